Background: an optimization exercise with open tools, aiming at a short achievable clock period and few clock cycles per item. Do not read the settings as production practice. In this exercise RTL edits were held to simulation tests only and were not proved equivalent to the original. Order is by start time. A run may have started before the one above it ended, and the first run may already hold edits. The series may have gaps, and a smaller design here may also do less where the tests do not look.

## flow/run.sh

```bash
#!/bin/bash
# synth_recipe.tcl (not shown) runs the flow's synth.tcl, then flattens the netlist and writes it again
# the make line also repeats each setting of config.mk as NAME=value (left out here)
make -C /OpenROAD-flow-scripts/flow DESIGN_CONFIG=/design/flow/config.mk WORK_HOME=/design/flow/orfs CLKGATE_MAP_FILE= SYNTH_SCRIPT=/design/flow/synth_recipe.tcl finish
```

## flow/config.mk

```make
export PLATFORM = sky130hd
export DESIGN_NAME = query_latency_size_stats_top
export DESIGN_NICKNAME = query_latency_size_stats_top
export VERILOG_FILES = /design/flow/design.v
export SDC_FILE = /design/flow/constraint.sdc
export NUM_CORES = 4
export LEC_CHECK = 0
export CAP_MARGIN = 20
export CORE_MARGIN = 2
export CORE_UTILIZATION = 40
export SLEW_MARGIN = 20
```

## flow/constraint.sdc

```tcl
create_clock -name core_clock -period 10.0 [get_ports {clk}]
set_input_delay 2.0000 -clock core_clock [delete_from_list [all_inputs] [get_ports {clk}]]
set_output_delay 2.0000 -clock core_clock [all_outputs]
set_load 0.01 [all_outputs]
```

## flow/design.v

```verilog
package qls_pkg;
  localparam logic [2:0] ACT_ENABLE  = 3'd0;
  localparam logic [2:0] ACT_DISABLE = 3'd1;
  localparam logic [2:0] ACT_START   = 3'd2;
  localparam logic [2:0] ACT_STOP    = 3'd3;
  localparam logic [2:0] ACT_TICK    = 3'd4;
  localparam int QDEPTH = 2;
  typedef enum logic [2:0] {
    CMD_NONE,
    CMD_ENABLE,
    CMD_DISABLE,
    CMD_START,
    CMD_STOP_FAIL,
    CMD_STOP_OK,
    CMD_TICK
  } cmd_t;
  typedef struct packed {
    cmd_t        cmd;
    logic [31:0] byte_count;
  } cmd_word_t;
  typedef enum logic [1:0] {
    BST_IDLE,
    BST_MUL,
    BST_DIV_START,
    BST_DIV_WAIT
  } bst_t;
  typedef struct packed {
    logic        enabled;
    logic [31:0] query_total;
    logic [31:0] error_total;
    logic [31:0] bytes_least;
    logic [31:0] bytes_mean;
    logic [31:0] bytes_most;
    logic [31:0] millis_least;
    logic [31:0] millis_mean;
    logic [31:0] millis_most;
  } snap_t;
endpackage
module qls_div #(
  parameter int QW = 32
) (
  input  logic             clk,
  input  logic             rst_n,
  input  logic             start,
  input  logic [QW+32:0]   num,
  input  logic [32:0]      den,
  output logic             done,
  output logic [QW-1:0]    quot,
  output logic [32:0]      rem
);
  localparam int CNT_W = $clog2(QW + 1);
  logic             busy_r;
  logic             done_r;
  logic [CNT_W-1:0] cnt_r;
  logic [32:0]      rem_r;
  logic [QW-1:0]    quo_r;
  logic [32:0]      den_r;
  logic [33:0]      trial;
  logic [33:0]      diff;
  logic             ge;
  assign trial = {rem_r, quo_r[QW-1]};
  assign diff  = trial - {1'b0, den_r};
  assign ge    = (trial >= {1'b0, den_r});
  assign done  = done_r;
  assign quot  = quo_r;
  assign rem   = rem_r;
  always_ff @(posedge clk) begin
    if (!rst_n) begin
      busy_r <= 1'b0;
      done_r <= 1'b0;
      cnt_r  <= '0;
    end else begin
      done_r <= 1'b0;
      if (start) begin
        busy_r <= 1'b1;
        cnt_r  <= CNT_W'(QW);
      end else if (busy_r) begin
        cnt_r <= cnt_r - CNT_W'(1);
        if (cnt_r == CNT_W'(1)) begin
          busy_r <= 1'b0;
          done_r <= 1'b1;
        end
      end
    end
  end
  always_ff @(posedge clk) begin
    if (start) begin
      rem_r <= num[QW+32:QW];
      quo_r <= num[QW-1:0];
      den_r <= den;
    end else if (busy_r) begin
      rem_r <= ge ? diff[32:0] : trial[32:0];
      quo_r <= {quo_r[QW-2:0], ge};
    end
  end
endmodule
module qls_front (
  input  logic               clk,
  input  logic               rst_n,
  input  logic               in_valid,
  output logic               in_ready,
  input  logic [2:0]         in_action,
  input  logic [31:0]        in_byte_count,
  output logic               cmd_valid,
  output qls_pkg::cmd_word_t cmd_word,
  input  logic               cmd_pop
);
  localparam int PTR_W = $clog2(qls_pkg::QDEPTH);
  logic [34:0]        q_r [qls_pkg::QDEPTH];
  logic [PTR_W-1:0]   wr_ptr_r;
  logic [PTR_W-1:0]   rd_ptr_r;
  logic [PTR_W:0]     count_r;
  qls_pkg::cmd_word_t cls;
  logic               accept;
  assign in_ready    = (count_r != (PTR_W+1)'(qls_pkg::QDEPTH));
  assign accept      = in_valid && in_ready;
  assign cmd_valid   = (count_r != '0);
  assign cmd_word    = q_r[rd_ptr_r];
  always_comb begin
    cls.byte_count = in_byte_count;
    unique case (in_action)
      qls_pkg::ACT_ENABLE:  cls.cmd = qls_pkg::CMD_ENABLE;
      qls_pkg::ACT_DISABLE: cls.cmd = qls_pkg::CMD_DISABLE;
      qls_pkg::ACT_START:   cls.cmd = qls_pkg::CMD_START;
      qls_pkg::ACT_STOP:    cls.cmd = (in_byte_count == 32'd0) ? qls_pkg::CMD_STOP_FAIL
                                                                : qls_pkg::CMD_STOP_OK;
      qls_pkg::ACT_TICK:    cls.cmd = qls_pkg::CMD_TICK;
      default:              cls.cmd = qls_pkg::CMD_NONE;
    endcase
  end
  always_ff @(posedge clk) begin
    if (!rst_n) begin
      wr_ptr_r <= '0;
      rd_ptr_r <= '0;
      count_r  <= '0;
    end else begin
      if (accept) begin
        wr_ptr_r <= wr_ptr_r + PTR_W'(1);
      end
      if (cmd_pop) begin
        rd_ptr_r <= rd_ptr_r + PTR_W'(1);
      end
      if (accept && !cmd_pop) begin
        count_r <= count_r + (PTR_W+1)'(1);
      end else if (!accept && cmd_pop) begin
        count_r <= count_r - (PTR_W+1)'(1);
      end
    end
  end
  always_ff @(posedge clk) begin
    if (accept) begin
      q_r[wr_ptr_r] <= cls;
    end
  end
endmodule
module qls_back #(
  parameter int STAT_WIDTH = 32
) (
  input  logic               clk,
  input  logic               rst_n,
  input  logic               cmd_valid,
  input  qls_pkg::cmd_word_t cmd_word,
  output logic               cmd_pop,
  output logic               out_valid,
  input  logic               out_ready,
  output qls_pkg::snap_t     snap
);
  localparam int          SW         = STAT_WIDTH;
  localparam logic [31:0] BYTE_LIMIT = 32'((64'd1 << SW) - 64'd1);
  localparam logic        SEL_TIME   = 1'b0;
  localparam logic        SEL_BYTES  = 1'b1;
  qls_pkg::bst_t   state_r, state_nxt;
  logic            collecting_r;
  logic            open_r;
  logic [SW-1:0]   elapsed_r;
  logic [31:0]     succ_r;
  logic [31:0]     fail_r;
  logic [SW-1:0]   least_r [2];
  logic [SW-1:0]   mean_r  [2];
  logic [SW-1:0]   most_r  [2];
  logic [SW-1:0]   bval_r;
  logic            sel_r;
  logic [SW+31:0]  prod_r;
  logic            out_valid_r;
  logic            slot_free;
  logic            fold_go;
  logic            fold_done;
  logic            result_set;
  logic            div_start;
  logic            div_done;
  logic [SW+32:0]  div_num;
  logic [32:0]     div_den;
  logic [SW-1:0]   div_quot;
  logic [32:0]     div_rem;
  logic            round_up;
  logic [SW-1:0]   cur_val;
  logic [SW-1:0]   mean_new;
  logic [SW-1:0]   bsat;
  assign slot_free = !out_valid_r || out_ready;
  assign fold_go   = (cmd_word.cmd == qls_pkg::CMD_STOP_OK) && collecting_r && open_r;
  assign cur_val   = (sel_r == SEL_BYTES) ? bval_r : elapsed_r;
  assign div_num   = {1'b0, prod_r} + {33'd0, cur_val};
  assign div_den   = {1'b0, succ_r} + 33'd1;
  assign round_up  = ({div_rem, 1'b0} >= {1'b0, div_den});
  assign mean_new  = div_quot + SW'(round_up);
  assign bsat      = (cmd_word.byte_count > BYTE_LIMIT) ? '1 : cmd_word.byte_count[SW-1:0];
  qls_div #(.QW(SW)) u_div (
    .clk   (clk),
    .rst_n (rst_n),
    .start (div_start),
    .num   (div_num),
    .den   (div_den),
    .done  (div_done),
    .quot  (div_quot),
    .rem   (div_rem)
  );
  always_comb begin
    state_nxt = state_r;
    unique case (state_r)
      qls_pkg::BST_IDLE: begin
        if (cmd_valid && slot_free && fold_go) begin
          state_nxt = qls_pkg::BST_MUL;
        end
      end
      qls_pkg::BST_MUL:       state_nxt = qls_pkg::BST_DIV_START;
      qls_pkg::BST_DIV_START: state_nxt = qls_pkg::BST_DIV_WAIT;
      qls_pkg::BST_DIV_WAIT: begin
        if (div_done) begin
          state_nxt = (sel_r == SEL_TIME) ? qls_pkg::BST_MUL : qls_pkg::BST_IDLE;
        end
      end
      default:                state_nxt = qls_pkg::BST_IDLE;
    endcase
  end
  always_comb begin
    cmd_pop    = 1'b0;
    div_start  = 1'b0;
    fold_done  = 1'b0;
    unique case (state_r)
      qls_pkg::BST_IDLE:      cmd_pop   = cmd_valid && slot_free;
      qls_pkg::BST_DIV_START: div_start = 1'b1;
      qls_pkg::BST_DIV_WAIT:  fold_done = div_done;
      default: ;
    endcase
    result_set = (cmd_pop && !fold_go) || (fold_done && (sel_r == SEL_BYTES));
  end
  always_ff @(posedge clk) begin
    if (!rst_n) begin
      state_r      <= qls_pkg::BST_IDLE;
      collecting_r <= 1'b0;
      open_r       <= 1'b0;
      elapsed_r    <= '0;
      succ_r       <= '0;
      fail_r       <= '0;
      out_valid_r  <= 1'b0;
      for (int i = 0; i < 2; i++) begin
        least_r[i] <= '0;
        mean_r[i]  <= '0;
        most_r[i]  <= '0;
      end
    end else begin
      state_r <= state_nxt;
      if (result_set) begin
        out_valid_r <= 1'b1;
      end else if (out_ready) begin
        out_valid_r <= 1'b0;
      end
      if (cmd_pop) begin
        unique case (cmd_word.cmd)
          qls_pkg::CMD_ENABLE: begin
            if (!collecting_r) begin
              collecting_r <= 1'b1;
              succ_r       <= '0;
              fail_r       <= '0;
              for (int i = 0; i < 2; i++) begin
                least_r[i] <= '0;
                mean_r[i]  <= '0;
                most_r[i]  <= '0;
              end
            end
          end
          qls_pkg::CMD_DISABLE: collecting_r <= 1'b0;
          qls_pkg::CMD_START: begin
            if (collecting_r) begin
              open_r    <= 1'b1;
              elapsed_r <= '0;
            end
          end
          qls_pkg::CMD_STOP_FAIL: begin
            if (collecting_r && open_r) begin
              fail_r <= fail_r + 32'd1;
              open_r <= 1'b0;
            end
          end
          qls_pkg::CMD_STOP_OK: begin
            if (collecting_r && open_r) begin
              open_r <= 1'b0;
            end
          end
          qls_pkg::CMD_TICK: begin
            if (open_r && (elapsed_r != '1)) begin
              elapsed_r <= elapsed_r + SW'(1);
            end
          end
          default: ;
        endcase
      end
      if (fold_done) begin
        if ((least_r[sel_r] == '0) || (cur_val < least_r[sel_r])) begin
          least_r[sel_r] <= cur_val;
        end
        if (cur_val > most_r[sel_r]) begin
          most_r[sel_r] <= cur_val;
        end
        mean_r[sel_r] <= mean_new;
        if (sel_r == SEL_BYTES) begin
          succ_r <= succ_r + 32'd1;
        end
      end
    end
  end
  always_ff @(posedge clk) begin
    if (cmd_pop) begin
      bval_r <= bsat;
      sel_r  <= SEL_TIME;
    end else if (fold_done) begin
      sel_r  <= SEL_BYTES;
    end
    if (state_r == qls_pkg::BST_MUL) begin
      prod_r <= {{SW{1'b0}}, succ_r} * {32'd0, mean_r[sel_r]};
    end
  end
  assign out_valid          = out_valid_r;
  assign snap.enabled       = collecting_r;
  assign snap.query_total   = succ_r;
  assign snap.error_total   = fail_r;
  assign snap.bytes_least   = 32'(least_r[SEL_BYTES]);
  assign snap.bytes_mean    = 32'(mean_r[SEL_BYTES]);
  assign snap.bytes_most    = 32'(most_r[SEL_BYTES]);
  assign snap.millis_least  = 32'(least_r[SEL_TIME]);
  assign snap.millis_mean   = 32'(mean_r[SEL_TIME]);
  assign snap.millis_most   = 32'(most_r[SEL_TIME]);
endmodule
module query_latency_size_stats_top #(
  parameter int STAT_WIDTH = 32
) (
  input  logic        clk,
  input  logic        rst_n,
  input  logic        in_valid,
  output logic        in_ready,
  input  logic [2:0]  in_action,
  input  logic [31:0] in_byte_count,
  output logic        out_valid,
  input  logic        out_ready,
  output logic        out_enabled,
  output logic [31:0] out_query_total,
  output logic [31:0] out_error_total,
  output logic [31:0] out_bytes_least,
  output logic [31:0] out_bytes_mean,
  output logic [31:0] out_bytes_most,
  output logic [31:0] out_millis_least,
  output logic [31:0] out_millis_mean,
  output logic [31:0] out_millis_most
);
  logic               cmd_valid;
  logic               cmd_pop;
  qls_pkg::cmd_word_t cmd_word;
  qls_pkg::snap_t     snap;
  qls_front u_front (
    .clk           (clk),
    .rst_n         (rst_n),
    .in_valid      (in_valid),
    .in_ready      (in_ready),
    .in_action     (in_action),
    .in_byte_count (in_byte_count),
    .cmd_valid     (cmd_valid),
    .cmd_word      (cmd_word),
    .cmd_pop       (cmd_pop)
  );
  qls_back #(.STAT_WIDTH(STAT_WIDTH)) u_back (
    .clk       (clk),
    .rst_n     (rst_n),
    .cmd_valid (cmd_valid),
    .cmd_word  (cmd_word),
    .cmd_pop   (cmd_pop),
    .out_valid (out_valid),
    .out_ready (out_ready),
    .snap      (snap)
  );
  assign out_enabled      = snap.enabled;
  assign out_query_total  = snap.query_total;
  assign out_error_total  = snap.error_total;
  assign out_bytes_least  = snap.bytes_least;
  assign out_bytes_mean   = snap.bytes_mean;
  assign out_bytes_most   = snap.bytes_most;
  assign out_millis_least = snap.millis_least;
  assign out_millis_mean  = snap.millis_mean;
  assign out_millis_most  = snap.millis_most;
endmodule
```

==> impl_metrics.json, run 1 <==
{
  "status": "timing/DRC/antenna clean",
  "mostFrequentLayoutCells": "inv_1, fa_1, nand2_1",
  "synth-seq-area-share": 0.250,
  "drc": 0,
  "port_buffers": 297,
  "cp_max_fo": 26,
  "syn_inst": 6550,
  "cts_buffers": 61,
  "fill_cells": 15200,
  "dieArea_um2": 163000,
  "max-cap-violations": 0,
  "grt_util_met2": 0.397,
  "hold_violations": 0,
  "report.final.slew_viol_count": 0,
  "fin_worst_skew_ps": 67.3,
  "routed_wirelength_um": 197000,
  "fin_crit_ps": 9560,
  "cts_tree": "built",
  "wl_per_cell_um": 22.3,
  "synth_area_um2": 63900,
  "cts-hold-fix-buffers": 0,
  "synth_cell_type_count": 90,
  "drt-initial-drc-count": 3411,
  "hold_class": "reg2reg",
  "gr-max-usage-layer": "met2",
  "final.setup.tns_ps": 0,
  "async_flop_share": 0,
  "drive_above_1_share": 0.0578,
  "globalRouteOverflowTotal": 0,
  "start_kind": "flop",
  "max-slew-margin-rel": 0.244,
  "synth_flop_cell": "edfxtp_1",
  "num_io_pins": 298,
  "multi_input_area_um2": 42800,
  "max_freq_mhz": 105,
  "gp_congestion": 0.952,
  "fp.coreArea_um2": 159000,
  "dr.pass1.iters": 6,
  "grtUsageMet3": 0.0379,
  "cp.arrival_ps": 9950,
  "hold_start": "u_back.u_div.cnt_r[0]$_SDFFE_PP0P_",
  "die_w_um": 404,
  "final_common_cell": "inv_1",
  "clock_path_buffers": 3,
  "tightestPinTransition_ps": 1130,
  "rsz0062_at_grt": "no",
  "ys_warn_count": 3,
  "use_met1": 0.332,
  "cp-end-kind": "flop",
  "initial_core_util": 0.403,
  "syn_to_final_growth_pct": 11.9,
  "regArea_um2": 16000,
  "post-dp-hpwl_um": 156000,
  "final_core_utilization": 0.451,
  "setup_viol": 0,
  "synth-seq-cells": 572,
  "htreeDepth": 2,
  "dieHeight_um": 404,
  "crit_type": "reg2reg",
  "layout.nets": 8071,
  "synth_edf_count": 456,
  "vias": 47000,
  "clkSinkCount": 572,
  "viasPerCell": 5.32,
  "grt_pass1_wl_um": 305000,
  "grt_pass1_vias": 49300,
  "antenna_left": 0,
  "period_share": 0.956,
  "clock_latency_ps": 680,
  "ctsRootBufferMaster": "clkbuf_16",
  "grt_max_degree": 76,
  "clkTransAtPathRegs_ps": 70,
  "rows": 146,
  "required_ps": 10400,
  "antenna_found_initial": 4,
  "gr-usage-all-layers": 0.244,
  "synthesis.nets": 7922,
  "avgSynthCellArea_um2": 9.76
}
-- state kept, by name (all words and copies together), names as in the netlist, 33 cells and up, named ones only --
| signal | count |
|---|---|
| u_back.least_r | 64 |
| u_back.mean_r | 64 |
| u_back.most_r | 64 |
| u_back.prod_r | 64 |
| u_back.u_div.den_r | 33 |
| u_back.u_div.rem_r | 33 |
| u_front.q_r | 70 |
-- what timing repair did --
| item | in CTS | in global routing |
|---|---|---|
| endpoints found under the setup margin | 0 | 3 |
| setup buffers | 0 | 1 |
| gates resized for setup | 0 | 1 |
-- metrics by stage --
| stage | instance area (um^2) | setup WS [ps] | cells | hold WS, ps |
|---|---|---|---|---|
| finish | 71500 | 444 | 8829 | 483 |
| global route | 71500 | 58.8 | 8824 | 531 |
| CTS | 71500 | 47.7 | 8823 | 487 |
| detailed placement | 69300 | 78.2 | 8707 | 477 |
| global placement | 69300 | 290 | 8707 | 467 |
| floorplan | 63900 | 964 | 6550 | 454 |
-- metal layers --
| layer | wire length, um | up-vias |
|---|---|---|
| met3 | 12700 | 322 |
| li1 | - | 21200 |
| met4 | 7470 | 0 |
| met1 | 84500 | 23900 |
| met2 | 92500 | 1574 |
| met5 | 0 | - |
-- Yosys cell counts, drive strengths merged, types with 9 or more instances --
master      n  area [um^2]
a21boi     38          289
a211oi     25          205
a2111oi    14          148
a21oi     213         1070
or2        10         65.1
xor2      130         1140
fa        898        18000
edfxtp    456        13700
or3        23          144
nand4      75          475
o211ai     16          120
mux2      104         1170
nor2b     104          651
nand2     648         2430
and3       45          282
nor3       37          185
nand2b     25          164
nor3b      27          203
nand3      97          495
and2      513         3210
o31ai       9         67.6
ha        435         5440
a21o      122          916
inv      1060         3980
buf        25          116
dfxtp     116         2320
o21bai     20          150
mux2i      80          805
nor2      428         1610
xnor2     129         1130
o21ai     135          683
and4       15          131
o21a       27          204
a31oi      25          156
clkbuf    316         1190
nor4       23          159
-- path summary, 6_finish.rpt --
kind              cells past startpoint                                 end  slack (ps)
hold / removal                        2  u_back.u_div.cnt_r[0]$_SDFFE_PP0P_         480
setup / recovery                     27         u_back.prod_r[63]$_DFFE_PN_         440
hold reg to reg                       2  u_back.u_div.cnt_r[0]$_SDFFE_PP0P_         480
setup reg to reg                     27         u_back.prod_r[63]$_DFFE_PN_         440
-- worst max-delay path, stage by stage, from the launching register on --
cell and delay, ps:
dfxtp_4 580, buf_12 250, mux2i_4 310, buf_4 390
nor2b_1 130, fa_1 520, fa_1 530, inv_1 60
fa_1 500, fa_1 520, inv_1 50, fa_1 480
fa_1 540, fa_1 590, inv_1 70, fa_1 540
inv_1 50, ha_1 440, nand4_1 170, or4_1 570
a2111oi_1 610, a211oi_1 110, buf_4 210, a311oi_1 400
o21a_1 180, o21a_1 140, o221ai_1 140, xnor2_1 150
-- kinds of logic (layout without fill, tap and decap cells) --
group,after synthesis,in the layout,synth area share
buffers and inverters,1404,1606,0.0828
adder cells (fa/ha/maj),1333,1333,0.366
XOR/XNOR,259,259,0.0355
other,0,5,0
multiplexers,184,184,0.0310
AO/OA/AOI/OAI,709,709,0.0722
flip-flops,572,572,0.250
AND/OR/NAND/NOR,2089,2089,0.162
-- layout make-up --
| class | count | area share |
|---|---|---|
| Tap cell | 2072 | 0.0362 |
| Clock buffer | 68 | 0.0217 |
| Clock inverter | 48 | 0.00852 |
| Timing Repair Buffer | 427 | 0.0556 |
| Multi-Input combinational cell | 4574 | 0.598 |
| Sequential cell | 572 | 0.224 |
| Inverter | 1063 | 0.0558 |
| Antenna cell | 5 | 0.000175 |
Testbench counts, summed over its fixed seeds: cycles 180,234, items 30,830.
Power of run 1 is not shown: the default activity estimate is doubtful for this run.
==> run 2: changes to the inputs <==
==> flow/design.v (replaced) <==
package qls_pkg;
  localparam logic [2:0] ACT_ENABLE  = 3'd0;
  localparam logic [2:0] ACT_DISABLE = 3'd1;
  localparam logic [2:0] ACT_START   = 3'd2;
  localparam logic [2:0] ACT_STOP    = 3'd3;
  localparam logic [2:0] ACT_TICK    = 3'd4;
  localparam int EQ_DEPTH = 64;
  localparam int FQ_DEPTH = 8;
  localparam int RQ_DEPTH = 8;
  localparam int TAG_EN   = 0;   
  localparam int TAG_CLR  = 1;   
  localparam int TAG_FOLD = 2;   
  localparam int TAG_FAIL = 3;   
endpackage
module qls_div_step #(
  parameter int NW = 12
) (
  input  logic [NW+3:0]         pp,
  input  logic [15:1][NW+3:0]   mul,
  output logic [3:0]            digit,
  output logic [NW-1:0]         rem
);
  logic [15:0]          ge;
  logic [15:0][NW-1:0]  diff;
  logic [15:0]          one;
  logic [NW+4:0]        sub;
  always_comb begin
    ge[0]   = 1'b1;
    diff[0] = pp[NW-1:0];
    for (int k = 1; k < 16; k++) begin
      sub     = {1'b0, pp} - {1'b0, mul[k]};
      ge[k]   = !sub[NW+4];
      diff[k] = sub[NW-1:0];
    end
    for (int k = 0; k < 16; k++) begin
      one[k] = ge[k] && ((k == 15) ? 1'b1 : !ge[(k + 1) % 16]);
    end
    digit = '0;
    rem   = '0;
    for (int k = 0; k < 16; k++) begin
      digit = digit | ({4{one[k]}} & 4'(k));
      rem   = rem | ({NW{one[k]}} & diff[k]);
    end
  end
endmodule
module qls_div #(
  parameter int NW = 12
) (
  input  logic         clk,
  input  logic         rst_n,
  input  logic         req_valid,
  input  logic [64:0]  req,
  output logic         req_pop,
  input  logic         res_space,
  output logic         res_push,
  output logic [191:0] res
);
  typedef enum logic [1:0] {
    M_IDLE,
    M_ITER,
    M_FIN
  } mst_t;
  mst_t         st_r;
  logic [5:0]   cnt_r;
  logic [31:0]  n_r;       
  logic [32:0]  den_r;     
  logic         n0_r;      
  logic         small_r;   
  logic         nar_r;     
  logic [32:0]  dw_r;      
  logic [15:1][NW+3:0] mul_r;
  logic [31:0]  m_r  [2];
  logic [31:0]  lo_r [2];
  logic [31:0]  hi_r [2];
  logic [35:0]  l_r  [2];
  logic [NW-1:0] rn_r[2];    
  logic [32:0]  rw_r [2];    
  logic [31:0]  q_r  [2];
  logic         neg_r[2];
  logic         clr;
  logic         first;
  logic [31:0]  n_u;
  logic [31:0]  n_nx;
  logic [33:0]  h0, h1;
  logic [31:0]  v    [2];
  logic [31:0]  lo_e [2];
  logic [31:0]  hi_e [2];
  logic [33:0]  a_pos[2];
  logic [33:0]  a_neg[2];
  logic [32:0]  a    [2];
  logic [3:0]   digit[2];
  logic [NW-1:0] rem [2];
  logic [33:0]  wsub [2];
  logic [31:0]  m_new[2];
  logic         iter;
  assign clr   = req[64];
  assign v[0]  = req[63:32];
  assign v[1]  = req[31:0];
  assign first = clr || n0_r;
  assign n_u   = clr ? 32'd0 : n_r;
  assign n_nx  = n_u + 32'd1;
  assign h1    = {2'b00, den_r[32:1]};
  assign h0    = {3'b000, n_r[31:1]};
  assign iter  = (st_r == M_ITER);
  assign req_pop = (st_r == M_IDLE) && req_valid && res_space;
  for (genvar j = 0; j < 2; j++) begin : g_trio
    logic [33:0] ve, me, ps, pc, ns, nc;
    assign ve = {2'b00, v[j]};
    assign me = {2'b00, m_r[j]};
    assign ps = ve ^ ~me ^ h1;
    assign pc = {(ve[32:0] & ~me[32:0]) | (ve[32:0] & h1[32:0]) | (~me[32:0] & h1[32:0]), 1'b1};
    assign ns = ~ve ^ me ^ h0;
    assign nc = {(~ve[32:0] & me[32:0]) | (~ve[32:0] & h0[32:0]) | (me[32:0] & h0[32:0]), 1'b1};
    assign a_pos[j] = ps + pc;
    assign a_neg[j] = ns + nc;
    assign a[j]     = a_pos[j][33] ? a_neg[j][32:0] : a_pos[j][32:0];
    assign lo_e[j]  = clr ? 32'd0 : lo_r[j];
    assign hi_e[j]  = clr ? 32'd0 : hi_r[j];
    assign m_new[j] = neg_r[j] ? (m_r[j] - q_r[j]) : (m_r[j] + q_r[j]);
    qls_div_step #(.NW(NW)) u_step (
      .pp    ({rn_r[j], l_r[j][35:32]}),
      .mul   (mul_r),
      .digit (digit[j]),
      .rem   (rem[j])
    );
    assign wsub[j] = {rw_r[j], l_r[j][35]} - {1'b0, dw_r};
    always_ff @(posedge clk) begin
      if (!rst_n) begin
        m_r[j]  <= '0;
        lo_r[j] <= '0;
        hi_r[j] <= '0;
      end else if (req_pop) begin
        if (first) m_r[j] <= v[j];
        lo_r[j] <= ((lo_e[j] == 32'd0) || (v[j] < lo_e[j])) ? v[j] : lo_e[j];
        hi_r[j] <= (v[j] > hi_e[j]) ? v[j] : hi_e[j];
      end else if (st_r == M_FIN) begin
        m_r[j]  <= m_new[j];
      end
    end
    always_ff @(posedge clk) begin
      if (req_pop) begin
        neg_r[j] <= a_pos[j][33] && !first;
        q_r[j]   <= '0;
        rn_r[j]  <= {{(NW-1){1'b0}}, a[j][32]};
        rw_r[j]  <= {32'd0, a[j][32]};
        l_r[j]   <= {a[j][31:0], 4'd0};
      end else if (iter) begin
        rn_r[j] <= rem[j];
        if (nar_r) begin
          l_r[j] <= {l_r[j][31:0], 4'd0};
          q_r[j] <= {q_r[j][27:0], digit[j]};
        end else begin
          rw_r[j] <= wsub[j][33] ? {rw_r[j][31:0], l_r[j][35]} : wsub[j][32:0];
          l_r[j]  <= {l_r[j][34:0], 1'b0};
          q_r[j]  <= {q_r[j][30:0], !wsub[j][33]};
        end
      end
    end
  end
  always_ff @(posedge clk) begin
    if (!rst_n) begin
      st_r    <= M_IDLE;
      n_r     <= '0;
      n0_r    <= 1'b1;
      den_r   <= 33'd1;
      cnt_r   <= '0;
      nar_r   <= 1'b1;
      small_r <= 1'b1;
      dw_r    <= 33'd1;
    end else begin
      small_r <= (den_r < 33'(64'd1 << NW));
      unique case (st_r)
        M_IDLE: begin
          if (req_pop) begin
            st_r  <= first ? M_FIN : M_ITER;
            n_r   <= n_nx;
            n0_r  <= (n_nx == 32'd0);
            den_r <= {1'b0, n_nx} + 33'd1;
            cnt_r <= small_r ? 6'd8 : 6'd32;
            nar_r <= small_r;
            dw_r  <= den_r;
          end
        end
        M_ITER: begin
          cnt_r <= cnt_r - 6'd1;
          if (cnt_r == 6'd1) st_r <= M_FIN;
        end
        M_FIN:   st_r <= M_IDLE;
        default: st_r <= M_IDLE;
      endcase
    end
  end
  always_ff @(posedge clk) begin
    if (st_r == M_FIN) begin
      for (int k = 1; k < 16; k++) begin
        mul_r[k] <= (NW+4)'(den_r[NW-1:0] * (NW+4)'(k));
      end
    end
  end
  assign res_push = (st_r == M_FIN);
  assign res = {lo_r[1], m_new[1], hi_r[1], lo_r[0], m_new[0], hi_r[0]};
endmodule
module qls_front (
  input  logic        clk,
  input  logic        rst_n,
  input  logic        in_valid,
  input  logic        in_ready,
  input  logic [2:0]  in_action,
  input  logic [31:0] in_byte_count,
  output logic        tag_push,
  output logic [3:0]  tag,
  output logic        fold_push,
  output logic [64:0] fold_req
);
  logic        ir_v;
  logic [2:0]  ir_act;
  logic [31:0] ir_b;
  logic        en_r;
  logic        open_r;
  logic        clrp_r;    
  logic [31:0] el_r;
  logic        b_zero;
  logic        stop_ok;
  always_ff @(posedge clk) begin
    if (!rst_n) ir_v <= 1'b0;
    else        ir_v <= in_valid && in_ready;
    ir_act <= in_action;
    ir_b   <= in_byte_count;
  end
  assign b_zero  = (ir_b == 32'd0);
  assign stop_ok = (ir_act == qls_pkg::ACT_STOP) && en_r && open_r && !b_zero;
  always_comb begin
    tag = '0;
    tag[qls_pkg::TAG_EN] = en_r;
    unique case (ir_act)
      qls_pkg::ACT_ENABLE: begin
        tag[qls_pkg::TAG_EN]  = 1'b1;
        tag[qls_pkg::TAG_CLR] = !en_r;
      end
      qls_pkg::ACT_DISABLE: tag[qls_pkg::TAG_EN] = 1'b0;
      qls_pkg::ACT_STOP: begin
        tag[qls_pkg::TAG_FOLD] = en_r && open_r && !b_zero;
        tag[qls_pkg::TAG_FAIL] = en_r && open_r && b_zero;
      end
      default: ;
    endcase
  end
  assign tag_push  = ir_v;
  assign fold_push = ir_v && stop_ok;
  assign fold_req  = {clrp_r, el_r, ir_b};
  always_ff @(posedge clk) begin
    if (!rst_n) begin
      en_r   <= 1'b0;
      open_r <= 1'b0;
      clrp_r <= 1'b0;
      el_r   <= '0;
    end else if (ir_v) begin
      unique case (ir_act)
        qls_pkg::ACT_ENABLE: begin
          if (!en_r) begin
            en_r   <= 1'b1;
            clrp_r <= 1'b1;
          end
        end
        qls_pkg::ACT_DISABLE: en_r <= 1'b0;
        qls_pkg::ACT_START: begin
          if (en_r) begin
            open_r <= 1'b1;
            el_r   <= '0;
          end
        end
        qls_pkg::ACT_STOP: begin
          if (en_r && open_r) begin
            open_r <= 1'b0;
            if (!b_zero) clrp_r <= 1'b0;
          end
        end
        qls_pkg::ACT_TICK: begin
          if (open_r && (el_r != 32'hFFFF_FFFF)) el_r <= el_r + 32'd1;
        end
        default: ;
      endcase
    end
  end
endmodule
module qls_fifo #(
  parameter int W = 8,
  parameter int D = 4
) (
  input  logic         clk,
  input  logic         rst_n,
  input  logic         push,
  input  logic [W-1:0] wdata,
  input  logic         pop,
  output logic [W-1:0] rdata,
  output logic         nonempty,
  output logic [$clog2(D):0] count
);
  localparam int PW = $clog2(D);
  logic [W-1:0]  mem_r [D];
  logic [PW-1:0] wr_r;
  logic [PW-1:0] rd_r;
  logic [PW:0]   cnt_r;
  logic          ne_r;
  assign rdata    = mem_r[rd_r];
  assign nonempty = ne_r;
  assign count    = cnt_r;
  always_ff @(posedge clk) begin
    if (!rst_n) begin
      wr_r  <= '0;
      rd_r  <= '0;
      cnt_r <= '0;
      ne_r  <= 1'b0;
    end else begin
      if (push) wr_r <= wr_r + PW'(1);
      if (pop)  rd_r <= rd_r + PW'(1);
      if (push && !pop) begin
        cnt_r <= cnt_r + (PW+1)'(1);
        ne_r  <= 1'b1;
      end else if (!push && pop) begin
        cnt_r <= cnt_r - (PW+1)'(1);
        ne_r  <= (cnt_r != (PW+1)'(1));
      end
    end
  end
  always_ff @(posedge clk) begin
    if (push) mem_r[wr_r] <= wdata;
  end
endmodule
module qls_queue #(
  parameter int W = 8,
  parameter int D = 4
) (
  input  logic         clk,
  input  logic         rst_n,
  input  logic         push,
  input  logic [W-1:0] wdata,
  input  logic         pop,
  output logic [W-1:0] head,
  output logic         head_valid,
  output logic [$clog2(D):0] count
);
  logic         hv_r;
  logic [W-1:0] hd_r;
  logic         fill;
  logic         f_push;
  logic         f_pop;
  logic         f_ne;
  logic [W-1:0] f_rdata;
  assign fill   = !hv_r || pop;
  assign f_pop  = fill && f_ne;
  assign f_push = push;
  qls_fifo #(.W(W), .D(D)) u_fifo (
    .clk      (clk),
    .rst_n    (rst_n),
    .push     (f_push),
    .wdata    (wdata),
    .pop      (f_pop),
    .rdata    (f_rdata),
    .nonempty (f_ne),
    .count    (count)
  );
  always_ff @(posedge clk) begin
    if (!rst_n) begin
      hv_r <= 1'b0;
    end else if (fill) begin
      hv_r <= f_ne;
    end
  end
  always_ff @(posedge clk) begin
    if (fill) hd_r <= f_rdata;
  end
  assign head       = hd_r;
  assign head_valid = hv_r;
endmodule
module qls_back (
  input  logic         clk,
  input  logic         rst_n,
  input  logic         tag_valid,
  input  logic [3:0]   tag,
  output logic         tag_pop,
  input  logic         res_valid,
  input  logic [191:0] res,
  output logic         res_pop,
  output logic         out_valid,
  input  logic         out_ready,
  output logic         out_enabled,
  output logic [31:0]  out_query_total,
  output logic [31:0]  out_error_total,
  output logic [191:0] out_stats
);
  logic         ov_r;
  logic         en_r;
  logic [31:0]  qt_r;
  logic [31:0]  et_r;
  logic [191:0] st_r;
  logic         can;
  assign can     = tag_valid && (!tag[qls_pkg::TAG_FOLD] || res_valid);
  assign tag_pop = can && (!ov_r || out_ready);
  assign res_pop = tag_pop && tag[qls_pkg::TAG_FOLD];
  always_ff @(posedge clk) begin
    if (!rst_n) begin
      ov_r <= 1'b0;
      en_r <= 1'b0;
      qt_r <= '0;
      et_r <= '0;
      st_r <= '0;
    end else if (tag_pop) begin
      ov_r <= 1'b1;
      en_r <= tag[qls_pkg::TAG_EN];
      if (tag[qls_pkg::TAG_CLR]) begin
        qt_r <= '0;
        et_r <= '0;
        st_r <= '0;
      end else begin
        if (tag[qls_pkg::TAG_FAIL]) et_r <= et_r + 32'd1;
        if (tag[qls_pkg::TAG_FOLD]) begin
          qt_r <= qt_r + 32'd1;
          st_r <= res;
        end
      end
    end else if (out_ready) begin
      ov_r <= 1'b0;
    end
  end
  assign out_valid       = ov_r;
  assign out_enabled     = en_r;
  assign out_query_total = qt_r;
  assign out_error_total = et_r;
  assign out_stats       = st_r;
endmodule
module query_latency_size_stats_top #(
  parameter int STAT_WIDTH = 32
) (
  input  logic        clk,
  input  logic        rst_n,
  input  logic        in_valid,
  output logic        in_ready,
  input  logic [2:0]  in_action,
  input  logic [31:0] in_byte_count,
  output logic        out_valid,
  input  logic        out_ready,
  output logic        out_enabled,
  output logic [31:0] out_query_total,
  output logic [31:0] out_error_total,
  output logic [31:0] out_bytes_least,
  output logic [31:0] out_bytes_mean,
  output logic [31:0] out_bytes_most,
  output logic [31:0] out_millis_least,
  output logic [31:0] out_millis_mean,
  output logic [31:0] out_millis_most
);
  localparam int EQW = $clog2(qls_pkg::EQ_DEPTH);
  localparam int FQW = $clog2(qls_pkg::FQ_DEPTH);
  localparam int RQW = $clog2(qls_pkg::RQ_DEPTH);
  logic         in_ready_r;
  logic         tag_push, tag_valid, tag_pop;
  logic [3:0]   tag_in, tag_out;
  logic         fold_push, req_valid, req_pop;
  logic [64:0]  req_in, req_out;
  logic         res_push, res_valid, res_pop;
  logic [191:0] res_in, res_out;
  logic [EQW:0] eq_cnt;
  logic [FQW:0] fq_cnt;
  logic [RQW:0] rq_cnt;
  logic [191:0] stats;
  always_ff @(posedge clk) begin
    if (!rst_n) in_ready_r <= 1'b1;
    else        in_ready_r <= (eq_cnt <= (EQW+1)'(qls_pkg::EQ_DEPTH - 4)) &&
                              (fq_cnt <= (FQW+1)'(qls_pkg::FQ_DEPTH - 4));
  end
  assign in_ready = in_ready_r;
  qls_front u_front (
    .clk           (clk),
    .rst_n         (rst_n),
    .in_valid      (in_valid),
    .in_ready      (in_ready_r),
    .in_action     (in_action),
    .in_byte_count (in_byte_count),
    .tag_push      (tag_push),
    .tag           (tag_in),
    .fold_push     (fold_push),
    .fold_req      (req_in)
  );
  qls_queue #(.W(4), .D(qls_pkg::EQ_DEPTH)) u_eq (
    .clk      (clk),
    .rst_n    (rst_n),
    .push     (tag_push),
    .wdata    (tag_in),
    .pop      (tag_pop),
    .head       (tag_out),
    .head_valid (tag_valid),
    .count    (eq_cnt)
  );
  qls_queue #(.W(65), .D(qls_pkg::FQ_DEPTH)) u_fq (
    .clk      (clk),
    .rst_n    (rst_n),
    .push     (fold_push),
    .wdata    (req_in),
    .pop      (req_pop),
    .head       (req_out),
    .head_valid (req_valid),
    .count    (fq_cnt)
  );
  qls_div u_mean (
    .clk       (clk),
    .rst_n     (rst_n),
    .req_valid (req_valid),
    .req       (req_out),
    .req_pop   (req_pop),
    .res_space (rq_cnt < (RQW+1)'(qls_pkg::RQ_DEPTH)),
    .res_push  (res_push),
    .res       (res_in)
  );
  qls_fifo #(.W(192), .D(qls_pkg::RQ_DEPTH)) u_rq (
    .clk      (clk),
    .rst_n    (rst_n),
    .push     (res_push),
    .wdata    (res_in),
    .pop      (res_pop),
    .rdata    (res_out),
    .nonempty (res_valid),
    .count    (rq_cnt)
  );
  qls_back u_back (
    .clk             (clk),
    .rst_n           (rst_n),
    .tag_valid       (tag_valid),
    .tag             (tag_out),
    .tag_pop         (tag_pop),
    .res_valid       (res_valid),
    .res             (res_out),
    .res_pop         (res_pop),
    .out_valid       (out_valid),
    .out_ready       (out_ready),
    .out_enabled     (out_enabled),
    .out_query_total (out_query_total),
    .out_error_total (out_error_total),
    .out_stats       (stats)
  );
  assign {out_bytes_least, out_bytes_mean, out_bytes_most,
          out_millis_least, out_millis_mean, out_millis_most} = stats;
endmodule
--- a/flow/config.mk
+++ b/flow/config.mk
@@ -5,7 +5,9 @@
 export SDC_FILE = /design/flow/constraint.sdc
 export NUM_CORES = 4
 export LEC_CHECK = 0
+export ABC_CLOCK_PERIOD_IN_PS = 3000
 export CAP_MARGIN = 20
 export CORE_MARGIN = 2
-export CORE_UTILIZATION = 40
+export CORE_UTILIZATION = 55
+export SETUP_SLACK_MARGIN = 5
 export SLEW_MARGIN = 20
==> run 2 against run 1 <==
Against the previous run:
- still clean on timing, DRC and antenna
- first-iteration DRC count grew to 3.7 times the previous value
- wire length grew to 2.7 times the previous value
- core utilization up 17 points
- synthesized area increased to 2.7 times the previous value
- synthesized cell count up 110%
- worst setup slack better by 4600 ps
- sequential share of layout area is 26 points higher
- non-clock buffer count rose by 134
- critical path depth is 9 lower
- cell count increased by 110%
- clock-buffer cell count up 426
- highest routed layer is now met5
==> impl_metrics.json, run 2 <==
{
  "dp.cells": 17600,
  "ctsRootBufferMaster": "clkbuf_16",
  "synthesis.nets": 14600,
  "largest_reg_flops": 1536,
  "ys_warn_count": 44,
  "status": "timing/DRC/antenna clean",
  "synth-seq-cells": 3382,
  "mostFrequentLayoutCells": "edfxtp_1, nor2_1, ha_1",
  "drt-initial-drc-count": 12600,
  "die_w_um": 560,
  "synth_largest_area_cell": "edfxtp_1",
  "dieHeight_um": 560,
  "gr-usage-all-layers": 0.332,
  "whs_endpoint": "u_mean.dw_r[18]$_SDFFE_PN0P_",
  "cp_max_fo": 8,
  "fp.coreArea_um2": 308000,
  "yosys-top-cells-area": "edfxtp_1, dfxtp_1, mux4_2, ha_1, a21oi_1",
  "cts_buffers": 358,
  "routed_wirelength_um": 530000,
  "grt_max_degree": 155,
  "required_ps": 10680,
  "port_buffers": 297,
  "tightestPinTransition_ps": 1290,
  "hold_violations": 0,
  "critPathMostFrequentCell": "a21o_1",
  "syn_to_final_growth_pct": 12.5,
  "fin_crit_ps": 4910,
  "rows": 204,
  "synth_most_common_cell": "edfxtp_1",
  "clock_latency_ps": 990,
  "max_freq_mhz": 204,
  "r2r_cells": 18,
  "hold-path-cell-count": 2,
  "fill_cells": 23900,
  "final_core_utilization": 0.621,
  "async_flop_share": 0,
  "avgSynthCellArea_um2": 12.6,
  "vias": 116000,
  "cp.arrival_ps": 5590,
  "clkTransAtPathRegs_ps": 60,
  "synth_edf_count": 2554,
  "crit_buf_inv": 1,
  "syn_inst": 13500,
  "gp_congestion": 1.04,
  "dr.pass1.iters": 7,
  "crit_type": "reg2reg",
  "yosys-top-cells-count": "edfxtp_1, nor2_1, ha_1",
  "fin_worst_skew_ps": 94.8,
  "largest-register": "u_rq.mem_r",
  "num_io_pins": 298,
  "antenna_left": 0,
  "largestRegisters": "u_rq.mem_r (1536), u_fq.u_fifo.mem_r (520), u_eq.u_fifo.mem_r (256)",
  "htreeDepth": 5,
  "period_share": 0.491,
  "final.setup.tns_ps": 0,
  "setup_ws_ps": 5090,
  "worstReg2RegStart": "u_mean.q_r[0][2]$_SDFFE_PP0P_",
  "fin_cells": 18300,
  "layout.nets": 15000,
  "crit_family": "compound AO/OA/AOI/OAI gates",
  "synth_area_um2": 170000,
  "preCtsSetupSlack_ps": 4380,
  "hold_start": "u_mean.dw_r[18]$_SDFFE_PN0P_",
  "worst_path_max_delay_cell": "or3_1",
  "final_common_cell": "edfxtp_1",
  "drc": 0,
  "viasPerCell": 6.33,
  "netlist.area_leader.share": 0.451,
  "cp-end-kind": "flop",
  "max-slew-margin-rel": 0.137,
  "grt_pass1_wl_um": 771000,
  "initial_core_util": 0.552,
  "synth-seq-area-share": 0.548,
  "wl_per_cell_um": 29.0,
  "cts_tree": "built",
  "rsz0062_at_grt": "yes",
  "path_cells": "or3_1 -> nor3b_4 -> nand3b_1 -> nor3b_2 -> nor2_1 -> xnor2_1 -> ha_1 -> a21o_1 -> a21o_1 -> a21o_1 -> a21o_1 -> a22o_1 -> a211oi_1 -> o21bai_1 -> a311oi_2 -> a21oi_1 -> xor2_2 -> buf_4",
  "dieArea_um2": 314000,
  "ff2ff_setup_slack_ps": 5090,
  "setup_viol": 0,
  "clock_path_buffers": 4,
  "grt_pass1_vias": 113000,
  "report.final.slew_viol_count": 0,
  "drive_above_1_share": 0.120,
  "clkSinkCount": 3382,
  "max-cap-violations": 0,
  "post-dp-hpwl_um": 371000,
  "synth_flop_cell": "edfxtp_1",
  "hold_class": "reg2reg",
  "r2r-end": "u_rq.mem_r[1][63]$_DFFE_PP_",
  "antenna_found_initial": 40,
  "synth_cell_type_count": 99,
  "critPathMaxStageDelay_ps": 510,
  "globalRouteOverflowTotal": 0,
  "start_kind": "flop"
}
-- run 2: final cells by class --
type	instances	area [um^2]	share of cell area
Sequential cell	3382	93300	0.488
Timing Repair Buffer	561	5250	0.0274
Antenna cell	9	22.5	0.000118
Clock inverter	173	1950	0.0102
Inverter	860	3260	0.0170
Tap cell	4120	5150	0.0269
Multi-Input combinational cell	8686	72500	0.379
Clock buffer	494	9930	0.0519
-- run 2: repair_timing --
item | in CTS | in global routing
setup buffers | 4 | 30
pin swaps | 4 | 5
cloned | 1 | 1
gates resized for setup | 31 | 54
endpoints found under the setup margin | 215 | 399
hold buffers | 0 | 0
-- run 2: cells by family (layout without fill, tap and decap cells) --
| kind of cell | count (synthesis) | after routing | share of synthesized area |
|---|---|---|---|
| compound gates | 2752 | 2753 | 0.105 |
| xor+xnor | 717 | 717 | 0.0369 |
| fa+ha+maj | 1097 | 1097 | 0.0896 |
| buf+inv | 1414 | 2088 | 0.0313 |
| flops | 3382 | 3382 | 0.548 |
| mux | 1064 | 1064 | 0.107 |
| other cells | 0 | 9 | 0 |
| simple gates | 3054 | 3055 | 0.0825 |
-- run 2: worst max-delay path by stage --
stage,start,end,slack [ps],cells after the start
after floorplan,u_mean.st_r[0]$_SDFFE_PN0P_,u_rq.mem_r[4][0]$_DFFE_PP_,2760,3
after global placement,u_mean.den_r[4]$_SDFFE_PN0P_,u_mean.l_r[1][32]$_DFFE_PP_,4570,15
after detailed placement,u_mean.den_r[3]$_SDFFE_PN0P_,u_mean.l_r[0][27]$_DFFE_PP_,4380,14
after CTS,u_mean.q_r[0][7]$_SDFFE_PP0P_,u_rq.mem_r[2][60]$_DFFE_PP_,5010,14
after global routing,u_mean.q_r[0][7]$_SDFFE_PP0P_,u_rq.mem_r[3][63]$_DFFE_PP_,4900,18
final,u_mean.q_r[0][2]$_SDFFE_PP0P_,u_rq.mem_r[1][63]$_DFFE_PP_,5090,18
-- run 2: stage by stage --
step,hold slack [ps],instance area [um^2]
after floorplan,436,170000
after global placement,444,179000
after detailed placement,446,179000
after CTS,454,191000
after global routing,477,191000
final,455,191000
-- run 2: metal layers --
layer,up-vias,routed length (um),GRT usage
met1,58100,218000,0.463
met3,1111,44300,0.0534
met5,-,67,0
met2,5181,237000,0.510
met4,10,30700,0.163
li1,51400,-,-
-- run 2: worst min-delay path, cell delays in order, from the launching register on --
cell,delay (ps)
dfxtp_1,310
nand2_1,50
a21oi_1,50
Testbench counts for the RTL of run 2, summed over its fixed seeds: cycles 31,291, items 30,830.
Power of run 2 is not shown: the default activity estimate is doubtful for this run.
==> run 3: changes to the inputs <==
--- a/flow/design.v
+++ b/flow/design.v
@@ -13,7 +13,7 @@
   localparam int TAG_FAIL = 3;   
 endpackage
 module qls_div_step #(
-  parameter int NW = 12
+  parameter int NW = 8
 ) (
   input  logic [NW+3:0]         pp,
   input  logic [15:1][NW+3:0]   mul,
@@ -43,8 +43,21 @@
     end
   end
 endmodule
+module qls_csa #(
+  parameter int W = 34
+) (
+  input  logic [W-1:0] x,
+  input  logic [W-1:0] y,
+  input  logic [W-1:0] z,
+  input  logic         cin,
+  output logic [W-1:0] s,
+  output logic [W-1:0] c
+);
+  assign s = x ^ y ^ z;
+  assign c = {(x[W-2:0] & y[W-2:0]) | (x[W-2:0] & z[W-2:0]) | (y[W-2:0] & z[W-2:0]), cin};
+endmodule
 module qls_div #(
-  parameter int NW = 12
+  parameter int NW = 8
 ) (
   input  logic         clk,
   input  logic         rst_n,
@@ -53,109 +66,165 @@
   output logic         req_pop,
   input  logic         res_space,
   output logic         res_push,
-  output logic [191:0] res
+  output logic [191:0] res,
+  output logic [1:0]   busy
 );
-  typedef enum logic [1:0] {
+  typedef enum logic [2:0] {
     M_IDLE,
+    M_ADD,
     M_ITER,
     M_FIN
   } mst_t;
   mst_t         st_r;
-  logic [5:0]   cnt_r;
+  logic [6:0]   cnt_r;
+  logic         ph_r;      
   logic [31:0]  n_r;       
   logic [32:0]  den_r;     
   logic         n0_r;      
   logic         small_r;   
   logic         nar_r;     
   logic [32:0]  dw_r;      
+  logic         clr_r;     
   logic [15:1][NW+3:0] mul_r;
-  logic [31:0]  m_r  [2];
+  logic [33:0]  ma_r [2];    
+  logic [33:0]  mb_r [2];
   logic [31:0]  lo_r [2];
   logic [31:0]  hi_r [2];
+  logic [31:0]  v_r  [2];    
+  logic [33:0]  ps_r [2], pc_r [2];    
+  logic [33:0]  ns_r [2], nc_r [2];    
   logic [35:0]  l_r  [2];
   logic [NW-1:0] rn_r[2];    
   logic [32:0]  rw_r [2];    
+  logic [33:0]  wt_r [2];    
+  logic [17:0]  wl_r [2];    
   logic [31:0]  q_r  [2];
   logic         neg_r[2];
   logic         clr;
   logic         first;
-  logic [31:0]  n_u;
-  logic [31:0]  n_nx;
   logic [33:0]  h0, h1;
   logic [31:0]  v    [2];
-  logic [31:0]  lo_e [2];
-  logic [31:0]  hi_e [2];
-  logic [33:0]  a_pos[2];
-  logic [33:0]  a_neg[2];
-  logic [32:0]  a    [2];
   logic [3:0]   digit[2];
   logic [NW-1:0] rem [2];
-  logic [33:0]  wsub [2];
-  logic [31:0]  m_new[2];
-  logic         iter;
+  logic         fin;
   assign clr   = req[64];
   assign v[0]  = req[63:32];
   assign v[1]  = req[31:0];
   assign first = clr || n0_r;
-  assign n_u   = clr ? 32'd0 : n_r;
-  assign n_nx  = n_u + 32'd1;
   assign h1    = {2'b00, den_r[32:1]};
   assign h0    = {3'b000, n_r[31:1]};
-  assign iter  = (st_r == M_ITER);
-  assign req_pop = (st_r == M_IDLE) && req_valid && res_space;
+  assign fin   = (st_r == M_FIN);
+  assign req_pop = ((st_r == M_IDLE) || fin) && req_valid && res_space;
+  logic         ra_v_r, rb_v_r;
+  logic [33:0]  ra_r [2], rb_r [2];
+  logic [15:0]  rl_r [2];
+  logic         rl_c_r [2];
+  logic [15:0]  rah_r [2], rbh_r [2];
+  logic [31:0]  rlo_r [2], rhi_r [2];
   for (genvar j = 0; j < 2; j++) begin : g_trio
-    logic [33:0] ve, me, ps, pc, ns, nc;
-    assign ve = {2'b00, v[j]};
-    assign me = {2'b00, m_r[j]};
-    assign ps = ve ^ ~me ^ h1;
-    assign pc = {(ve[32:0] & ~me[32:0]) | (ve[32:0] & h1[32:0]) | (~me[32:0] & h1[32:0]), 1'b1};
-    assign ns = ~ve ^ me ^ h0;
-    assign nc = {(~ve[32:0] & me[32:0]) | (~ve[32:0] & h0[32:0]) | (me[32:0] & h0[32:0]), 1'b1};
-    assign a_pos[j] = ps + pc;
-    assign a_neg[j] = ns + nc;
-    assign a[j]     = a_pos[j][33] ? a_neg[j][32:0] : a_pos[j][32:0];
-    assign lo_e[j]  = clr ? 32'd0 : lo_r[j];
-    assign hi_e[j]  = clr ? 32'd0 : hi_r[j];
-    assign m_new[j] = neg_r[j] ? (m_r[j] - q_r[j]) : (m_r[j] + q_r[j]);
+    logic [33:0] qe, qx, qy, fq;
+    logic [33:0] s1, c1, s2, c2, s3, c3;
+    logic [33:0] t1, d1, t2, d2, t3, d3;
+    logic [33:0] fs, fc;
+    logic [17:0] plo, nlo;
+    logic [17:0] phi0, phi1, nhi0, nhi1;
+    logic [16:0] phi, nhi;
+    logic [32:0] a;
+    logic [17:0] wlo;
+    logic [17:0] whi;
+    assign qe = {2'b00, q_r[j]};
+    assign qx = neg_r[j] ? qe : ~qe;
+    assign qy = neg_r[j] ? ~qe : qe;
+    qls_csa u_p1 (.x({2'b00, v[j]}), .y(h1), .z(~ma_r[j]), .cin(1'b1), .s(s1), .c(c1));
+    qls_csa u_p2 (.x(s1), .y(c1), .z(~mb_r[j]), .cin(1'b1), .s(s2), .c(c2));
+    qls_csa u_p3 (.x(s2), .y(c2), .z(qx), .cin(!neg_r[j]), .s(s3), .c(c3));
+    qls_csa u_n1 (.x(~{2'b00, v[j]}), .y(h0), .z(ma_r[j]), .cin(1'b1), .s(t1), .c(d1));
+    qls_csa u_n2 (.x(t1), .y(d1), .z(mb_r[j]), .cin(neg_r[j]), .s(t2), .c(d2));
+    qls_csa u_n3 (.x(t2), .y(d2), .z(qy), .cin(1'b0), .s(t3), .c(d3));
+    qls_csa u_f (.x(ma_r[j]), .y(mb_r[j]), .z(neg_r[j] ? ~qe : qe), .cin(neg_r[j]), .s(fs), .c(fc));
+    assign plo  = {1'b0, ps_r[j][16:0]} + {1'b0, pc_r[j][16:0]};
+    assign nlo  = {1'b0, ns_r[j][16:0]} + {1'b0, nc_r[j][16:0]};
+    assign phi0 = {1'b0, ps_r[j][33:17]} + {1'b0, pc_r[j][33:17]};
+    assign phi1 = {1'b0, ps_r[j][33:17]} + {1'b0, pc_r[j][33:17]} + 18'd1;
+    assign nhi0 = {1'b0, ns_r[j][33:17]} + {1'b0, nc_r[j][33:17]};
+    assign nhi1 = {1'b0, ns_r[j][33:17]} + {1'b0, nc_r[j][33:17]} + 18'd1;
+    assign phi  = plo[17] ? phi1[16:0] : phi0[16:0];
+    assign nhi  = nlo[17] ? nhi1[16:0] : nhi0[16:0];
+    assign a = phi[16] ? {nhi[15:0], nlo[16:0]} : {phi[15:0], plo[16:0]};
     qls_div_step #(.NW(NW)) u_step (
       .pp    ({rn_r[j], l_r[j][35:32]}),
       .mul   (mul_r),
       .digit (digit[j]),
       .rem   (rem[j])
     );
-    assign wsub[j] = {rw_r[j], l_r[j][35]} - {1'b0, dw_r};
+    assign wlo = {1'b0, rw_r[j][15:0], l_r[j][35]} - {1'b0, dw_r[16:0]};
+    assign whi = {1'b0, wt_r[j][33:17]} - {2'b00, dw_r[32:17]} - {17'd0, wl_r[j][17]};
+    always_ff @(posedge clk) begin
+      if (req_pop) begin
+        ps_r[j] <= s3;
+        pc_r[j] <= c3;
+        ns_r[j] <= t3;
+        nc_r[j] <= d3;
+        v_r[j]  <= v[j];
+      end
+    end
     always_ff @(posedge clk) begin
       if (!rst_n) begin
-        m_r[j]  <= '0;
+        ma_r[j] <= '0;
+        mb_r[j] <= '0;
         lo_r[j] <= '0;
         hi_r[j] <= '0;
-      end else if (req_pop) begin
-        if (first) m_r[j] <= v[j];
-        lo_r[j] <= ((lo_e[j] == 32'd0) || (v[j] < lo_e[j])) ? v[j] : lo_e[j];
-        hi_r[j] <= (v[j] > hi_e[j]) ? v[j] : hi_e[j];
-      end else if (st_r == M_FIN) begin
-        m_r[j]  <= m_new[j];
+      end else begin
+        if (req_pop && first) begin
+          ma_r[j] <= {2'b00, v[j]};
+          mb_r[j] <= '0;
+        end else if (fin) begin
+          ma_r[j] <= fs;
+          mb_r[j] <= fc;
+        end
+        if (st_r == M_ADD) begin
+          lo_r[j] <= (clr_r || (lo_r[j] == 32'd0) || (v_r[j] < lo_r[j])) ? v_r[j] : lo_r[j];
+          hi_r[j] <= (clr_r || (v_r[j] > hi_r[j])) ? v_r[j] : hi_r[j];
+        end
       end
     end
     always_ff @(posedge clk) begin
-      if (req_pop) begin
-        neg_r[j] <= a_pos[j][33] && !first;
+      if (req_pop || fin) begin
+        neg_r[j] <= 1'b0;
         q_r[j]   <= '0;
-        rn_r[j]  <= {{(NW-1){1'b0}}, a[j][32]};
-        rw_r[j]  <= {32'd0, a[j][32]};
-        l_r[j]   <= {a[j][31:0], 4'd0};
-      end else if (iter) begin
-        rn_r[j] <= rem[j];
+      end else if (st_r == M_ADD && cnt_r != 7'd0) begin
+        neg_r[j] <= phi[16];
+        rn_r[j]  <= {{(NW-1){1'b0}}, a[32]};
+        rw_r[j]  <= {32'd0, a[32]};
+        l_r[j]   <= {a[31:0], 4'd0};
+      end else if (st_r == M_ITER) begin
         if (nar_r) begin
-          l_r[j] <= {l_r[j][31:0], 4'd0};
-          q_r[j] <= {q_r[j][27:0], digit[j]};
+          rn_r[j] <= rem[j];
+          l_r[j]  <= {l_r[j][31:0], 4'd0};
+          q_r[j]  <= {q_r[j][27:0], digit[j]};
+        end else if (!ph_r) begin
+          wt_r[j] <= {rw_r[j], l_r[j][35]};
+          wl_r[j] <= wlo;
         end else begin
-          rw_r[j] <= wsub[j][33] ? {rw_r[j][31:0], l_r[j][35]} : wsub[j][32:0];
+          rw_r[j] <= whi[17] ? wt_r[j][32:0] : {whi[15:0], wl_r[j][16:0]};
           l_r[j]  <= {l_r[j][34:0], 1'b0};
-          q_r[j]  <= {q_r[j][30:0], !wsub[j][33]};
+          q_r[j]  <= {q_r[j][30:0], !whi[17]};
         end
       end
     end
+    always_ff @(posedge clk) begin
+      if (fin) begin
+        ra_r[j] <= fs;
+        rb_r[j] <= fc;
+      end
+      if (ra_v_r) begin
+        {rl_c_r[j], rl_r[j]} <= {1'b0, ra_r[j][15:0]} + {1'b0, rb_r[j][15:0]};
+        rah_r[j] <= ra_r[j][31:16];
+        rbh_r[j] <= rb_r[j][31:16];
+        rlo_r[j] <= lo_r[j];
+        rhi_r[j] <= hi_r[j];
+      end
+    end
   end
   always_ff @(posedge clk) begin
     if (!rst_n) begin
@@ -164,41 +233,56 @@
       n0_r    <= 1'b1;
       den_r   <= 33'd1;
       cnt_r   <= '0;
+      ph_r    <= 1'b0;
       nar_r   <= 1'b1;
       small_r <= 1'b1;
       dw_r    <= 33'd1;
+      clr_r   <= 1'b0;
     end else begin
-      small_r <= (den_r < 33'(64'd1 << NW));
-      unique case (st_r)
-        M_IDLE: begin
-          if (req_pop) begin
-            st_r  <= first ? M_FIN : M_ITER;
-            n_r   <= n_nx;
-            n0_r  <= (n_nx == 32'd0);
-            den_r <= {1'b0, n_nx} + 33'd1;
-            cnt_r <= small_r ? 6'd8 : 6'd32;
-            nar_r <= small_r;
-            dw_r  <= den_r;
+      small_r <= (den_r[32:NW] == '0);
+      if (req_pop) begin
+        st_r  <= M_ADD;
+        n_r   <= clr ? 32'd1 : n_r + 32'd1;
+        n0_r  <= !clr && (n_r == 32'hFFFF_FFFF);
+        den_r <= clr ? 33'd2 : (den_r[32] ? 33'd1 : den_r + 33'd1);
+        cnt_r <= first ? 7'd0 : (small_r ? 7'd8 : 7'd64);
+        ph_r  <= 1'b0;
+        nar_r <= small_r;
+        dw_r  <= den_r;
+        clr_r <= clr;
+      end else begin
+        unique case (st_r)
+          M_IDLE: ;
+          M_ADD:  st_r <= (cnt_r == 7'd0) ? M_FIN : M_ITER;
+          M_ITER: begin
+            cnt_r <= cnt_r - 7'd1;
+            if (!nar_r) ph_r <= !ph_r;
+            if (cnt_r == 7'd1) st_r <= M_FIN;
           end
-        end
-        M_ITER: begin
-          cnt_r <= cnt_r - 6'd1;
-          if (cnt_r == 6'd1) st_r <= M_FIN;
-        end
-        M_FIN:   st_r <= M_IDLE;
-        default: st_r <= M_IDLE;
-      endcase
+          M_FIN:   st_r <= M_IDLE;
+          default: st_r <= M_IDLE;
+        endcase
+      end
     end
   end
   always_ff @(posedge clk) begin
-    if (st_r == M_FIN) begin
-      for (int k = 1; k < 16; k++) begin
-        mul_r[k] <= (NW+4)'(den_r[NW-1:0] * (NW+4)'(k));
-      end
+    for (int k = 1; k < 16; k++) begin
+      mul_r[k] <= (NW+4)'(dw_r[NW-1:0] * (NW+4)'(k));
+    end
+  end
+  always_ff @(posedge clk) begin
+    if (!rst_n) begin
+      ra_v_r  <= 1'b0;
+      rb_v_r  <= 1'b0;
+    end else begin
+      ra_v_r  <= fin;
+      rb_v_r  <= ra_v_r;
     end
   end
-  assign res_push = (st_r == M_FIN);
-  assign res = {lo_r[1], m_new[1], hi_r[1], lo_r[0], m_new[0], hi_r[0]};
+  assign res_push = rb_v_r;
+  assign res = {rlo_r[1], rah_r[1] + rbh_r[1] + 16'(rl_c_r[1]), rl_r[1], rhi_r[1],
+                rlo_r[0], rah_r[0] + rbh_r[0] + 16'(rl_c_r[0]), rl_r[0], rhi_r[0]};
+  assign busy = 2'(st_r != M_IDLE) + 2'(ra_v_r) + 2'(rb_v_r);
 endmodule
 module qls_front (
   input  logic        clk,
@@ -285,7 +369,8 @@
 endmodule
 module qls_fifo #(
   parameter int W = 8,
-  parameter int D = 4
+  parameter int D = 4,
+  parameter bit WALL = 1'b0
 ) (
   input  logic         clk,
   input  logic         rst_n,
@@ -324,12 +409,13 @@
     end
   end
   always_ff @(posedge clk) begin
-    if (push) mem_r[wr_r] <= wdata;
+    if (WALL ? (cnt_r != (PW+1)'(D)) : push) mem_r[wr_r] <= wdata;
   end
 endmodule
 module qls_queue #(
   parameter int W = 8,
-  parameter int D = 4
+  parameter int D = 4,
+  parameter bit WALL = 1'b0
 ) (
   input  logic         clk,
   input  logic         rst_n,
@@ -350,7 +436,7 @@
   assign fill   = !hv_r || pop;
   assign f_pop  = fill && f_ne;
   assign f_push = push;
-  qls_fifo #(.W(W), .D(D)) u_fifo (
+  qls_fifo #(.W(W), .D(D), .WALL(WALL)) u_fifo (
     .clk      (clk),
     .rst_n    (rst_n),
     .push     (f_push),
@@ -464,6 +550,9 @@
   logic [FQW:0] fq_cnt;
   logic [RQW:0] rq_cnt;
   logic [191:0] stats;
+  logic [1:0]   m_busy;
+  logic         res_space;
+  assign res_space = ({1'b0, rq_cnt} + (RQW+2)'(m_busy)) < (RQW+2)'(qls_pkg::RQ_DEPTH);
   always_ff @(posedge clk) begin
     if (!rst_n) in_ready_r <= 1'b1;
     else        in_ready_r <= (eq_cnt <= (EQW+1)'(qls_pkg::EQ_DEPTH - 4)) &&
@@ -492,7 +581,7 @@
     .head_valid (tag_valid),
     .count    (eq_cnt)
   );
-  qls_queue #(.W(65), .D(qls_pkg::FQ_DEPTH)) u_fq (
+  qls_queue #(.W(65), .D(qls_pkg::FQ_DEPTH), .WALL(1'b1)) u_fq (
     .clk      (clk),
     .rst_n    (rst_n),
     .push     (fold_push),
@@ -508,9 +597,10 @@
     .req_valid (req_valid),
     .req       (req_out),
     .req_pop   (req_pop),
-    .res_space (rq_cnt < (RQW+1)'(qls_pkg::RQ_DEPTH)),
+    .res_space (res_space),
     .res_push  (res_push),
-    .res       (res_in)
+    .res       (res_in),
+    .busy      (m_busy)
   );
   qls_fifo #(.W(192), .D(qls_pkg::RQ_DEPTH)) u_rq (
     .clk      (clk),
==> flow/flow/run.sh (new file) <==
#!/bin/bash
set -uo pipefail
bash standard.sh SETUP_SLACK_MARGIN=6.5 finish > make_finish.log 2>&1
status=$?
tail -20 make_finish.log
exit $status
==> flow/standard.sh (new file) <==
#!/bin/bash
# synth_recipe.tcl (not shown) runs the flow's synth.tcl, then flattens the netlist and writes it again
# the make line also repeats each setting of config.mk as NAME=value (left out here)
make -C /OpenROAD-flow-scripts/flow DESIGN_CONFIG=/design/flow/config.mk WORK_HOME=/design/flow/orfs CLKGATE_MAP_FILE= SYNTH_SCRIPT=/design/flow/synth_recipe.tcl "${@:-finish}"
--- a/flow/config.mk
+++ b/flow/config.mk
@@ -8,6 +8,5 @@
 export ABC_CLOCK_PERIOD_IN_PS = 3000
 export CAP_MARGIN = 20
 export CORE_MARGIN = 2
-export CORE_UTILIZATION = 55
-export SETUP_SLACK_MARGIN = 5
+export CORE_UTILIZATION = 45
 export SLEW_MARGIN = 20
removed: flow/run.sh
==> run 3 against run 2 <==
Against the previous run:
- still clean on timing, DRC and antenna
- clock-buffer cell count is 80 higher
- register-to-register slack better by 1100 ps
- cell count grew 15%
- non-clock buffer count grew 340
- design area up 20%
- critical path depth is 4 lower
- global-route usage is 10 points lower
- critical endpoint is now u_mean.l_r[1][29]$_DFFE_PP_
- highest routed layer unchanged
==> impl_metrics.json, run 3 <==
{
  "viasPerCell": 5.50,
  "ys_warn_count": 62,
  "crit_buf_inv": 3,
  "antenna_left": 0,
  "synth_flop_cell": "edfxtp_1",
  "globalRouteOverflowTotal": 0,
  "drc": 0,
  "largest_reg_flops": 1536,
  "avgSynthCellArea_um2": 14.0,
  "layout.nets": 16200,
  "synth_most_common_cell": "edfxtp_1",
  "path_cells": "ha_4 -> buf_6 -> o211ai_1 -> o21a_2 -> o31a_1 -> or3_4 -> or3_4 -> and4bb_1 -> a21boi_4 -> or2_4 -> buf_12 -> buf_16 -> nor3b_4 -> o31ai_2",
  "cts_buffers": 441,
  "grt_pass1_wl_um": 763000,
  "syn_to_final_growth_pct": 17.2,
  "fin_crit_ps": 3810,
  "start_kind": "flop",
  "port_buffers": 297,
  "dieHeight_um": 664,
  "yosys-top-cells-area": "edfxtp_1, dfxtp_1, mux4_2, fa_1, ha_1",
  "initial_core_util": 0.452,
  "cp_max_fo": 5,
  "max-slew-margin-rel": 0.143,
  "report.final.slew_viol_count": 0,
  "rows": 242,
  "gp_congestion": 0.928,
  "synth-seq-area-share": 0.599,
  "synth_cell_type_count": 98,
  "syn_inst": 14000,
  "post-dp-hpwl_um": 340000,
  "clkTransAtPathRegs_ps": 70,
  "drt-initial-drc-count": 10200,
  "ctsRootBufferMaster": "clkbuf_16",
  "die_w_um": 664,
  "clock_latency_ps": 1040,
  "wl_per_cell_um": 24.8,
  "fin_worst_skew_ps": 108,
  "grt_pass1_vias": 114000,
  "worst_path_max_delay_cell": "edfxtp_1",
  "netlist.area_leader.share": 0.508,
  "routed_wirelength_um": 520000,
  "async_flop_share": 0,
  "synth_edf_count": 3315,
  "synth_largest_area_cell": "edfxtp_1",
  "synth_area_um2": 196000,
  "period_share": 0.381,
  "antenna_found_initial": 37,
  "gr-usage-all-layers": 0.231,
  "crit_type": "reg2reg",
  "hold_violations": 0,
  "setup_viol": 0,
  "cp-end-kind": "flop",
  "final.setup.tns_ps": 0,
  "dieArea_um2": 441000,
  "crit_family": "simple AND/OR/NAND/NOR gates",
  "hold_class": "reg2reg",
  "drive_above_1_share": 0.200,
  "clock_path_buffers": 4,
  "grt_max_degree": 172,
  "critPathMaxStageDelay_ps": 420,
  "vias": 115000,
  "largestRegisters": "u_rq.mem_r (1536), u_fq.u_fifo.mem_r (520), u_eq.u_fifo.mem_r (256)",
  "required_ps": 10690,
  "yosys-top-cells-count": "edfxtp_1, inv_1, dfxtp_1",
  "clkSinkCount": 4207,
  "final_common_cell": "edfxtp_1",
  "status": "timing/DRC/antenna clean",
  "mostFrequentLayoutCells": "edfxtp_1, inv_1, nand2_1",
  "rsz0062_at_grt": "yes",
  "num_io_pins": 298,
  "cts_tree": "built",
  "synthesis.nets": 15400,
  "fp.coreArea_um2": 434000,
  "dr.pass1.iters": 6,
  "critPathMostFrequentCell": "or3_4",
  "synth-seq-cells": 4207,
  "ff2ff_setup_slack_ps": 6190,
  "tightestPinTransition_ps": 1280,
  "htreeDepth": 5,
  "cp.arrival_ps": 4500,
  "max_freq_mhz": 263,
  "largest-register": "u_rq.mem_r",
  "max-cap-violations": 0
}
[run 3: area by class of cell]
type	count	area, um^2
fill	35700	204000
sequential	4207	118000
multi-input combinational	7878	74700
clock buffer	574	12100
timing repair buffer	901	9720
tap	5734	7170
inverter	1437	5430
clock inverter	262	2770
antenna	12	30.0
timing repair inverter	2	17.5
[run 3: path summary, 6_finish.rpt]
kind | from | to | cells past startpoint
hold reg to reg | u_mean.rb_r[0][25]$_DFFE_PP_ | u_mean.rbh_r[0][9]$_DFFE_PP_ | 0
setup reg to reg | u_mean.pc_r[1][21]$_DFFE_PP_ | u_mean.l_r[1][29]$_DFFE_PP_ | 14
hold / removal | u_mean.rb_r[0][25]$_DFFE_PP_ | u_mean.rbh_r[0][9]$_DFFE_PP_ | 0
setup / recovery | u_mean.pc_r[1][21]$_DFFE_PP_ | u_mean.l_r[1][29]$_DFFE_PP_ | 14
[run 3: repair_timing]
action / in CTS / in global routing
hold buffers: 0 / 0
setup buffers: 271 / 139
endpoints found under the setup margin: 1699 / 1058
cloned: 37 / 5
pin swaps: 211 / 172
resized for setup: 2234 / 281
[run 3: cell families (layout without fill, tap and decap cells)]
group | after synthesis | after routing | share of synthesized area
buffers and inverters | 1946 | 3176 | 0.0374
DFF | 4207 | 4207 | 0.599
other | 0 | 12 | 0
muxes | 1154 | 1154 | 0.0976
and+or+nand+nor | 2760 | 2769 | 0.0673
AOI/OAI and AO/OA | 1945 | 1946 | 0.0646
xor gates and xnor gates | 712 | 712 | 0.0318
adders and majority gates | 1297 | 1297 | 0.102
[run 3: per-stage QoR]
stage,area [um^2],std cells,hold slack (ps),utilization,setup slack [ps]
global placement,206000,19700,366,0.475,3510
detailed placement,206000,19700,372,0.475,3520
CTS,228000,20800,353,0.524,6220
global route,230000,21000,384,0.529,6080
finish,230000,21000,351,0.529,6190
floorplan,196000,14000,400,-,4420
[run 3: routing by layer]
metal	wire length (um)	vias up	track usage	share of wire
met1	232000	58700	0.331	0.45
met3	29800	768	0.0300	0.057
met2	238000	3169	0.366	0.46
met4	19900	6	0.0793	0.038
li1	-	52800	-	-
met5	46	-	0	0.000088
Testbench counts for the RTL of run 3, summed over its fixed seeds: cycles 31,315, items 30,830.
Power of run 3 is not shown: the default activity estimate is doubtful for this run.
==> run 4: changes to the inputs <==
--- a/flow/design.v
+++ b/flow/design.v
@@ -71,7 +71,8 @@
 );
   typedef enum logic [2:0] {
     M_IDLE,
-    M_ADD,
+    M_ADD1,
+    M_ADD2,
     M_ITER,
     M_FIN
   } mst_t;
@@ -93,6 +94,8 @@
   logic [31:0]  v_r  [2];    
   logic [33:0]  ps_r [2], pc_r [2];    
   logic [33:0]  ns_r [2], nc_r [2];    
+  logic [17:0]  pl_r [2], nl_r [2];    
+  logic [16:0]  psh_r[2], pch_r[2], nsh_r[2], nch_r[2];
   logic [35:0]  l_r  [2];
   logic [NW-1:0] rn_r[2];    
   logic [32:0]  rw_r [2];    
@@ -127,8 +130,7 @@
     logic [33:0] t1, d1, t2, d2, t3, d3;
     logic [33:0] fs, fc;
     logic [17:0] plo, nlo;
-    logic [17:0] phi0, phi1, nhi0, nhi1;
-    logic [16:0] phi, nhi;
+    logic [17:0] phi, nhi;
     logic [32:0] a;
     logic [17:0] wlo;
     logic [17:0] whi;
@@ -142,14 +144,10 @@
     qls_csa u_n2 (.x(t1), .y(d1), .z(mb_r[j]), .cin(neg_r[j]), .s(t2), .c(d2));
     qls_csa u_n3 (.x(t2), .y(d2), .z(qy), .cin(1'b0), .s(t3), .c(d3));
     qls_csa u_f (.x(ma_r[j]), .y(mb_r[j]), .z(neg_r[j] ? ~qe : qe), .cin(neg_r[j]), .s(fs), .c(fc));
-    assign plo  = {1'b0, ps_r[j][16:0]} + {1'b0, pc_r[j][16:0]};
-    assign nlo  = {1'b0, ns_r[j][16:0]} + {1'b0, nc_r[j][16:0]};
-    assign phi0 = {1'b0, ps_r[j][33:17]} + {1'b0, pc_r[j][33:17]};
-    assign phi1 = {1'b0, ps_r[j][33:17]} + {1'b0, pc_r[j][33:17]} + 18'd1;
-    assign nhi0 = {1'b0, ns_r[j][33:17]} + {1'b0, nc_r[j][33:17]};
-    assign nhi1 = {1'b0, ns_r[j][33:17]} + {1'b0, nc_r[j][33:17]} + 18'd1;
-    assign phi  = plo[17] ? phi1[16:0] : phi0[16:0];
-    assign nhi  = nlo[17] ? nhi1[16:0] : nhi0[16:0];
+    assign plo = {1'b0, pl_r[j][16:0]};
+    assign nlo = {1'b0, nl_r[j][16:0]};
+    assign phi = {1'b0, psh_r[j]} + {1'b0, pch_r[j]} + {17'd0, pl_r[j][17]};
+    assign nhi = {1'b0, nsh_r[j]} + {1'b0, nch_r[j]} + {17'd0, nl_r[j][17]};
     assign a = phi[16] ? {nhi[15:0], nlo[16:0]} : {phi[15:0], plo[16:0]};
     qls_div_step #(.NW(NW)) u_step (
       .pp    ({rn_r[j], l_r[j][35:32]}),
@@ -167,6 +165,14 @@
         nc_r[j] <= d3;
         v_r[j]  <= v[j];
       end
+      if (st_r == M_ADD1) begin
+        pl_r[j]  <= {1'b0, ps_r[j][16:0]} + {1'b0, pc_r[j][16:0]};
+        nl_r[j]  <= {1'b0, ns_r[j][16:0]} + {1'b0, nc_r[j][16:0]};
+        psh_r[j] <= ps_r[j][33:17];
+        pch_r[j] <= pc_r[j][33:17];
+        nsh_r[j] <= ns_r[j][33:17];
+        nch_r[j] <= nc_r[j][33:17];
+      end
     end
     always_ff @(posedge clk) begin
       if (!rst_n) begin
@@ -182,7 +188,7 @@
           ma_r[j] <= fs;
           mb_r[j] <= fc;
         end
-        if (st_r == M_ADD) begin
+        if (st_r == M_ADD1) begin
           lo_r[j] <= (clr_r || (lo_r[j] == 32'd0) || (v_r[j] < lo_r[j])) ? v_r[j] : lo_r[j];
           hi_r[j] <= (clr_r || (v_r[j] > hi_r[j])) ? v_r[j] : hi_r[j];
         end
@@ -192,7 +198,7 @@
       if (req_pop || fin) begin
         neg_r[j] <= 1'b0;
         q_r[j]   <= '0;
-      end else if (st_r == M_ADD && cnt_r != 7'd0) begin
+      end else if (st_r == M_ADD2) begin
         neg_r[j] <= phi[16];
         rn_r[j]  <= {{(NW-1){1'b0}}, a[32]};
         rw_r[j]  <= {32'd0, a[32]};
@@ -241,7 +247,7 @@
     end else begin
       small_r <= (den_r[32:NW] == '0);
       if (req_pop) begin
-        st_r  <= M_ADD;
+        st_r  <= M_ADD1;
         n_r   <= clr ? 32'd1 : n_r + 32'd1;
         n0_r  <= !clr && (n_r == 32'hFFFF_FFFF);
         den_r <= clr ? 33'd2 : (den_r[32] ? 33'd1 : den_r + 33'd1);
@@ -253,7 +259,8 @@
       end else begin
         unique case (st_r)
           M_IDLE: ;
-          M_ADD:  st_r <= (cnt_r == 7'd0) ? M_FIN : M_ITER;
+          M_ADD1: st_r <= (cnt_r == 7'd0) ? M_FIN : M_ADD2;
+          M_ADD2: st_r <= M_ITER;
           M_ITER: begin
             cnt_r <= cnt_r - 7'd1;
             if (!nar_r) ph_r <= !ph_r;
==> run 4 against run 3 <==
Against the previous run:
- highest routed layer unchanged
- worst setup slack got worse by 250 ps
- critical path type unchanged
- cell count rose by 0.78%
- first-iteration DRC count rose by 3.6%
==> impl_metrics.json, run 4 <==
{
  "ctsRootBufferMaster": "clkbuf_16",
  "synth_most_common_cell": "edfxtp_1",
  "cts_buffers": 463,
  "clkSinkCount": 4412,
  "synth_edf_count": 3519,
  "syn_to_final_growth_pct": 16.3,
  "cp_max_fo": 2,
  "antenna_left": 0,
  "grt_util_met2": 0.358,
  "drive_above_1_share": 0.186,
  "fp.coreArea_um2": 445000,
  "cp.arrival_ps": 4770,
  "synthAdderAreaFrac": 0.0996,
  "cp-end-kind": "flop",
  "synth_area_um2": 201000,
  "routed_wirelength_um": 527000,
  "ys_warn_count": 74,
  "grtUsageMet3": 0.0265,
  "setup_viol": 0,
  "grt_max_degree": 202,
  "yosys-top-cells-count": "edfxtp_1, inv_1, dfxtp_1",
  "crit_type": "reg2reg",
  "globalRouteOverflowTotal": 0,
  "synth_xor_area_frac": 0.0285,
  "gp_congestion": 0.950,
  "viasPerCell": 5.50,
  "fill_cells": 36800,
  "muxShareOfSynthArea": 0.0927,
  "synth_comb_area_leader": "adder cells",
  "synth-simple-area-share": 0.0637,
  "use_met1": 0.338,
  "gr-usage-all-layers": 0.228,
  "hold_violations": 0,
  "drt-initial-drc-count": 10600,
  "antenna_found_initial": 26,
  "yosys-top-cells-area": "edfxtp_1, dfxtp_1, mux4_2, fa_1, ha_1",
  "grt_pass1_vias": 114000,
  "final_common_cell": "edfxtp_1",
  "max-slew-margin-rel": 0.108,
  "htreeDepth": 5,
  "netlist.area_leader.share": 0.526,
  "dieArea_um2": 452000,
  "required_ps": 10710,
  "final.setup.tns_ps": 0,
  "status": "timing/DRC/antenna clean",
  "wl_per_cell_um": 24.9,
  "dieHeight_um": 672,
  "fin_worst_skew_ps": 93.0,
  "setup_ws_ps": 5940,
  "vias": 116000,
  "cts-hold-fix-buffers": 0,
  "grt_pass1_wl_um": 767000,
  "mostFrequentLayoutCells": "edfxtp_1, inv_1, nand2_1",
  "synth_flop_cell": "edfxtp_1",
  "clock_latency_ps": 1040,
  "initial_core_util": 0.451,
  "max_freq_mhz": 246,
  "syn_inst": 14000,
  "synth-seq-area-share": 0.615,
  "port_buffers": 297,
  "die_w_um": 672,
  "start_kind": "flop",
  "post-dp-hpwl_um": 345000,
  "rows": 245,
  "largest_reg_flops": 1536,
  "layout.nets": 16100,
  "gr-max-usage-layer": "met2",
  "synth_cell_type_count": 97,
  "synth_largest_area_cell": "edfxtp_1",
  "dr.pass1.iters": 6,
  "largestRegisters": "u_rq.mem_r (1536), u_fq.u_fifo.mem_r (520), u_eq.u_fifo.mem_r (256)",
  "synth_compound_area_frac": 0.0636,
  "async_flop_share": 0,
  "clkTransAtPathRegs_ps": 60,
  "rsz0062_at_grt": "yes",
  "num_io_pins": 298,
  "max-cap-violations": 0,
  "clock_path_buffers": 4,
  "hold_class": "reg2reg",
  "report.final.slew_viol_count": 0,
  "period_share": 0.406,
  "avgSynthCellArea_um2": 14.3,
  "synthesis.nets": 15300,
  "fin_crit_ps": 4060,
  "largest-register": "u_rq.mem_r",
  "cts_tree": "built",
  "preCtsSetupSlack_ps": 4310,
  "drc": 0,
  "tightestPinTransition_ps": 1330,
  "synth-seq-cells": 4412
}
-- run 4: kinds of logic after synthesis --
logic type | Yosys count
AOI/OAI and AO/OA | 1928
DFF | 4412
adders and majority gates | 1288
and+or+nand+nor | 2696
buffers and inverters | 1939
muxes | 1103
xor gates and xnor gates | 654
-- run 4: final cells by class --
type,count,area [um^2],area share
clock buffer,650,13100,0.0560
timing repair buffer,816,8690,0.0372
timing repair inverter,2,17.5,0.0000750
tap,5928,7420,0.0318
clock inverter,225,2570,0.0110
inverter,1444,5460,0.0234
multi-input combinational,7679,72200,0.309
antenna,14,35.0,0.000150
sequential,4412,124000,0.531
-- run 4: final timing paths --
path / from / endpoint / slack, ps / depth (start not counted)
worst max-delay path: u_mean.wt_r[0][17]$_DFFE_PP_ / u_mean.rw_r[0][29]$_SDFFCE_PP0P_ / 5940 / 16
worst min-delay path: u_mean.rb_r[1][20]$_DFFE_PP_ / u_mean.rbh_r[1][4]$_DFFE_PP_ / 390 / 0
worst max register to register: u_mean.wt_r[0][17]$_DFFE_PP_ / u_mean.rw_r[0][29]$_SDFFCE_PP0P_ / 5940 / 16
worst min register to register: u_mean.rb_r[1][20]$_DFFE_PP_ / u_mean.rbh_r[1][4]$_DFFE_PP_ / 390 / 0
-- run 4: worst max-delay path: stages (launching register included) --
cell and delay (ps):
edfxtp_1 420, fa_1 550, inv_1 50, ha_2 170
or2_4 250, fa_2 340, nand2b_4 170, a21oi_4 160
nor2b_1 60, o21a_1 190, o31a_1 290, buf_4 150
buf_6 100, o311a_1 290, o21a_1 190, o311ai_2 280
o31ai_1 110
-- run 4: layer usage --
layer	share of wire	routed length [um]
met1	0.46	240000
met2	0.46	241000
met3	0.060	31800
met4	0.027	14200
met5	0.000047	25
-- run 4: through the flow --
step | cells | hold WS [ps] | cell area [um^2] | util
floorplan | 14000 | 400 | 201000 | -
global placement | 19900 | 401 | 211000 | 0.475
detailed placement | 19900 | 405 | 211000 | 0.475
CTS | 21000 | 379 | 231000 | 0.520
global route | 21200 | 390 | 234000 | 0.525
finish | 21200 | 387 | 234000 | 0.525
-- run 4: timing repair --
| item | 4_1_cts | 5_1_grt |
|---|---|---|
| setup endpoints to repair | 1429 | 735 |
| cloned | 24 | 13 |
| gates resized for setup | 2030 | 223 |
| setup buffers | 194 | 136 |
| pin swaps | 114 | 139 |
Testbench counts for the RTL of run 4, summed over its fixed seeds: cycles 31,622, items 30,830.
Power of run 4 is not shown: the default activity estimate is doubtful for this run.
==> run 5: changes to the inputs <==
--- a/flow/design.v
+++ b/flow/design.v
@@ -71,8 +71,7 @@
 );
   typedef enum logic [2:0] {
     M_IDLE,
-    M_ADD1,
-    M_ADD2,
+    M_ADD,
     M_ITER,
     M_FIN
   } mst_t;
@@ -93,19 +92,18 @@
   logic [31:0]  hi_r [2];
   logic [31:0]  v_r  [2];    
   logic [33:0]  ps_r [2], pc_r [2];    
-  logic [33:0]  ns_r [2], nc_r [2];    
-  logic [17:0]  pl_r [2], nl_r [2];    
-  logic [16:0]  psh_r[2], pch_r[2], nsh_r[2], nch_r[2];
   logic [35:0]  l_r  [2];
   logic [NW-1:0] rn_r[2];    
   logic [32:0]  rw_r [2];    
   logic [33:0]  wt_r [2];    
   logic [17:0]  wl_r [2];    
   logic [31:0]  q_r  [2];
-  logic         neg_r[2];
+  logic         s_r  [2];    
+  logic [32:0]  dm1_r;       
+  logic [32:0]  dm2_r;       
   logic         clr;
   logic         first;
-  logic [33:0]  h0, h1;
+  logic [33:0]  h1;
   logic [31:0]  v    [2];
   logic [3:0]   digit[2];
   logic [NW-1:0] rem [2];
@@ -115,7 +113,6 @@
   assign v[1]  = req[31:0];
   assign first = clr || n0_r;
   assign h1    = {2'b00, den_r[32:1]};
-  assign h0    = {3'b000, n_r[31:1]};
   assign fin   = (st_r == M_FIN);
   assign req_pop = ((st_r == M_IDLE) || fin) && req_valid && res_space;
   logic         ra_v_r, rb_v_r;
@@ -125,30 +122,25 @@
   logic [15:0]  rah_r [2], rbh_r [2];
   logic [31:0]  rlo_r [2], rhi_r [2];
   for (genvar j = 0; j < 2; j++) begin : g_trio
-    logic [33:0] qe, qx, qy, fq;
+    logic [33:0] qs;
     logic [33:0] s1, c1, s2, c2, s3, c3;
-    logic [33:0] t1, d1, t2, d2, t3, d3;
     logic [33:0] fs, fc;
-    logic [17:0] plo, nlo;
-    logic [17:0] phi, nhi;
-    logic [32:0] a;
+    logic [17:0] plo;
+    logic [17:0] phi0, phi1;
+    logic [16:0] phi;
+    logic [32:0] p0;
     logic [17:0] wlo;
     logic [17:0] whi;
-    assign qe = {2'b00, q_r[j]};
-    assign qx = neg_r[j] ? qe : ~qe;
-    assign qy = neg_r[j] ? ~qe : qe;
+    assign qs = {s_r[j], s_r[j], q_r[j]};
     qls_csa u_p1 (.x({2'b00, v[j]}), .y(h1), .z(~ma_r[j]), .cin(1'b1), .s(s1), .c(c1));
     qls_csa u_p2 (.x(s1), .y(c1), .z(~mb_r[j]), .cin(1'b1), .s(s2), .c(c2));
-    qls_csa u_p3 (.x(s2), .y(c2), .z(qx), .cin(!neg_r[j]), .s(s3), .c(c3));
-    qls_csa u_n1 (.x(~{2'b00, v[j]}), .y(h0), .z(ma_r[j]), .cin(1'b1), .s(t1), .c(d1));
-    qls_csa u_n2 (.x(t1), .y(d1), .z(mb_r[j]), .cin(neg_r[j]), .s(t2), .c(d2));
-    qls_csa u_n3 (.x(t2), .y(d2), .z(qy), .cin(1'b0), .s(t3), .c(d3));
-    qls_csa u_f (.x(ma_r[j]), .y(mb_r[j]), .z(neg_r[j] ? ~qe : qe), .cin(neg_r[j]), .s(fs), .c(fc));
-    assign plo = {1'b0, pl_r[j][16:0]};
-    assign nlo = {1'b0, nl_r[j][16:0]};
-    assign phi = {1'b0, psh_r[j]} + {1'b0, pch_r[j]} + {17'd0, pl_r[j][17]};
-    assign nhi = {1'b0, nsh_r[j]} + {1'b0, nch_r[j]} + {17'd0, nl_r[j][17]};
-    assign a = phi[16] ? {nhi[15:0], nlo[16:0]} : {phi[15:0], plo[16:0]};
+    qls_csa u_p3 (.x(s2), .y(c2), .z(~qs), .cin(1'b1), .s(s3), .c(c3));
+    qls_csa u_f (.x(ma_r[j]), .y(mb_r[j]), .z(qs), .cin(1'b0), .s(fs), .c(fc));
+    assign plo  = {1'b0, ps_r[j][16:0]} + {1'b0, pc_r[j][16:0]};
+    assign phi0 = {1'b0, ps_r[j][33:17]} + {1'b0, pc_r[j][33:17]};
+    assign phi1 = {1'b0, ps_r[j][33:17]} + {1'b0, pc_r[j][33:17]} + 18'd1;
+    assign phi  = plo[17] ? phi1[16:0] : phi0[16:0];
+    assign p0 = phi[16] ? (phi[15] ? dm1_r : dm2_r) : {32'd0, phi[15]};
     qls_div_step #(.NW(NW)) u_step (
       .pp    ({rn_r[j], l_r[j][35:32]}),
       .mul   (mul_r),
@@ -161,18 +153,8 @@
       if (req_pop) begin
         ps_r[j] <= s3;
         pc_r[j] <= c3;
-        ns_r[j] <= t3;
-        nc_r[j] <= d3;
         v_r[j]  <= v[j];
       end
-      if (st_r == M_ADD1) begin
-        pl_r[j]  <= {1'b0, ps_r[j][16:0]} + {1'b0, pc_r[j][16:0]};
-        nl_r[j]  <= {1'b0, ns_r[j][16:0]} + {1'b0, nc_r[j][16:0]};
-        psh_r[j] <= ps_r[j][33:17];
-        pch_r[j] <= pc_r[j][33:17];
-        nsh_r[j] <= ns_r[j][33:17];
-        nch_r[j] <= nc_r[j][33:17];
-      end
     end
     always_ff @(posedge clk) begin
       if (!rst_n) begin
@@ -188,7 +170,7 @@
           ma_r[j] <= fs;
           mb_r[j] <= fc;
         end
-        if (st_r == M_ADD1) begin
+        if (st_r == M_ADD) begin
           lo_r[j] <= (clr_r || (lo_r[j] == 32'd0) || (v_r[j] < lo_r[j])) ? v_r[j] : lo_r[j];
           hi_r[j] <= (clr_r || (v_r[j] > hi_r[j])) ? v_r[j] : hi_r[j];
         end
@@ -196,13 +178,13 @@
     end
     always_ff @(posedge clk) begin
       if (req_pop || fin) begin
-        neg_r[j] <= 1'b0;
+        s_r[j]   <= 1'b0;
         q_r[j]   <= '0;
-      end else if (st_r == M_ADD2) begin
-        neg_r[j] <= phi[16];
-        rn_r[j]  <= {{(NW-1){1'b0}}, a[32]};
-        rw_r[j]  <= {32'd0, a[32]};
-        l_r[j]   <= {a[31:0], 4'd0};
+      end else if (st_r == M_ADD && cnt_r != 7'd0) begin
+        s_r[j]   <= phi[16];
+        rn_r[j]  <= p0[NW-1:0];
+        rw_r[j]  <= p0;
+        l_r[j]   <= {phi[14:0], plo[16:0], 4'd0};
       end else if (st_r == M_ITER) begin
         if (nar_r) begin
           rn_r[j] <= rem[j];
@@ -243,11 +225,13 @@
       nar_r   <= 1'b1;
       small_r <= 1'b1;
       dw_r    <= 33'd1;
+      dm1_r   <= '0;
+      dm2_r   <= '0;
       clr_r   <= 1'b0;
     end else begin
       small_r <= (den_r[32:NW] == '0);
       if (req_pop) begin
-        st_r  <= M_ADD1;
+        st_r  <= M_ADD;
         n_r   <= clr ? 32'd1 : n_r + 32'd1;
         n0_r  <= !clr && (n_r == 32'hFFFF_FFFF);
         den_r <= clr ? 33'd2 : (den_r[32] ? 33'd1 : den_r + 33'd1);
@@ -255,12 +239,13 @@
         ph_r  <= 1'b0;
         nar_r <= small_r;
         dw_r  <= den_r;
+        dm1_r <= {1'b0, n_r};
+        dm2_r <= {1'b0, n_r} - 33'd1;
         clr_r <= clr;
       end else begin
         unique case (st_r)
           M_IDLE: ;
-          M_ADD1: st_r <= (cnt_r == 7'd0) ? M_FIN : M_ADD2;
-          M_ADD2: st_r <= M_ITER;
+          M_ADD:  st_r <= (cnt_r == 7'd0) ? M_FIN : M_ITER;
           M_ITER: begin
             cnt_r <= cnt_r - 7'd1;
             if (!nar_r) ph_r <= !ph_r;
==> run 5 against run 4 <==
Against the previous run:
- still clean on timing, DRC and antenna
- register-to-register slack barely moved
- sequential share of layout area rose by 0.064 points
- critical path depth fell by 3
- die area fell by 7.3%
- wire length fell by 7.2%
- global-route usage rose by 0.20 points
- core utilization fell by 0.063 points
- design area fell by 7.4%
- non-clock buffer count fell by 39
- synthesized cell count fell by 5.6%
- cell count fell by 6.7%
- synthesized area fell by 7.3%
- largest cell class unchanged
==> impl_metrics.json, run 5 <==
{
  "status": "timing/DRC/antenna clean",
  "synth_most_common_cell": "edfxtp_1",
  "max-slew-margin-rel": 0.134,
  "clkTransAtPathRegs_ps": 60,
  "gr-usage-all-layers": 0.230,
  "critPathMaxStageDelay_ps": 620,
  "grt_pass1_wl_um": 722000,
  "drive_above_1_share": 0.194,
  "synth_cell_type_count": 103,
  "r2r_cells": 13,
  "fin_worst_skew_ps": 79.8,
  "hold_slack_ps": 413,
  "grtUsageMet3": 0.0351,
  "path_cells": "clkinvlp_4 -> buf_4 -> ha_1 -> nor2b_1 -> o21a_1 -> o21a_1 -> o21ai_0 -> a21oi_1 -> o21ai_0 -> a2bb2oi_1 -> nand4_1 -> nor4_2 -> o22ai_1",
  "synth_largest_area_cell": "edfxtp_1",
  "port_buffers": 297,
  "globalRouteOverflowTotal": 0,
  "drt-initial-drc-count": 11100,
  "layout.nets": 15000,
  "ff2ff_setup_slack_ps": 5940,
  "fin_cells": 19700,
  "fin_crit_ps": 4060,
  "cts_buffers": 425,
  "hold_violations": 0,
  "max_freq_mhz": 246,
  "routed_wirelength_um": 489000,
  "crit_buf_inv": 2,
  "largest_reg_flops": 1536,
  "synth_edf_count": 3181,
  "dieArea_um2": 419000,
  "mostFrequentLayoutCells": "edfxtp_1, nor2_1, inv_1",
  "synth-seq-cells": 4136,
  "synth_flop_cell": "edfxtp_1",
  "crit_family": "compound AO/OA/AOI/OAI gates",
  "startpoint": "u_mean.mul_r[98]$_DFF_P_",
  "largestRegisters": "u_rq.mem_r (1536), u_fq.u_fifo.mem_r (520), u_eq.u_fifo.mem_r (256)",
  "gp_congestion": 0.958,
  "synthesis.nets": 14300,
  "cp_max_fo": 7,
  "avgSynthCellArea_um2": 14.1,
  "largest-register": "u_rq.mem_r",
  "post-dp-hpwl_um": 309000,
  "fp.coreArea_um2": 413000,
  "final.setup.tns_ps": 0,
  "clock_path_buffers": 4,
  "synth-seq-area-share": 0.616,
  "crit_type": "reg2reg",
  "clkSinkCount": 4136,
  "cts_tree": "built",
  "r2r-end": "u_mean.rn_r[1][5]$_DFFE_PP_",
  "viasPerCell": 5.63,
  "syn_inst": 13200,
  "report.final.slew_viol_count": 0,
  "period_share": 0.406,
  "dp.cells": 18600,
  "max-cap-violations": 0,
  "antenna_left": 0,
  "vias": 111000,
  "cp.arrival_ps": 4750,
  "drc": 0,
  "rsz0062_at_grt": "yes",
  "grt_max_degree": 150,
  "dr.pass1.iters": 8,
  "syn_to_final_growth_pct": 16.3,
  "start_kind": "flop",
  "die_w_um": 647,
  "num_io_pins": 298,
  "ys_warn_count": 58,
  "tightestPinTransition_ps": 1300,
  "grt_util_met2": 0.348,
  "final_common_cell": "edfxtp_1",
  "hold_class": "reg2reg",
  "gr-max-usage-layer": "met2",
  "setup_viol": 0,
  "clock_latency_ps": 1000,
  "yosys-top-cells-area": "edfxtp_1, dfxtp_1, mux4_2, ha_1, mux2i_1",
  "synth_area_um2": 186000,
  "htreeDepth": 5,
  "cp-end-kind": "flop",
  "endpoint": "u_mean.rn_r[1][5]$_DFFE_PP_",
  "antenna_found_initial": 24,
  "netlist.area_leader.share": 0.513,
  "ctsRootBufferMaster": "clkbuf_16",
  "worst_path_max_delay_cell": "o21ai_0",
  "yosys-top-cells-count": "edfxtp_1, nor2_1, inv_1",
  "rows": 236,
  "use_met1": 0.347,
  "cts-hold-fix-buffers": 0,
  "worstReg2RegStart": "u_mean.mul_r[98]$_DFF_P_",
  "required_ps": 10690,
  "wl_per_cell_um": 24.8,
  "initial_core_util": 0.451,
  "dieHeight_um": 647,
  "grt_pass1_vias": 109000,
  "hold-path-cell-count": 0,
  "async_flop_share": 0,
  "cp.depth": 13
}
## run 5: how the worst min path moves through the flow
stage                                     to                    startpoint
4_1_cts         u_mean.wt_r[1][27]$_DFFE_PP_  u_mean.rw_r[1][26]$_DFFE_PP_
2_1_floorplan   u_mean.rah_r[0][0]$_DFFE_PP_  u_mean.ra_r[0][16]$_DFFE_PP_
3_3_place_gp   u_mean.rah_r[1][12]$_DFFE_PP_  u_mean.ra_r[1][28]$_DFFE_PP_
6_report        u_mean.rah_r[0][2]$_DFFE_PP_  u_mean.ra_r[0][18]$_DFFE_PP_
5_1_grt         u_mean.rbh_r[0][2]$_DFFE_PP_  u_mean.rb_r[0][18]$_DFFE_PP_
3_5_place_dp   u_mean.rah_r[0][15]$_DFFE_PP_  u_mean.ra_r[0][31]$_DFFE_PP_
## run 5: final cells by class
cell class,instances,area (um^2)
Timing Repair Buffer,777,8310
Antenna cell,7,17.5
Fill cell,34300,196000
Inverter,1097,4150
Clock buffer,577,11700
Sequential cell,4136,115000
Tap cell,5474,6850
Timing Repair inverter,3,26.3
Clock inverter,215,2170
Multi-Input combinational cell,7459,68100
## run 5: worst register-to-register path, cell delays in order, from the launching register on
cell and delay (ps):
dfxtp_1 350, clkinvlp_4 100, buf_4 180, ha_1 330, nor2b_1 160, o21a_1 210
o21a_1 190, o21ai_0 210, a21oi_1 170, o21ai_0 620, a2bb2oi_1 330, nand4_1 160
nor4_2 610, o22ai_1 160
## run 5: kinds of logic (layout without fill, tap and decap cells)
family                   Yosys count  in the layout  share of synthesized area
multiplexers                    1314           1314                      0.111
AND/OR/NAND/NOR                 2723           2728                     0.0679
AO/OA/AOI/OAI                   1879           1880                     0.0651
flip-flops                      4136           4136                      0.616
other                              0              7                          0
XOR/XNOR                         503            503                     0.0239
buffers and inverters           1642           2669                     0.0333
adder cells (fa/ha/maj)         1034           1034                     0.0824
## run 5: metal layers
metal / part of all wire / wire length, um / up-vias
met4: 0.026 / 12900 / 4
met3: 0.068 / 33400 / 650
met2: 0.44 / 216000 / 3562
met5: 0.000053 / 26 / -
li1: - / - / 50500
met1: 0.46 / 227000 / 56500
## run 5: what timing repair did
| item | CTS | global route |
|---|---|---|
| pin swaps | 99 | 107 |
| endpoints found under the setup margin | 1578 | 774 |
| endpoints found under the hold margin | 0 | 0 |
| resized for setup | 1967 | 240 |
| setup buffers | 211 | 74 |
| cloned | 34 | 5 |
## run 5: through the flow
step | area (um^2) | util | setup slack, ps
after CTS | 214000 | 0.520 | 6010
after global routing | 216000 | 0.524 | 5880
final | 216000 | 0.524 | 5940
after global placement | 196000 | 0.475 | 4090
after detailed placement | 196000 | 0.475 | 4050
after floorplan | 186000 | - | 3310
Testbench counts for the RTL of run 5, summed over its fixed seeds: cycles 31,315, items 30,830.
Power of run 5 is not shown: the default activity estimate is doubtful for this run.
==> run 6: changes to the inputs <==
--- a/flow/design.v
+++ b/flow/design.v
@@ -471,6 +471,8 @@
   logic         en_r;
   logic [31:0]  qt_r;
   logic [31:0]  et_r;
+  logic [31:0]  qt1_r;    
+  logic [31:0]  et1_r;    
   logic [191:0] st_r;
   logic         can;
   assign can     = tag_valid && (!tag[qls_pkg::TAG_FOLD] || res_valid);
@@ -491,9 +493,9 @@
         et_r <= '0;
         st_r <= '0;
       end else begin
-        if (tag[qls_pkg::TAG_FAIL]) et_r <= et_r + 32'd1;
+        if (tag[qls_pkg::TAG_FAIL]) et_r <= et1_r;
         if (tag[qls_pkg::TAG_FOLD]) begin
-          qt_r <= qt_r + 32'd1;
+          qt_r <= qt1_r;
           st_r <= res;
         end
       end
@@ -501,6 +503,15 @@
       ov_r <= 1'b0;
     end
   end
+  always_ff @(posedge clk) begin
+    if (!rst_n || (tag_pop && tag[qls_pkg::TAG_CLR])) begin
+      qt1_r <= 32'd1;
+      et1_r <= 32'd1;
+    end else begin
+      qt1_r <= qt_r + 32'd1;
+      et1_r <= et_r + 32'd1;
+    end
+  end
   assign out_valid       = ov_r;
   assign out_enabled     = en_r;
   assign out_query_total = qt_r;
==> run 6 against run 5 <==
Against the previous run:
- sequential share of layout area up 0.15 points
- die area down 0.11%
- via count up 0.22%
- synthesized area down 0.11%
- flip-flop and latch count up 64
- clock-buffer cell count up 37
- maximum frequency down 2.7%
- first-iteration DRC count down 9.9%
- register-to-register slack worse by 110 ps
- wire length up 5.0%
- synthesized cell count down 0.96%
- critical endpoint is now u_mean.rn_r[0][0]$_DFFE_PP_
- highest routed layer unchanged
==> impl_metrics.json, run 6 <==
{
  "status": "timing/DRC/antenna clean",
  "cp-end-kind": "flop",
  "synth_largest_area_cell": "edfxtp_1",
  "antenna_left": 0,
  "final.setup.tns_ps": 0,
  "synth-seq-area-share": 0.624,
  "async_flop_share": 0,
  "clock_latency_ps": 1020,
  "syn_to_final_growth_pct": 17.5,
  "viasPerCell": 5.66,
  "die_w_um": 647,
  "endpoint": "u_mean.rn_r[0][0]$_DFFE_PP_",
  "drive_above_1_share": 0.201,
  "wl_per_cell_um": 26.1,
  "clkSinkCount": 4200,
  "largest_reg_flops": 1536,
  "max-cap-violations": 0,
  "cp_max_fo": 4,
  "fp.coreArea_um2": 412000,
  "synthesis.nets": 14200,
  "drc": 0,
  "cts_buffers": 434,
  "tightestPinTransition_ps": 1180,
  "grt_max_degree": 163,
  "grt_pass1_vias": 113000,
  "rsz0062_at_grt": "yes",
  "crit_type": "reg2reg",
  "hold_slack_ps": 413,
  "gr-usage-all-layers": 0.240,
  "synth_most_common_cell": "edfxtp_1",
  "ys_warn_count": 58,
  "htreeDepth": 5,
  "routed_wirelength_um": 513000,
  "regArea_um2": 117000,
  "max-slew-margin-rel": 0.214,
  "initial_core_util": 0.451,
  "grt_pass1_wl_um": 749000,
  "fill_cells": 33400,
  "startpoint": "u_mean.pc_r[0][17]$_DFFE_PP_",
  "ff2ff_setup_slack_ps": 5830,
  "num_io_pins": 298,
  "synth_cell_type_count": 101,
  "synth_edf_count": 3181,
  "synth_area_um2": 186000,
  "synth-seq-cells": 4200,
  "hold_class": "reg2reg",
  "globalRouteOverflowTotal": 0,
  "vias": 111000,
  "max_freq_mhz": 240,
  "antenna_found_initial": 29,
  "avgSynthCellArea_um2": 14.2,
  "mostFrequentLayoutCells": "edfxtp_1, nor2_1, inv_1",
  "gp_congestion": 0.925,
  "dieHeight_um": 647,
  "rows": 236,
  "ctsRootBufferMaster": "clkbuf_16",
  "setup_viol": 0,
  "dr.pass1.iters": 5,
  "required_ps": 10710,
  "dieArea_um2": 418000,
  "largestRegisters": "u_rq.mem_r (1536), u_fq.u_fifo.mem_r (520), u_eq.u_fifo.mem_r (256)",
  "report.final.slew_viol_count": 0,
  "yosys-top-cells-area": "edfxtp_1, dfxtp_1, mux4_2, ha_1, fa_1",
  "port_buffers": 297,
  "drt-initial-drc-count": 9955,
  "post-dp-hpwl_um": 326000,
  "synth_flop_cell": "edfxtp_1",
  "r2r_cells": 17,
  "cts-hold-fix-buffers": 0,
  "r2r-end": "u_mean.rn_r[0][0]$_DFFE_PP_",
  "netlist.area_leader.share": 0.514,
  "cp.arrival_ps": 4880,
  "period_share": 0.417,
  "largest-register": "u_rq.mem_r",
  "final_common_cell": "edfxtp_1",
  "clock_path_buffers": 4,
  "yosys-top-cells-count": "edfxtp_1, nor2_1, inv_1",
  "multi_input_area_um2": 67100,
  "syn_inst": 13100,
  "fin_crit_ps": 4170,
  "hold_violations": 0,
  "cts_tree": "built",
  "layout.nets": 14900,
  "fin_worst_skew_ps": 68.6,
  "worstReg2RegStart": "u_mean.pc_r[0][17]$_DFFE_PP_",
  "clkTransAtPathRegs_ps": 60,
  "start_kind": "flop"
}
[run 6: changes by cell type after synthesis, sizes merged, moves of 23 or more]
cell and delta:
or3 -30, nor2 +106, nand3 -48, a32oi -40, o311ai -36, nor3 -64, a22oi +70, and3 -31
o211ai -23, dfxtp +64
[run 6: worst min path at each step]
stage                                  from                       endpoint  slack, ps  cells after the start
2_1_floorplan  u_mean.ra_r[0][16]$_DFFE_PP_   u_mean.rah_r[0][0]$_DFFE_PP_        400                      0
3_5_place_dp   u_mean.ra_r[0][20]$_DFFE_PP_   u_mean.rah_r[0][4]$_DFFE_PP_        400                      0
4_1_cts        u_mean.rb_r[0][27]$_DFFE_PP_  u_mean.rbh_r[0][11]$_DFFE_PP_        420                      0
6_report       u_mean.ra_r[1][22]$_DFFE_PP_   u_mean.rah_r[1][6]$_DFFE_PP_        410                      0
5_1_grt        u_mean.rw_r[0][23]$_DFFE_PP_   u_mean.wt_r[0][24]$_DFFE_PP_        420                      0
3_3_place_gp   u_mean.rw_r[0][27]$_DFFE_PP_   u_mean.wt_r[0][28]$_DFFE_PP_        400                      0
[run 6: layout make-up]
cell class / count / share of cell area
Sequential cell: 4200 / 0.533
Multi-Input combinational cell: 7307 / 0.307
Clock buffer: 614 / 0.0564
Timing Repair Buffer: 808 / 0.0407
Tap cell: 5474 / 0.0314
Inverter: 1080 / 0.0188
Clock inverter: 204 / 0.0118
Timing Repair inverter: 4 / 0.000160
Antenna cell: 9 / 0.000103
[run 6: metal layers]
layer | vias to the layer above | routed length (um) | global-route usage
li1 | 49800 | - | -
met1 | 57200 | 221000 | 0.331
met2 | 3607 | 245000 | 0.394
met3 | 822 | 29000 | 0.0314
met4 | 4 | 19100 | 0.0789
met5 | - | 18 | 0
[run 6: repair_timing]
| action | in CTS | in global routing |
|---|---|---|
| cloned | 32 | 12 |
| gates resized for setup | 2145 | 274 |
| pin swaps | 115 | 124 |
| endpoints found under the setup margin | 1454 | 813 |
| setup buffers | 225 | 87 |
[run 6: logic make-up (layout without fill, tap and decap cells)]
kind of cell | Yosys count | in the layout | synth area share
AO/OA/AOI/OAI | 1820 | 1821 | 0.0624
other | 0 | 9 | 0
buffers and inverters | 1604 | 2710 | 0.0326
adder cells (fa/ha/maj) | 1034 | 1034 | 0.0825
multiplexers | 1300 | 1300 | 0.111
flip-flops | 4200 | 4200 | 0.624
AND/OR/NAND/NOR | 2613 | 2619 | 0.0628
XOR/XNOR | 533 | 533 | 0.0253
[run 6: worst max-delay path, stage by stage (launching register included)]
cell	delay [ps]
edfxtp_1	380
ha_2	220
fa_2	360
a21o_1	200
a22o_1	210
o41ai_2	300
xor2_1	110
buf_4	160
nor4_4	340
buf_4	170
nand4_1	130
and4bb_2	410
xnor2_4	90
buf_12	180
buf_8	130
a311oi_4	280
buf_6	160
a21oi_2	30
[run 6: stage by stage]
stage	instance area (um^2)	util	setup slack (ps)	instances
2_1_floorplan	186000	-	3490	13100
3_3_place_gp	196000	0.475	4840	18500
3_5_place_dp	196000	0.475	4730	18500
4_1_cts	216000	0.524	5860	19600
5_1_grt	218000	0.530	5660	19700
6_report	218000	0.530	5830	19700
Testbench counts for the RTL of run 6, summed over its fixed seeds: cycles 31,315, items 30,830.
Power of run 6 is not shown: the default activity estimate is doubtful for this run.
==> run 7: changes to the inputs <==
--- a/flow/design.v
+++ b/flow/design.v
@@ -71,13 +71,14 @@
 );
   typedef enum logic [2:0] {
     M_IDLE,
-    M_ADD,
+    M_ADD1,
+    M_ADD2,
     M_ITER,
     M_FIN
   } mst_t;
   mst_t         st_r;
   logic [6:0]   cnt_r;
-  logic         ph_r;      
+  logic [1:0]   ph_r;      
   logic [31:0]  n_r;       
   logic [32:0]  den_r;     
   logic         n0_r;      
@@ -92,11 +93,13 @@
   logic [31:0]  hi_r [2];
   logic [31:0]  v_r  [2];    
   logic [33:0]  ps_r [2], pc_r [2];    
+  logic [17:0]  plo_r[2], phi0_r[2], phi1_r[2];
   logic [35:0]  l_r  [2];
   logic [NW-1:0] rn_r[2];    
   logic [32:0]  rw_r [2];    
   logic [33:0]  wt_r [2];    
   logic [17:0]  wl_r [2];    
+  logic [17:0]  wh_r [2];    
   logic [31:0]  q_r  [2];
   logic         s_r  [2];    
   logic [32:0]  dm1_r;       
@@ -139,7 +142,7 @@
     assign plo  = {1'b0, ps_r[j][16:0]} + {1'b0, pc_r[j][16:0]};
     assign phi0 = {1'b0, ps_r[j][33:17]} + {1'b0, pc_r[j][33:17]};
     assign phi1 = {1'b0, ps_r[j][33:17]} + {1'b0, pc_r[j][33:17]} + 18'd1;
-    assign phi  = plo[17] ? phi1[16:0] : phi0[16:0];
+    assign phi  = plo_r[j][17] ? phi1_r[j][16:0] : phi0_r[j][16:0];
     assign p0 = phi[16] ? (phi[15] ? dm1_r : dm2_r) : {32'd0, phi[15]};
     qls_div_step #(.NW(NW)) u_step (
       .pp    ({rn_r[j], l_r[j][35:32]}),
@@ -155,6 +158,11 @@
         pc_r[j] <= c3;
         v_r[j]  <= v[j];
       end
+      if (st_r == M_ADD1) begin
+        plo_r[j]  <= plo;
+        phi0_r[j] <= phi0;
+        phi1_r[j] <= phi1;
+      end
     end
     always_ff @(posedge clk) begin
       if (!rst_n) begin
@@ -170,7 +178,7 @@
           ma_r[j] <= fs;
           mb_r[j] <= fc;
         end
-        if (st_r == M_ADD) begin
+        if (st_r == M_ADD1) begin
           lo_r[j] <= (clr_r || (lo_r[j] == 32'd0) || (v_r[j] < lo_r[j])) ? v_r[j] : lo_r[j];
           hi_r[j] <= (clr_r || (v_r[j] > hi_r[j])) ? v_r[j] : hi_r[j];
         end
@@ -180,23 +188,25 @@
       if (req_pop || fin) begin
         s_r[j]   <= 1'b0;
         q_r[j]   <= '0;
-      end else if (st_r == M_ADD && cnt_r != 7'd0) begin
+      end else if (st_r == M_ADD2) begin
         s_r[j]   <= phi[16];
         rn_r[j]  <= p0[NW-1:0];
         rw_r[j]  <= p0;
-        l_r[j]   <= {phi[14:0], plo[16:0], 4'd0};
+        l_r[j]   <= {phi[14:0], plo_r[j][16:0], 4'd0};
       end else if (st_r == M_ITER) begin
         if (nar_r) begin
           rn_r[j] <= rem[j];
           l_r[j]  <= {l_r[j][31:0], 4'd0};
           q_r[j]  <= {q_r[j][27:0], digit[j]};
-        end else if (!ph_r) begin
+        end else if (ph_r == 2'd0) begin
           wt_r[j] <= {rw_r[j], l_r[j][35]};
           wl_r[j] <= wlo;
+        end else if (ph_r == 2'd1) begin
+          wh_r[j] <= whi;
         end else begin
-          rw_r[j] <= whi[17] ? wt_r[j][32:0] : {whi[15:0], wl_r[j][16:0]};
+          rw_r[j] <= wh_r[j][17] ? wt_r[j][32:0] : {wh_r[j][15:0], wl_r[j][16:0]};
           l_r[j]  <= {l_r[j][34:0], 1'b0};
-          q_r[j]  <= {q_r[j][30:0], !whi[17]};
+          q_r[j]  <= {q_r[j][30:0], !wh_r[j][17]};
         end
       end
     end
@@ -221,7 +231,7 @@
       n0_r    <= 1'b1;
       den_r   <= 33'd1;
       cnt_r   <= '0;
-      ph_r    <= 1'b0;
+      ph_r    <= 2'd0;
       nar_r   <= 1'b1;
       small_r <= 1'b1;
       dw_r    <= 33'd1;
@@ -231,12 +241,12 @@
     end else begin
       small_r <= (den_r[32:NW] == '0);
       if (req_pop) begin
-        st_r  <= M_ADD;
+        st_r  <= M_ADD1;
         n_r   <= clr ? 32'd1 : n_r + 32'd1;
         n0_r  <= !clr && (n_r == 32'hFFFF_FFFF);
         den_r <= clr ? 33'd2 : (den_r[32] ? 33'd1 : den_r + 33'd1);
-        cnt_r <= first ? 7'd0 : (small_r ? 7'd8 : 7'd64);
-        ph_r  <= 1'b0;
+        cnt_r <= first ? 7'd0 : (small_r ? 7'd8 : 7'd96);
+        ph_r  <= 2'd0;
         nar_r <= small_r;
         dw_r  <= den_r;
         dm1_r <= {1'b0, n_r};
@@ -245,10 +255,11 @@
       end else begin
         unique case (st_r)
           M_IDLE: ;
-          M_ADD:  st_r <= (cnt_r == 7'd0) ? M_FIN : M_ITER;
+          M_ADD1: st_r <= (cnt_r == 7'd0) ? M_FIN : M_ADD2;
+          M_ADD2: st_r <= M_ITER;
           M_ITER: begin
             cnt_r <= cnt_r - 7'd1;
-            if (!nar_r) ph_r <= !ph_r;
+            if (!nar_r) ph_r <= (ph_r == 2'd2) ? 2'd0 : ph_r + 2'd1;
             if (cnt_r == 7'd1) st_r <= M_FIN;
           end
           M_FIN:   st_r <= M_IDLE;
@@ -555,7 +566,10 @@
   logic [191:0] stats;
   logic [1:0]   m_busy;
   logic         res_space;
-  assign res_space = ({1'b0, rq_cnt} + (RQW+2)'(m_busy)) < (RQW+2)'(qls_pkg::RQ_DEPTH);
+  always_ff @(posedge clk) begin
+    if (!rst_n) res_space <= 1'b1;
+    else        res_space <= ({1'b0, rq_cnt} + (RQW+2)'(m_busy)) < (RQW+2)'(qls_pkg::RQ_DEPTH - 1);
+  end
   always_ff @(posedge clk) begin
     if (!rst_n) in_ready_r <= 1'b1;
     else        in_ready_r <= (eq_cnt <= (EQW+1)'(qls_pkg::EQ_DEPTH - 4)) &&
==> run 7 against run 6 <==
Against the previous run:
- via count increased by 0.77%
- non-clock buffer count decreased by 130
- maximum frequency increased by 17%
- flip-flop and latch count increased by 141
- first-iteration DRC count increased by 0.52%
- worst setup slack improved by 590 ps
- critical path depth decreased by 16
- clock-buffer cell count decreased by 2
- core utilization decreased by 1.1 points
- synthesized cell count increased by 3.5%
- die area increased by 2.7%
- hold slack got worse by 5.8 ps
- critical path type is now reg2out
- critical endpoint is now out_valid
- largest cell class unchanged
- highest routed layer unchanged
==> impl_metrics.json, run 7 <==
{
  "grt_pass1_vias": 110000,
  "cp.depth": 1,
  "grt_max_degree": 152,
  "synth_area_um2": 191000,
  "rsz0062_at_grt": "yes",
  "dieHeight_um": 655,
  "hold_start": "u_mean.rb_r[0][31]$_DFFE_PP_",
  "fp.coreArea_um2": 423000,
  "hold_violations": 0,
  "cts_buffers": 452,
  "viasPerCell": 5.55,
  "vias": 112000,
  "path_cells": "buf_6",
  "gr-usage-all-layers": 0.229,
  "async_flop_share": 0,
  "synth_largest_area_cell": "edfxtp_1",
  "initial_core_util": 0.451,
  "antenna_found_initial": 31,
  "largest_reg_flops": 1536,
  "muxShareOfSynthArea": 0.104,
  "crit_buf_inv": 1,
  "max_freq_mhz": 279,
  "mostFrequentLayoutCells": "edfxtp_1, nor2_1, inv_1",
  "cts_tree": "built",
  "drt-initial-drc-count": 10000,
  "synth_most_common_cell": "edfxtp_1",
  "ctsRootBufferMaster": "clkbuf_16",
  "critPathMaxStageDelay_ps": 460,
  "cp-end-kind": "primary output",
  "yosys-top-cells-count": "edfxtp_1, nor2_1, inv_1",
  "dieArea_um2": 430000,
  "r2r-end": "u_mean.rn_r[1][0]$_DFFE_PP_",
  "crit_family": "flip-flops",
  "port_buffers": 297,
  "clock_path_buffers": 4,
  "clkSinkCount": 4341,
  "layout.nets": 15200,
  "synth_xor_area_frac": 0.0248,
  "globalRouteOverflowTotal": 0,
  "hold_class": "reg2reg",
  "final.setup.tns_ps": 0,
  "grt_pass1_wl_um": 735000,
  "antenna_left": 0,
  "syn_to_final_growth_pct": 15.0,
  "synth-simple-area-share": 0.0688,
  "status": "timing/DRC/antenna clean",
  "yosys-top-cells-area": "edfxtp_1, dfxtp_1, mux4_2, ha_1, fa_1",
  "rows": 239,
  "cts-hold-fix-buffers": 0,
  "synth_flop_cell": "edfxtp_1",
  "clock_latency_ps": 1010,
  "ys_warn_count": 66,
  "start_kind": "flop",
  "crit_type": "reg2out",
  "worst_path_max_delay_cell": "dfxtp_4",
  "max-cap-violations": 0,
  "synth_edf_count": 3319,
  "report.final.slew_viol_count": 0,
  "synth_comb_area_leader": "multiplexers",
  "netlist.area_leader.share": 0.522,
  "synthAdderAreaFrac": 0.0801,
  "htreeDepth": 5,
  "dr.pass1.iters": 6,
  "die_w_um": 655,
  "hold-path-cell-count": 0,
  "final_common_cell": "edfxtp_1",
  "cp_max_fo": 2,
  "synth_cell_type_count": 84,
  "fin_crit_ps": 3580,
  "routed_wirelength_um": 498000,
  "r2r_cells": 12,
  "worstReg2RegStart": "u_mean.l_r[1][34]$_DFFE_PP_",
  "cp.arrival_ps": 1580,
  "drive_above_1_share": 0.174,
  "num_io_pins": 298,
  "wl_per_cell_um": 24.6,
  "clkTransAtPathRegs_ps": 70,
  "synthesis.nets": 14600,
  "avgSynthCellArea_um2": 14.1,
  "fin_worst_skew_ps": 78.6,
  "drc": 0,
  "syn_inst": 13600,
  "gp_congestion": 0.942,
  "ff2ff_setup_slack_ps": 6440,
  "setup_viol": 0,
  "synth-seq-cells": 4341,
  "max-slew-margin-rel": 0.211,
  "synth_compound_area_frac": 0.0610,
  "required_ps": 8000,
  "largestRegisters": "u_rq.mem_r (1536), u_fq.u_fifo.mem_r (520), u_eq.u_fifo.mem_r (256)",
  "tightestPinTransition_ps": 1180,
  "synth-seq-area-share": 0.629,
  "period_share": 0.358,
  "post-dp-hpwl_um": 327000,
  "largest-register": "u_rq.mem_r",
  "fill_cells": 35400,
  "whs_endpoint": "u_mean.rbh_r[0][15]$_DFFE_PP_"
}
[run 7: cell count changes in the layout (fill, tap and decap cells not counted), sizes merged, moves of 18 or more]
cell	delta
nand2	+370
edfxtp	+138
buf	-114
nor2	-108
mux2i	-68
a211oi	-57
a311oi	+56
a21oi	+52
clkinv	+43
nor2b	+39
o21ai	-25
nor3	+23
o22ai	-18
xor2	+18
[run 7: final cells by class]
| class | count | area, um^2 | share of cell area |
|---|---|---|---|
| Antenna cell | 17 | 42.5 | 0.000194 |
| Clock buffer | 612 | 12700 | 0.0578 |
| Clock inverter | 244 | 2430 | 0.0111 |
| Inverter | 1089 | 4140 | 0.0188 |
| Multi-Input combinational cell | 7592 | 66000 | 0.300 |
| Sequential cell | 4341 | 121000 | 0.549 |
| Tap cell | 5663 | 7090 | 0.0323 |
| Timing Repair Buffer | 678 | 6620 | 0.0301 |
| Timing Repair inverter | 2 | 17.5 | 0.0000797 |
[run 7: how the worst max path moves through the flow]
stage,from,endpoint,slack (ps)
after detailed placement,out_ready,u_eq.u_fifo.cnt_r[4]$_SDFFE_PN0P_,4310
after global placement,out_ready,u_eq.u_fifo.cnt_r[4]$_SDFFE_PN0P_,4300
after global routing,u_mean.l_r[1][32]$_DFFE_PP_,u_mean.rn_r[1][1]$_DFFE_PP_,6330
after CTS,u_back.en_r$_SDFFE_PN0P_,out_enabled,6290
final,u_back.ov_r$_SDFFE_PN0P_,out_valid,6420
after floorplan,u_rq.wr_r[2]$_SDFFE_PN0P_,u_rq.mem_r[0][0]$_DFFE_PP_,4450
[run 7: cells by family after synthesis]
kind of cell | Yosys count
and+or+nand+nor | 2956
AOI/OAI and AO/OA | 1832
DFF | 4341
xor gates and xnor gates | 541
buffers and inverters | 1630
muxes | 1230
adders and majority gates | 1030
[run 7: stage by stage]
stage                      util  setup WS [ps]  cell area, um^2  hold WS [ps]  std cells
after CTS                 0.517           6290           219000           405      20200
after global placement    0.475           4300           201000           400      19200
after floorplan               -           4450           191000           400      13600
after global routing      0.519           6330           220000           413      20200
after detailed placement  0.475           4310           201000           405      19200
final                     0.519           6420           220000           407      20200
[run 7: repair_timing]
item | in CTS | in global routing
cloned | 4 | 2
pin swaps | 30 | 47
gates resized for setup | 1781 | 146
setup buffers | 157 | 39
hold endpoints to repair | 0 | 0
setup endpoints to repair | 802 | 599
[run 7: routing by layer]
metal | global-route usage | share of wire | up-vias
met1 | 0.341 | 0.46 | 57200
li1 | - | - | 51100
met3 | 0.0309 | 0.060 | 706
met2 | 0.351 | 0.45 | 3298
met5 | 0 | 0.00011 | -
met4 | 0.0644 | 0.029 | 8
Testbench counts for the RTL of run 7, summed over its fixed seeds: cycles 31,622, items 30,830.
Power of run 7 is not shown: the default activity estimate is doubtful for this run.
==> run 8: changes to the inputs <==
--- a/flow/config.mk
+++ b/flow/config.mk
@@ -8,5 +8,5 @@
 export ABC_CLOCK_PERIOD_IN_PS = 3000
 export CAP_MARGIN = 20
 export CORE_MARGIN = 2
-export CORE_UTILIZATION = 45
+export CORE_UTILIZATION = 55
 export SLEW_MARGIN = 20
==> run 8 against run 7 <==
Against the previous run:
- die area is 18% lower
- cell count down 5.4%
- core utilization grew 11 points
- synthesized area stayed put
- maximum frequency is 1.3% lower
- first-iteration DRC count is 0.35% higher
- wire length increased by 3.2%
- worst setup slack worse by 47 ps
- design area decreased by 0.63%
- hold slack about the same
==> impl_metrics.json, run 8 <==
{
  "status": "timing/DRC/antenna clean",
  "cts_tree": "built",
  "synth_most_common_cell": "edfxtp_1",
  "vias": 113000,
  "dieHeight_um": 593,
  "hold_slack_ps": 407,
  "async_flop_share": 0,
  "drt-initial-drc-count": 10000,
  "syn_inst": 13600,
  "fin_worst_skew_ps": 66.8,
  "max-cap-violations": 0,
  "path_cells": "inv_2 -> ha_4 -> buf_4 -> fa_2 -> nor2b_4 -> o21a_1 -> o21a_2 -> o21ai_4 -> nor4b_4 -> nor3_1 -> buf_4 -> or4_4 -> a222oi_1 -> o21ai_0",
  "ff2ff_setup_slack_ps": 6370,
  "hold_violations": 0,
  "tightestPinTransition_ps": 1190,
  "gp_congestion": 0.934,
  "largest_reg_flops": 1536,
  "yosys-top-cells-area": "edfxtp_1, dfxtp_1, mux4_2, ha_1, fa_1",
  "fill_cells": 25600,
  "setup_viol": 0,
  "endpoint": "u_mean.rn_r[1][1]$_DFFE_PP_",
  "fin_crit_ps": 3630,
  "htreeDepth": 5,
  "grt_pass1_vias": 113000,
  "port_buffers": 297,
  "layout.nets": 15200,
  "dr.pass1.iters": 6,
  "fin_cells": 19100,
  "clkTransAtPathRegs_ps": 60,
  "fp.coreArea_um2": 346000,
  "clkSinkCount": 4341,
  "netlist.area_leader.share": 0.522,
  "synth-seq-area-share": 0.629,
  "clock_latency_ps": 990,
  "dieArea_um2": 352000,
  "routed_wirelength_um": 514000,
  "initial_core_util": 0.552,
  "report.final.slew_viol_count": 0,
  "avgSynthCellArea_um2": 14.1,
  "largest-register": "u_rq.mem_r",
  "final.setup.tns_ps": 0,
  "synth-seq-cells": 4341,
  "max-slew-margin-rel": 0.209,
  "antenna_left": 0,
  "viasPerCell": 5.93,
  "startpoint": "u_mean.l_r[1][32]$_DFFE_PP_",
  "worstReg2RegStart": "u_mean.l_r[1][32]$_DFFE_PP_",
  "largestRegisters": "u_rq.mem_r (1536), u_fq.u_fifo.mem_r (520), u_eq.u_fifo.mem_r (256)",
  "hold_class": "reg2reg",
  "ys_warn_count": 66,
  "wl_per_cell_um": 26.8,
  "synth_flop_cell": "edfxtp_1",
  "cp-end-kind": "flop",
  "start_kind": "flop",
  "required_ps": 10670,
  "crit_type": "reg2reg",
  "syn_to_final_growth_pct": 14.3,
  "synth_area_um2": 191000,
  "r2r_cells": 14,
  "grt_pass1_wl_um": 752000,
  "num_io_pins": 298,
  "rows": 216,
  "critPathMaxStageDelay_ps": 570,
  "worst_path_max_delay_cell": "or4_4",
  "yosys-top-cells-count": "edfxtp_1, nor2_1, inv_1",
  "gr-usage-all-layers": 0.290,
  "clock_path_buffers": 4,
  "period_share": 0.363,
  "drc": 0,
  "post-dp-hpwl_um": 339000,
  "max_freq_mhz": 276,
  "cp.arrival_ps": 4300,
  "rsz0062_at_grt": "yes",
  "antenna_found_initial": 30,
  "die_w_um": 593,
  "ctsRootBufferMaster": "clkbuf_16",
  "final_common_cell": "edfxtp_1",
  "synth_largest_area_cell": "edfxtp_1",
  "globalRouteOverflowTotal": 0,
  "critPathMostFrequentCell": "buf_4",
  "mostFrequentLayoutCells": "edfxtp_1, nor2_1, inv_1",
  "cp_max_fo": 7,
  "synth_cell_type_count": 84,
  "cts_buffers": 441,
  "r2r-end": "u_mean.rn_r[1][1]$_DFFE_PP_",
  "synth_edf_count": 3319,
  "grt_max_degree": 157,
  "synthesis.nets": 14600,
  "dp.cells": 18100,
  "drive_above_1_share": 0.177
}
## run 8: cells by family (layout without fill, tap and decap cells)
family                   count (synthesis)  in the layout  share of synthesized area
multiplexers                          1230           1230                      0.104
adder cells (fa/ha/maj)               1030           1030                     0.0801
other                                    0             20                          0
AND/OR/NAND/NOR                       2956           2958                     0.0688
AO/OA/AOI/OAI                         1832           1832                     0.0610
XOR/XNOR                               541            541                     0.0248
flip-flops                            4341           4341                      0.629
buffers and inverters                 1630           2611                     0.0321
## run 8: area by class of cell
type / count / area, um^2 / area share
Sequential cell: 4341 / 121000 / 0.553
Multi-Input combinational cell: 7591 / 66200 / 0.303
Clock buffer: 603 / 12400 / 0.0567
Timing Repair Buffer: 685 / 6480 / 0.0297
Tap cell: 4578 / 5730 / 0.0262
Inverter: 1089 / 4170 / 0.0191
Clock inverter: 233 / 2500 / 0.0115
Antenna cell: 20 / 50.0 / 0.000229
Timing Repair inverter: 1 / 8.76 / 0.0000401
## run 8: metrics by stage
stage          utilization  cell area (um^2)  worst slack, ps
2_1_floorplan            -            191000             4450
3_3_place_gp         0.577            200000             4260
3_5_place_dp         0.577            200000             4260
4_1_cts              0.627            217000             6330
5_1_grt              0.631            218000             6270
6_report             0.631            218000             6370
## run 8: worst min path at each step
stage | cells after the start | endpoint | start | slack, ps
final | 0 | u_mean.rbh_r[0][10]$_DFFE_PP_ | u_mean.rb_r[0][26]$_DFFE_PP_ | 410
after global routing | 0 | u_mean.rbh_r[0][10]$_DFFE_PP_ | u_mean.rb_r[0][26]$_DFFE_PP_ | 420
after CTS | 0 | u_mean.rbh_r[0][10]$_DFFE_PP_ | u_mean.rb_r[0][26]$_DFFE_PP_ | 410
after detailed placement | 0 | u_mean.rah_r[0][3]$_DFFE_PP_ | u_mean.ra_r[0][19]$_DFFE_PP_ | 400
after global placement | 0 | u_mean.wt_r[0][32]$_DFFE_PP_ | u_mean.rw_r[0][31]$_DFFE_PP_ | 400
after floorplan | 0 | u_mean.rah_r[0][0]$_DFFE_PP_ | u_mean.ra_r[0][16]$_DFFE_PP_ | 400
## run 8: critical path, delay by kind of cell (launching register included)
family | cells | cell delay [ps]
compound gates | 5 | 1070
simple gates | 4 | 1000
fa+ha+maj | 2 | 410
flops | 1 | 420
buf+inv | 3 | 420
## run 8: what timing repair did
action	CTS	global route
endpoints found under the setup margin	965	478
setup buffers	141	66
gates cloned	5	1
hold buffers	0	0
pin swaps	29	48
gates resized for setup	1812	161
## run 8: metal layers
layer / track usage / part of all wire / up-vias / wire length (um)
met5: 0 / 0.000078 / - / 40
met3: 0.0411 / 0.065 / 646 / 33300
met4: 0.0846 / 0.033 / 6 / 16900
li1: - / - / 51100 / -
met1: 0.427 / 0.45 / 58100 / 229000
met2: 0.453 / 0.46 / 3548 / 235000
Power of run 8 is not shown: the default activity estimate is doubtful for this run.
==> run 9: changes to the inputs <==
--- a/flow/design.v
+++ b/flow/design.v
@@ -67,14 +67,13 @@
   input  logic         res_space,
   output logic         res_push,
   output logic [191:0] res,
-  output logic [1:0]   busy
+  output logic [2:0]   busy
 );
-  typedef enum logic [2:0] {
+  typedef enum logic [1:0] {
     M_IDLE,
     M_ADD1,
     M_ADD2,
-    M_ITER,
-    M_FIN
+    M_ITER
   } mst_t;
   mst_t         st_r;
   logic [6:0]   cnt_r;
@@ -86,6 +85,8 @@
   logic         nar_r;     
   logic [32:0]  dw_r;      
   logic         clr_r;     
+  logic         fin_r;     
+  logic         early_r;   
   logic [15:1][NW+3:0] mul_r;
   logic [33:0]  ma_r [2];    
   logic [33:0]  mb_r [2];
@@ -111,13 +112,15 @@
   logic [3:0]   digit[2];
   logic [NW-1:0] rem [2];
   logic         fin;
+  logic         last;      
   assign clr   = req[64];
   assign v[0]  = req[63:32];
   assign v[1]  = req[31:0];
   assign first = clr || n0_r;
   assign h1    = {2'b00, den_r[32:1]};
-  assign fin   = (st_r == M_FIN);
-  assign req_pop = ((st_r == M_IDLE) || fin) && req_valid && res_space;
+  assign fin   = fin_r;
+  assign last  = (st_r == M_ITER) && nar_r && (cnt_r == 7'd1);
+  assign req_pop = ((st_r == M_IDLE) || (last && !first)) && req_valid && res_space;
   logic         ra_v_r, rb_v_r;
   logic [33:0]  ra_r [2], rb_r [2];
   logic [15:0]  rl_r [2];
@@ -125,8 +128,9 @@
   logic [15:0]  rah_r [2], rbh_r [2];
   logic [31:0]  rlo_r [2], rhi_r [2];
   for (genvar j = 0; j < 2; j++) begin : g_trio
-    logic [33:0] qs;
+    logic [33:0] qs, qsx;
     logic [33:0] s1, c1, s2, c2, s3, c3;
+    logic [33:0] e1, f1;
     logic [33:0] fs, fc;
     logic [17:0] plo;
     logic [17:0] phi0, phi1;
@@ -134,14 +138,16 @@
     logic [32:0] p0;
     logic [17:0] wlo;
     logic [17:0] whi;
-    assign qs = {s_r[j], s_r[j], q_r[j]};
+    assign qs  = {s_r[j], s_r[j], q_r[j]};
+    assign qsx = last ? {s_r[j], s_r[j], q_r[j][27:0], 4'd0} : qs;
     qls_csa u_p1 (.x({2'b00, v[j]}), .y(h1), .z(~ma_r[j]), .cin(1'b1), .s(s1), .c(c1));
     qls_csa u_p2 (.x(s1), .y(c1), .z(~mb_r[j]), .cin(1'b1), .s(s2), .c(c2));
-    qls_csa u_p3 (.x(s2), .y(c2), .z(~qs), .cin(1'b1), .s(s3), .c(c3));
+    qls_csa u_p3 (.x(s2), .y(c2), .z(~qsx), .cin(1'b1), .s(s3), .c(c3));
+    qls_csa u_d (.x(ps_r[j]), .y(pc_r[j]), .z(~{30'd0, early_r ? q_r[j][3:0] : 4'd0}), .cin(1'b1), .s(e1), .c(f1));
     qls_csa u_f (.x(ma_r[j]), .y(mb_r[j]), .z(qs), .cin(1'b0), .s(fs), .c(fc));
-    assign plo  = {1'b0, ps_r[j][16:0]} + {1'b0, pc_r[j][16:0]};
-    assign phi0 = {1'b0, ps_r[j][33:17]} + {1'b0, pc_r[j][33:17]};
-    assign phi1 = {1'b0, ps_r[j][33:17]} + {1'b0, pc_r[j][33:17]} + 18'd1;
+    assign plo  = {1'b0, e1[16:0]} + {1'b0, f1[16:0]};
+    assign phi0 = {1'b0, e1[33:17]} + {1'b0, f1[33:17]};
+    assign phi1 = {1'b0, e1[33:17]} + {1'b0, f1[33:17]} + 18'd1;
     assign phi  = plo_r[j][17] ? phi1_r[j][16:0] : phi0_r[j][16:0];
     assign p0 = phi[16] ? (phi[15] ? dm1_r : dm2_r) : {32'd0, phi[15]};
     qls_div_step #(.NW(NW)) u_step (
@@ -185,7 +191,14 @@
       end
     end
     always_ff @(posedge clk) begin
-      if (req_pop || fin) begin
+      if (!rst_n) begin
+        s_r[j]   <= 1'b0;
+        q_r[j]   <= '0;
+      end else if (st_r == M_ITER && nar_r) begin
+        rn_r[j] <= rem[j];
+        l_r[j]  <= {l_r[j][31:0], 4'd0};
+        q_r[j]  <= {q_r[j][27:0], digit[j]};
+      end else if (fin) begin
         s_r[j]   <= 1'b0;
         q_r[j]   <= '0;
       end else if (st_r == M_ADD2) begin
@@ -194,11 +207,7 @@
         rw_r[j]  <= p0;
         l_r[j]   <= {phi[14:0], plo_r[j][16:0], 4'd0};
       end else if (st_r == M_ITER) begin
-        if (nar_r) begin
-          rn_r[j] <= rem[j];
-          l_r[j]  <= {l_r[j][31:0], 4'd0};
-          q_r[j]  <= {q_r[j][27:0], digit[j]};
-        end else if (ph_r == 2'd0) begin
+        if (ph_r == 2'd0) begin
           wt_r[j] <= {rw_r[j], l_r[j][35]};
           wl_r[j] <= wlo;
         end else if (ph_r == 2'd1) begin
@@ -212,15 +221,15 @@
     end
     always_ff @(posedge clk) begin
       if (fin) begin
-        ra_r[j] <= fs;
-        rb_r[j] <= fc;
+        ra_r[j]  <= fs;
+        rb_r[j]  <= fc;
+        rlo_r[j] <= lo_r[j];
+        rhi_r[j] <= hi_r[j];
       end
       if (ra_v_r) begin
         {rl_c_r[j], rl_r[j]} <= {1'b0, ra_r[j][15:0]} + {1'b0, rb_r[j][15:0]};
         rah_r[j] <= ra_r[j][31:16];
         rbh_r[j] <= rb_r[j][31:16];
-        rlo_r[j] <= lo_r[j];
-        rhi_r[j] <= hi_r[j];
       end
     end
   end
@@ -238,7 +247,10 @@
       dm1_r   <= '0;
       dm2_r   <= '0;
       clr_r   <= 1'b0;
+      fin_r   <= 1'b0;
+      early_r <= 1'b0;
     end else begin
+      fin_r <= ((st_r == M_ITER) && (cnt_r == 7'd1)) || ((st_r == M_ADD1) && (cnt_r == 7'd0));
       small_r <= (den_r[32:NW] == '0);
       if (req_pop) begin
         st_r  <= M_ADD1;
@@ -252,17 +264,17 @@
         dm1_r <= {1'b0, n_r};
         dm2_r <= {1'b0, n_r} - 33'd1;
         clr_r <= clr;
+        early_r <= last;
       end else begin
         unique case (st_r)
           M_IDLE: ;
-          M_ADD1: st_r <= (cnt_r == 7'd0) ? M_FIN : M_ADD2;
+          M_ADD1: st_r <= (cnt_r == 7'd0) ? M_IDLE : M_ADD2;
           M_ADD2: st_r <= M_ITER;
           M_ITER: begin
             cnt_r <= cnt_r - 7'd1;
             if (!nar_r) ph_r <= (ph_r == 2'd2) ? 2'd0 : ph_r + 2'd1;
-            if (cnt_r == 7'd1) st_r <= M_FIN;
+            if (cnt_r == 7'd1) st_r <= M_IDLE;
           end
-          M_FIN:   st_r <= M_IDLE;
           default: st_r <= M_IDLE;
         endcase
       end
@@ -285,7 +297,7 @@
   assign res_push = rb_v_r;
   assign res = {rlo_r[1], rah_r[1] + rbh_r[1] + 16'(rl_c_r[1]), rl_r[1], rhi_r[1],
                 rlo_r[0], rah_r[0] + rbh_r[0] + 16'(rl_c_r[0]), rl_r[0], rhi_r[0]};
-  assign busy = 2'(st_r != M_IDLE) + 2'(ra_v_r) + 2'(rb_v_r);
+  assign busy = 3'(st_r != M_IDLE) + 3'(fin_r) + 3'(ra_v_r) + 3'(rb_v_r);
 endmodule
 module qls_front (
   input  logic        clk,
@@ -564,7 +576,7 @@
   logic [FQW:0] fq_cnt;
   logic [RQW:0] rq_cnt;
   logic [191:0] stats;
-  logic [1:0]   m_busy;
+  logic [2:0]   m_busy;
   logic         res_space;
   always_ff @(posedge clk) begin
     if (!rst_n) res_space <= 1'b1;
--- a/flow/config.mk
+++ b/flow/config.mk
@@ -8,5 +8,5 @@
 export ABC_CLOCK_PERIOD_IN_PS = 3000
 export CAP_MARGIN = 20
 export CORE_MARGIN = 2
-export CORE_UTILIZATION = 55
+export CORE_UTILIZATION = 45
 export SLEW_MARGIN = 20
==> run 9 against run 8 <==
Against the previous run:
- synthesized area up 2.2%
- clock-buffer cell count up 8
- core utilization down 11 points
- die area up 25%
- maximum frequency down 2.3%
- clock skew up 51 ps
- global-route usage down 7.0 points
- worst setup slack worse by 86 ps
==> impl_metrics.json, run 9 <==
{
  "status": "timing/DRC/antenna clean",
  "port_buffers": 297,
  "clkSinkCount": 4342,
  "max-cap-violations": 0,
  "synth_edf_count": 3319,
  "viasPerCell": 5.56,
  "max_freq_mhz": 269,
  "drive_above_1_share": 0.179,
  "cts-hold-fix-buffers": 0,
  "grt_pass1_wl_um": 735000,
  "cts_buffers": 450,
  "die_w_um": 663,
  "layout.nets": 15600,
  "num_io_pins": 298,
  "clock_path_buffers": 4,
  "setup_viol": 0,
  "gp_congestion": 0.921,
  "grt_pass1_vias": 112000,
  "hold_class": "reg2reg",
  "clock_latency_ps": 1050,
  "async_flop_share": 0,
  "tightestPinTransition_ps": 1110,
  "yosys-top-cells-count": "edfxtp_1, inv_1, dfxtp_1",
  "startpoint": "u_mean.l_r[1][32]$_DFFE_PP_",
  "synth_area_um2": 195000,
  "period_share": 0.372,
  "dieHeight_um": 663,
  "dieArea_um2": 439000,
  "fin_worst_skew_ps": 118,
  "largest-register": "u_rq.mem_r",
  "crit_type": "reg2reg",
  "syn_inst": 13800,
  "wl_per_cell_um": 24.2,
  "ctsRootBufferMaster": "clkbuf_16",
  "cp-end-kind": "flop",
  "synthesis.nets": 15000,
  "antenna_left": 0,
  "synth_most_common_cell": "edfxtp_1",
  "largestRegisters": "u_rq.mem_r (1536), u_fq.u_fifo.mem_r (520), u_eq.u_fifo.mem_r (256)",
  "largest_reg_flops": 1536,
  "max-slew-margin-rel": 0.256,
  "worstReg2RegStart": "u_mean.l_r[1][32]$_DFFE_PP_",
  "post-dp-hpwl_um": 318000,
  "antenna_found_initial": 28,
  "yosys-top-cells-area": "edfxtp_1, dfxtp_1, mux4_2, ha_1, mux2i_1",
  "report.final.slew_viol_count": 0,
  "drt-initial-drc-count": 10200,
  "hold_violations": 0,
  "final_common_cell": "edfxtp_1",
  "grt_max_degree": 142,
  "avgSynthCellArea_um2": 14.1,
  "required_ps": 10730,
  "mostFrequentLayoutCells": "edfxtp_1, inv_1, nand2_1",
  "htreeDepth": 5,
  "dr.pass1.iters": 7,
  "rows": 241,
  "gr-usage-all-layers": 0.220,
  "routed_wirelength_um": 498000,
  "start_kind": "flop",
  "synth_cell_type_count": 92,
  "final.setup.tns_ps": 0,
  "hold_start": "u_mean.ra_r[0][22]$_DFFE_PP_",
  "ys_warn_count": 66,
  "netlist.area_leader.share": 0.511,
  "cts_tree": "built",
  "drc": 0,
  "initial_core_util": 0.452,
  "globalRouteOverflowTotal": 0,
  "cp_max_fo": 4,
  "synth_largest_area_cell": "edfxtp_1",
  "fin_crit_ps": 3720,
  "vias": 114000,
  "synth-seq-cells": 4342,
  "synth-seq-area-share": 0.615,
  "clkTransAtPathRegs_ps": 60,
  "synth_flop_cell": "edfxtp_1",
  "rsz0062_at_grt": "yes",
  "fp.coreArea_um2": 432000,
  "syn_to_final_growth_pct": 15.2,
  "cp.arrival_ps": 4450
}
run 9: stage by stage:
stage	hold slack, ps	cell area (um^2)	setup WS (ps)	instances	utilization
CTS	365	223000	6290	20500	0.518
global route	388	225000	6230	20500	0.521
global placement	401	205000	4620	19400	0.476
floorplan	400	195000	3730	13800	-
finish	360	225000	6280	20500	0.521
detailed placement	405	205000	4570	19400	0.476
run 9: cells by family after synthesis:
family	after synthesis	share of synthesized area
multiplexers	1337	0.107
adder cells (fa/ha/maj)	1103	0.0832
flip-flops	4342	0.615
AND/OR/NAND/NOR	2988	0.0739
XOR/XNOR	536	0.0240
AO/OA/AOI/OAI	1827	0.0634
buffers and inverters	1693	0.0327
run 9: layer usage:
layer,part of all wire,track usage,vias to the layer above
met4,0.030,0.0657,6
met1,0.46,0.324,57900
met3,0.057,0.0282,700
met5,0.000070,0,-
li1,-,-,52300
met2,0.45,0.343,3193
run 9: area by class of cell:
class / instances / area, um^2
fillers: 35900 / 207000
flip-flops and latches: 4342 / 121000
multi-input cells: 7801 / 70700
clock buffers: 611 / 12500
repair buffers: 711 / 7140
well taps: 5710 / 7140
inverters: 1112 / 4200
clock inverters: 240 / 2470
diodes: 11 / 27.5
repair inverters: 1 / 8.76
run 9: critical path, cell delays in order (launching register included):
cell      delay, ps
edfxtp_1        420
inv_2           100
ha_4            140
inv_2            40
fa_2            400
a21o_4          250
a21oi_4         190
nor2b_4          70
o31a_1          310
o41a_1          350
and4_4          200
or2_4           240
o41a_1          440
a221o_1         320
run 9: final timing paths:
check / cells past startpoint / endpoint / slack (ps)
worst min register to register: 0 / u_mean.rah_r[0][6]$_DFFE_PP_ / 360
worst min-delay path: 0 / u_mean.rah_r[0][6]$_DFFE_PP_ / 360
worst max-delay path: 13 / u_mean.rn_r[1][0]$_DFFE_PP_ / 6280
worst max register to register: 13 / u_mean.rn_r[1][0]$_DFFE_PP_ / 6280
run 9: repair_timing:
item	CTS	global route
gates resized for setup	1872	196
endpoints found under the setup margin	1433	437
gates cloned	11	8
setup buffers	168	65
pin swaps	67	104
Testbench counts for the RTL of run 9, summed over its fixed seeds: cycles 31,323, items 30,830.
Power of run 9 is not shown: the default activity estimate is doubtful for this run.
==> run 10: changes to the inputs <==
--- a/flow/design.v
+++ b/flow/design.v
@@ -13,7 +13,7 @@
   localparam int TAG_FAIL = 3;   
 endpackage
 module qls_div_step #(
-  parameter int NW = 8
+  parameter int NW = 7
 ) (
   input  logic [NW+3:0]         pp,
   input  logic [15:1][NW+3:0]   mul,
@@ -57,7 +57,7 @@
   assign c = {(x[W-2:0] & y[W-2:0]) | (x[W-2:0] & z[W-2:0]) | (y[W-2:0] & z[W-2:0]), cin};
 endmodule
 module qls_div #(
-  parameter int NW = 8
+  parameter int NW = 7
 ) (
   input  logic         clk,
   input  logic         rst_n,
==> run 10 against run 9 <==
Against the previous run:
- design area is 1.8% lower
- highest routed layer is now met4
- cell count is 1.7% lower
- worst setup slack better by 160 ps
- die area is 1.8% lower
==> impl_metrics.json, run 10 <==
{
  "critPathMaxStageDelay_ps": 520,
  "dieHeight_um": 657,
  "drt-initial-drc-count": 10100,
  "cp-end-kind": "flop",
  "syn_inst": 13500,
  "synth_most_common_cell": "edfxtp_1",
  "cts_buffers": 444,
  "start_kind": "flop",
  "cts_tree": "built",
  "port_buffers": 297,
  "viasPerCell": 5.56,
  "gp_congestion": 0.886,
  "synth_edf_count": 3317,
  "netlist.area_leader.share": 0.520,
  "clkTransAtPathRegs_ps": 60,
  "final.setup.tns_ps": 0,
  "num_io_pins": 298,
  "hold_class": "reg2reg",
  "grt_pass1_vias": 110000,
  "synth_cell_type_count": 96,
  "required_ps": 10720,
  "synth-seq-area-share": 0.626,
  "path_cells": "inv_1 -> ha_1 -> inv_1 -> ha_1 -> nand4_1 -> a21oi_4 -> a2111oi_4 -> o31ai_1 -> a21oi_2 -> xnor2_2 -> or4b_4 -> xnor2_1",
  "clock_latency_ps": 1020,
  "crit_type": "reg2reg",
  "synthesis.nets": 14600,
  "vias": 112000,
  "fp.coreArea_um2": 424000,
  "dieArea_um2": 431000,
  "post-dp-hpwl_um": 324000,
  "clock_path_buffers": 4,
  "die_w_um": 657,
  "ctsRootBufferMaster": "clkbuf_16",
  "async_flop_share": 0,
  "largest-register": "u_rq.mem_r",
  "clkSinkCount": 4332,
  "yosys-top-cells-count": "edfxtp_1, nor2_1, inv_1",
  "fin_crit_ps": 3550,
  "tightestPinTransition_ps": 1240,
  "synth_area_um2": 192000,
  "dr.pass1.iters": 6,
  "antenna_left": 0,
  "hold_slack_ps": 401,
  "cp_max_fo": 9,
  "avgSynthCellArea_um2": 14.2,
  "status": "timing/DRC/antenna clean",
  "rsz0062_at_grt": "yes",
  "grt_max_degree": 170,
  "rows": 239,
  "max-slew-margin-rel": 0.168,
  "wl_per_cell_um": 24.7,
  "worst_path_max_delay_cell": "or4b_4",
  "hold_violations": 0,
  "initial_core_util": 0.452,
  "largest_reg_flops": 1536,
  "drc": 0,
  "max_freq_mhz": 282,
  "max-cap-violations": 0,
  "synth-seq-cells": 4332,
  "setup_viol": 0,
  "grt_pass1_wl_um": 737000,
  "period_share": 0.355,
  "fin_worst_skew_ps": 98.3,
  "synth_largest_area_cell": "edfxtp_1",
  "layout.nets": 15200,
  "report.final.slew_viol_count": 0,
  "ys_warn_count": 66,
  "drive_above_1_share": 0.177,
  "yosys-top-cells-area": "edfxtp_1, dfxtp_1, mux4_2, ha_1, mux2i_1",
  "mostFrequentLayoutCells": "edfxtp_1, nor2_1, inv_1",
  "cp.arrival_ps": 4270,
  "syn_to_final_growth_pct": 15.2,
  "final_common_cell": "edfxtp_1",
  "globalRouteOverflowTotal": 0,
  "gr-usage-all-layers": 0.227,
  "routed_wirelength_um": 499000,
  "largestRegisters": "u_rq.mem_r (1536), u_fq.u_fifo.mem_r (520), u_eq.u_fifo.mem_r (256)",
  "antenna_found_initial": 28,
  "htreeDepth": 5,
  "synth_flop_cell": "edfxtp_1"
}
==> run 10: changes by cell type after synthesis, sizes merged, moves of 48 or more <==
| cell | previous run | this run |
|---|---|---|
| nor3b | 13 | 65 |
| and2 | 261 | 45 |
| nor2b | 172 | 57 |
| a211oi | 28 | 193 |
| a21boi | 116 | 12 |
| nand3b | 66 | 18 |
| nor2 | 589 | 1298 |
| nand3 | 273 | 141 |
| o211a | 165 | 4 |
| a21oi | 287 | 685 |
| o21ai | 521 | 284 |
| nand2 | 1020 | 618 |
==> run 10: per-stage QoR <==
| stage | instances | instance area, um^2 | setup slack (ps) | util |
|---|---|---|---|---|
| finish | 20200 | 221000 | 6450 | 0.521 |
| global placement | 19100 | 202000 | 4300 | 0.476 |
| detailed placement | 19100 | 202000 | 4250 | 0.476 |
| global route | 20200 | 221000 | 6340 | 0.521 |
| floorplan | 13500 | 192000 | 3880 | - |
| CTS | 20100 | 220000 | 6350 | 0.518 |
==> run 10: what timing repair did <==
item,CTS,global route
setup buffers,146,49
gates cloned,9,1
pin swaps,42,48
endpoints found under the setup margin,1552,600
hold buffers,0,0
gates resized for setup,1789,139
==> run 10: cell families (layout without fill, tap and decap cells) <==
family | after synthesis | after routing | share of synthesized area
buffers and inverters | 1631 | 2616 | 0.0321
and+or+nand+nor | 2795 | 2799 | 0.0659
other | 0 | 6 | 0
xor gates and xnor gates | 489 | 489 | 0.0224
DFF | 4332 | 4332 | 0.626
AOI/OAI and AO/OA | 1853 | 1853 | 0.0613
muxes | 1369 | 1369 | 0.111
adders and majority gates | 1062 | 1062 | 0.0819
==> run 10: critical path: cells and delay by family, from the launching register on <==
| kind | cells | cell delay, ps |
|---|---|---|
| AO/OA/AOI/OAI | 4 | 870 |
| AND/OR/NAND/NOR | 2 | 850 |
| adder cells (fa/ha/maj) | 2 | 700 |
| XOR/XNOR | 2 | 480 |
| flip-flops | 1 | 330 |
| buffers and inverters | 2 | 90 |
==> run 10: final timing paths <==
kind	from	endpoint	slack [ps]	cells after the start
hold reg to reg	u_mean.rb_r[1][16]$_DFFE_PP_	u_mean.rbh_r[1][0]$_DFFE_PP_	400	0
setup / recovery	u_mean.ps_r[0][26]$_DFFE_PP_	u_mean.phi1_r[0][16]$_DFFE_PP_	6450	12
setup reg to reg	u_mean.ps_r[0][26]$_DFFE_PP_	u_mean.phi1_r[0][16]$_DFFE_PP_	6450	12
hold / removal	u_mean.rb_r[1][16]$_DFFE_PP_	u_mean.rbh_r[1][0]$_DFFE_PP_	400	0
==> run 10: area by class of cell <==
type	count	area, um^2
Clock buffer	623	12600
Fill cell	35400	203000
Antenna cell	6	15.0
Timing Repair Buffer	689	6740
Timing Repair inverter	1	8.76
Inverter	1081	4110
Tap cell	5663	7090
Clock inverter	222	2490
Sequential cell	4332	120000
Multi-Input combinational cell	7572	67300
==> run 10: layer usage <==
metal | part of all wire | wire (um) | track usage | vias to the layer above
li1 | - | - | - | 51200
met1 | 0.45 | 227000 | 0.335 | 57200
met2 | 0.46 | 229000 | 0.357 | 3182
met3 | 0.060 | 29700 | 0.0285 | 626
met4 | 0.028 | 13800 | 0.0599 | 0
met5 | 0 | 0 | 0 | -
Testbench counts for the RTL of run 10, summed over its fixed seeds: cycles 31,323, items 30,830.
Power of run 10 is not shown: the default activity estimate is doubtful for this run.
==> run 11: changes to the inputs <==
--- a/flow/design.v
+++ b/flow/design.v
@@ -67,13 +67,14 @@
   input  logic         res_space,
   output logic         res_push,
   output logic [191:0] res,
-  output logic [2:0]   busy
+  output logic [1:0]   busy
 );
-  typedef enum logic [1:0] {
+  typedef enum logic [2:0] {
     M_IDLE,
     M_ADD1,
     M_ADD2,
-    M_ITER
+    M_ITER,
+    M_FIN
   } mst_t;
   mst_t         st_r;
   logic [6:0]   cnt_r;
@@ -85,8 +86,6 @@
   logic         nar_r;     
   logic [32:0]  dw_r;      
   logic         clr_r;     
-  logic         fin_r;     
-  logic         early_r;   
   logic [15:1][NW+3:0] mul_r;
   logic [33:0]  ma_r [2];    
   logic [33:0]  mb_r [2];
@@ -112,15 +111,13 @@
   logic [3:0]   digit[2];
   logic [NW-1:0] rem [2];
   logic         fin;
-  logic         last;      
   assign clr   = req[64];
   assign v[0]  = req[63:32];
   assign v[1]  = req[31:0];
   assign first = clr || n0_r;
   assign h1    = {2'b00, den_r[32:1]};
-  assign fin   = fin_r;
-  assign last  = (st_r == M_ITER) && nar_r && (cnt_r == 7'd1);
-  assign req_pop = ((st_r == M_IDLE) || (last && !first)) && req_valid && res_space;
+  assign fin   = (st_r == M_FIN);
+  assign req_pop = ((st_r == M_IDLE) || fin) && req_valid && res_space;
   logic         ra_v_r, rb_v_r;
   logic [33:0]  ra_r [2], rb_r [2];
   logic [15:0]  rl_r [2];
@@ -128,9 +125,8 @@
   logic [15:0]  rah_r [2], rbh_r [2];
   logic [31:0]  rlo_r [2], rhi_r [2];
   for (genvar j = 0; j < 2; j++) begin : g_trio
-    logic [33:0] qs, qsx;
+    logic [33:0] qs;
     logic [33:0] s1, c1, s2, c2, s3, c3;
-    logic [33:0] e1, f1;
     logic [33:0] fs, fc;
     logic [17:0] plo;
     logic [17:0] phi0, phi1;
@@ -138,16 +134,14 @@
     logic [32:0] p0;
     logic [17:0] wlo;
     logic [17:0] whi;
-    assign qs  = {s_r[j], s_r[j], q_r[j]};
-    assign qsx = last ? {s_r[j], s_r[j], q_r[j][27:0], 4'd0} : qs;
+    assign qs = {s_r[j], s_r[j], q_r[j]};
     qls_csa u_p1 (.x({2'b00, v[j]}), .y(h1), .z(~ma_r[j]), .cin(1'b1), .s(s1), .c(c1));
     qls_csa u_p2 (.x(s1), .y(c1), .z(~mb_r[j]), .cin(1'b1), .s(s2), .c(c2));
-    qls_csa u_p3 (.x(s2), .y(c2), .z(~qsx), .cin(1'b1), .s(s3), .c(c3));
-    qls_csa u_d (.x(ps_r[j]), .y(pc_r[j]), .z(~{30'd0, early_r ? q_r[j][3:0] : 4'd0}), .cin(1'b1), .s(e1), .c(f1));
+    qls_csa u_p3 (.x(s2), .y(c2), .z(~qs), .cin(1'b1), .s(s3), .c(c3));
     qls_csa u_f (.x(ma_r[j]), .y(mb_r[j]), .z(qs), .cin(1'b0), .s(fs), .c(fc));
-    assign plo  = {1'b0, e1[16:0]} + {1'b0, f1[16:0]};
-    assign phi0 = {1'b0, e1[33:17]} + {1'b0, f1[33:17]};
-    assign phi1 = {1'b0, e1[33:17]} + {1'b0, f1[33:17]} + 18'd1;
+    assign plo  = {1'b0, ps_r[j][16:0]} + {1'b0, pc_r[j][16:0]};
+    assign phi0 = {1'b0, ps_r[j][33:17]} + {1'b0, pc_r[j][33:17]};
+    assign phi1 = {1'b0, ps_r[j][33:17]} + {1'b0, pc_r[j][33:17]} + 18'd1;
     assign phi  = plo_r[j][17] ? phi1_r[j][16:0] : phi0_r[j][16:0];
     assign p0 = phi[16] ? (phi[15] ? dm1_r : dm2_r) : {32'd0, phi[15]};
     qls_div_step #(.NW(NW)) u_step (
@@ -191,14 +185,7 @@
       end
     end
     always_ff @(posedge clk) begin
-      if (!rst_n) begin
-        s_r[j]   <= 1'b0;
-        q_r[j]   <= '0;
-      end else if (st_r == M_ITER && nar_r) begin
-        rn_r[j] <= rem[j];
-        l_r[j]  <= {l_r[j][31:0], 4'd0};
-        q_r[j]  <= {q_r[j][27:0], digit[j]};
-      end else if (fin) begin
+      if (req_pop || fin) begin
         s_r[j]   <= 1'b0;
         q_r[j]   <= '0;
       end else if (st_r == M_ADD2) begin
@@ -207,7 +194,11 @@
         rw_r[j]  <= p0;
         l_r[j]   <= {phi[14:0], plo_r[j][16:0], 4'd0};
       end else if (st_r == M_ITER) begin
-        if (ph_r == 2'd0) begin
+        if (nar_r) begin
+          rn_r[j] <= rem[j];
+          l_r[j]  <= {l_r[j][31:0], 4'd0};
+          q_r[j]  <= {q_r[j][27:0], digit[j]};
+        end else if (ph_r == 2'd0) begin
           wt_r[j] <= {rw_r[j], l_r[j][35]};
           wl_r[j] <= wlo;
         end else if (ph_r == 2'd1) begin
@@ -221,15 +212,15 @@
     end
     always_ff @(posedge clk) begin
       if (fin) begin
-        ra_r[j]  <= fs;
-        rb_r[j]  <= fc;
-        rlo_r[j] <= lo_r[j];
-        rhi_r[j] <= hi_r[j];
+        ra_r[j] <= fs;
+        rb_r[j] <= fc;
       end
       if (ra_v_r) begin
         {rl_c_r[j], rl_r[j]} <= {1'b0, ra_r[j][15:0]} + {1'b0, rb_r[j][15:0]};
         rah_r[j] <= ra_r[j][31:16];
         rbh_r[j] <= rb_r[j][31:16];
+        rlo_r[j] <= lo_r[j];
+        rhi_r[j] <= hi_r[j];
       end
     end
   end
@@ -247,10 +238,7 @@
       dm1_r   <= '0;
       dm2_r   <= '0;
       clr_r   <= 1'b0;
-      fin_r   <= 1'b0;
-      early_r <= 1'b0;
     end else begin
-      fin_r <= ((st_r == M_ITER) && (cnt_r == 7'd1)) || ((st_r == M_ADD1) && (cnt_r == 7'd0));
       small_r <= (den_r[32:NW] == '0);
       if (req_pop) begin
         st_r  <= M_ADD1;
@@ -264,17 +252,17 @@
         dm1_r <= {1'b0, n_r};
         dm2_r <= {1'b0, n_r} - 33'd1;
         clr_r <= clr;
-        early_r <= last;
       end else begin
         unique case (st_r)
           M_IDLE: ;
-          M_ADD1: st_r <= (cnt_r == 7'd0) ? M_IDLE : M_ADD2;
+          M_ADD1: st_r <= (cnt_r == 7'd0) ? M_FIN : M_ADD2;
           M_ADD2: st_r <= M_ITER;
           M_ITER: begin
             cnt_r <= cnt_r - 7'd1;
             if (!nar_r) ph_r <= (ph_r == 2'd2) ? 2'd0 : ph_r + 2'd1;
-            if (cnt_r == 7'd1) st_r <= M_IDLE;
+            if (cnt_r == 7'd1) st_r <= M_FIN;
           end
+          M_FIN:   st_r <= M_IDLE;
           default: st_r <= M_IDLE;
         endcase
       end
@@ -297,7 +285,7 @@
   assign res_push = rb_v_r;
   assign res = {rlo_r[1], rah_r[1] + rbh_r[1] + 16'(rl_c_r[1]), rl_r[1], rhi_r[1],
                 rlo_r[0], rah_r[0] + rbh_r[0] + 16'(rl_c_r[0]), rl_r[0], rhi_r[0]};
-  assign busy = 3'(st_r != M_IDLE) + 3'(fin_r) + 3'(ra_v_r) + 3'(rb_v_r);
+  assign busy = 2'(st_r != M_IDLE) + 2'(ra_v_r) + 2'(rb_v_r);
 endmodule
 module qls_front (
   input  logic        clk,
@@ -576,7 +564,7 @@
   logic [FQW:0] fq_cnt;
   logic [RQW:0] rq_cnt;
   logic [191:0] stats;
-  logic [2:0]   m_busy;
+  logic [1:0]   m_busy;
   logic         res_space;
   always_ff @(posedge clk) begin
     if (!rst_n) res_space <= 1'b1;
==> run 11 against run 10 <==
Against the previous run:
- hold slack lost 34 ps
- largest cell class unchanged
- design area down 1.6%
- core utilization is essentially flat
- critical endpoint is now out_bytes_mean[30]
- critical path depth down 11
- via count decreased by 2.2%
- sequential share of layout area increased by 0.89 points
- still clean on timing, DRC and antenna
- worst setup slack better by 9.6 ps
- flip-flop and latch count shrank 1
==> impl_metrics.json, run 11 <==
{
  "cp-end-kind": "primary output",
  "start_kind": "flop",
  "grt_pass1_vias": 108000,
  "synth_most_common_cell": "edfxtp_1",
  "clkTransAtPathRegs_ps": 60,
  "grt_pass1_wl_um": 717000,
  "fin_crit_ps": 3540,
  "ff2ff_setup_slack_ps": 6520,
  "final_core_utilization": 0.521,
  "antenna_found_initial": 17,
  "yosys-top-cells-area": "edfxtp_1, dfxtp_1, mux4_2, ha_1, fa_1",
  "cts_tree": "built",
  "largest-register": "u_rq.mem_r",
  "crit_buf_inv": 1,
  "cts-hold-fix-buffers": 0,
  "synth-seq-area-share": 0.635,
  "hold_start": "u_mean.ra_r[1][26]$_DFFE_PP_",
  "critPathMaxStageDelay_ps": 380,
  "rsz0062_at_grt": "yes",
  "r2r_cells": 11,
  "startpoint": "u_back.st_r[158]$_SDFFE_PN0P_",
  "wl_per_cell_um": 24.6,
  "max-cap-violations": 0,
  "max-slew-margin-rel": 0.216,
  "period_share": 0.354,
  "syn_inst": 13200,
  "gp_congestion": 0.927,
  "fin_worst_skew_ps": 92.8,
  "num_io_pins": 298,
  "dieArea_um2": 425000,
  "path_cells": "buf_6",
  "synth_flop_cell": "edfxtp_1",
  "layout.nets": 14900,
  "routed_wirelength_um": 485000,
  "crit_family": "flip-flops",
  "antenna_left": 0,
  "tightestPinTransition_ps": 1170,
  "hold-path-cell-count": 0,
  "synthesis.nets": 14300,
  "htreeDepth": 5,
  "async_flop_share": 0,
  "setup_ws_ps": 6460,
  "worstReg2RegStart": "u_mean.l_r[0][33]$_DFFE_PP_",
  "setup_viol": 0,
  "hold_class": "reg2reg",
  "initial_core_util": 0.452,
  "post-dp-hpwl_um": 307000,
  "rows": 237,
  "worst_path_max_delay_cell": "dfxtp_4",
  "whs_endpoint": "u_mean.rah_r[1][10]$_DFFE_PP_",
  "vias": 110000,
  "globalRouteOverflowTotal": 0,
  "final.setup.tns_ps": 0,
  "synth_largest_area_cell": "edfxtp_1",
  "mostFrequentLayoutCells": "edfxtp_1, nor2_1, inv_1",
  "preCtsSetupSlack_ps": 4480,
  "synth_cell_type_count": 102,
  "clock_latency_ps": 1030,
  "max_freq_mhz": 282,
  "clkSinkCount": 4331,
  "synth_edf_count": 3317,
  "drc": 0,
  "largestRegisters": "u_rq.mem_r (1536), u_fq.u_fifo.mem_r (520), u_eq.u_fifo.mem_r (256)",
  "status": "timing/DRC/antenna clean",
  "yosys-top-cells-count": "edfxtp_1, nor2_1, inv_1",
  "die_w_um": 652,
  "cts_buffers": 450,
  "dieHeight_um": 652,
  "hold_violations": 0,
  "fp.coreArea_um2": 417000,
  "final_common_cell": "edfxtp_1",
  "cp.arrival_ps": 1540,
  "required_ps": 8000,
  "grt_max_degree": 134,
  "ctsRootBufferMaster": "clkbuf_16",
  "viasPerCell": 5.56,
  "r2r-end": "u_mean.rn_r[0][2]$_DFFE_PP_",
  "avgSynthCellArea_um2": 14.2,
  "netlist.area_leader.share": 0.528,
  "port_buffers": 297,
  "drive_above_1_share": 0.177,
  "drt-initial-drc-count": 9579,
  "ys_warn_count": 66,
  "syn_to_final_growth_pct": 15.1,
  "crit_type": "reg2out",
  "cp_max_fo": 2,
  "gr-usage-all-layers": 0.224,
  "report.final.slew_viol_count": 0,
  "clock_path_buffers": 4,
  "dr.pass1.iters": 6,
  "final_area_um2": 217000,
  "synth-seq-cells": 4331,
  "largest_reg_flops": 1536,
  "synth_area_um2": 189000,
  "place_area_um2": 198000
}
[run 11: layout make-up]
class                           count  area, um^2
Fill cell                       34600      200000
Sequential cell                  4331      120000
Multi-Input combinational cell   7311       64000
Clock buffer                      620       12600
Tap cell                         5497        6880
Timing Repair Buffer              671        6630
Inverter                         1073        4090
Clock inverter                    225        2560
Antenna cell                        7        17.5
Timing Repair inverter              1        8.76
[run 11: how the worst max path moves through the flow]
stage | end | slack [ps] | depth (start not counted)
3_5_place_dp | u_eq.u_fifo.cnt_r[4]$_SDFFE_PN0P_ | 4480 | 11
4_1_cts | u_eq.u_fifo.cnt_r[4]$_SDFFE_PN0P_ | 6350 | 11
3_3_place_gp | u_eq.u_fifo.cnt_r[4]$_SDFFE_PN0P_ | 4520 | 11
2_1_floorplan | u_rq.mem_r[0][0]$_DFFE_PP_ | 4450 | 2
6_report | out_bytes_mean[30] | 6460 | 1
5_1_grt | u_mean.phi1_r[0][16]$_DFFE_PP_ | 6390 | 11
[run 11: kinds of logic after synthesis]
family / after synthesis / share of synthesized area
flip-flops: 4331 / 0.635
AND/OR/NAND/NOR: 2801 / 0.0656
AO/OA/AOI/OAI: 1772 / 0.0595
buffers and inverters: 1613 / 0.0322
multiplexers: 1231 / 0.105
adder cells (fa/ha/maj): 986 / 0.0779
XOR/XNOR: 515 / 0.0241
[run 11: routing by layer]
| metal | share of wire | GRT usage |
|---|---|---|
| met3 | 0.054 | 0.0288 |
| met1 | 0.45 | 0.319 |
| met2 | 0.47 | 0.364 |
| met5 | 0.000027 | 0 |
| met4 | 0.029 | 0.0597 |
[run 11: stage by stage]
step           hold slack [ps]  instances
3_3_place_gp               401      18700
2_1_floorplan              400      13200
5_1_grt                    338      19700
6_report                   367      19700
3_5_place_dp               405      18700
4_1_cts                    343      19700
[run 11: what timing repair did]
action,4_1_cts,5_1_grt
setup buffers,176,30
pin swaps,14,26
resized for setup,1785,113
endpoints found under the setup margin,911,650
cloned,9,2
[run 11: worst register-to-register path: stages (launching register included)]
cell and delay (ps):
edfxtp_1 410, buf_4 210, ha_1 280, nor2b_1 180, o2111a_1 280, nor4b_2 360
nor2_1 240, o21ai_1 290, nand2_2 220, and2_1 220, o31ai_1 410, a31oi_1 140
Testbench counts for the RTL of run 11, summed over its fixed seeds: cycles 31,622, items 30,830.
Power of run 11 is not shown: the default activity estimate is doubtful for this run.
==> run 12: changes to the inputs <==
--- a/flow/design.v
+++ b/flow/design.v
@@ -67,14 +67,13 @@
   input  logic         res_space,
   output logic         res_push,
   output logic [191:0] res,
-  output logic [1:0]   busy
+  output logic [2:0]   busy
 );
-  typedef enum logic [2:0] {
+  typedef enum logic [1:0] {
     M_IDLE,
     M_ADD1,
     M_ADD2,
-    M_ITER,
-    M_FIN
+    M_ITER
   } mst_t;
   mst_t         st_r;
   logic [6:0]   cnt_r;
@@ -86,6 +85,8 @@
   logic         nar_r;     
   logic [32:0]  dw_r;      
   logic         clr_r;     
+  logic         fin_r;     
+  logic         early_r;   
   logic [15:1][NW+3:0] mul_r;
   logic [33:0]  ma_r [2];    
   logic [33:0]  mb_r [2];
@@ -111,13 +112,15 @@
   logic [3:0]   digit[2];
   logic [NW-1:0] rem [2];
   logic         fin;
+  logic         last;      
   assign clr   = req[64];
   assign v[0]  = req[63:32];
   assign v[1]  = req[31:0];
   assign first = clr || n0_r;
   assign h1    = {2'b00, den_r[32:1]};
-  assign fin   = (st_r == M_FIN);
-  assign req_pop = ((st_r == M_IDLE) || fin) && req_valid && res_space;
+  assign fin   = fin_r;
+  assign last  = (st_r == M_ITER) && nar_r && (cnt_r == 7'd1);
+  assign req_pop = ((st_r == M_IDLE) || (last && !first)) && req_valid && res_space;
   logic         ra_v_r, rb_v_r;
   logic [33:0]  ra_r [2], rb_r [2];
   logic [15:0]  rl_r [2];
@@ -125,8 +128,9 @@
   logic [15:0]  rah_r [2], rbh_r [2];
   logic [31:0]  rlo_r [2], rhi_r [2];
   for (genvar j = 0; j < 2; j++) begin : g_trio
-    logic [33:0] qs;
+    logic [33:0] qs, qsx;
     logic [33:0] s1, c1, s2, c2, s3, c3;
+    logic [33:0] e1, f1;
     logic [33:0] fs, fc;
     logic [17:0] plo;
     logic [17:0] phi0, phi1;
@@ -134,14 +138,16 @@
     logic [32:0] p0;
     logic [17:0] wlo;
     logic [17:0] whi;
-    assign qs = {s_r[j], s_r[j], q_r[j]};
+    assign qs  = {s_r[j], s_r[j], q_r[j]};
+    assign qsx = last ? {s_r[j], s_r[j], q_r[j][27:0], 4'd0} : qs;
     qls_csa u_p1 (.x({2'b00, v[j]}), .y(h1), .z(~ma_r[j]), .cin(1'b1), .s(s1), .c(c1));
     qls_csa u_p2 (.x(s1), .y(c1), .z(~mb_r[j]), .cin(1'b1), .s(s2), .c(c2));
-    qls_csa u_p3 (.x(s2), .y(c2), .z(~qs), .cin(1'b1), .s(s3), .c(c3));
+    qls_csa u_p3 (.x(s2), .y(c2), .z(~qsx), .cin(1'b1), .s(s3), .c(c3));
+    qls_csa u_d (.x(ps_r[j]), .y(pc_r[j]), .z(~{30'd0, early_r ? q_r[j][3:0] : 4'd0}), .cin(1'b1), .s(e1), .c(f1));
     qls_csa u_f (.x(ma_r[j]), .y(mb_r[j]), .z(qs), .cin(1'b0), .s(fs), .c(fc));
-    assign plo  = {1'b0, ps_r[j][16:0]} + {1'b0, pc_r[j][16:0]};
-    assign phi0 = {1'b0, ps_r[j][33:17]} + {1'b0, pc_r[j][33:17]};
-    assign phi1 = {1'b0, ps_r[j][33:17]} + {1'b0, pc_r[j][33:17]} + 18'd1;
+    assign plo  = {1'b0, e1[16:0]} + {1'b0, f1[16:0]};
+    assign phi0 = {1'b0, e1[33:17]} + {1'b0, f1[33:17]};
+    assign phi1 = {1'b0, e1[33:17]} + {1'b0, f1[33:17]} + 18'd1;
     assign phi  = plo_r[j][17] ? phi1_r[j][16:0] : phi0_r[j][16:0];
     assign p0 = phi[16] ? (phi[15] ? dm1_r : dm2_r) : {32'd0, phi[15]};
     qls_div_step #(.NW(NW)) u_step (
@@ -185,7 +191,14 @@
       end
     end
     always_ff @(posedge clk) begin
-      if (req_pop || fin) begin
+      if (!rst_n) begin
+        s_r[j]   <= 1'b0;
+        q_r[j]   <= '0;
+      end else if (st_r == M_ITER && nar_r) begin
+        rn_r[j] <= rem[j];
+        l_r[j]  <= {l_r[j][31:0], 4'd0};
+        q_r[j]  <= {q_r[j][27:0], digit[j]};
+      end else if (fin) begin
         s_r[j]   <= 1'b0;
         q_r[j]   <= '0;
       end else if (st_r == M_ADD2) begin
@@ -194,11 +207,7 @@
         rw_r[j]  <= p0;
         l_r[j]   <= {phi[14:0], plo_r[j][16:0], 4'd0};
       end else if (st_r == M_ITER) begin
-        if (nar_r) begin
-          rn_r[j] <= rem[j];
-          l_r[j]  <= {l_r[j][31:0], 4'd0};
-          q_r[j]  <= {q_r[j][27:0], digit[j]};
-        end else if (ph_r == 2'd0) begin
+        if (ph_r == 2'd0) begin
           wt_r[j] <= {rw_r[j], l_r[j][35]};
           wl_r[j] <= wlo;
         end else if (ph_r == 2'd1) begin
@@ -212,15 +221,15 @@
     end
     always_ff @(posedge clk) begin
       if (fin) begin
-        ra_r[j] <= fs;
-        rb_r[j] <= fc;
+        ra_r[j]  <= fs;
+        rb_r[j]  <= fc;
+        rlo_r[j] <= lo_r[j];
+        rhi_r[j] <= hi_r[j];
       end
       if (ra_v_r) begin
         {rl_c_r[j], rl_r[j]} <= {1'b0, ra_r[j][15:0]} + {1'b0, rb_r[j][15:0]};
         rah_r[j] <= ra_r[j][31:16];
         rbh_r[j] <= rb_r[j][31:16];
-        rlo_r[j] <= lo_r[j];
-        rhi_r[j] <= hi_r[j];
       end
     end
   end
@@ -238,7 +247,10 @@
       dm1_r   <= '0;
       dm2_r   <= '0;
       clr_r   <= 1'b0;
+      fin_r   <= 1'b0;
+      early_r <= 1'b0;
     end else begin
+      fin_r <= ((st_r == M_ITER) && (cnt_r == 7'd1)) || ((st_r == M_ADD1) && (cnt_r == 7'd0));
       small_r <= (den_r[32:NW] == '0);
       if (req_pop) begin
         st_r  <= M_ADD1;
@@ -252,17 +264,17 @@
         dm1_r <= {1'b0, n_r};
         dm2_r <= {1'b0, n_r} - 33'd1;
         clr_r <= clr;
+        early_r <= last;
       end else begin
         unique case (st_r)
           M_IDLE: ;
-          M_ADD1: st_r <= (cnt_r == 7'd0) ? M_FIN : M_ADD2;
+          M_ADD1: st_r <= (cnt_r == 7'd0) ? M_IDLE : M_ADD2;
           M_ADD2: st_r <= M_ITER;
           M_ITER: begin
             cnt_r <= cnt_r - 7'd1;
             if (!nar_r) ph_r <= (ph_r == 2'd2) ? 2'd0 : ph_r + 2'd1;
-            if (cnt_r == 7'd1) st_r <= M_FIN;
+            if (cnt_r == 7'd1) st_r <= M_IDLE;
           end
-          M_FIN:   st_r <= M_IDLE;
           default: st_r <= M_IDLE;
         endcase
       end
@@ -285,7 +297,7 @@
   assign res_push = rb_v_r;
   assign res = {rlo_r[1], rah_r[1] + rbh_r[1] + 16'(rl_c_r[1]), rl_r[1], rhi_r[1],
                 rlo_r[0], rah_r[0] + rbh_r[0] + 16'(rl_c_r[0]), rl_r[0], rhi_r[0]};
-  assign busy = 2'(st_r != M_IDLE) + 2'(ra_v_r) + 2'(rb_v_r);
+  assign busy = 3'(st_r != M_IDLE) + 3'(fin_r) + 3'(ra_v_r) + 3'(rb_v_r);
 endmodule
 module qls_front (
   input  logic        clk,
@@ -515,7 +527,7 @@
     end
   end
   always_ff @(posedge clk) begin
-    if (!rst_n || (tag_pop && tag[qls_pkg::TAG_CLR])) begin
+    if (!rst_n || (tag_valid && tag[qls_pkg::TAG_CLR])) begin
       qt1_r <= 32'd1;
       et1_r <= 32'd1;
     end else begin
@@ -564,7 +576,7 @@
   logic [FQW:0] fq_cnt;
   logic [RQW:0] rq_cnt;
   logic [191:0] stats;
-  logic [1:0]   m_busy;
+  logic [2:0]   m_busy;
   logic         res_space;
   always_ff @(posedge clk) begin
     if (!rst_n) res_space <= 1'b1;
==> run 12 against run 11 <==
Against the previous run:
- via count grew 0.44%
- design area is 1.4% higher
- critical path type is now reg2reg
- flip-flop and latch count grew 1
- still clean
- hold slack worse by 7.7 ps
- core utilization shrank 0.063 points
- first-iteration DRC count decreased by 0.93%
- highest routed layer is now met4
- die area grew 1.5%
- worst setup slack got worse by 39 ps
- sequential share of layout area fell by 0.78 points
- register-to-register slack lost 100 ps
- largest cell class unchanged
- synthesized area up 1.5%
==> impl_metrics.json, run 12 <==
{
  "status": "timing/DRC/antenna clean",
  "gp_congestion": 0.911,
  "fin_worst_skew_ps": 83.0,
  "wl_per_cell_um": 23.9,
  "cp.arrival_ps": 4310,
  "preCtsSetupSlack_ps": 4950,
  "drt-initial-drc-count": 9490,
  "r2r_cells": 14,
  "report.final.slew_viol_count": 0,
  "dieHeight_um": 656,
  "synth_flop_cell": "edfxtp_1",
  "fin_crit_ps": 3580,
  "cts-hold-fix-buffers": 0,
  "max_freq_mhz": 279,
  "hold_slack_ps": 359,
  "globalRouteOverflowTotal": 0,
  "hold_start": "u_mean.ra_r[0][0]$_DFFE_PP_",
  "antenna_found_initial": 25,
  "synth_area_um2": 191000,
  "drc": 0,
  "grt_max_degree": 177,
  "ff2ff_setup_slack_ps": 6420,
  "vias": 110000,
  "largestRegisters": "u_rq.mem_r (1536), u_fq.u_fifo.mem_r (520), u_eq.u_fifo.mem_r (256)",
  "required_ps": 10730,
  "synth_cell_type_count": 101,
  "fin_cells": 20000,
  "synth_edf_count": 3317,
  "clock_latency_ps": 1010,
  "cts_buffers": 449,
  "gr-usage-all-layers": 0.218,
  "dieArea_um2": 431000,
  "dr.pass1.iters": 7,
  "fp.coreArea_um2": 424000,
  "synth_most_common_cell": "edfxtp_1",
  "grt_pass1_wl_um": 711000,
  "largest_reg_flops": 1536,
  "syn_to_final_growth_pct": 15.1,
  "cts_tree": "built",
  "post-dp-hpwl_um": 311000,
  "worstReg2RegStart": "u_mean.q_r[1][1]$_SDFFE_PN0P_",
  "port_buffers": 297,
  "antenna_left": 0,
  "rsz0062_at_grt": "yes",
  "netlist.area_leader.share": 0.520,
  "r2r-end": "u_mean.plo_r[1][17]$_DFFE_PP_",
  "crit_type": "reg2reg",
  "mostFrequentLayoutCells": "edfxtp_1, inv_1, nor2_1",
  "ctsRootBufferMaster": "clkbuf_16",
  "num_io_pins": 298,
  "start_kind": "flop",
  "setup_viol": 0,
  "final.setup.tns_ps": 0,
  "async_flop_share": 0,
  "synth-seq-cells": 4332,
  "grt_util_met2": 0.353,
  "layout.nets": 15100,
  "setup_ws_ps": 6420,
  "yosys-top-cells-count": "edfxtp_1, inv_1, nor2_1",
  "syn_inst": 13400,
  "hold_class": "reg2reg",
  "final_common_cell": "edfxtp_1",
  "yosys-top-cells-area": "edfxtp_1, dfxtp_1, mux4_2, ha_1, mux2i_1",
  "viasPerCell": 5.50,
  "htreeDepth": 5,
  "largest-register": "u_rq.mem_r",
  "avgSynthCellArea_um2": 14.3,
  "die_w_um": 656,
  "max-slew-margin-rel": 0.274,
  "synth_largest_area_cell": "edfxtp_1",
  "clkTransAtPathRegs_ps": 70,
  "whs_endpoint": "u_mean.rl_r[0][0]$_DFFE_PP_",
  "rows": 239,
  "synthesis.nets": 14500,
  "clock_path_buffers": 4,
  "initial_core_util": 0.452,
  "clkSinkCount": 4332,
  "synth-seq-area-share": 0.626,
  "grtUsageMet3": 0.0317,
  "cp-end-kind": "flop",
  "cp_max_fo": 3,
  "ys_warn_count": 66,
  "max-cap-violations": 0,
  "hold-path-cell-count": 0,
  "grt_pass1_vias": 109000,
  "use_met1": 0.312,
  "drive_above_1_share": 0.177,
  "routed_wirelength_um": 480000,
  "tightestPinTransition_ps": 1090,
  "gr-max-usage-layer": "met2",
  "dp.cells": 19000,
  "period_share": 0.358,
  "hold_violations": 0
}
[run 12: changes by cell type after synthesis, sizes merged, moves of 56 or more]
cell	delta
a211oi	-97
a21oi	-160
a311oi	-66
ha	+70
mux2i	+144
nand2	-56
nand3	+69
nor2	-129
nor2b	+56
o211a	+125
o21ai	+94
[run 12: stage by stage]
step	area [um^2]	util
detailed placement	202000	0.476
global placement	202000	0.476
CTS	219000	0.517
floorplan	192000	-
global route	220000	0.520
finish	220000	0.520
[run 12: kinds of logic after synthesis]
| group | after synthesis | share of synthesized area |
|---|---|---|
| AND/OR/NAND/NOR | 2825 | 0.0680 |
| XOR/XNOR | 516 | 0.0236 |
| multiplexers | 1375 | 0.111 |
| AO/OA/AOI/OAI | 1666 | 0.0568 |
| adder cells (fa/ha/maj) | 1062 | 0.0820 |
| buffers and inverters | 1623 | 0.0319 |
| flip-flops | 4332 | 0.626 |
[run 12: final cells by class]
type	instances	area, um^2
multi-input cells	7449	67100
flip-flops and latches	4332	120000
repair buffers	657	6280
inverters	1085	4120
clock buffers	610	12600
fillers	35200	203000
well taps	5663	7090
diodes	6	15.0
repair inverters	1	8.76
clock inverters	237	2640
[run 12: critical path, stage by stage (launching register included)]
cell      delay (ps)
dfxtp_2          320
buf_6            130
and2_4           160
fa_1             500
inv_2             60
ha_4             200
nor2b_1          120
o21a_1           180
o21a_1           190
o211a_1          230
o2111a_1         280
or3_4            420
a31oi_4          200
o21ai_2          100
a31o_2           220
[run 12: repair_timing]
item | CTS | global route
pin swaps | 48 | 61
setup buffers | 129 | 53
endpoints found under the setup margin | 1421 | 588
resized for setup | 1746 | 175
gates cloned | 6 | 2
[run 12: worst max-delay path by stage]
stage,from,end,slack (ps),depth (start not counted)
2_1_floorplan,rst_n,u_mean.wl_r[0][0]$_DFFE_PP_,3870,4
6_report,u_mean.q_r[1][1]$_SDFFE_PN0P_,u_mean.plo_r[1][17]$_DFFE_PP_,6420,14
3_5_place_dp,out_ready,u_back.st_r[154]$_SDFFE_PN0P_,4950,9
5_1_grt,u_mean.q_r[1][1]$_SDFFE_PN0P_,u_mean.plo_r[1][17]$_DFFE_PP_,6320,14
3_3_place_gp,out_ready,u_back.st_r[149]$_SDFFE_PN0P_,5010,9
4_1_cts,u_back.st_r[51]$_SDFFE_PN0P_,out_millis_mean[19],6410,1
[run 12: per-layer routing]
metal	part of all wire	wire length [um]
met5	0	0
met4	0.021	10300
met3	0.057	27500
met2	0.47	225000
met1	0.45	217000
Testbench counts for the RTL of run 12, summed over its fixed seeds: cycles 31,323, items 30,830.
Power of run 12 is not shown: the default activity estimate is doubtful for this run.
==> run 13: changes to the inputs <==
--- a/flow/design.v
+++ b/flow/design.v
@@ -67,13 +67,14 @@
   input  logic         res_space,
   output logic         res_push,
   output logic [191:0] res,
-  output logic [2:0]   busy
+  output logic [1:0]   busy
 );
-  typedef enum logic [1:0] {
+  typedef enum logic [2:0] {
     M_IDLE,
     M_ADD1,
     M_ADD2,
-    M_ITER
+    M_ITER,
+    M_FIN
   } mst_t;
   mst_t         st_r;
   logic [6:0]   cnt_r;
@@ -85,8 +86,6 @@
   logic         nar_r;     
   logic [32:0]  dw_r;      
   logic         clr_r;     
-  logic         fin_r;     
-  logic         early_r;   
   logic [15:1][NW+3:0] mul_r;
   logic [33:0]  ma_r [2];    
   logic [33:0]  mb_r [2];
@@ -112,15 +111,13 @@
   logic [3:0]   digit[2];
   logic [NW-1:0] rem [2];
   logic         fin;
-  logic         last;      
   assign clr   = req[64];
   assign v[0]  = req[63:32];
   assign v[1]  = req[31:0];
   assign first = clr || n0_r;
   assign h1    = {2'b00, den_r[32:1]};
-  assign fin   = fin_r;
-  assign last  = (st_r == M_ITER) && nar_r && (cnt_r == 7'd1);
-  assign req_pop = ((st_r == M_IDLE) || (last && !first)) && req_valid && res_space;
+  assign fin   = (st_r == M_FIN);
+  assign req_pop = ((st_r == M_IDLE) || fin) && req_valid && res_space;
   logic         ra_v_r, rb_v_r;
   logic [33:0]  ra_r [2], rb_r [2];
   logic [15:0]  rl_r [2];
@@ -128,9 +125,8 @@
   logic [15:0]  rah_r [2], rbh_r [2];
   logic [31:0]  rlo_r [2], rhi_r [2];
   for (genvar j = 0; j < 2; j++) begin : g_trio
-    logic [33:0] qs, qsx;
+    logic [33:0] qs;
     logic [33:0] s1, c1, s2, c2, s3, c3;
-    logic [33:0] e1, f1;
     logic [33:0] fs, fc;
     logic [17:0] plo;
     logic [17:0] phi0, phi1;
@@ -138,16 +134,14 @@
     logic [32:0] p0;
     logic [17:0] wlo;
     logic [17:0] whi;
-    assign qs  = {s_r[j], s_r[j], q_r[j]};
-    assign qsx = last ? {s_r[j], s_r[j], q_r[j][27:0], 4'd0} : qs;
+    assign qs = {s_r[j], s_r[j], q_r[j]};
     qls_csa u_p1 (.x({2'b00, v[j]}), .y(h1), .z(~ma_r[j]), .cin(1'b1), .s(s1), .c(c1));
     qls_csa u_p2 (.x(s1), .y(c1), .z(~mb_r[j]), .cin(1'b1), .s(s2), .c(c2));
-    qls_csa u_p3 (.x(s2), .y(c2), .z(~qsx), .cin(1'b1), .s(s3), .c(c3));
-    qls_csa u_d (.x(ps_r[j]), .y(pc_r[j]), .z(~{30'd0, early_r ? q_r[j][3:0] : 4'd0}), .cin(1'b1), .s(e1), .c(f1));
+    qls_csa u_p3 (.x(s2), .y(c2), .z(~qs), .cin(1'b1), .s(s3), .c(c3));
     qls_csa u_f (.x(ma_r[j]), .y(mb_r[j]), .z(qs), .cin(1'b0), .s(fs), .c(fc));
-    assign plo  = {1'b0, e1[16:0]} + {1'b0, f1[16:0]};
-    assign phi0 = {1'b0, e1[33:17]} + {1'b0, f1[33:17]};
-    assign phi1 = {1'b0, e1[33:17]} + {1'b0, f1[33:17]} + 18'd1;
+    assign plo  = {1'b0, ps_r[j][16:0]} + {1'b0, pc_r[j][16:0]};
+    assign phi0 = {1'b0, ps_r[j][33:17]} + {1'b0, pc_r[j][33:17]};
+    assign phi1 = {1'b0, ps_r[j][33:17]} + {1'b0, pc_r[j][33:17]} + 18'd1;
     assign phi  = plo_r[j][17] ? phi1_r[j][16:0] : phi0_r[j][16:0];
     assign p0 = phi[16] ? (phi[15] ? dm1_r : dm2_r) : {32'd0, phi[15]};
     qls_div_step #(.NW(NW)) u_step (
@@ -191,14 +185,7 @@
       end
     end
     always_ff @(posedge clk) begin
-      if (!rst_n) begin
-        s_r[j]   <= 1'b0;
-        q_r[j]   <= '0;
-      end else if (st_r == M_ITER && nar_r) begin
-        rn_r[j] <= rem[j];
-        l_r[j]  <= {l_r[j][31:0], 4'd0};
-        q_r[j]  <= {q_r[j][27:0], digit[j]};
-      end else if (fin) begin
+      if (req_pop || fin) begin
         s_r[j]   <= 1'b0;
         q_r[j]   <= '0;
       end else if (st_r == M_ADD2) begin
@@ -207,7 +194,11 @@
         rw_r[j]  <= p0;
         l_r[j]   <= {phi[14:0], plo_r[j][16:0], 4'd0};
       end else if (st_r == M_ITER) begin
-        if (ph_r == 2'd0) begin
+        if (nar_r) begin
+          rn_r[j] <= rem[j];
+          l_r[j]  <= {l_r[j][31:0], 4'd0};
+          q_r[j]  <= {q_r[j][27:0], digit[j]};
+        end else if (ph_r == 2'd0) begin
           wt_r[j] <= {rw_r[j], l_r[j][35]};
           wl_r[j] <= wlo;
         end else if (ph_r == 2'd1) begin
@@ -221,15 +212,15 @@
     end
     always_ff @(posedge clk) begin
       if (fin) begin
-        ra_r[j]  <= fs;
-        rb_r[j]  <= fc;
-        rlo_r[j] <= lo_r[j];
-        rhi_r[j] <= hi_r[j];
+        ra_r[j] <= fs;
+        rb_r[j] <= fc;
       end
       if (ra_v_r) begin
         {rl_c_r[j], rl_r[j]} <= {1'b0, ra_r[j][15:0]} + {1'b0, rb_r[j][15:0]};
         rah_r[j] <= ra_r[j][31:16];
         rbh_r[j] <= rb_r[j][31:16];
+        rlo_r[j] <= lo_r[j];
+        rhi_r[j] <= hi_r[j];
       end
     end
   end
@@ -247,10 +238,7 @@
       dm1_r   <= '0;
       dm2_r   <= '0;
       clr_r   <= 1'b0;
-      fin_r   <= 1'b0;
-      early_r <= 1'b0;
     end else begin
-      fin_r <= ((st_r == M_ITER) && (cnt_r == 7'd1)) || ((st_r == M_ADD1) && (cnt_r == 7'd0));
       small_r <= (den_r[32:NW] == '0);
       if (req_pop) begin
         st_r  <= M_ADD1;
@@ -264,17 +252,17 @@
         dm1_r <= {1'b0, n_r};
         dm2_r <= {1'b0, n_r} - 33'd1;
         clr_r <= clr;
-        early_r <= last;
       end else begin
         unique case (st_r)
           M_IDLE: ;
-          M_ADD1: st_r <= (cnt_r == 7'd0) ? M_IDLE : M_ADD2;
+          M_ADD1: st_r <= (cnt_r == 7'd0) ? M_FIN : M_ADD2;
           M_ADD2: st_r <= M_ITER;
           M_ITER: begin
             cnt_r <= cnt_r - 7'd1;
             if (!nar_r) ph_r <= (ph_r == 2'd2) ? 2'd0 : ph_r + 2'd1;
-            if (cnt_r == 7'd1) st_r <= M_IDLE;
+            if (cnt_r == 7'd1) st_r <= M_FIN;
           end
+          M_FIN:   st_r <= M_IDLE;
           default: st_r <= M_IDLE;
         endcase
       end
@@ -297,7 +285,7 @@
   assign res_push = rb_v_r;
   assign res = {rlo_r[1], rah_r[1] + rbh_r[1] + 16'(rl_c_r[1]), rl_r[1], rhi_r[1],
                 rlo_r[0], rah_r[0] + rbh_r[0] + 16'(rl_c_r[0]), rl_r[0], rhi_r[0]};
-  assign busy = 3'(st_r != M_IDLE) + 3'(fin_r) + 3'(ra_v_r) + 3'(rb_v_r);
+  assign busy = 2'(st_r != M_IDLE) + 2'(ra_v_r) + 2'(rb_v_r);
 endmodule
 module qls_front (
   input  logic        clk,
@@ -576,7 +564,7 @@
   logic [FQW:0] fq_cnt;
   logic [RQW:0] rq_cnt;
   logic [191:0] stats;
-  logic [2:0]   m_busy;
+  logic [1:0]   m_busy;
   logic         res_space;
   always_ff @(posedge clk) begin
     if (!rst_n) res_space <= 1'b1;
==> run 13 against run 12 <==
Against the previous run:
- critical path depth decreased by 1
- critical endpoint is now u_mean.rn_r[0][4]$_DFFE_PP_
- register-to-register slack worse by 20 ps
- synthesized cell count shrank 0.63%
- design area decreased by 1.3%
- highest routed layer unchanged
- flip-flop and latch count shrank 1
- global-route usage grew 1.1 points
- clock-buffer cell count is 2 lower
- synthesized area down 1.4%
- hold slack improved by 19 ps
- non-clock buffer count grew 57
- via count up 0.40%
==> impl_metrics.json, run 13 <==
{
  "regArea_um2": 120000,
  "critPathMaxStageDelay_ps": 410,
  "die_w_um": 652,
  "dr.pass1.iters": 9,
  "grt_pass1_wl_um": 728000,
  "cp-end-kind": "flop",
  "largestRegisters": "u_rq.mem_r (1536), u_fq.u_fifo.mem_r (520), u_eq.u_fifo.mem_r (256)",
  "num_io_pins": 298,
  "r2r-end": "u_mean.rn_r[0][4]$_DFFE_PP_",
  "clkTransAtPathRegs_ps": 70,
  "synth_most_common_cell": "edfxtp_1",
  "synthesis.nets": 14300,
  "wl_per_cell_um": 25.0,
  "drive_above_1_share": 0.179,
  "grt_pass1_vias": 108000,
  "gp_congestion": 0.913,
  "cts_tree": "built",
  "clock_latency_ps": 1050,
  "synth-seq-area-share": 0.635,
  "final_common_cell": "edfxtp_1",
  "max-slew-margin-rel": 0.220,
  "post-dp-hpwl_um": 321000,
  "synth_flop_cell": "edfxtp_1",
  "mostFrequentLayoutCells": "edfxtp_1, nor2_1, inv_1",
  "antenna_left": 0,
  "port_buffers": 297,
  "required_ps": 10720,
  "crit_type": "reg2reg",
  "crit_buf_inv": 2,
  "yosys-top-cells-count": "edfxtp_1, nor2_1, inv_1",
  "worst_path_max_delay_cell": "fa_2",
  "max_freq_mhz": 278,
  "synth_edf_count": 3317,
  "endpoint": "u_mean.rn_r[0][4]$_DFFE_PP_",
  "clkSinkCount": 4331,
  "drc": 0,
  "hold_violations": 0,
  "htreeDepth": 5,
  "layout.nets": 15000,
  "largest-register": "u_rq.mem_r",
  "dieHeight_um": 652,
  "dieArea_um2": 425000,
  "tightestPinTransition_ps": 1160,
  "synth-seq-cells": 4331,
  "clock_path_buffers": 4,
  "worstReg2RegStart": "u_mean.l_r[0][33]$_DFFE_PP_",
  "vias": 111000,
  "crit_family": "compound AO/OA/AOI/OAI gates",
  "hold_class": "reg2reg",
  "fill_cells": 34600,
  "cp.arrival_ps": 4320,
  "cts-hold-fix-buffers": 0,
  "syn_to_final_growth_pct": 15.3,
  "synth_largest_area_cell": "edfxtp_1",
  "period_share": 0.360,
  "cts_buffers": 446,
  "async_flop_share": 0,
  "rows": 237,
  "max-cap-violations": 0,
  "setup_viol": 0,
  "largest_reg_flops": 1536,
  "antenna_found_initial": 20,
  "fin_worst_skew_ps": 90.8,
  "start_kind": "flop",
  "startpoint": "u_mean.l_r[0][33]$_DFFE_PP_",
  "report.final.slew_viol_count": 0,
  "cp.depth": 13,
  "fin_crit_ps": 3600,
  "grt_max_degree": 133,
  "gr-usage-all-layers": 0.229,
  "path_cells": "inv_2 -> ha_4 -> inv_4 -> fa_2 -> a21oi_2 -> o21bai_2 -> a311oi_2 -> nor2_2 -> nor3b_4 -> a221o_1 -> a2111oi_4 -> o2111ai_2 -> o32a_1",
  "viasPerCell": 5.58,
  "status": "timing/DRC/antenna clean",
  "final.setup.tns_ps": 0,
  "cp_max_fo": 6,
  "multi_input_area_um2": 64000,
  "avgSynthCellArea_um2": 14.2,
  "ctsRootBufferMaster": "clkbuf_16",
  "initial_core_util": 0.452,
  "synth_cell_type_count": 97,
  "hold-path-cell-count": 0,
  "synth_area_um2": 189000,
  "fp.coreArea_um2": 417000,
  "rsz0062_at_grt": "yes",
  "yosys-top-cells-area": "edfxtp_1, dfxtp_1, mux4_2, ha_1, fa_1",
  "syn_inst": 13300,
  "ys_warn_count": 66,
  "routed_wirelength_um": 496000,
  "drt-initial-drc-count": 10800,
  "ff2ff_setup_slack_ps": 6400,
  "netlist.area_leader.share": 0.528,
  "globalRouteOverflowTotal": 0,
  "r2r_cells": 13
}
## run 13: changes by cell type after synthesis, sizes merged, moves of 54 or more
cell,before,now
nor2,1068,1212
a211oi,46,146
nor2b,134,80
a21oi,540,688
a311oi,6,73
nand2,758,841
ha,741,671
o211a,138,9
mux2i,709,535
## run 13: cell type report
type                            count  share of cell area
Clock buffer                      608              0.0579
Tap cell                         5497              0.0316
Clock inverter                    233              0.0112
Timing Repair inverter              1           0.0000403
Antenna cell                       14            0.000161
Multi-Input combinational cell   7368               0.294
Inverter                         1073              0.0188
Sequential cell                  4331               0.554
Timing Repair Buffer              714              0.0324
## run 13: per-stage QoR
| step | utilization | instance area (um^2) | setup slack [ps] | cells | hold slack (ps) |
|---|---|---|---|---|---|
| final | 0.522 | 218000 | 6400 | 19800 | 378 |
| after global routing | 0.521 | 218000 | 6370 | 19800 | 410 |
| after CTS | 0.519 | 216000 | 6340 | 19800 | 387 |
| after detailed placement | 0.476 | 199000 | 4590 | 18700 | 405 |
| after global placement | 0.476 | 199000 | 4640 | 18700 | 401 |
| after floorplan | - | 189000 | 4450 | 13300 | 400 |
## run 13: metal layers
| layer | vias up | part of all wire | GRT usage |
|---|---|---|---|
| met5 | - | 0 | 0 |
| met4 | 0 | 0.025 | 0.0537 |
| met3 | 589 | 0.067 | 0.0299 |
| met2 | 3496 | 0.44 | 0.347 |
| met1 | 56300 | 0.46 | 0.350 |
| li1 | 50200 | - | - |
## run 13: worst min path at each step
| stage | start | endpoint | slack [ps] |
|---|---|---|---|
| 2_1_floorplan | u_mean.ra_r[0][16]$_DFFE_PP_ | u_mean.rah_r[0][0]$_DFFE_PP_ | 400 |
| 3_3_place_gp | u_mean.rb_r[0][26]$_DFFE_PP_ | u_mean.rbh_r[0][10]$_DFFE_PP_ | 400 |
| 3_5_place_dp | u_mean.ra_r[0][17]$_DFFE_PP_ | u_mean.rah_r[0][1]$_DFFE_PP_ | 400 |
| 4_1_cts | u_mean.rb_r[0][20]$_DFFE_PP_ | u_mean.rbh_r[0][4]$_DFFE_PP_ | 390 |
| 5_1_grt | u_mean.rb_r[0][20]$_DFFE_PP_ | u_mean.rbh_r[0][4]$_DFFE_PP_ | 410 |
| 6_report | u_mean.rb_r[0][20]$_DFFE_PP_ | u_mean.rbh_r[0][4]$_DFFE_PP_ | 380 |
## run 13: cells by family after synthesis
group	Yosys count	share of synthesized area
fa+ha+maj	986	0.0779
xor+xnor	518	0.0240
simple gates	2884	0.0673
mux	1204	0.104
buf+inv	1619	0.0325
flops	4331	0.635
compound gates	1772	0.0592
## run 13: what timing repair did
action                                  4_1_cts  5_1_grt
pin swaps                                    21       51
cloned                                        8        4
gates resized for setup                    1767      139
endpoints found under the setup margin      959      423
setup buffers                               173       58
Testbench counts for the RTL of run 13, summed over its fixed seeds: cycles 31,622, items 30,830.
Power of run 13 is not shown: the default activity estimate is doubtful for this run.

-- port drivers added, routing unchanged --
Ports are ideal in the flow. The routed layouts listed here were re-timed in OpenROAD.
Step 1: set_driving_cell puts a clkbuf_16 on clk and a buf_2 on each other input, an assumption about the parent block.
Step 2 also shifts input and output timing later by t, the mid clock arrival at the registers, as if the neighbouring blocks saw the same clock.
Three values: ideal, step 1, step 2; two values: the first two.
run | shift t [ns] | setup slack, ns | worst setup path at the end
run 1 | 0.709 | 0.444 / 0.444 / 0.444 | register to register
run 2 | 1.042 | 5.093 / 5.093 / 4.525 | input to register
run 3 | 1.100 | 6.191 / 6.191 / 5.563 | input to register
run 4 | 1.107 | 5.938 / 5.938 / 5.707 | input to register
run 5 | 1.070 | 5.939 / 5.939 / 5.453 | input to register
run 6 | 1.079 | 5.826 / 5.826 / 5.549 | input to register
run 7 | 1.083 | 6.417 / 6.304 / 5.607 | input to register
run 8 | 1.062 | 6.370 / 6.350 / 5.551 | input to register
run 9 | 1.101 | 6.285 / 6.285 / 5.360 | input to register
run 10 | 1.072 | 6.450 / 6.356 / 5.546 | input to register
run 11 | 1.095 | 6.459 / 6.354 / 5.501 | input to register
run 12 | 1.084 | 6.420 / 6.398 / 5.441 | input to register
run 13 | 1.099 | 6.398 / 6.340 / 5.477 | input to register
After both steps setup and hold are still met in every run listed. The setup slack of run 12, which loses most, moves by -0.022 ns with the drivers and by -0.979 ns with both steps.
